Context: an optimization exercise on an open-source flow, tuned for small area. The choices shown serve that exercise and are no tape-out recipe.
Only simulation tests tie the RTL to the original design; equivalence was not proved.
The runs stand in the order in which they began. Some may have run side by side, so a run need not build on the results above it, and the first need not be the original design.
Not every run is shown, and edits may drop behaviour that the tests do not exercise.
Power is estimated from default activity; no workload was simulated.

==> design/flow/config.mk <==
export PLATFORM = sky130hd
export DESIGN_NAME = apb_bus_monitor
export DESIGN_NICKNAME = apb_bus_monitor
export VERILOG_FILES = /design/flow/design.v
export SDC_FILE = /design/flow/constraint.sdc
export NUM_CORES = 4
export LEC_CHECK = 0
export CAP_MARGIN = 20
export CORE_MARGIN = 2
export CORE_UTILIZATION = 40
export SLEW_MARGIN = 20
==> design/flow/constraint.sdc <==
create_clock -name core_clock -period 8.0 [get_ports {apb_if_monitor}]
set_input_delay 1.6000 -clock core_clock [delete_from_list [all_inputs] [get_ports {apb_if_monitor}]]
set_output_delay 1.6000 -clock core_clock [all_outputs]
set_load 0.01 [all_outputs]
==> design/flow/design.v <==
`default_nettype none
package apb_mon_pkg;
    typedef enum logic [1:0] {
        phase_idle   = 2'd0,
        phase_setup  = 2'd1,
        phase_access = 2'd2
    } apb_phase_t;
    typedef enum logic [1:0] {
        viol_no_enable        = 2'd0,
        viol_unstable         = 2'd1,
        viol_enable_held      = 2'd2,
        viol_enable_no_select = 2'd3
    } apb_viol_t;
    typedef logic [3:0] viol_vec_t;
    typedef logic [$clog2(64)-1:0] bin_idx_t;
endpackage
`default_nettype wire
`default_nettype none
module apb_phase_tracker (
    input  wire                       apb_if_monitor,
    input  wire                       rst,
    input  wire                       presetn,
    input  wire                       psel,
    input  wire                       penable,
    input  wire                       pwrite,
    input  wire [32-1:0] paddr,
    input  wire [32-1:0] pwdata,
    input  wire                       pready,
    input  wire                       pslverr,
    output logic                      xfer_done,
    output logic [5:0]                xfer_bin,
    output logic [3:0]                viol_pulse
);
    apb_mon_pkg::apb_phase_t state;
    apb_mon_pkg::apb_phase_t state_next;
    logic                       cap_write;
    logic [32-1:0] cap_addr;
    logic [32-1:0] cap_wdata;
    logic      in_xfer;
    logic      complete;
    logic      changed;
    apb_mon_pkg::viol_vec_t viol_now;
    assign in_xfer  = (state == apb_mon_pkg::phase_setup) || (state == apb_mon_pkg::phase_access);
    assign complete = in_xfer && psel && penable && pready;
    assign changed = (paddr != cap_addr) || (pwrite != cap_write) ||
                     (cap_write && (pwdata != cap_wdata));
    always_comb begin
        state_next = state;
        case (state)
            apb_mon_pkg::phase_idle: begin
                if (psel && !penable) begin
                    state_next = apb_mon_pkg::phase_setup;
                end
            end
            apb_mon_pkg::phase_setup: begin
                if (!psel || !penable || complete) begin
                    state_next = apb_mon_pkg::phase_idle;
                end else begin
                    state_next = apb_mon_pkg::phase_access;
                end
            end
            apb_mon_pkg::phase_access: begin
                if (!psel || complete) begin
                    state_next = apb_mon_pkg::phase_idle;
                end
            end
            default: begin
                state_next = apb_mon_pkg::phase_idle;
            end
        endcase
    end
    always_comb begin
        viol_now = '0;
        viol_now[apb_mon_pkg::viol_no_enable]        = (state == apb_mon_pkg::phase_setup) && !penable;
        viol_now[apb_mon_pkg::viol_unstable]         = in_xfer && psel && penable && changed;
        viol_now[apb_mon_pkg::viol_enable_held]      = xfer_done && penable;
        viol_now[apb_mon_pkg::viol_enable_no_select] = penable && !psel;
    end
    always_ff @(posedge apb_if_monitor) begin
        if (rst || !presetn) begin
            state      <= apb_mon_pkg::phase_idle;
            xfer_done  <= 1'b0;
            viol_pulse <= '0;
        end else begin
            state      <= state_next;
            xfer_done  <= complete;
            viol_pulse <= viol_now;
        end
    end
    always_ff @(posedge apb_if_monitor) begin
        if ((state == apb_mon_pkg::phase_idle) && (state_next == apb_mon_pkg::phase_setup)) begin
            cap_write <= pwrite;
            cap_addr  <= paddr;
            cap_wdata <= pwdata;
        end
        if (complete) begin
            xfer_bin <= {pwrite, pslverr, paddr[32-1 -: 4]};
        end
    end
endmodule
`default_nettype wire
`default_nettype none
module apb_cov_counters (
    input  wire                                  apb_if_monitor,
    input  wire                                  rst,
    input  wire                                  xfer_done,
    input  wire [5:0]                            xfer_bin,
    input  wire [3:0]                            viol_pulse,
    input  wire                                  count_enable,
    input  wire                                  count_clear,
    output logic [64*16-1:0]   bin_counts,
    output logic [16-1:0]              viol_total
);
    logic [16-1:0] bin_q [64];
    logic bin_inc;
    logic total_inc;
    assign bin_inc   = count_enable && xfer_done && (bin_q[xfer_bin] != '1);
    assign total_inc = count_enable && (|viol_pulse) && (viol_total != '1);
    always_ff @(posedge apb_if_monitor) begin
        if (rst || count_clear) begin
            for (int i = 0; i < 64; i++) begin
                bin_q[i] <= '0;
            end
        end else if (bin_inc) begin
            bin_q[xfer_bin] <= bin_q[xfer_bin] + 1'b1;
        end
    end
    always_ff @(posedge apb_if_monitor) begin
        if (rst || count_clear) begin
            viol_total <= '0;
        end else if (total_inc) begin
            viol_total <= viol_total + 1'b1;
        end
    end
    always_comb begin
        for (int i = 0; i < 64; i++) begin
            bin_counts[i*16 +: 16] = bin_q[i];
        end
    end
endmodule
`default_nettype wire
`default_nettype none
module apb_mon_wb_regs (
    input  wire                                apb_if_monitor,
    input  wire                                rst,
    input  wire                                wb_cyc,
    input  wire                                wb_stb,
    input  wire                                wb_we,
    input  wire [7-1:0]           wb_adr,
    input  wire [32-1:0]          wb_wdata,
    output logic                               wb_ack,
    output logic [32-1:0]         wb_rdata,
    input  wire [3:0]                          viol_pulse,
    input  wire [64*16-1:0]  bin_counts,
    input  wire [16-1:0]             viol_total,
    output logic                               count_enable,
    output logic                               count_clear
);
    logic                        wb_req;
    logic                        wr_flags;
    logic                        wr_ctrl;
    logic [7-1:0]   bin_off;
    apb_mon_pkg::bin_idx_t                    bin_sel;
    apb_mon_pkg::viol_vec_t                   clr_mask;
    apb_mon_pkg::viol_vec_t                   flags_q;
    logic [32-1:0]  read_word;
    assign wb_req   = wb_cyc && wb_stb && !wb_ack;
    assign wr_flags = wb_req && wb_we && (wb_adr == 7'(64));
    assign wr_ctrl  = wb_req && wb_we && (wb_adr == 7'(66));
    assign count_clear = wr_ctrl && wb_wdata[1];
    assign clr_mask    = wr_flags ? apb_mon_pkg::viol_vec_t'(wb_wdata) : '0;
    assign bin_off = wb_adr - 7'(0);
    assign bin_sel = apb_mon_pkg::bin_idx_t'(bin_off);
    always_ff @(posedge apb_if_monitor) begin
        if (rst) begin
            wb_ack       <= 1'b0;
            count_enable <= 1'b1;
            flags_q      <= '0;
        end else begin
            wb_ack <= wb_req;
            if (wr_ctrl) begin
                count_enable <= wb_wdata[0];
            end
            flags_q <= (flags_q & ~clr_mask) | viol_pulse;
        end
    end
    always_comb begin
        read_word = '0;
        if (bin_off < 7'(64)) begin
            read_word = 32'(bin_counts[bin_sel*16 +: 16]);
        end else begin
            case (wb_adr)
                7'(64): read_word = 32'(flags_q);
                7'(65): read_word = 32'(viol_total);
                7'(66):       read_word = 32'(count_enable);
                default:                          read_word = '0;
            endcase
        end
    end
    always_ff @(posedge apb_if_monitor) begin
        if (wb_req) begin
            wb_rdata <= read_word;
        end
    end
endmodule
`default_nettype wire
`default_nettype none
module apb_bus_monitor (
    input  wire                        apb_if_monitor,
    input  wire                        rst,
    input  wire                        presetn,
    input  wire                        psel,
    input  wire                        penable,
    input  wire                        pwrite,
    input  wire [32-1:0]  paddr,
    input  wire [32-1:0]  pwdata,
    input  wire [32-1:0]  prdata,
    input  wire                        pready,
    input  wire                        pslverr,
    input  wire                        wb_cyc,
    input  wire                        wb_stb,
    input  wire                        wb_we,
    input  wire [7-1:0]   wb_adr,
    input  wire [32-1:0]  wb_wdata,
    output logic                       wb_ack,
    output logic [32-1:0] wb_rdata
);
    logic                               xfer_done;
    apb_mon_pkg::bin_idx_t                           xfer_bin;
    apb_mon_pkg::viol_vec_t                          viol_pulse;
    logic                               count_enable;
    logic                               count_clear;
    logic [64*16-1:0] bin_counts;
    logic [16-1:0]            viol_total;
    apb_phase_tracker i_apb_phase_tracker (
        .apb_if_monitor (apb_if_monitor),
        .rst            (rst),
        .presetn        (presetn),
        .psel           (psel),
        .penable        (penable),
        .pwrite         (pwrite),
        .paddr          (paddr),
        .pwdata         (pwdata),
        .pready         (pready),
        .pslverr        (pslverr),
        .xfer_done      (xfer_done),
        .xfer_bin       (xfer_bin),
        .viol_pulse     (viol_pulse)
    );
    apb_cov_counters i_apb_cov_counters (
        .apb_if_monitor (apb_if_monitor),
        .rst            (rst),
        .xfer_done      (xfer_done),
        .xfer_bin       (xfer_bin),
        .viol_pulse     (viol_pulse),
        .count_enable   (count_enable),
        .count_clear    (count_clear),
        .bin_counts     (bin_counts),
        .viol_total     (viol_total)
    );
    apb_mon_wb_regs i_apb_mon_wb_regs (
        .apb_if_monitor (apb_if_monitor),
        .rst            (rst),
        .wb_cyc         (wb_cyc),
        .wb_stb         (wb_stb),
        .wb_we          (wb_we),
        .wb_adr         (wb_adr),
        .wb_wdata       (wb_wdata),
        .wb_ack         (wb_ack),
        .wb_rdata       (wb_rdata),
        .viol_pulse     (viol_pulse),
        .bin_counts     (bin_counts),
        .viol_total     (viol_total),
        .count_enable   (count_enable),
        .count_clear    (count_clear)
    );
endmodule
`default_nettype wire
==> design/flow/run.sh <==
#!/bin/bash
# synth_recipe.tcl (not shown) runs the flow's synth.tcl, then flattens the netlist and writes it again
# the make line also repeats each setting of config.mk as NAME=value (left out here)
make -C /OpenROAD-flow-scripts/flow DESIGN_CONFIG=/design/flow/config.mk WORK_HOME=/design/flow/orfs CLKGATE_MAP_FILE= SYNTH_SCRIPT=/design/flow/synth_recipe.tcl finish
==> results of run 1 <==
[registers in the layout, indices dropped and copies added (netlist names), named ones only]
name / flops
i_apb_phase_tracker.xfer_bin: 6
i_apb_mon_wb_regs.wb_ack: 1
i_apb_phase_tracker.xfer_done: 1
i_apb_phase_tracker.viol_pulse: 4
i_apb_phase_tracker.cap_addr: 32
i_apb_phase_tracker.cap_wdata: 32
i_apb_cov_counters.viol_total: 16
i_apb_phase_tracker.state: 2
i_apb_cov_counters.bin_q: 1024
i_apb_mon_wb_regs.flags_q: 4
i_apb_mon_wb_regs.wb_rdata: 16
i_apb_mon_wb_regs.count_enable: 1
i_apb_phase_tracker.cap_write: 1
[cell usage after synthesis (4+ instances only)]
cell	instances
edfxtp_1	1111
nor2_1	1031
mux4_2	558
nand2_1	187
clkbuf_1	178
buf_2	94
buf_6	67
xnor2_1	56
buf_4	51
nand3_1	47
mux4_1	43
mux2i_1	42
or4_1	39
buf_1	37
dfxtp_1	35
nor2_2	30
or3_1	29
xor2_1	28
a21oi_1	22
nand4_1	21
a22o_1	18
a22oi_1	18
nor3_1	17
inv_1	14
buf_12	13
o21ai_0	12
a32oi_1	11
a31oi_1	10
o22ai_1	10
a211oi_1	9
a221oi_1	8
nor2b_1	8
nor4_1	8
o221ai_1	8
nand3b_1	7
ha_1	6
nand2b_1	6
nor2_4	6
nor3b_1	6
a21o_1	4
a311oi_1	4
buf_8	4
inv_2	4
or3b_2	4
[cells in the final DEF (no fill, tap or decap), types with 9 or more instances in the layout]
master           instances
a21oi_1                 21
nor3_1                  16
nand3_1                 47
nand4_1                 21
mux2i_1                 42
mux4_2                 558
dfxtp_1                 31
nor2_2                  32
buf_4                  149
buf_12                  10
edfxtp_1              1111
clkbuf_16              122
nand2_1                184
xor2_1                  22
a22o_1                  18
a32oi_1                 11
o22ai_1                 10
o21ai_0                 12
clkdlybuf4s50_1         98
xnor2_1                 52
a211oi_1                 9
a22oi_1                 18
clkbuf_1                29
or4_1                   39
mux4_1                  43
conb_1                  16
clkinv_2                25
or3_1                   29
clkinv_1                26
a31oi_1                 10
nor2_1                1029
inv_1                   14
[per-layer routing]
| layer | track usage (%) | up-vias | wire, µm |
|---|---|---|---|
| li1 | - | 15180 | - |
| met3 | 7.589 | 391 | 25000 |
| met4 | 11.66 | 8 | 10310 |
| met1 | 34.78 | 19490 | 72730 |
| met2 | 37.88 | 2480 | 85970 |
| met5 | 0 | - | 57 |
[cell families after synthesis]
family          Yosys count  share of synthesized area (%)
other cells               1                       0.006319
xor+xnor                 86                          1.295
flops                  1146                          57.40
fa+ha+maj                 6                         0.1265
buf+inv                 466                          4.765
mux                     645                          23.83
compound gates          158                          1.971
simple gates           1475                          10.61
[critical path, cell delays in order, from the launching register on]
cell	delay (ns)
dfxtp_4	0.74
buf_12	0.54
mux4_2	0.36
mux2i_1	0.07
a32oi_1	0.44
nand3_1	0.39
nand2_1	0.15
ha_1	0.28
or3b_1	0.43
or2_2	0.39
nor4_4	0.32
buf_4	0.42
or3_1	0.18
buf_4	0.30
nand2_1	0.69
[how the worst min path moves through the flow]
stage | from | to | slack [ns] | depth (start not counted)
final | i_apb_mon_wb_regs.wb_ack$_SDFF_PP0_ | i_apb_mon_wb_regs.wb_ack$_SDFF_PP0_ | 0.44 | 1
after global routing | i_apb_mon_wb_regs.wb_ack$_SDFF_PP0_ | i_apb_mon_wb_regs.wb_ack$_SDFF_PP0_ | 0.47 | 1
after CTS | i_apb_mon_wb_regs.wb_ack$_SDFF_PP0_ | i_apb_mon_wb_regs.wb_ack$_SDFF_PP0_ | 0.45 | 1
after detailed placement | i_apb_mon_wb_regs.wb_ack$_SDFF_PP0_ | i_apb_mon_wb_regs.wb_ack$_SDFF_PP0_ | 0.44 | 1
after global placement | i_apb_mon_wb_regs.wb_ack$_SDFF_PP0_ | i_apb_mon_wb_regs.wb_ack$_SDFF_PP0_ | 0.44 | 1
after floorplan | i_apb_phase_tracker.xfer_done$_SDFF_PP0_ | i_apb_phase_tracker.viol_pulse[2]$_SDFF_PP0_ | 0.43 | 2
[per-stage QoR]
step                      hold WS, ns  power, mW  cell area, µm²  util, %
after floorplan                0.4271      7.670           59410        -
after global placement         0.4414      8.166           61640    41.79
after detailed placement       0.4390      8.184           61670    41.82
after CTS                      0.4477      13.56           65460    44.38
after global routing           0.4746      13.86           65570    44.46
final                          0.4449      13.54           65570    44.46
[layout make-up]
cell class,instances,share of cell area (%)
flip-flops and latches,1146,51.97
multi-input cells,2386,34.69
clock buffers,157,4.948
repair buffers,264,3.763
well taps,1930,3.683
clock inverters,70,0.8243
inverters,19,0.1107
diodes,3,0.01145
[power by group]
part / switching (mW) / leakage [nW] / internal, mW / total [mW]
logic: 0.723 / 8.63 / 0.471 / 1.19
registers: 0.108 / 11.7 / 6.78 / 6.89
clock network: 2.46 / 1.85 / 2.99 / 5.45
total: 3.29 / 22.2 / 10.2 / 13.5
==> flow_summary.toml, run 1 <==
[worst_setup_path]
r2r_end = "i_apb_cov_counters.bin_q[20][15]$_SDFFCE_PN0P_"
endpoint = "i_apb_cov_counters.bin_q[20][15]$_SDFFCE_PN0P_"
required_ns = 8.25
end_kind = "flop"
arrival_ns = 6.67
r2r_slack_ns = 1.58
r2r_cells = 14
worstSetupPathType = "reg -> reg"
worstPathMaxFanout = 77
worst_setup_path_start_kind = "flop"

[placement]
routabilityCongestion = 0.9483
hpwl_um = 127600
dp.cells = 5741
io_buffers = 102
dp_slack_ns = 1.318

[floorplanning]
start_util_pct = 40.24
pin_count = 179
die_w_um = 389.2
rows = 141
dieArea_mm2 = 0.1515
core_area_mm2 = 0.1475
die_h_um = 389.2

[pwr]
p_per_area_mw_per_mm2 = 206.4
power_leakage_nw = 22.16
peakVddDrop_v = 0.0001645

[synthesis]
synth_cell_types = 89
synth_top_area_share_pct = 56.22
ys_warn_count = 3
synth-seq-cells = 1146
syn-mean-instance-area_um2 = 14.90
synth_edf_count = 1111
yosysTopAreaCell = "edfxtp_1"
yosysSeqAreaShare_pct = 57.40
syn_inst = 3983
synthArstFlopShare_pct = 0
syn_area_mm2 = 0.05934
synth_ff_type = "edfxtp_1"
synth_area_leaders = "edfxtp_1 56%, mux4_2 21%, nor2_1 6.5%"

[cells_and_area]
fillers = 13020
fin_cells = 5975
area_delta_synth_final_pct = 10.50
num-nets-final = 4090
multiInputGateArea_mm2 = 0.02275
layout-drive-gt1-share_pct = 24.42
regArea_mm2 = 0.03408

[sta]
hold_violations = 0
rsz0062_at_grt = "no"
relSlewSlack_pct = 12.47
max_clock_freq_mhz = 155.7
setup_slack_ns = 1.577
fin_skew_ns = 0.03301
fin_tns_setup_ns = 0
finalMaxSlewViolations = 0
worst_slew_pin_slew_ns = 1.280
period_minus_slack_ns = 6.423
post-route-period-util_pct = 80.28
setup_viol = 0

[clocking]
cts_sinks = 1146
ctsResizeCount = 0
clk_path_buf_depth = 3
postCtsHoldBufs = 0
cts_setup_buffers = 0
clock_latency_ns = 0.77
cts_tree = "built"
clk_pin_slew_ns = 0.06
htree_levels = 3
cts_buffers = 121
clockRootBuffer = "clkbuf_16"

[global_routing]
grt_pass1_wl_um = 275900
grt_max_degree = 85
grt_overflow_total = 0
grtUsageTotal_pct = 25.56
antenna_found_initial = 10
grt_pass1_vias = 36590

[run]
drv_cap = 0

[routing]
via_count = 37540
wirelength_um = 194100
drtIter0Drc = 5251
post_drt_wl_per_cell_um = 32.48
via_per_inst = 6.284
dr.pass1.iters = 5
route.detailed.drc = 0
ant_nets = 0

[worst_hold_path]
hp-class = "reg -> reg"

[run_status]
status = "no timing/DRC/antenna violations"
==> run 2: changes to the inputs <==
==> design/flow/design.v (replaced) <==
`default_nettype none
package apb_mon_pkg;
    typedef enum logic [1:0] {
        phase_idle   = 2'd0,
        phase_setup  = 2'd1,
        phase_access = 2'd2
    } apb_phase_t;
    typedef enum logic [1:0] {
        viol_no_enable        = 2'd0,
        viol_unstable         = 2'd1,
        viol_enable_held      = 2'd2,
        viol_enable_no_select = 2'd3
    } apb_viol_t;
    typedef logic [3:0] viol_vec_t;
    typedef logic [$clog2(64)-1:0] bin_idx_t;
endpackage
`default_nettype wire
`default_nettype none
module apb_bus_monitor (
    input  wire         apb_if_monitor,
    input  wire         rst,
    input  wire         presetn,
    input  wire         psel,
    input  wire         penable,
    input  wire         pwrite,
    input  wire [31:0]  paddr,
    input  wire [31:0]  pwdata,
    input  wire [31:0]  prdata,
    input  wire         pready,
    input  wire         pslverr,
    input  wire         wb_cyc,
    input  wire         wb_stb,
    input  wire         wb_we,
    input  wire [6:0]   wb_adr,
    input  wire [31:0]  wb_wdata,
    output logic        wb_ack,
    output logic [31:0] wb_rdata
);
    logic [1:0]  state;       
    logic        xfer_done;
    logic [5:0]  xfer_bin;
    logic [3:0]  viol_pulse;
    logic        cap_write;
    logic [31:0] cap_addr;
    logic [31:0] cap_wdata;
    logic       st_idle, st_setup, in_xfer, complete, changed, start;
    logic [1:0] state_next;
    logic [3:0] viol_now;
    assign st_idle  = (state == 2'd0);
    assign st_setup = (state == 2'd1);
    assign in_xfer  = (state == 2'd1) || (state == 2'd2);
    assign complete = in_xfer && psel && penable && pready;
    assign start    = st_idle && psel && !penable;
    assign changed  = (paddr != cap_addr) || (pwrite != cap_write) ||
                      (cap_write && (pwdata != cap_wdata));
    always_comb begin
        if (start)
            state_next = 2'd1;
        else if (psel && !complete && (st_setup ? penable : (state == 2'd2)))
            state_next = 2'd2;
        else
            state_next = 2'd0;
    end
    assign viol_now[0] = st_setup && !penable;
    assign viol_now[1] = in_xfer && psel && penable && changed;
    assign viol_now[2] = xfer_done && penable;
    assign viol_now[3] = penable && !psel;
    always_ff @(posedge apb_if_monitor) begin
        if (rst || !presetn) begin
            state      <= 2'd0;
            xfer_done  <= 1'b0;
            viol_pulse <= 4'd0;
        end else begin
            state      <= state_next;
            xfer_done  <= complete;
            viol_pulse <= viol_now;
        end
    end
    always_ff @(posedge apb_if_monitor) begin
        if (start) begin
            cap_write <= pwrite;
            cap_addr  <= paddr;
            cap_wdata <= pwdata;
        end
        if (complete) begin
            xfer_bin <= {pwrite, pslverr, paddr[31:28]};
        end
    end
    logic       wb_req, wr_flags, wr_ctrl, count_clear, count_enable;
    logic [3:0] flags_q;
    logic [3:0] clr_mask;
    assign wb_req      = wb_cyc && wb_stb && !wb_ack;
    assign wr_flags    = wb_req && wb_we && (wb_adr == 7'd64);
    assign wr_ctrl     = wb_req && wb_we && (wb_adr == 7'd66);
    assign count_clear = wr_ctrl && wb_wdata[1];
    assign clr_mask    = wr_flags ? wb_wdata[3:0] : 4'd0;
    always_ff @(posedge apb_if_monitor) begin
        if (rst) begin
            wb_ack       <= 1'b0;
            count_enable <= 1'b1;
            flags_q      <= 4'd0;
        end else begin
            wb_ack <= wb_req;
            if (wr_ctrl)
                count_enable <= wb_wdata[0];
            flags_q <= (flags_q & ~clr_mask) | viol_pulse;
        end
    end
    logic [15:0] bin_q [64];
    logic [15:0] viol_total;
    logic        clear_all;
    logic        pend;         
    logic        inc_now;
    logic [5:0]  sel;
    logic [63:0] sel_hot;
    logic [15:0] rd;
    logic        rd_full;
    logic [15:0] wr_bus;
    logic        inc_go;
    assign clear_all = rst || count_clear;
    assign inc_now   = pend || (xfer_done && count_enable && !wb_req);
    assign sel       = wb_req ? wb_adr[5:0] : xfer_bin;
    always_comb begin
        for (int i = 0; i < 64; i++)
            sel_hot[i] = (sel == 6'(i));
    end
    always_comb begin
        rd = 16'd0;
        for (int i = 0; i < 64; i++)
            rd = rd | (bin_q[i] & {16{sel_hot[i]}});
    end
    assign rd_full = &rd;
    assign inc_go  = inc_now && !rd_full;
    assign wr_bus  = (rd + 16'd1) & {16{!clear_all}};
    always_ff @(posedge apb_if_monitor) begin
        pend <= xfer_done && count_enable && wb_req && !clear_all;
    end
    always_ff @(posedge apb_if_monitor) begin
        for (int i = 0; i < 64; i++) begin
            if (clear_all || (inc_go && sel_hot[i]))
                bin_q[i] <= wr_bus;
        end
    end
    always_ff @(posedge apb_if_monitor) begin
        if (clear_all)
            viol_total <= 16'd0;
        else if (count_enable && (|viol_pulse) && (viol_total != 16'hFFFF))
            viol_total <= viol_total + 16'd1;
    end
    logic [15:0] read_word;
    logic [15:0] rdata_q;
    always_comb begin
        if (!wb_adr[6])
            read_word = rd;
        else begin
            case (wb_adr[5:0])
                6'd0:    read_word = {12'd0, flags_q};
                6'd1:    read_word = viol_total;
                6'd2:    read_word = {15'd0, count_enable};
                default: read_word = 16'd0;
            endcase
        end
    end
    always_ff @(posedge apb_if_monitor) begin
        if (wb_req)
            rdata_q <= read_word;
    end
    assign wb_rdata = {16'd0, rdata_q};
endmodule
`default_nettype wire
==> run 2 against run 1 <==
  * Still clean
  * Register-to-register slack got worse by 0.39 ns
  * Clock power rose by 9.9%
  * Count of clock-buffer cells in the layout fell by 5
  * Sequential share of layout area rose by 3.1 points
  * Power rose by 8.0%
  * Flip-flop and latch count fell by 5
  * Largest cell class unchanged
==> flow_summary.toml, run 2 <==
[floorplanning]
die_w_um = 352.5
start_util_pct = 40.44
rows = 127
pin_count = 179
core_area_mm2 = 0.1201
dieArea_mm2 = 0.1243
die_h_um = 352.5

[synthesis]
synth_xor_area_share_pct = 1.478
synth_compound_area_share_pct = 14.08
yosysSeqAreaShare_pct = 69.90
synth-seq-cells = 1141
synth_most_common_cell = "edfxtp_1"
synth_cell_types = 99
synth_ff_type = "edfxtp_1"
ys_warn_count = 2
syn_inst = 3327
synth_top_area_share_pct = 68.67
synth_edf_count = 1111
muxShareOfSynthArea_pct = 0.7494
syn-mean-instance-area_um2 = 14.60
syn_area_mm2 = 0.04858
synth_simple_gate_area_share_pct = 10.99
synth_area_leaders = "edfxtp_1 69%, a22oi_1 5.1%, a22o_1 1.7%"
yosysTopAreaCell = "edfxtp_1"
synthArstFlopShare_pct = 0
synthTopCellsByCount = "1111 x edfxtp_1, 330 x a22oi_1, 175 x nand2_1"
synth_comb_area_leader = "compound AO/OA/AOI/OAI gates"
synth_fa_ha_area_share_pct = 0.1288

[pwr]
power.share.clock_pct = 41.0
seqPwrFrac_pct = 50.4
power_leakage_nw = 21.67
power.internal_mw = 10.94
net-switching-power_mw = 3.677
peakVddDrop_v = 0.0002099
p_per_area_mw_per_mm2 = 237.2
p_comb_share_pct = 8.6
p_sw_share_pct = 25.16

[sta]
max_clock_freq_mhz = 134.5
setup_slack_ns = 0.5628
hold_violations = 0
relSlewSlack_pct = 12.43
period_minus_slack_ns = 7.437
rsz0062_at_grt = "no"
fin_tns_setup_ns = 0
post-route-period-util_pct = 92.96
fin_skew_ns = 0.07000
finalMaxSlewViolations = 0
worst_slew_pin_slew_ns = 1.302
setup_viol = 0

[routing]
via_per_inst = 7.077
post_drt_wl_per_cell_um = 51.08
drtIter0Drc = 8451
dr.pass1.iters = 8
route.detailed.drc = 0
wirelength_um = 292300
ant_nets = 0
via_count = 40500

[worst_setup_path]
required_ns = 8.43
worstSetupPathType = "in -> reg"
worstSetupStartpoint = "wb_adr[4]"
end_kind = "flop"
worstPathMaxFanout = 32
worst_setup_path_start_kind = "input pin"
arrival_ns = 7.87
worstReg2RegStart = "xfer_bin[1]$_DFFE_PP_"

[global_routing]
grtUsageTotal_pct = 46.27
grt_pass1_vias = 36890
grt_max_degree = 67
grt_pass1_wl_um = 374300
antenna_found_initial = 44
grt_overflow_total = 0

[placement]
io_buffers = 102
dpl_cell_area_mm2 = 0.05740
dp_slack_ns = 0.1898
routabilityCongestion = 1.083
dp.cells = 5481
hpwl_um = 217600

[cells_and_area]
fin_cells = 5723
regMostFlops = "bin_q"
final_cell_mix = "1111 x edfxtp_1, 510 x buf_4, 330 x a22oi_1"
final_common_cell = "edfxtp_1"
area_delta_synth_final_pct = 26.85
reg_top3 = "bin_q: 1024 flops, cap_addr: 32 flops, cap_wdata: 32 flops"
num-nets-final = 4146
fin_area_mm2 = 0.06163
largest_reg_flops = 1024
layout-drive-gt1-share_pct = 25.43

[worst_hold_path]
hp-class = "reg -> reg"
min_from = "viol_pulse[3]$_SDFF_PP0_"

[clocking]
cts_setup_buffers = 0
clock_latency_ns = 0.80
clockRootBuffer = "clkbuf_16"
htree_levels = 3
postCtsHoldBufs = 0
cts_buffers = 121
cts_sinks = 1141
cts_tree = "built"
ctsResizeCount = 0
clk_pin_slew_ns = 0.06
clk_path_buf_depth = 3

[run_status]
status = "no timing/DRC/antenna violations"

[run]
drv_cap = 0
## run 2: layer usage
layer	part of all wire (%)	track usage (%)
met1	36	58.88
met2	41	65.14
met3	14	16.49
met4	8.9	33.42
met5	0.051	0
## run 2: cells by family (layout without fill, tap and decap cells)
family                   Yosys count  after routing
AND/OR/NAND/NOR                  886            886
other                              1             29
flip-flops                      1141           1141
adder cells (fa/ha/maj)            5              5
AO/OA/AOI/OAI                    951            951
XOR/XNOR                          82             82
multiplexers                      34             34
buffers and inverters            227            983
## run 2: power groups by stage
stage | sequential [mW] | combinational [mW] | clock (mW)
4_1_cts | 7.35 | 1.20 | 5.97
2_1_floorplan | 7.38 | 0.392 | 0
5_1_grt | 7.39 | 1.25 | 6.18
3_5_place_dp | 7.48 | 1.20 | 0
6_report | 7.37 | 1.26 | 5.99
3_3_place_gp | 7.47 | 1.19 | 0
## run 2: path summary, 6_finish.rpt
check                                               to  slack (ns)  depth (start not counted)
worst min-delay path             flags_q[3]$_SDFF_PP0_        0.48                          2
worst max register to register  bin_q[5][14]$_DFFE_PP_        1.19                         13
worst max-delay path            bin_q[4][11]$_DFFE_PP_        0.56                         17
worst min register to register   flags_q[3]$_SDFF_PP0_        0.48                          2
## run 2: final cells by class
class | instances | area (µm²)
antenna | 13 | 32.53
clock buffer | 152 | 3196
clock inverter | 74 | 969.7
fill | 10210 | 58500
inverter | 14 | 55.05
multi-input combinational | 1974 | 13980
sequential | 1141 | 33960
tap | 1612 | 2017
timing repair buffer | 743 | 7413
## run 2: worst max-delay path, stage by stage
cell	delay [ns]
clkdlybuf4s50_1	0.64
nand2b_1	0.60
buf_4	0.51
nor3_1	0.12
or2_2	0.50
buf_4	0.21
buf_4	0.14
a222oi_1	0.67
o21ai_0	0.25
nor4b_1	0.82
buf_4	0.26
nand3_1	0.18
nand4b_1	0.24
nor4_4	0.12
buf_12	0.22
o21ai_2	0.39
buf_4	0.30
## run 2: stage by stage
| step | hold slack (ns) | util, % | total power [mW] |
|---|---|---|---|
| after floorplan | 0.4371 | - | 7.775 |
| after global placement | 0.4606 | 47.77 | 8.665 |
| after detailed placement | 0.4680 | 47.78 | 8.676 |
| after CTS | 0.4892 | 51.25 | 14.53 |
| after global routing | 0.5103 | 51.28 | 14.82 |
| final | 0.4836 | 51.30 | 14.62 |
==> run 3: changes to the inputs <==
--- a/design/flow/design.v
+++ b/design/flow/design.v
@@ -107,30 +107,65 @@
         end
     end
-    logic [15:0] bin_q [64];
+    logic [6:0]  lo_q [64];
+    logic [9:0]  ring [64];     
+    logic [5:0]  phase;
+    logic [6:0]  sweep;
     logic [15:0] viol_total;
     logic        clear_all;
-    logic        pend;         
+    logic        pend;          
     logic        inc_now;
     logic [5:0]  sel;
+    logic [5:0]  pos;
     logic [63:0] sel_hot;
+    logic [63:0] pos_hot;
+    logic [63:0] head_hot;
+    logic [6:0]  rd_lo;
+    logic [8:0]  rd_hi_raw;
+    logic        rd_s;
+    logic        rd_valid;
+    logic [8:0]  rd_hi;
     logic [15:0] rd;
     logic        rd_full;
-    logic [15:0] wr_bus;
-    logic        inc_go;
+    logic [6:0]  wr_lo;
+    logic        head_lo6;
+    logic        head_valid;
+    logic [9:0]  head_new;
     assign clear_all = rst || count_clear;
     assign inc_now   = pend || (xfer_done && count_enable && !wb_req);
     assign sel       = wb_req ? wb_adr[5:0] : xfer_bin;
-    always_comb begin
-        for (int i = 0; i < 64; i++)
-            sel_hot[i] = (sel == 6'(i));
-    end
-    always_comb begin
-        rd = 16'd0;
-        for (int i = 0; i < 64; i++)
-            rd = rd | (bin_q[i] & {16{sel_hot[i]}});
-    end
+    assign pos       = phase - sel - 6'd1;
+    apb_mon_dec6 u_dec_sel  (.a(sel),   .y(sel_hot));
+    apb_mon_dec6 u_dec_pos  (.a(pos),   .y(pos_hot));
+    apb_mon_dec6 u_dec_head (.a(phase), .y(head_hot));
+    for (genvar b = 0; b < 7; b++) begin : g_rd_lo
+        logic [63:0] col;
+        for (genvar i = 0; i < 64; i++) begin : g_col
+            assign col[i] = lo_q[i][b];
+        end
+        apb_mon_rd_bit u_rd_bit (.d(col), .s(sel_hot), .y(rd_lo[b]));
+    end
+    for (genvar b = 0; b < 10; b++) begin : g_rd_ring
+        logic [63:0] col;
+        logic        y;
+        for (genvar i = 0; i < 64; i++) begin : g_col
+            assign col[i] = ring[i][b];
+        end
+        apb_mon_rd_bit u_rd_bit (.d(col), .s(pos_hot), .y(y));
+        if (b == 0) begin : g_s
+            assign rd_s = y;
+        end else begin : g_h
+            assign rd_hi_raw[b-1] = y;
+        end
+    end
+    logic [63:0] head_col;
+    for (genvar i = 0; i < 64; i++) begin : g_head_col
+        assign head_col[i] = lo_q[i][6];
+    end
+    apb_mon_rd_bit u_rd_head (.d(head_col), .s(head_hot), .y(head_lo6));
+    assign rd_valid = {1'b0, pos} < sweep;
+    assign rd_hi    = rd_valid ? (rd_hi_raw + {8'd0, rd_s && !rd_lo[6]}) : 9'd0;
+    assign rd       = {rd_hi, rd_lo};
     assign rd_full = &rd;
-    assign inc_go  = inc_now && !rd_full;
-    assign wr_bus  = (rd + 16'd1) & {16{!clear_all}};
+    assign wr_lo   = ((rd_lo + 7'd1) | {7{rd_full}}) & {7{!clear_all}};
     always_ff @(posedge apb_if_monitor) begin
         pend <= xfer_done && count_enable && wb_req && !clear_all;
@@ -138,7 +173,26 @@
     always_ff @(posedge apb_if_monitor) begin
         for (int i = 0; i < 64; i++) begin
-            if (clear_all || (inc_go && sel_hot[i]))
-                bin_q[i] <= wr_bus;
-        end
+            if (clear_all || (inc_now && sel_hot[i]))
+                lo_q[i] <= wr_lo;
+        end
+    end
+    assign head_valid  = sweep[6];
+    assign head_new[0] = head_lo6;
+    assign head_new[9:1] = head_valid ?
+        (ring[63][9:1] + {8'd0, ring[63][0] && !head_lo6}) : 9'd0;
+    always_ff @(posedge apb_if_monitor) begin
+        ring[0] <= head_new;
+        for (int i = 1; i < 64; i++)
+            ring[i] <= ring[i-1];
+    end
+    always_ff @(posedge apb_if_monitor) begin
+        if (rst)
+            phase <= 6'd0;
+        else
+            phase <= phase + 6'd1;
+        if (clear_all)
+            sweep <= 7'd0;
+        else if (!sweep[6])
+            sweep <= sweep + 7'd1;
     end
     always_ff @(posedge apb_if_monitor) begin
@@ -163,8 +217,39 @@
     end
     always_ff @(posedge apb_if_monitor) begin
-        if (wb_req)
-            rdata_q <= read_word;
+        rdata_q <= read_word;
     end
     assign wb_rdata = {16'd0, rdata_q};
 endmodule
+module apb_mon_dec6 (
+    input  wire [5:0]  a,
+    output logic [63:0] y
+);
+    always_comb begin
+        for (int i = 0; i < 64; i++)
+            y[i] = (a == 6'(i));
+    end
+endmodule
+module apb_mon_rd_bit (
+    input  wire [63:0] d,
+    input  wire [63:0] s,
+    output wire        y
+);
+    wire [21:0] t;
+    for (genvar k = 0; k < 21; k++) begin : g_aoi
+        apb_mon_aoi222 u_aoi (
+            .a0(d[3*k]),   .s0(s[3*k]),
+            .a1(d[3*k+1]), .s1(s[3*k+1]),
+            .a2(d[3*k+2]), .s2(s[3*k+2]),
+            .y (t[k])
+        );
+    end
+    assign t[21] = ~(d[63] & s[63]);
+    assign y = ~&t;
+endmodule
+module apb_mon_aoi222 (
+    input  wire a0, s0, a1, s1, a2, s2,
+    output wire y
+);
+    assign y = ~((a0 & s0) | (a1 & s1) | (a2 & s2));
+endmodule
 `default_nettype wire
--- a/design/flow/config.mk
+++ b/design/flow/config.mk
@@ -6,6 +6,12 @@
 export NUM_CORES = 4
 export LEC_CHECK = 0
-export CAP_MARGIN = 20
+export CAP_MARGIN = 10
 export CORE_MARGIN = 2
-export CORE_UTILIZATION = 40
-export SLEW_MARGIN = 20
+export CORE_UTILIZATION = 45
+export CTS_BUF_LIST = sky130_fd_sc_hd__clkbuf_8
+export CTS_CLUSTER_DIAMETER = 50
+export CTS_CLUSTER_SIZE = 16
+export PLACE_DENSITY = 0.6
+export SLEW_MARGIN = 10
+export SYNTH_HIERARCHICAL = 1
+export SYNTH_MINIMUM_KEEP_SIZE = 0
==> run 3 against run 2 <==
  * Combinational power fell by 51%
  * Via count fell by 39%
  * Sequential power fell by 4.5%
  * Critical path depth rose by 8
  * Cell count fell by 28%
  * Critical endpoint is now lo_q[33][5]$_DFFE_PP_
  * Sequential share of layout area rose by 11 points
  * Critical path type unchanged
==> flow_summary.toml, run 3 <==
[global_routing]
grt_pass1_vias = 24840
antenna_found_initial = 2
grt_pass1_wl_um = 145300
grtUsageTotal_pct = 20.75
grt_overflow_total = 0
grt_max_degree = 66

[clocking]
cts_setup_buffers = 0
cts_tree = "built"
clk_path_buf_depth = 3
htree_levels = 3
clockRootBuffer = "clkbuf_8"
clock_latency_ns = 0.80
ctsResizeCount = 0
cts_buffers = 108
cts_sinks = 1218
clk_pin_slew_ns = 0.10
postCtsHoldBufs = 0

[routing]
wirelength_um = 94310
via_per_inst = 5.935
route.detailed.drc = 0
ant_nets = 0
drtIter0Drc = 3817
post_drt_wl_per_cell_um = 22.78
dr.pass1.iters = 13
via_count = 24570

[placement]
routabilityCongestion = 0.8816
hpwl_um = 65550
io_buffers = 102
dp_slack_ns = -0.06569

[synthesis]
synth-seq-cells = 1218
ys_warn_count = 10
syn-mean-instance-area_um2 = 14.87
syn_inst = 2646
synth_area_leaders = "edfxtp_1 40%, dfxtp_1 36%, a222oi_1 9.6%"
synth_cell_types = 61
synthArstFlopShare_pct = 0
syn_area_mm2 = 0.03935
synth_edf_count = 519
synthTopCellsByCount = "699 x dfxtp_1, 519 x edfxtp_1, 378 x a222oi_1"
yosysTopAreaCell = "edfxtp_1"
yosysSeqAreaShare_pct = 75.17
synth_top_area_share_pct = 39.61
synth_most_common_cell = "dfxtp_1"
synth_ff_type = "dfxtp_1"

[worst_setup_path]
required_ns = 8.55
worstPathMaxFanout = 64
end_kind = "flop"
arrival_ns = 7.94
worstSetupPathType = "in -> reg"
crit_buf_inv = 4
cp_top_family = "simple AND/OR/NAND/NOR gates"
worst_setup_path_start_kind = "input pin"
critical-path-max-stage-delay_ns = 0.78
slowest_stage = "nor2_1"
crit_top_cell = "ha_1"

[worst_hold_path]
hp-class = "reg -> reg"

[floorplanning]
die_h_um = 299.7
die_w_um = 299.7
rows = 108
core_area_mm2 = 0.08675
start_util_pct = 45.36
dieArea_mm2 = 0.08982
pin_count = 179

[run_status]
status = "no timing/DRC/antenna violations"

[cells_and_area]
fillers = 7261
area_delta_synth_final_pct = 14.11
regMostFlops = "ring"
final_common_cell = "dfxtp_1"
layout-drive-gt1-share_pct = 10.39
largest_reg_flops = 640
final_core_util_pct = 51.76
num-nets-final = 3080
final_cell_mix = "699 x dfxtp_1, 519 x edfxtp_1, 378 x a222oi_1"
reg_top3 = "ring: 640 flops, lo_q: 448 flops"

[sta]
setup_slack_ns = 0.6057
finalMaxSlewViolations = 0
worst_slew_pin_slew_ns = 1.028
post-route-period-util_pct = 92.43
hold_violations = 0
fin_skew_ns = 0.05721
max_clock_freq_mhz = 135.2
rsz0062_at_grt = "no"
relSlewSlack_pct = 31.19
setup_viol = 0
period_minus_slack_ns = 7.394
fin_tns_setup_ns = 0

[run]
drv_cap = 0

[pwr]
p_per_area_mw_per_mm2 = 254.5
power_leakage_nw = 15.97
peakVddDrop_v = 0.0001829
## run 3: cell count changes after synthesis, moves of 31 or more
| cell | change |
|---|---|
| dfxtp_1 | +669 |
| edfxtp_1 | -592 |
| a222oi_1 | +336 |
| a22oi_1 | -330 |
| nor2_1 | +144 |
| o21ai_0 | -136 |
| a22o_1 | -91 |
| nor3_1 | -76 |
| buf_2 | -69 |
| o21ai_1 | -60 |
| a21oi_1 | -49 |
| or2_2 | -36 |
| and3_1 | -34 |
| nor3_2 | -31 |
## run 3: per-module statistics from Yosys, one instance, submodules excluded
| module | cell area (µm²) | times used | cells | flip-flops and latches |
|---|---|---|---|---|
| apb_bus_monitor | 33250 | 1 | 1821 | 1218 |
| apb_mon_aoi222 | 10.01 | 378 | 1 | 0 |
| apb_mon_dec6 | 465.4 | 3 | 95 | 0 |
| apb_mon_rd_bit | 51.30 | 18 | 9 | 0 |
## run 3: final cells by class
type | instances | area [µm²] | area share [%]
Antenna cell | 2 | 5.005 | 0.01115
Clock buffer | 113 | 1555 | 3.464
Clock inverter | 67 | 713.2 | 1.588
Inverter | 28 | 105.1 | 0.2341
Multi-Input combinational cell | 1340 | 9415 | 20.97
Sequential cell | 1218 | 29580 | 65.87
Tap cell | 1155 | 1445 | 3.218
Timing Repair Buffer | 217 | 2085 | 4.642
## run 3: worst paths after layout
path	slack, ns	from	cells after the start	to
worst max-delay path	0.61	wb_cyc	25	lo_q[33][5]$_DFFE_PP_
worst min-delay path	0.30	ring[2][0]$_DFF_P_	0	ring[3][0]$_DFF_P_
worst max register to register	1.49	wb_ack$_SDFF_PP0_	24	lo_q[33][5]$_DFFE_PP_
worst min register to register	0.30	ring[2][0]$_DFF_P_	0	ring[3][0]$_DFF_P_
## run 3: cells by family after synthesis
logic type	after synthesis	synth area share, %
simple gates	725	9.119
flops	1218	75.17
xor+xnor	106	2.394
fa+ha+maj	22	0.7123
mux	13	0.3402
other cells	1	0.009530
buf+inv	103	1.304
compound gates	458	10.95
## run 3: power by group
part	switching [mW]	internal (mW)	total, mW
Clock	2.15	1.62	3.77
Sequential	0.126	6.92	7.04
Combinational	0.419	0.199	0.618
## run 3: stage by stage
stage                     cells  instance area (µm²)  power (mW)  hold WS (ns)
after floorplan            2661                39410       7.453        0.3305
after global placement     3958                42630       7.770        0.3324
after detailed placement   3958                42630       7.806        0.3361
after CTS                  4138                44900       11.53        0.2867
after global routing       4140                44900       11.84        0.3019
final                      4140                44900       11.43        0.3048
## run 3: routing by layer
layer	global-route usage (%)	vias up	part of all wire, %
met5	0	-	0
met4	7.476	0	3.3
met3	3.208	195	6.8
met2	34.07	1055	48
met1	28.09	12170	42
li1	-	11150	-
==> run 4: changes to the inputs <==
--- a/design/flow/design.v
+++ b/design/flow/design.v
@@ -107,36 +107,39 @@
         end
     end
-    logic [6:0]  lo_q [64];
-    logic [9:0]  ring [64];     
-    logic [5:0]  phase;
-    logic [6:0]  sweep;
-    logic [15:0] viol_total;
-    logic        clear_all;
-    logic        pend;          
-    logic        inc_now;
-    logic [5:0]  sel;
-    logic [5:0]  pos;
-    logic [63:0] sel_hot;
-    logic [63:0] pos_hot;
-    logic [63:0] head_hot;
-    logic [6:0]  rd_lo;
-    logic [8:0]  rd_hi_raw;
-    logic        rd_s;
-    logic        rd_valid;
-    logic [8:0]  rd_hi;
-    logic [15:0] rd;
-    logic        rd_full;
-    logic [6:0]  wr_lo;
-    logic        head_lo6;
-    logic        head_valid;
-    logic [9:0]  head_new;
+    localparam int LW = 5;        
+    localparam int HW = 16 - LW;  
+    logic [LW-1:0] lo_q [64];
+    logic [HW:0]   ring [4][16];   
+    logic [3:0]    phase;
+    logic [4:0]    sweep;
+    logic [15:0]   viol_total;
+    logic          clear_all;
+    logic          pend;           
+    logic          inc_now;
+    logic [5:0]    sel;
+    logic [5:0]    pos;
+    logic [63:0]   sel_hot;
+    logic [63:0]   pos_hot;
+    logic [15:0]   head_hot;
+    logic [LW-1:0] rd_lo;
+    logic [HW-1:0] rd_hi_raw;
+    logic          rd_s;
+    logic          rd_valid;
+    logic [HW-1:0] rd_hi;
+    logic [15:0]   rd;
+    logic          rd_full;
+    logic [LW-1:0] wr_lo;
+    logic          head_valid;
     assign clear_all = rst || count_clear;
     assign inc_now   = pend || (xfer_done && count_enable && !wb_req);
     assign sel       = wb_req ? wb_adr[5:0] : xfer_bin;
-    assign pos       = phase - sel - 6'd1;
+    assign pos       = {sel[5:4], phase - sel[3:0] - 4'd1};
     apb_mon_dec6 u_dec_sel  (.a(sel),   .y(sel_hot));
     apb_mon_dec6 u_dec_pos  (.a(pos),   .y(pos_hot));
-    apb_mon_dec6 u_dec_head (.a(phase), .y(head_hot));
-    for (genvar b = 0; b < 7; b++) begin : g_rd_lo
+    always_comb begin
+        for (int i = 0; i < 16; i++)
+            head_hot[i] = (phase == 4'(i));
+    end
+    for (genvar b = 0; b < LW; b++) begin : g_rd_lo
         logic [63:0] col;
         for (genvar i = 0; i < 64; i++) begin : g_col
@@ -145,9 +148,9 @@
         apb_mon_rd_bit u_rd_bit (.d(col), .s(sel_hot), .y(rd_lo[b]));
     end
-    for (genvar b = 0; b < 10; b++) begin : g_rd_ring
+    for (genvar b = 0; b <= HW; b++) begin : g_rd_ring
         logic [63:0] col;
         logic        y;
         for (genvar i = 0; i < 64; i++) begin : g_col
-            assign col[i] = ring[i][b];
+            assign col[i] = ring[i/16][i%16][b];
         end
         apb_mon_rd_bit u_rd_bit (.d(col), .s(pos_hot), .y(y));
@@ -158,14 +161,9 @@
         end
     end
-    logic [63:0] head_col;
-    for (genvar i = 0; i < 64; i++) begin : g_head_col
-        assign head_col[i] = lo_q[i][6];
-    end
-    apb_mon_rd_bit u_rd_head (.d(head_col), .s(head_hot), .y(head_lo6));
-    assign rd_valid = {1'b0, pos} < sweep;
-    assign rd_hi    = rd_valid ? (rd_hi_raw + {8'd0, rd_s && !rd_lo[6]}) : 9'd0;
+    assign rd_valid = {1'b0, pos[3:0]} < sweep;
+    assign rd_hi    = rd_valid ? (rd_hi_raw + HW'(rd_s && !rd_lo[LW-1])) : '0;
     assign rd       = {rd_hi, rd_lo};
     assign rd_full = &rd;
-    assign wr_lo   = ((rd_lo + 7'd1) | {7{rd_full}}) & {7{!clear_all}};
+    assign wr_lo   = ((rd_lo + LW'(1)) | {LW{rd_full}}) & {LW{!clear_all}};
     always_ff @(posedge apb_if_monitor) begin
         pend <= xfer_done && count_enable && wb_req && !clear_all;
@@ -177,22 +175,31 @@
         end
     end
-    assign head_valid  = sweep[6];
-    assign head_new[0] = head_lo6;
-    assign head_new[9:1] = head_valid ?
-        (ring[63][9:1] + {8'd0, ring[63][0] && !head_lo6}) : 9'd0;
-    always_ff @(posedge apb_if_monitor) begin
-        ring[0] <= head_new;
-        for (int i = 1; i < 64; i++)
-            ring[i] <= ring[i-1];
+    assign head_valid = sweep[4];
+    for (genvar r = 0; r < 4; r++) begin : g_ring
+        logic [15:0] hcol;
+        logic        head_msb;
+        logic [HW:0] head_new;
+        for (genvar i = 0; i < 16; i++) begin : g_hcol
+            assign hcol[i] = lo_q[16*r + i][LW-1];
+        end
+        apb_mon_rd16 u_rd_head (.d(hcol), .s(head_hot), .y(head_msb));
+        assign head_new[0]    = head_msb;
+        assign head_new[HW:1] = head_valid ?
+            (ring[r][15][HW:1] + HW'(ring[r][15][0] && !head_msb)) : '0;
+        always_ff @(posedge apb_if_monitor) begin
+            ring[r][0] <= head_new;
+            for (int i = 1; i < 16; i++)
+                ring[r][i] <= ring[r][i-1];
+        end
     end
     always_ff @(posedge apb_if_monitor) begin
         if (rst)
-            phase <= 6'd0;
+            phase <= 4'd0;
         else
-            phase <= phase + 6'd1;
+            phase <= phase + 4'd1;
         if (clear_all)
-            sweep <= 7'd0;
-        else if (!sweep[6])
-            sweep <= sweep + 7'd1;
+            sweep <= 5'd0;
+        else if (!sweep[4])
+            sweep <= sweep + 5'd1;
     end
     always_ff @(posedge apb_if_monitor) begin
@@ -247,4 +254,21 @@
     assign y = ~&t;
 endmodule
+module apb_mon_rd16 (
+    input  wire [15:0] d,
+    input  wire [15:0] s,
+    output wire        y
+);
+    wire [5:0] t;
+    for (genvar k = 0; k < 5; k++) begin : g_aoi
+        apb_mon_aoi222 u_aoi (
+            .a0(d[3*k]),   .s0(s[3*k]),
+            .a1(d[3*k+1]), .s1(s[3*k+1]),
+            .a2(d[3*k+2]), .s2(s[3*k+2]),
+            .y (t[k])
+        );
+    end
+    assign t[5] = ~(d[15] & s[15]);
+    assign y = ~&t;
+endmodule
 module apb_mon_aoi222 (
     input  wire a0, s0, a1, s1, a2, s2,
==> run 4 against run 3 <==
  * Still clean on timing, DRC and antenna
  * First-iteration DRC count down 7.0%
  * Die area is 2.9% lower
  * Power grew 1.0%
  * Cell count fell by 0.31%
  * Via count is 0.46% lower
  * Flip-flop and latch count fell by 4
  * Global-route usage is 0.91 points higher
  * Count of clock-buffer cells in the layout increased by 8
  * Core utilization is 0.72 points higher
  * Setup slack lost 0.29 ns
  * Maximum frequency is 3.8% lower
  * Routed wire length up 1.2%
  * Critical endpoint is now lo_q[29][0]$_DFFE_PP_
==> flow_summary.toml, run 4 <==
[synthesis]
synth_cell_types = 64
synthTopCellsByCount = "823 x dfxtp_1, 391 x edfxtp_1, 377 x a222oi_1"
muxShareOfSynthArea_pct = 0.3242
yosysSeqAreaShare_pct = 73.85
synth_compound_area_share_pct = 11.22
synth_fa_ha_area_share_pct = 0.8973
synth_comb_area_leader = "compound AO/OA/AOI/OAI gates"
synth_ff_type = "dfxtp_1"
syn_inst = 2645
synth_xor_area_share_pct = 2.993
synth_most_common_cell = "dfxtp_1"
ys_warn_count = 10
yosysTopAreaCell = "dfxtp_1"
syn-mean-instance-area_um2 = 14.45
syn_area_mm2 = 0.03821
synth-seq-cells = 1214
synth_area_leaders = "dfxtp_1 43%, edfxtp_1 31%, a222oi_1 9.9%"
synth_top_area_share_pct = 43.12
synthArstFlopShare_pct = 0
synth_simple_gate_area_share_pct = 9.592
synth_edf_count = 391

[run_status]
status = "no timing/DRC/antenna violations"

[pwr]
p_per_area_mw_per_mm2 = 262.4
peakVddDrop_v = 0.0001732
power_leakage_nw = 16.00

[global_routing]
grt_max_degree = 71
grt_overflow_total = 0
antenna_found_initial = 1
grt_pass1_wl_um = 145000
grt_pass1_vias = 24360
grtUsageTotal_pct = 21.66

[worst_setup_path]
end_kind = "flop"
arrival_ns = 8.17
worstSetupPathType = "in -> reg"
worstPathMaxFanout = 33
worst_setup_path_start_kind = "input pin"
required_ns = 8.48

[sta]
max_clock_freq_mhz = 130.1
rsz0062_at_grt = "no"
fin_tns_setup_ns = 0
worst_slew_pin_slew_ns = 1.124
period_minus_slack_ns = 7.687
post-route-period-util_pct = 96.08
setup_slack_ns = 0.3134
setup_viol = 0
hold_violations = 0
relSlewSlack_pct = 24.76
whs_ns = 0.3328
fin_skew_ns = 0.03670
finalMaxSlewViolations = 0

[placement]
routabilityCongestion = 0.8912
dp.cells = 3931
hpwl_um = 67490
io_buffers = 102
dp_slack_ns = -0.2716

[cells_and_area]
reg_top3 = "ring: 768 flops, lo_q: 320 flops"
fin_cells = 4127
regMostFlops = "ring"
final_cell_mix = "823 x dfxtp_1, 391 x edfxtp_1, 377 x a222oi_1"
num-nets-final = 3082
layout-drive-gt1-share_pct = 10.36
area_delta_synth_final_pct = 15.12
largest_reg_flops = 768
final_common_cell = "dfxtp_1"
final_core_util_pct = 52.48
fillers = 7068

[floorplanning]
dieArea_mm2 = 0.08725
core_area_mm2 = 0.08382
start_util_pct = 45.58
pin_count = 179
die_w_um = 295.4
rows = 106
die_h_um = 295.4

[clocking]
clk_path_buf_depth = 3
cts_buffers = 111
postCtsHoldBufs = 0
clockRootBuffer = "clkbuf_8"
clock_latency_ns = 0.76
htree_levels = 3
clk_pin_slew_ns = 0.09
cts_setup_buffers = 0
cts_tree = "built"
ctsResizeCount = 0
cts_sinks = 1214

[routing]
via_count = 24460
dr.pass1.iters = 13
wirelength_um = 95450
via_per_inst = 5.926
route.detailed.drc = 0
post_drt_wl_per_cell_um = 23.13
ant_nets = 0
drtIter0Drc = 3548

[run]
drv_cap = 0

[worst_hold_path]
hp-class = "reg -> reg"
## run 4: cell count changes after synthesis, moves of 7 or more
cell / change
buf_6: -7
and3_1: +22
and2_1: +45
nor3_1: -8
dfxtp_1: +124
nand3_1: +13
edfxtp_1: -128
nor2_1: -81
xnor2_1: +22
nor2b_1: +11
## run 4: modules after synthesis, one instance, submodules excluded
module	flip-flops and latches	cells	copies in the design	area (µm²)
apb_bus_monitor	1214	1913	1	32570
apb_mon_aoi222	0	1	377	10.01
apb_mon_dec6	0	95	2	465.4
apb_mon_rd16	0	3	4	16.27
apb_mon_rd_bit	0	9	17	51.30
## run 4: critical path, cell delays in order
cell and delay [ns]:
clkdlybuf4s50_1 0.48, nand3b_1 0.14, mux2i_1 0.39, ha_1 0.32, a21o_1 0.18, maj3_1 0.38, xnor3_1 0.49, nand4bb_1 0.34
nor2_1 0.89, a222oi_1 0.28, nand4_1 0.26, a211oi_1 0.07, nand2_1 0.08, nor2b_1 0.13, ha_1 0.17, nand3_1 0.27
nand3_1 0.26, nor4b_1 0.08, o32ai_2 0.85, o22ai_4 0.22, buf_12 0.23
## run 4: power by group
group	switching [mW]	internal, mW	total (mW)
Combinational	0.369	0.189	0.558
Clock	2.17	1.96	4.13
Sequential	0.128	6.73	6.86
Total	2.66	8.88	11.5
## run 4: cells by family after synthesis
family          count (synthesis)
flops                        1214
simple gates                  716
compound gates                452
xor+xnor                      129
buf+inv                        94
fa+ha+maj                      27
mux                            12
other cells                     1
## run 4: stage by stage
step	power (mW)	instance area, µm²
after global placement	7.525	41390
after global routing	11.96	43990
final	11.54	43990
after CTS	11.64	43980
after detailed placement	7.555	41390
after floorplan	7.220	38260
## run 4: final cells by class
class / count / area, µm² / share of cell area (%)
Antenna cell: 1 / 2.502 / 0.005689
Clock buffer: 121 / 1665 / 3.786
Clock inverter: 74 / 927.1 / 2.108
Inverter: 28 / 105.1 / 0.2389
Multi-Input combinational cell: 1352 / 9721 / 22.10
Sequential cell: 1214 / 28220 / 64.15
Tap cell: 1134 / 1419 / 3.226
Timing Repair Buffer: 203 / 1929 / 4.386
## run 4: worst paths after layout
kind	cells after the start	slack, ns	start	end
worst max-delay path	21	0.31	wb_cyc	lo_q[29][0]$_DFFE_PP_
worst min-delay path	0	0.33	ring[9][4]$_DFF_P_	ring[10][4]$_DFF_P_
worst max register to register	20	1.16	wb_ack$_SDFF_PP0_	lo_q[29][0]$_DFFE_PP_
worst min register to register	0	0.33	ring[9][4]$_DFF_P_	ring[10][4]$_DFF_P_
## run 4: layer usage
layer	routed length (µm)	vias to the layer above	global-route usage, %
li1	-	11070	-
met1	39760	12150	28.97
met2	45000	1061	35.05
met3	7072	179	3.826
met4	3611	0	8.654
met5	0	-	0
==> run 5: changes to the inputs <==
--- a/design/flow/design.v
+++ b/design/flow/design.v
@@ -107,5 +107,5 @@
         end
     end
-    localparam int LW = 5;        
+    localparam int LW = 4;        
     localparam int HW = 16 - LW;  
     logic [LW-1:0] lo_q [64];
@@ -179,4 +179,5 @@
         logic [15:0] hcol;
         logic        head_msb;
+        logic        snap_msb;
         logic [HW:0] head_new;
         for (genvar i = 0; i < 16; i++) begin : g_hcol
@@ -184,7 +185,9 @@
         end
         apb_mon_rd16 u_rd_head (.d(hcol), .s(head_hot), .y(head_msb));
-        assign head_new[0]    = head_msb;
+        assign snap_msb = (pend && (xfer_bin == {2'(r), phase})) ?
+                          wr_lo[LW-1] : head_msb;
+        assign head_new[0]    = snap_msb;
         assign head_new[HW:1] = head_valid ?
-            (ring[r][15][HW:1] + HW'(ring[r][15][0] && !head_msb)) : '0;
+            (ring[r][15][HW:1] + HW'(ring[r][15][0] && !snap_msb)) : '0;
         always_ff @(posedge apb_if_monitor) begin
             ring[r][0] <= head_new;
==> run 5 against run 4 <==
  * Still clean on timing, DRC and antenna
  * Count of clock-buffer cells in the layout is 6 lower
  * Synthesized area shrank 0.94%
  * Worst hold slack got worse by 0.0041 ns
  * Largest cell class unchanged
==> flow_summary.toml, run 5 <==
[run_status]
status = "no timing/DRC/antenna violations"

[global_routing]
grt_pass1_wl_um = 153800
grt-busiest-layer = "met2"
grtUsageMet3_pct = 4.721
grt_pass1_vias = 26070
antenna_found_initial = 1
grt_max_degree = 68
grtUsageTotal_pct = 23.09
grt_overflow_total = 0
grtUsageMet2_pct = 36.63
grt_use_met1_pct = 31.29

[synthesis]
synth_most_common_cell = "dfxtp_1"
synth-seq-cells = 1214
synth_area_leaders = "dfxtp_1 47%, edfxtp_1 26%, a222oi_1 10%"
synth_simple_gate_area_share_pct = 9.907
synth_comb_area_leader = "compound AO/OA/AOI/OAI gates"
synth_ff_type = "dfxtp_1"
synth_cell_types = 64
synth_compound_area_share_pct = 11.76
yosysSeqAreaShare_pct = 72.86
synth_xor_area_share_pct = 3.048
muxShareOfSynthArea_pct = 0.2942
synth_edf_count = 327
syn_inst = 2707
yosysTopAreaCell = "dfxtp_1"
synthTopCellsByCount = "887 x dfxtp_1, 377 x a222oi_1, 327 x edfxtp_1"
synth_fa_ha_area_share_pct = 0.9190
synth_top_area_share_pct = 46.92
syn-mean-instance-area_um2 = 13.98
syn_area_mm2 = 0.03785
synthArstFlopShare_pct = 0
ys_warn_count = 10

[sta]
fin_skew_ns = 0.04052
setup_viol = 0
finalMaxSlewViolations = 0
period_minus_slack_ns = 7.704
post-route-period-util_pct = 96.30
max_clock_freq_mhz = 129.8
worst_slew_pin_slew_ns = 0.8317
hold_violations = 0
relSlewSlack_pct = 44.55

[cells_and_area]
largest_reg_flops = 832
reg_top3 = "ring: 832 flops, lo_q: 256 flops"
final_common_cell = "dfxtp_1"
regMostFlops = "ring"
fillers = 6824
num-nets-final = 3350
area_delta_synth_final_pct = 18.96
final_cell_mix = "887 x dfxtp_1, 377 x a222oi_1, 327 x edfxtp_1"
layout-drive-gt1-share_pct = 16.32
fin_area_mm2 = 0.04502
regArea_mm2 = 0.02758
multiInputGateArea_mm2 = 0.01005
final_core_util_pct = 53.97

[worst_setup_path]
worstPathMaxFanout = 17
crit_buf_inv = 8
cp_top_family = "simple AND/OR/NAND/NOR gates"
crit_top_cell = "buf_4"
critical-path-max-stage-delay_ns = 0.62
worst_setup_path_start_kind = "input pin"
end_kind = "flop"
worstSetupPathType = "in -> reg"
required_ns = 8.63
slowest_stage = "or4b_1"
arrival_ns = 8.33

[floorplanning]
core_area_mm2 = 0.08342
rows = 106
die_w_um = 294.0
start_util_pct = 45.37
pin_count = 179
die_h_um = 294.0
dieArea_mm2 = 0.08644

[routing]
via_per_inst = 5.897
ant_nets = 0
via_count = 25530
route.detailed.drc = 0
drtIter0Drc = 4121
wirelength_um = 100800
dr.pass1.iters = 14
post_drt_wl_per_cell_um = 23.29

[placement]
hpwl_um = 71730
routabilityCongestion = 0.8905
io_buffers = 102
dpl_cell_area_mm2 = 0.04266

[run]
drv_cap = 0

[clocking]
clk_path_buf_depth = 3
htree_levels = 3
clk_pin_slew_ns = 0.09
cts_buffers = 107
cts_tree = "built"
clockRootBuffer = "clkbuf_8"
cts_sinks = 1214
clock_latency_ns = 0.75

[pwr]
peakVddDrop_v = 0.0001743
p_per_area_mw_per_mm2 = 248.2
power_leakage_nw = 16.89

[worst_hold_path]
hp-class = "reg -> reg"
## run 5: metrics by stage
step	hold slack (ns)	worst slack [ns]	setup TNS [ns]	std cells	power (mW)
floorplan	0.3305	-0.4820	-89.77	2722	7.147
global placement	0.3323	-0.8766	-70.55	4147	7.502
detailed placement	0.3363	-0.9437	-100.04	4147	7.525
CTS	0.3205	0.09723	0	4327	11.25
global route	0.3419	-0.008314	-0.01572	4329	11.56
finish	0.3287	0.2958	0	4329	11.18
## run 5: logic make-up after synthesis
family / Yosys count
flip-flops: 1214
AND/OR/NAND/NOR: 747
AO/OA/AOI/OAI: 476
XOR/XNOR: 130
buffers and inverters: 100
adder cells (fa/ha/maj): 28
multiplexers: 11
other: 1
## run 5: routing by layer
metal | vias to the layer above | part of all wire (%)
met1 | 12560 | 42
met3 | 178 | 8.7
met4 | 0 | 3.5
li1 | 11590 | -
met5 | - | 0
met2 | 1200 | 45
## run 5: worst paths after layout
| kind | start | to | slack, ns | cells after the start |
|---|---|---|---|---|
| worst max-delay path | wb_stb | ring[0][9]$_SDFF_PN0_ | 0.30 | 34 |
| worst min-delay path | ring[33][1]$_DFF_P_ | ring[34][1]$_DFF_P_ | 0.33 | 0 |
| worst max register to register | wb_ack$_SDFF_PP0_ | ring[0][9]$_SDFF_PN0_ | 1.36 | 32 |
| worst min register to register | ring[33][1]$_DFF_P_ | ring[34][1]$_DFF_P_ | 0.33 | 0 |
## run 5: power breakdown
group          total (mW)  switching [mW]  internal, mW
Combinational       0.613           0.380         0.233
Sequential           6.79           0.131          6.65
Clock                3.78            2.13          1.65
Total                11.2            2.64          8.54
## run 5: what timing repair did
action | in CTS | in global routing
resized for setup | 1 | 23
hold buffers | 0 | 0
pin swaps | 0 | 5
endpoints found under the setup margin | 16 | 34
setup buffers | 0 | 1
## run 5: cell type report
type                    instances  area share, %
diodes                          1       0.005558
clock buffers                 115          3.515
clock inverters                65          1.487
inverters                      29         0.2418
multi-input cells            1408          22.31
flip-flops and latches       1214          61.25
well taps                    1080          3.001
repair buffers                417          8.187
## run 5: Yosys stat by module (local to each module, per instance)
module,cells inside,cell area (µm²),flip-flops and latches
apb_mon_dec6,95,465.4,0
apb_mon_rd_bit,9,51.30,0
apb_bus_monitor,1975,32210,1214
apb_mon_aoi222,1,10.01,0
apb_mon_rd16,3,16.27,0
==> run 6: changes to the inputs <==
==> design/flow/flow/run.sh (new file) <==
#!/bin/bash
set -euo pipefail
export BUFFER_PORTS_ARGS="-buffer_cell sky130_fd_sc_hd__buf_1"
export CTS_ARGS="-sink_clustering_enable -repair_clock_nets -sink_clustering_size 16 -sink_clustering_max_diameter 50 -buf_list sky130_fd_sc_hd__clkbuf_8 -dont_use_dummy_load"
bash standard.sh > standard.log 2>&1
==> design/flow/standard.sh (new file) <==
#!/bin/bash
# synth_recipe.tcl (not shown) runs the flow's synth.tcl, then flattens the netlist and writes it again
# the make line also repeats each setting of config.mk as NAME=value (left out here)
make -C /OpenROAD-flow-scripts/flow DESIGN_CONFIG=/design/flow/config.mk WORK_HOME=/design/flow/orfs CLKGATE_MAP_FILE= SYNTH_SCRIPT=/design/flow/synth_recipe.tcl "${@:-finish}"
removed: design/flow/run.sh
==> run 6 against run 5 <==
  * Setup slack better by 0.028 ns
  * Synthesized cell count stayed put
  * Power is 7.6% lower
  * Routed wire length is 1.9% lower
  * Sequential share of layout area is 2.3 points higher
  * Count of clock-buffer cells in the layout is 11 lower
  * Sequential power hardly changed
  * Synthesized area stayed put
  * Critical path depth is 2 lower
  * Cell count is 2.0% lower
  * Clock skew is 0.10 ns higher
==> flow_summary.toml, run 6 <==
[pwr]
seqPwrFrac_pct = 65.7
net-switching-power_mw = 2.329
p_per_area_mw_per_mm2 = 238.0
peakVddDrop_v = 0.0001603
power_leakage_nw = 16.13
power.share.clock_pct = 28.9
p_sw_share_pct = 22.55
p_comb_share_pct = 5.4
power.internal_mw = 7.999

[clocking]
htree_levels = 3
cts_tree = "built"
clock_latency_ns = 0.77
clk_path_buf_depth = 3
clk_pin_slew_ns = 0.10
cts_sinks = 1214
clockRootBuffer = "clkbuf_8"
cts_buffers = 104

[worst_setup_path]
cp_top_family = "simple AND/OR/NAND/NOR gates"
end_kind = "flop"
critical-path-max-stage-delay_ns = 0.38
worstPathMaxFanout = 10
worst_setup_path_start_kind = "input pin"
arrival_ns = 8.27
worstSetupPathType = "in -> reg"
worstSetupStartpoint = "wb_stb"
crit_buf_inv = 8
required_ns = 8.60
crit_top_cell = "buf_4"
worstReg2RegStart = "wb_ack$_SDFF_PP0_"
slowest_stage = "a222oi_1"

[synthesis]
synth-seq-cells = 1214
synth_fa_ha_area_share_pct = 0.9190
synth_compound_area_share_pct = 11.76
synthArstFlopShare_pct = 0
synth_edf_count = 327
synth_simple_gate_area_share_pct = 9.907
synth_area_leaders = "dfxtp_1 47%, edfxtp_1 26%, a222oi_1 10%"
synth_cell_types = 64
synth_top_area_share_pct = 46.92
synth_comb_area_leader = "compound AO/OA/AOI/OAI gates"
yosysSeqAreaShare_pct = 72.86
ys_warn_count = 10
synth_xor_area_share_pct = 3.048
synthTopCellsByCount = "887 x dfxtp_1, 377 x a222oi_1, 327 x edfxtp_1"
syn-mean-instance-area_um2 = 13.98
synth_most_common_cell = "dfxtp_1"
muxShareOfSynthArea_pct = 0.2942
yosysTopAreaCell = "dfxtp_1"
synth_ff_type = "dfxtp_1"
syn_inst = 2707
syn_area_mm2 = 0.03785

[placement]
dp_slack_ns = -0.4407
io_buffers = 102
hpwl_um = 70800
routabilityCongestion = 0.8723

[sta]
setup_slack_ns = 0.3240
rsz0062_at_grt = "no"
fin_skew_ns = 0.1439
relSlewSlack_pct = 25.12
hold_violations = 0
finalMaxSlewViolations = 0
worst_slew_pin_slew_ns = 1.123
period_minus_slack_ns = 7.676
post-route-period-util_pct = 95.95
max_clock_freq_mhz = 130.3
setup_viol = 0

[routing]
post_drt_wl_per_cell_um = 23.31
drtIter0Drc = 3998
via_count = 25260
via_per_inst = 5.953
route.detailed.drc = 0
ant_nets = 0
dr.pass1.iters = 13
wirelength_um = 98910

[cells_and_area]
final_core_util_pct = 52.02
num-nets-final = 3336
reg_top3 = "ring: 832 flops, lo_q: 256 flops"
regMostFlops = "ring"
largest_reg_flops = 832
final_common_cell = "dfxtp_1"
fillers = 6950
final_cell_mix = "887 x dfxtp_1, 377 x a222oi_1, 327 x edfxtp_1"
area_delta_synth_final_pct = 14.66
layout-drive-gt1-share_pct = 13.89

[global_routing]
grt_pass1_wl_um = 149900
antenna_found_initial = 2
grt_max_degree = 67
grtUsageTotal_pct = 22.49
grt_pass1_vias = 25310
grt_overflow_total = 0

[floorplanning]
rows = 106
dieArea_mm2 = 0.08644
core_area_mm2 = 0.08342
pin_count = 179
start_util_pct = 45.37
die_h_um = 294.0
die_w_um = 294.0

[worst_hold_path]
min_from = "ring[27][11]$_DFF_P_"
hp-class = "reg -> reg"

[run]
drv_cap = 0

[run_status]
status = "no timing/DRC/antenna violations"
[run 6: cell counts after synthesis]
No cell type changed its count.
[run 6: final timing paths]
check | to | slack, ns | cells past startpoint
hold reg to reg | ring[28][11]$_DFF_P_ | 0.30 | 0
setup reg to reg | ring[16][11]$_SDFF_PN0_ | 1.06 | 30
setup / recovery | ring[16][11]$_SDFF_PN0_ | 0.32 | 32
hold / removal | ring[28][11]$_DFF_P_ | 0.30 | 0
[run 6: cell type report]
type | count | area, µm² | area share, %
sequential | 1214 | 27580 | 63.54
multi-input combinational | 1408 | 9957 | 22.94
timing repair buffer | 406 | 2965 | 6.833
clock buffer | 104 | 1431 | 3.298
tap | 1080 | 1351 | 3.114
inverter | 29 | 108.9 | 0.2508
antenna | 3 | 7.507 | 0.01730
[run 6: power by group through the flow]
stage	Combinational (mW)	Clock, mW	Sequential [mW]
finish	0.560	2.98	6.79
global placement	0.547	0	6.91
CTS	0.561	3.07	6.78
detailed placement	0.560	0	6.92
floorplan	0.272	0	6.87
global route	0.605	3.29	6.81
[run 6: layer usage]
metal  routed length, µm  vias to the layer above  part of all wire (%)  global-route usage (%)
met5                  13                        -                 0.013                       0
met4                3448                        2                   3.5                   8.611
met3                8052                      178                   8.1                   4.018
met2               44890                     1149                    45                   35.60
met1               42510                    12450                    43                   30.83
li1                    -                    11490                     -                       -
[run 6: worst reg2reg max path, delay by kind of cell, from the launching register on]
family	cells	cell delay, ns
compound gates	7	1.67
simple gates	9	1.87
flops	1	0.33
xor+xnor	1	0.15
buf+inv	7	1.12
mux	1	0.35
fa+ha+maj	5	1.35
[run 6: kinds of logic after synthesis]
family / Yosys count
DFF: 1214
adders and majority gates: 28
xor gates and xnor gates: 130
other: 1
and+or+nand+nor: 747
muxes: 11
buffers and inverters: 100
AOI/OAI and AO/OA: 476
[run 6: repair_timing]
item / 4_1_cts / 5_1_grt
setup buffers: 0 / 0
hold buffers: 0 / 0
endpoints found under the hold margin: 0 / 0
gates resized for setup: 0 / 4
setup endpoints to repair: 0 / 3
[run 6: stage by stage]
step	instances	area [µm²]	hold WS, ns	setup TNS, ns	power [mW]
global placement	4137	41950	0.3327	-4.834	7.456
detailed placement	4137	41950	0.3345	-6.003	7.482
floorplan	2722	37930	0.3305	-89.77	7.147
CTS	4241	43380	0.2955	0	10.41
finish	4244	43400	0.2953	0	10.33
global route	4243	43400	0.2816	0	10.71
[run 6: per-module statistics from Yosys (local to each module, per instance)]
| module | copies in the design | cells |
|---|---|---|
| apb_mon_aoi222 | 377 | 1 |
| apb_bus_monitor | 1 | 1975 |
| apb_mon_dec6 | 2 | 95 |
| apb_mon_rd16 | 4 | 3 |
| apb_mon_rd_bit | 17 | 9 |
==> run 7: changes to the inputs <==
--- a/design/flow/design.v
+++ b/design/flow/design.v
@@ -107,87 +107,56 @@
         end
     end
-    localparam int LW = 4;        
-    localparam int HW = 16 - LW;  
-    logic [LW-1:0] lo_q [64];
-    logic [HW:0]   ring [4][16];   
+    logic [15:0]   ring [4][16];
     logic [3:0]    phase;
     logic [4:0]    sweep;
+    logic [5:0]    q_bin [8];
+    logic [7:0]    q_pend;
+    logic [2:0]    q_wp;
     logic [15:0]   viol_total;
     logic          clear_all;
-    logic          pend;           
-    logic          inc_now;
-    logic [5:0]    sel;
+    logic          rec;
     logic [5:0]    pos;
-    logic [63:0]   sel_hot;
     logic [63:0]   pos_hot;
-    logic [15:0]   head_hot;
-    logic [LW-1:0] rd_lo;
-    logic [HW-1:0] rd_hi_raw;
-    logic          rd_s;
+    logic [15:0]   rd_raw;
     logic          rd_valid;
-    logic [HW-1:0] rd_hi;
+    logic [7:0]    rd_match;
+    logic [3:0]    rd_cnt;
+    logic [16:0]   rd_sum;
     logic [15:0]   rd;
-    logic          rd_full;
-    logic [LW-1:0] wr_lo;
     logic          head_valid;
+    logic [7:0]    q_due;
     assign clear_all = rst || count_clear;
-    assign inc_now   = pend || (xfer_done && count_enable && !wb_req);
-    assign sel       = wb_req ? wb_adr[5:0] : xfer_bin;
-    assign pos       = {sel[5:4], phase - sel[3:0] - 4'd1};
-    apb_mon_dec6 u_dec_sel  (.a(sel),   .y(sel_hot));
-    apb_mon_dec6 u_dec_pos  (.a(pos),   .y(pos_hot));
-    always_comb begin
-        for (int i = 0; i < 16; i++)
-            head_hot[i] = (phase == 4'(i));
-    end
-    for (genvar b = 0; b < LW; b++) begin : g_rd_lo
+    assign rec       = xfer_done && count_enable && !clear_all;
+    assign pos       = {wb_adr[5:4], phase - wb_adr[3:0] - 4'd1};
+    apb_mon_dec6 u_dec_pos (.a(pos), .y(pos_hot));
+    for (genvar b = 0; b < 16; b++) begin : g_rd_ring
         logic [63:0] col;
         for (genvar i = 0; i < 64; i++) begin : g_col
-            assign col[i] = lo_q[i][b];
-        end
-        apb_mon_rd_bit u_rd_bit (.d(col), .s(sel_hot), .y(rd_lo[b]));
-    end
-    for (genvar b = 0; b <= HW; b++) begin : g_rd_ring
-        logic [63:0] col;
-        logic        y;
-        for (genvar i = 0; i < 64; i++) begin : g_col
             assign col[i] = ring[i/16][i%16][b];
         end
-        apb_mon_rd_bit u_rd_bit (.d(col), .s(pos_hot), .y(y));
-        if (b == 0) begin : g_s
-            assign rd_s = y;
-        end else begin : g_h
-            assign rd_hi_raw[b-1] = y;
-        end
-    end
+        apb_mon_rd_bit u_rd_bit (.d(col), .s(pos_hot), .y(rd_raw[b]));
+    end
+    always_comb begin
+        for (int i = 0; i < 8; i++) begin
+            rd_match[i] = q_pend[i] && (q_bin[i] == wb_adr[5:0]);
+            q_due[i]    = q_pend[i] && (q_bin[i][3:0] == phase);
+        end
+    end
+    apb_mon_popcount8 u_rd_cnt (.a(rd_match), .y(rd_cnt));
     assign rd_valid = {1'b0, pos[3:0]} < sweep;
-    assign rd_hi    = rd_valid ? (rd_hi_raw + HW'(rd_s && !rd_lo[LW-1])) : '0;
-    assign rd       = {rd_hi, rd_lo};
-    assign rd_full = &rd;
-    assign wr_lo   = ((rd_lo + LW'(1)) | {LW{rd_full}}) & {LW{!clear_all}};
-    always_ff @(posedge apb_if_monitor) begin
-        pend <= xfer_done && count_enable && wb_req && !clear_all;
-    end
-    always_ff @(posedge apb_if_monitor) begin
-        for (int i = 0; i < 64; i++) begin
-            if (clear_all || (inc_now && sel_hot[i]))
-                lo_q[i] <= wr_lo;
-        end
-    end
+    assign rd_sum   = {1'b0, rd_valid ? rd_raw : 16'd0} + {13'd0, rd_cnt};
+    assign rd       = rd_sum[16] ? 16'hFFFF : rd_sum[15:0];
     assign head_valid = sweep[4];
     for (genvar r = 0; r < 4; r++) begin : g_ring
-        logic [15:0] hcol;
-        logic        head_msb;
-        logic        snap_msb;
-        logic [HW:0] head_new;
-        for (genvar i = 0; i < 16; i++) begin : g_hcol
-            assign hcol[i] = lo_q[16*r + i][LW-1];
-        end
-        apb_mon_rd16 u_rd_head (.d(hcol), .s(head_hot), .y(head_msb));
-        assign snap_msb = (pend && (xfer_bin == {2'(r), phase})) ?
-                          wr_lo[LW-1] : head_msb;
-        assign head_new[0]    = snap_msb;
-        assign head_new[HW:1] = head_valid ?
-            (ring[r][15][HW:1] + HW'(ring[r][15][0] && !snap_msb)) : '0;
+        logic [7:0]  due;
+        logic [3:0]  cnt;
+        logic [16:0] sum;
+        logic [15:0] head_new;
+        for (genvar i = 0; i < 8; i++) begin : g_due
+            assign due[i] = q_due[i] && (q_bin[i][5:4] == 2'(r));
+        end
+        apb_mon_popcount8 u_cnt (.a(due), .y(cnt));
+        assign sum      = {1'b0, head_valid ? ring[r][15] : 16'd0} + {13'd0, cnt};
+        assign head_new = sum[16] ? 16'hFFFF : sum[15:0];
         always_ff @(posedge apb_if_monitor) begin
             ring[r][0] <= head_new;
@@ -195,4 +164,18 @@
                 ring[r][i] <= ring[r][i-1];
         end
+    end
+    always_ff @(posedge apb_if_monitor) begin
+        for (int i = 0; i < 8; i++) begin
+            if (clear_all)
+                q_pend[i] <= 1'b0;
+            else if (rec && (q_wp == 3'(i)))
+                q_pend[i] <= 1'b1;
+            else if (q_due[i])
+                q_pend[i] <= 1'b0;
+            if (rec && (q_wp == 3'(i)))
+                q_bin[i] <= xfer_bin;
+        end
+        if (rec)
+            q_wp <= q_wp + 3'd1;
     end
     always_ff @(posedge apb_if_monitor) begin
@@ -240,4 +223,14 @@
     end
 endmodule
+module apb_mon_popcount8 (
+    input  wire [7:0]  a,
+    output logic [3:0] y
+);
+    always_comb begin
+        y = 4'd0;
+        for (int i = 0; i < 8; i++)
+            y = y + 4'(a[i]);
+    end
+endmodule
 module apb_mon_rd_bit (
     input  wire [63:0] d,
==> run 7 against run 6 <==
  * Still clean on timing, DRC and antenna
  * Register-to-register slack improved by 0.56 ns
  * Non-clock buffer count fell by 224
  * Critical path depth fell by 11
  * Routed wire length fell by 5.3%
  * Cell count fell by 3.5%
  * Synthesized area fell by 2.4%
  * Global-route usage fell by 0.65 points
==> flow_summary.toml, run 7 <==
[run_status]
status = "no timing/DRC/antenna violations"

[worst_setup_path]
slowest_stage = "nand2b_1"
arrival_ns = 7.11
worstReg2RegStart = "phase[3]$_SDFF_PP0_"
worstPathMaxFanout = 16
worstSetupPathType = "in -> reg"
path_cells = "buf_1, inv_1, ha_1, inv_1, fa_1, inv_1, nand2b_1, nor2_2, a222oi_1, nand4_1, a211oi_1, nand2_1, and2_1, ha_1, fa_1, a21o_1, a21o_1, nand2_1, nor2_1, a21oi_1, a22oi_1"
end_kind = "flop"
r2r_cells = 24
required_ns = 8.50
r2r_end = "ring[48][2]$_SDFF_PP1_"
worst_setup_path_start_kind = "input pin"
crit_buf_inv = 4
cp_top_family = "simple AND/OR/NAND/NOR gates"
crit_top_cell = "inv_1"
r2r_slack_ns = 1.62
critical-path-max-stage-delay_ns = 0.71

[sta]
max_clock_freq_mhz = 151.3
hold_violations = 0
fin_tns_setup_ns = 0
finalMaxSlewViolations = 0
setup_viol = 0
relSlewSlack_pct = 37.65
period_minus_slack_ns = 6.608
setup_slack_ns = 1.392
rsz0062_at_grt = "no"
fin_skew_ns = 0.08525
worst_slew_pin_slew_ns = 0.9343
post-route-period-util_pct = 82.60

[routing]
via_per_inst = 5.792
dr.pass1.iters = 14
drtIter0Drc = 2863
via_count = 23730
ant_nets = 0
route.detailed.drc = 0
wirelength_um = 93680
post_drt_wl_per_cell_um = 22.87

[floorplanning]
pin_count = 179
rows = 105
die_h_um = 290.5
core_area_mm2 = 0.08172
die_w_um = 290.5
dieArea_mm2 = 0.08438
start_util_pct = 45.20

[synthesis]
synth_cell_types = 63
ys_warn_count = 11
synth-seq-cells = 1208
synth_edf_count = 122
synth_area_leaders = "dfxtp_1 59%, edfxtp_1 9.9%, a222oi_1 9.1%"
syn_inst = 2787
synthTopCellsByCount = "1086 x dfxtp_1, 336 x a222oi_1, 131 x nand2_1"
synth_most_common_cell = "dfxtp_1"
synth_ff_type = "dfxtp_1"
yosysTopAreaCell = "dfxtp_1"
syn_area_mm2 = 0.03693
synthArstFlopShare_pct = 0
syn-mean-instance-area_um2 = 13.25
synth_top_area_share_pct = 58.87
yosysSeqAreaShare_pct = 68.79

[cells_and_area]
multiInputGateArea_mm2 = 0.01088
final_cell_mix = "1085 x dfxtp_1, 336 x a222oi_1, 131 x nand2_1"
final_common_cell = "dfxtp_1"
regMostFlops = "ring"
final_core_util_pct = 49.47
num-nets-final = 3252
largest_reg_flops = 1024
reg_top3 = "ring: 1024 flops, q_bin: 48 flops"
layout-drive-gt1-share_pct = 6.942
fillers = 7162
fin_area_mm2 = 0.04042
area_delta_synth_final_pct = 9.456
regArea_mm2 = 0.02541

[clocking]
clk_path_buf_depth = 3
clockRootBuffer = "clkbuf_8"
cts_sinks = 1208
clk_pin_slew_ns = 0.09
cts_setup_buffers = 0
htree_levels = 3
clock_latency_ns = 0.73
cts_buffers = 102
postCtsHoldBufs = 0
ctsResizeCount = 0
cts_tree = "built"

[pwr]
p_per_area_mw_per_mm2 = 230.9
power_leakage_nw = 15.14
peakVddDrop_v = 0.0001284
power_mw = 9.334

[placement]
dpl_cell_area_mm2 = 0.03900
dp_slack_ns = 0.6195
io_buffers = 102
hpwl_um = 68010
routabilityCongestion = 0.8928

[worst_hold_path]
hold_depth = 0
hp-class = "reg -> reg"
hold_end = "ring[49][4]$_DFF_P_"
min_from = "ring[48][4]$_SDFF_PP1_"

[global_routing]
grt_pass1_vias = 24420
grt_max_degree = 67
antenna_found_initial = 4
grt_pass1_wl_um = 143400
grtUsageTotal_pct = 21.84
grt_overflow_total = 0

[run]
drv_cap = 0
[run 7: changes by cell type in the layout (fill, tap and decap cells not counted), sizes merged, moves of 28 or more]
cell / previous run / this run
a222oi: 377 / 336
nand2: 225 / 131
edfxtp: 327 / 122
nor2: 178 / 127
xnor2: 59 / 87
inv: 29 / 100
buf: 406 / 182
dfxtp: 887 / 1086
xor2: 70 / 127
and2: 53 / 23
[run 7: how the worst max path moves through the flow]
| stage | from | endpoint | slack [ns] | depth (start not counted) |
|---|---|---|---|---|
| 6_report | wb_adr[0] | rdata_q[9]$_DFF_P_ | 1.39 | 21 |
| 2_1_floorplan | wb_adr[0] | rdata_q[5]$_DFF_P_ | 1.59 | 21 |
| 4_1_cts | wb_adr[0] | rdata_q[9]$_DFF_P_ | 1.32 | 20 |
| 3_5_place_dp | wb_adr[0] | rdata_q[5]$_DFF_P_ | 0.62 | 20 |
| 5_1_grt | wb_adr[0] | rdata_q[9]$_DFF_P_ | 1.03 | 21 |
| 3_3_place_gp | wb_adr[1] | rdata_q[9]$_DFF_P_ | 0.20 | 22 |
[run 7: cell type report]
| cell class | count | area share, % |
|---|---|---|
| Antenna cell | 2 | 0.01238 |
| Clock buffer | 102 | 3.473 |
| Inverter | 100 | 0.9286 |
| Multi-Input combinational cell | 1433 | 26.92 |
| Sequential cell | 1208 | 62.85 |
| Tap cell | 1070 | 3.312 |
| Timing Repair Buffer | 182 | 2.507 |
[run 7: layer usage]
metal  GRT usage [%]  vias up  part of all wire [%]
met5               0        -                 0.016
met4           9.010        2                   4.1
met3           3.548      165                   6.7
met2           36.20      891                    47
met1           28.51    11710                    42
li1                -    10960                     -
[run 7: logic make-up after synthesis]
logic type / count (synthesis) / synth area share (%)
xor gates and xnor gates: 214 / 5.075
AOI/OAI and AO/OA: 484 / 11.62
and+or+nand+nor: 631 / 9.090
muxes: 9 / 0.2439
buffers and inverters: 161 / 1.972
adders and majority gates: 79 / 3.205
other: 1 / 0.01015
DFF: 1208 / 68.79
[run 7: through the flow]
stage / cells / hold slack (ns)
after floorplan: 2802 / 0.3305
after global placement: 3989 / 0.3342
after detailed placement: 3993 / 0.3351
after global routing: 4096 / 0.3123
after CTS: 4095 / 0.3179
final: 4097 / 0.3163
[run 7: Yosys stat by module (local to each module, per instance)]
module	cell area (µm²)	flip-flops and latches	cells inside	times used
apb_bus_monitor	31390	1208	2107	1
apb_mon_aoi222	10.01	0	1	336
apb_mon_dec6	465.4	0	95	1
apb_mon_popcount8	178.9	0	21	5
apb_mon_rd_bit	51.30	0	9	16
[run 7: report_power, final]
group          leakage (nW)  internal (mW)  switching, mW
clock network         0.733           1.13           1.80
registers              9.87           6.12         0.0136
logic                  4.54         0.0808          0.183
total                  15.1           7.34           2.00
==> run 8: changes to the inputs <==
==> design/flow/flow/run.sh (replaced) <==
#!/bin/bash
set -euo pipefail
export BUFFER_PORTS_ARGS="-buffer_cell sky130_fd_sc_hd__buf_1"
export CTS_ARGS="-sink_clustering_enable -repair_clock_nets -sink_clustering_size 22 -sink_clustering_max_diameter 45 -buf_list sky130_fd_sc_hd__clkbuf_8 -dont_use_dummy_load"
bash standard.sh > standard.log 2>&1
--- a/design/flow/config.mk
+++ b/design/flow/config.mk
@@ -10,6 +10,6 @@
 export CORE_UTILIZATION = 45
 export CTS_BUF_LIST = sky130_fd_sc_hd__clkbuf_8
-export CTS_CLUSTER_DIAMETER = 50
-export CTS_CLUSTER_SIZE = 16
+export CTS_CLUSTER_DIAMETER = 45
+export CTS_CLUSTER_SIZE = 22
 export PLACE_DENSITY = 0.6
 export SLEW_MARGIN = 10
==> run 8 against run 7 <==
  * Still clean
  * Cell count is 0.20% higher
  * Synthesized area is the same
  * Register-to-register slack got worse by 0.04 ns
  * Sequential power barely moved
==> flow_summary.toml, run 8 <==
[clocking]
postCtsHoldBufs = 0
cts_setup_buffers = 0
clockRootBuffer = "clkbuf_8"
clk_pin_slew_ns = 0.12
cts_sinks = 1208
cts_tree = "built"
clk_path_buf_depth = 3
htree_levels = 3
ctsResizeCount = 0
clock_latency_ns = 0.77
cts_buffers = 110

[sta]
relSlewSlack_pct = 36.97
worst_slew_pin_slew_ns = 0.9444
whs_ns = 0.2914
max_clock_freq_mhz = 151.3
fin_skew_ns = 0.09303
finalMaxSlewViolations = 0
fin_tns_setup_ns = 0
rsz0062_at_grt = "no"
post-route-period-util_pct = 82.62
period_minus_slack_ns = 6.610
setup_viol = 0
hold_violations = 0

[cells_and_area]
fin_area_mm2 = 0.04053
final_common_cell = "dfxtp_1"
area_delta_synth_final_pct = 9.754
fin_cells = 4105
layout-drive-gt1-share_pct = 7.188
regMostFlops = "ring"
num-nets-final = 3260
final_cell_mix = "1085 x dfxtp_1, 336 x a222oi_1, 131 x nand2_1"
largest_reg_flops = 1024
reg_top3 = "ring: 1024 flops, q_bin: 48 flops"
fillers = 7155
regArea_mm2 = 0.02541
multiInputGateArea_mm2 = 0.01088

[worst_setup_path]
worst_setup_path_start_kind = "input pin"
worstPathMaxFanout = 16
crit_top_cell = "inv_1"
required_ns = 8.55
crit_buf_inv = 4
worstSetupStartpoint = "wb_adr[0]"
path_cells = "buf_1, inv_1, ha_1, inv_1, fa_1, inv_1, nand2b_1, nor2_2, a222oi_1, nand4_1, a211oi_1, nand2_1, and2_1, ha_1, fa_1, a21o_1, a21o_1, nand2_1, nor2_1, a21oi_1, a22oi_1"
worstReg2RegStart = "phase[3]$_SDFF_PP0_"
end_kind = "flop"
slowest_stage = "nand2b_1"
critical-path-max-stage-delay_ns = 0.71
worstSetupPathType = "in -> reg"
cp_top_family = "simple AND/OR/NAND/NOR gates"
arrival_ns = 7.16

[pwr]
p_sw_share_pct = 21.37
power.internal_mw = 7.423
power_mw = 9.440
p_per_area_mw_per_mm2 = 232.9
seqPwrFrac_pct = 65.0
p_comb_share_pct = 2.8
power_leakage_nw = 15.20
peakVddDrop_v = 0.0001285
power.share.clock_pct = 32.2
net-switching-power_mw = 2.017

[placement]
hpwl_um = 68010
routabilityCongestion = 0.8928
dpl_cell_area_mm2 = 0.03900
dp.cells = 3993
io_buffers = 102

[floorplanning]
dieArea_mm2 = 0.08438
core_area_mm2 = 0.08172
die_w_um = 290.5
start_util_pct = 45.20
die_h_um = 290.5
pin_count = 179
rows = 105

[run_status]
status = "no timing/DRC/antenna violations"

[synthesis]
synth_most_common_cell = "dfxtp_1"
synth-seq-cells = 1208
synth_area_leaders = "dfxtp_1 59%, edfxtp_1 9.9%, a222oi_1 9.1%"
yosysTopAreaCell = "dfxtp_1"
synth_ff_type = "dfxtp_1"
synthTopCellsByCount = "1086 x dfxtp_1, 336 x a222oi_1, 131 x nand2_1"
synth_top_area_share_pct = 58.87
syn_inst = 2787
synth_cell_types = 63
ys_warn_count = 11
synth_edf_count = 122
syn-mean-instance-area_um2 = 13.25
syn_area_mm2 = 0.03693
synthArstFlopShare_pct = 0
yosysSeqAreaShare_pct = 68.79

[routing]
ant_nets = 0
via_per_inst = 5.786
wirelength_um = 93830
wl_met2_um = 44990
wl_met3_um = 6402
met1_length_um = 39200
route.detailed.drc = 0
highest_layer = "met5"
dr.pass1.iters = 10
via_count = 23750
post_drt_wl_per_cell_um = 22.86
drtIter0Drc = 2997

[worst_hold_path]
min_from = "ring[62][15]$_DFF_P_"
hp-class = "reg -> reg"

[run]
drv_cap = 0

[global_routing]
grt_max_degree = 67
grtUsageTotal_pct = 21.87
antenna_found_initial = 4
grt_pass1_wl_um = 143600
grt_overflow_total = 0
grt_pass1_vias = 24360
run 8: changes by cell type in the layout (fill, tap and decap cells not counted), sizes merged:
cell | before | now
clkbuf | 102 | 110
run 8: final cells by class:
type	count	area share [%]
well taps	1070	3.303
multi-input cells	1433	26.85
diodes	2	0.01235
flip-flops and latches	1208	62.68
repair buffers	182	2.500
inverters	100	0.9260
clock buffers	110	3.735
run 8: routing by layer:
metal / vias up / track usage [%]
met3: 161 / 3.518
met1: 11690 / 28.66
met4: 2 / 7.646
met2: 904 / 36.79
met5: - / 0
li1: 11000 / -
run 8: worst paths after layout:
kind | endpoint | slack [ns] | cells past startpoint
worst min-delay path | ring[63][15]$_DFF_P_ | 0.29 | 0
worst max register to register | ring[48][2]$_SDFF_PP1_ | 1.58 | 23
worst min register to register | ring[63][15]$_DFF_P_ | 0.29 | 0
worst max-delay path | rdata_q[5]$_DFF_P_ | 1.39 | 21
run 8: power groups by stage:
stage	registers (mW)	clock network, mW	logic [mW]
after CTS	6.14	3.13	0.260
after global routing	6.14	3.35	0.286
after global placement	6.28	0	0.247
final	6.14	3.04	0.264
after detailed placement	6.28	0	0.259
after floorplan	6.27	0	0.157
run 8: per-module statistics from Yosys, one instance, submodules excluded:
module / cells / flops+latches / copies in the design / cell area (µm²)
apb_bus_monitor: 2107 / 1208 / 1 / 31390
apb_mon_aoi222: 1 / 0 / 336 / 10.01
apb_mon_dec6: 95 / 0 / 1 / 465.4
apb_mon_rd_bit: 9 / 0 / 16 / 51.30
apb_mon_popcount8: 21 / 0 / 5 / 178.9
run 8: cells by family (layout without fill, tap and decap cells):
family	Yosys count	in the layout	share of synthesized area, %
AND/OR/NAND/NOR	631	631	9.090
flip-flops	1208	1208	68.79
multiplexers	9	9	0.2439
adder cells (fa/ha/maj)	79	79	3.205
buffers and inverters	161	392	1.972
XOR/XNOR	214	214	5.075
AO/OA/AOI/OAI	484	484	11.62
other	1	18	0.01015
run 8: per-stage QoR:
step / utilization (%) / setup slack [ns]
2_1_floorplan: - / 1.591
3_3_place_gp: 47.64 / 0.2021
3_5_place_dp: 47.73 / 0.6195
4_1_cts: 49.58 / 1.369
5_1_grt: 49.60 / 1.064
6_report: 49.60 / 1.390
==> run 9: changes to the inputs <==
==> design/flow/flow/run.sh (replaced) <==
#!/bin/bash
set -euo pipefail
export BUFFER_PORTS_ARGS="-buffer_cell sky130_fd_sc_hd__buf_1"
export CTS_ARGS="-sink_clustering_enable -repair_clock_nets -sink_clustering_size 16 -sink_clustering_max_diameter 50 -buf_list sky130_fd_sc_hd__clkbuf_8 -dont_use_dummy_load"
bash standard.sh > standard.log 2>&1
--- a/design/flow/config.mk
+++ b/design/flow/config.mk
@@ -8,9 +8,9 @@
 export CAP_MARGIN = 10
 export CORE_MARGIN = 2
-export CORE_UTILIZATION = 45
+export CORE_UTILIZATION = 55
 export CTS_BUF_LIST = sky130_fd_sc_hd__clkbuf_8
-export CTS_CLUSTER_DIAMETER = 45
-export CTS_CLUSTER_SIZE = 22
-export PLACE_DENSITY = 0.6
+export CTS_CLUSTER_DIAMETER = 50
+export CTS_CLUSTER_SIZE = 16
+export PLACE_DENSITY = 0.65
 export SLEW_MARGIN = 10
 export SYNTH_HIERARCHICAL = 1
==> run 9 against run 8 <==
  * Sequential share of layout area up 0.59 points
  * Routed wire length is 3.1% lower
  * Synthesized area did not move
  * Combinational power fell by 3%
  * Cell count shrank 5.0%
  * Clock power shrank 2%
  * Critical path depth rose by 3
  * Maximum frequency down 0.18%
  * Via count is essentially flat
  * Sequential power about the same
  * Global-route usage grew 4.1 points
  * Critical path type is now reg -> reg
  * Critical endpoint is now ring[32][13]$_SDFF_PP1_
==> flow_summary.toml, run 9 <==
[run_status]
status = "no timing/DRC/antenna violations"

[clocking]
cts_setup_buffers = 0
htree_levels = 3
ctsResizeCount = 0
clk_path_buf_depth = 3
clockRootBuffer = "clkbuf_8"
clk_pin_slew_ns = 0.09
clock_latency_ns = 0.73
cts_buffers = 106
cts_tree = "built"
cts_sinks = 1208
postCtsHoldBufs = 0

[synthesis]
synth_cell_types = 63
synth_edf_count = 122
synth_most_common_cell = "dfxtp_1"
synthTopCellsByCount = "1086 x dfxtp_1, 336 x a222oi_1, 131 x nand2_1"
synth_simple_gate_area_share_pct = 9.090
synth_fa_ha_area_share_pct = 3.205
muxShareOfSynthArea_pct = 0.2439
syn_area_mm2 = 0.03693
synthArstFlopShare_pct = 0
synth-seq-cells = 1208
synth_top_area_share_pct = 58.87
synth_area_leaders = "dfxtp_1 59%, edfxtp_1 9.9%, a222oi_1 9.1%"
yosysTopAreaCell = "dfxtp_1"
synth_xor_area_share_pct = 5.075
synth_ff_type = "dfxtp_1"
syn-mean-instance-area_um2 = 13.25
ys_warn_count = 11
syn_inst = 2787
synth_comb_area_leader = "compound AO/OA/AOI/OAI gates"
yosysSeqAreaShare_pct = 68.79
synth_compound_area_share_pct = 11.62

[cells_and_area]
reg_top3 = "ring: 1024 flops, q_bin: 48 flops"
regMostFlops = "ring"
num-nets-final = 3252
final_core_util_pct = 60.11
final_common_cell = "dfxtp_1"
area_delta_synth_final_pct = 8.734
regArea_mm2 = 0.02541
fin_cells = 3900
final_cell_mix = "1085 x dfxtp_1, 336 x a222oi_1, 131 x nand2_1"
fillers = 5359
largest_reg_flops = 1024
multiInputGateArea_mm2 = 0.01087
layout-drive-gt1-share_pct = 6.744

[global_routing]
grt_pass1_wl_um = 139400
antenna_found_initial = 2
grt_max_degree = 67
grtUsageTotal_pct = 25.94
grt_pass1_vias = 24290
grt_overflow_total = 0

[placement]
io_buffers = 102
routabilityCongestion = 0.8821
hpwl_um = 65450
dp.cells = 3791

[sta]
max_clock_freq_mhz = 151.0
finalMaxSlewViolations = 0
period_minus_slack_ns = 6.622
fin_skew_ns = 0.08789
setup_viol = 0
whs_ns = 0.2937
post-route-period-util_pct = 82.77
fin_tns_setup_ns = 0
worst_slew_pin_slew_ns = 0.9825
hold_violations = 0
rsz0062_at_grt = "no"
relSlewSlack_pct = 34.03

[worst_setup_path]
crit_top_cell = "inv_1"
r2r_cells = 24
critical-path-max-stage-delay_ns = 0.66
slowest_stage = "nand4_1"
end_kind = "flop"
worstSetupPathType = "reg -> reg"
worstReg2RegStart = "phase[2]$_SDFF_PP0_"
cp_top_family = "adder cells"
worstPathMaxFanout = 13
r2r_slack_ns = 1.38
crit_buf_inv = 7
arrival_ns = 7.24
r2r_end = "ring[32][13]$_SDFF_PP1_"
required_ns = 8.62
worst_setup_path_start_kind = "flop"
path_cells = "buf_4, xor2_1, nor4_1, nand2_1, inv_1, nand2_1, nor2_1, fa_1, inv_1, fa_1, fa_1, inv_1, ha_1, inv_1, fa_1, inv_1, inv_1, fa_1, nor2b_1, o21ai_0, a21oi_1, nand4_1, and3_1, nor3_1"

[floorplanning]
dieArea_mm2 = 0.06924
start_util_pct = 55.29
rows = 95
pin_count = 179
core_area_mm2 = 0.06680
die_h_um = 263.1
die_w_um = 263.1

[routing]
dr.pass1.iters = 9
ant_nets = 0
drtIter0Drc = 3332
via_per_inst = 6.086
route.detailed.drc = 0
post_drt_wl_per_cell_um = 23.31
via_count = 23740
wirelength_um = 90900

[worst_hold_path]
min_from = "ring[36][1]$_DFF_P_"
hold_end = "ring[37][1]$_DFF_P_"
hp-class = "reg -> reg"
hold_depth = 0

[pwr]
peakVddDrop_v = 0.0001263
power_leakage_nw = 15.15
p_per_area_mw_per_mm2 = 233.3

[run]
drv_cap = 0
-- run 9: worst max-delay path by stage --
stage / from / end / slack (ns) / cells after the start
floorplan: wb_adr[0] / rdata_q[5]$_DFF_P_ / 1.59 / 21
global placement: wb_adr[3] / rdata_q[9]$_DFF_P_ / 0.96 / 19
detailed placement: wb_adr[3] / rdata_q[5]$_DFF_P_ / 0.78 / 18
CTS: phase[2]$_SDFF_PP0_ / ring[32][13]$_SDFF_PP1_ / 1.41 / 24
global route: phase[2]$_SDFF_PP0_ / ring[32][13]$_SDFF_PP1_ / 0.91 / 24
finish: phase[2]$_SDFF_PP0_ / ring[32][13]$_SDFF_PP1_ / 1.38 / 24
-- run 9: per-module statistics from Yosys (local to each module, per instance) --
module | flops+latches | times used | cells | area, µm²
apb_bus_monitor | 1208 | 1 | 2107 | 31390
apb_mon_dec6 | 0 | 1 | 95 | 465.4
apb_mon_popcount8 | 0 | 5 | 21 | 178.9
apb_mon_aoi222 | 0 | 336 | 1 | 10.01
apb_mon_rd_bit | 0 | 16 | 9 | 51.30
-- run 9: layer usage --
layer  GRT usage [%]  share of wire (%)  vias up
li1                -                  -    10980
met4           11.52                4.5        0
met3           4.228                6.5      172
met5               0                  0        -
met1           32.98                 41    11740
met2           43.78                 48      844
-- run 9: area by class of cell --
type | count | share of cell area (%)
well taps | 873 | 2.720
clock buffers | 106 | 3.633
flip-flops and latches | 1208 | 63.27
diodes | 2 | 0.01246
repair buffers | 178 | 2.374
inverters | 100 | 0.9347
multi-input cells | 1433 | 27.06
-- run 9: kinds of logic (layout without fill, tap and decap cells) --
group / Yosys count / after routing
other cells: 1 / 18
mux: 9 / 9
simple gates: 631 / 631
fa+ha+maj: 79 / 79
compound gates: 484 / 484
xor+xnor: 214 / 214
flops: 1208 / 1208
buf+inv: 161 / 384
-- run 9: where the power goes --
group	internal (mW)	switching, mW
Sequential	6.12	0.0125
Clock	1.18	1.80
Combinational	0.0786	0.178
Total	7.38	1.99
-- run 9: metrics by stage --
stage	cell area, µm²	setup slack (ns)	power (mW)
finish	40160	1.378	9.369
global route	40150	0.9089	9.691
CTS	40130	1.409	9.445
detailed placement	38680	0.7826	6.528
global placement	38680	0.9556	6.519
floorplan	36990	1.591	6.430
==> run 10: changes to the inputs <==
--- a/design/flow/design.v
+++ b/design/flow/design.v
@@ -176,5 +176,7 @@
                 q_bin[i] <= xfer_bin;
         end
-        if (rec)
+        if (rst)
+            q_wp <= 3'd0;
+        else if (rec)
             q_wp <= q_wp + 3'd1;
     end
--- a/design/flow/config.mk
+++ b/design/flow/config.mk
@@ -8,9 +8,9 @@
 export CAP_MARGIN = 10
 export CORE_MARGIN = 2
-export CORE_UTILIZATION = 55
+export CORE_UTILIZATION = 45
 export CTS_BUF_LIST = sky130_fd_sc_hd__clkbuf_8
 export CTS_CLUSTER_DIAMETER = 50
 export CTS_CLUSTER_SIZE = 16
-export PLACE_DENSITY = 0.65
+export PLACE_DENSITY = 0.6
 export SLEW_MARGIN = 10
 export SYNTH_HIERARCHICAL = 1
==> run 10 against run 9 <==
  * Still clean on timing, DRC and antenna
  * Largest power group unchanged
  * Synthesized cell count about the same
  * Highest routed layer unchanged
  * Combinational power up 4%
  * Worst hold slack worse by 0.028 ns
  * Count of clock-buffer cells in the layout down 4
  * Largest cell class unchanged
  * First-iteration DRC count down 6.8%
  * Critical path type unchanged
  * Clock power down 1%
  * Register-to-register slack worse by 0.07 ns
==> flow_summary.toml, run 10 <==
[worst_setup_path]
end_kind = "flop"
cp_top_family = "adder cells"
crit_buf_inv = 5
worst_setup_path_start_kind = "flop"
worstSetupStartpoint = "phase[3]$_SDFF_PP0_"
worstPathMaxFanout = 13
critical-path-max-stage-delay_ns = 0.73
worstSetupPathType = "reg -> reg"
required_ns = 8.68
slowest_stage = "dfxtp_1"
worstReg2RegStart = "phase[3]$_SDFF_PP0_"
arrival_ns = 7.37
path_cells = "xor2_1, nor4_1, and4_1, fa_1, inv_1, fa_1, fa_1, inv_1, ha_1, inv_1, fa_1, inv_1, inv_1, fa_1, nor2b_1, o21ai_0, a21oi_1, nand4_1, nor2b_1, mux2i_1"
r2r_slack_ns = 1.30

[sta]
hold_violations = 0
setup_viol = 0
period_minus_slack_ns = 6.696
finalMaxSlewViolations = 0
worst_slew_pin_slew_ns = 1.031
post-route-period-util_pct = 83.70
fin_tns_setup_ns = 0
rsz0062_at_grt = "no"
relSlewSlack_pct = 31.11
whs_ns = 0.2661
max_clock_freq_mhz = 149.3
fin_skew_ns = 0.09365

[clocking]
clk_path_buf_depth = 3
ctsResizeCount = 0
clock_latency_ns = 0.76
clk_pin_slew_ns = 0.10
cts_sinks = 1208
clockRootBuffer = "clkbuf_8"
htree_levels = 3
cts_setup_buffers = 0
postCtsHoldBufs = 0
cts_buffers = 102
cts_tree = "built"

[synthesis]
yosysSeqAreaShare_pct = 68.65
syn_area_mm2 = 0.03696
ys_warn_count = 11
yosysTopAreaCell = "dfxtp_1"
synth_edf_count = 119
synth_ff_type = "dfxtp_1"
syn_inst = 2789
synth_cell_types = 69
syn-mean-instance-area_um2 = 13.25
synthArstFlopShare_pct = 0
synthTopCellsByCount = "1089 x dfxtp_1, 336 x a222oi_1, 135 x nor2_1"
synth-seq-cells = 1208
synth_area_leaders = "dfxtp_1 59%, edfxtp_1 9.7%, a222oi_1 9.1%"
synth_most_common_cell = "dfxtp_1"
synth_top_area_share_pct = 58.99

[cells_and_area]
final_cell_mix = "1088 x dfxtp_1, 336 x a222oi_1, 135 x nor2_1"
regMostFlops = "ring"
final_core_util_pct = 49.52
reg_top3 = "ring: 1024 flops, q_bin: 48 flops"
num-nets-final = 3263
final_common_cell = "dfxtp_1"
area_delta_synth_final_pct = 9.479
largest_reg_flops = 1024
layout-drive-gt1-share_pct = 7.016

[routing]
drtIter0Drc = 3107
via_count = 23780
post_drt_wl_per_cell_um = 22.97
ant_nets = 0
wirelength_um = 94340
via_per_inst = 5.789
route.detailed.drc = 0
dr.pass1.iters = 10

[global_routing]
grtUsageTotal_pct = 22.04
grt_pass1_vias = 24790
antenna_found_initial = 2
grt_pass1_wl_um = 145100
grt_overflow_total = 0
grt_max_degree = 67

[floorplanning]
die_w_um = 290.6
pin_count = 179
core_area_mm2 = 0.08172
rows = 105
die_h_um = 290.6
start_util_pct = 45.23
dieArea_mm2 = 0.08444

[worst_hold_path]
hp-class = "reg -> reg"
min_from = "ring[40][2]$_DFF_P_"

[pwr]
peakVddDrop_v = 0.0001389
power_mw = 9.349
p_per_area_mw_per_mm2 = 231.1
power_leakage_nw = 15.10

[placement]
routabilityCongestion = 0.8944
hpwl_um = 68990
io_buffers = 102

[run]
drv_cap = 0

[run_status]
status = "no timing/DRC/antenna violations"
run 10: final timing paths:
check	to	cells after the start
worst max-delay path	ring[48][13]$_SDFF_PP1_	20
worst min-delay path	ring[41][2]$_DFF_P_	0
worst max register to register	ring[48][13]$_SDFF_PP1_	20
worst min register to register	ring[41][2]$_DFF_P_	0
run 10: final cells by class:
class / count / area [µm²]
Antenna cell: 2 / 5.005
Sequential cell: 1208 / 25380
Tap cell: 1070 / 1339
Multi-Input combinational cell: 1435 / 10910
Clock buffer: 102 / 1404
Timing Repair Buffer: 192 / 1059
Fill cell: 7109 / 41250
Inverter: 99 / 371.6
run 10: cells by family (layout without fill, tap and decap cells):
logic type | count (synthesis) | in the layout | synth area share (%)
and+or+nand+nor | 620 | 620 | 8.920
buffers and inverters | 161 | 393 | 1.987
DFF | 1208 | 1208 | 68.66
AOI/OAI and AO/OA | 492 | 492 | 11.77
adders and majority gates | 79 | 79 | 3.203
other | 1 | 18 | 0.01015
xor gates and xnor gates | 214 | 214 | 5.071
muxes | 14 | 14 | 0.3791
run 10: metal layers:
metal	vias up	share of wire (%)	global-route usage, %
met4	0	4.3	9.794
li1	10980	-	-
met3	186	6.8	3.510
met1	11710	41	28.17
met2	905	48	36.94
met5	-	0	0
run 10: where the power goes:
part	internal (mW)	total, mW	switching [mW]
Combinational	0.0848	0.268	0.183
Sequential	6.12	6.14	0.0145
Clock	1.13	2.94	1.81
Total	7.34	9.35	2.01
run 10: per-stage QoR:
stage / cell area [µm²] / instances / worst slack [ns]
after floorplan: 37020 / 2804 / 1.615
after global placement: 39050 / 4004 / 0.8056
after detailed placement: 39050 / 4004 / 0.7562
after CTS: 40460 / 4106 / 1.355
after global routing: 40460 / 4107 / 0.7628
final: 40460 / 4108 / 1.304
run 10: Yosys stat by module (local to each module, per instance):
module	cell area, µm²	flip-flops and latches
apb_mon_rd_bit	51.30	0
apb_mon_aoi222	10.01	0
apb_mon_popcount8	178.9	0
apb_bus_monitor	31420	1208
apb_mon_dec6	465.4	0
==> run 11: changes to the inputs <==
==> design/flow/flow/run.sh (replaced) <==
#!/bin/bash
set -euo pipefail
export BUFFER_PORTS_ARGS="-buffer_cell sky130_fd_sc_hd__buf_1"
export CTS_ARGS="-sink_clustering_enable -repair_clock_nets -sink_clustering_size 30 -sink_clustering_max_diameter 60 -buf_list sky130_fd_sc_hd__clkbuf_16 -dont_use_dummy_load"
bash standard.sh > standard.log 2>&1
--- a/design/flow/config.mk
+++ b/design/flow/config.mk
@@ -9,7 +9,7 @@
 export CORE_MARGIN = 2
 export CORE_UTILIZATION = 45
-export CTS_BUF_LIST = sky130_fd_sc_hd__clkbuf_8
-export CTS_CLUSTER_DIAMETER = 50
-export CTS_CLUSTER_SIZE = 16
+export CTS_BUF_LIST = sky130_fd_sc_hd__clkbuf_16
+export CTS_CLUSTER_DIAMETER = 60
+export CTS_CLUSTER_SIZE = 30
 export PLACE_DENSITY = 0.6
 export SLEW_MARGIN = 10
==> run 11 against run 10 <==
  * Still clean on timing, DRC and antenna
  * Sequential share of layout area is 0.15 points lower
  * Cell count decreased by 1.0%
  * Clock skew is 0.0084 ns higher
  * Clock power up 6%
  * Synthesized cell count did not move
  * Setup slack better by 0.058 ns
  * Count of clock-buffer cells in the layout down 42
  * Critical path depth is the same
  * Global-route usage decreased by 0.31 points
  * Combinational power about the same
  * Core utilization is 0.12 points higher
  * Register-to-register slack improved by 0.06 ns
  * Largest power group unchanged
==> flow_summary.toml, run 11 <==
[worst_hold_path]
hp-class = "reg -> reg"
min_from = "ring[27][15]$_DFF_P_"

[routing]
wirelength_um = 93360
post_drt_wl_per_cell_um = 22.97
ant_nets = 0
via_count = 23620
route.detailed.drc = 0
drtIter0Drc = 3260
dr.pass1.iters = 11
via_per_inst = 5.811

[clocking]
clock_latency_ns = 0.69
postCtsHoldBufs = 0
clk_pin_slew_ns = 0.11
cts_buffers = 60
htree_levels = 2
cts_setup_buffers = 0
clockRootBuffer = "clkbuf_16"
cts_tree = "built"
clk_path_buf_depth = 3
cts_sinks = 1208
ctsResizeCount = 0

[synthesis]
synth_cell_types = 69
synthTopCellsByCount = "1089 x dfxtp_1, 336 x a222oi_1, 135 x nor2_1"
syn_area_mm2 = 0.03696
syn-mean-instance-area_um2 = 13.25
synth_ff_type = "dfxtp_1"
yosysTopAreaCell = "dfxtp_1"
synthArstFlopShare_pct = 0
synth_edf_count = 119
syn_inst = 2789
synth-seq-cells = 1208
synth_most_common_cell = "dfxtp_1"
yosysSeqAreaShare_pct = 68.65
synth_top_area_share_pct = 58.99
synth_area_leaders = "dfxtp_1 59%, edfxtp_1 9.7%, a222oi_1 9.1%"
ys_warn_count = 11

[cells_and_area]
final_cell_mix = "1088 x dfxtp_1, 336 x a222oi_1, 135 x nor2_1"
fin_area_mm2 = 0.04056
final_core_util_pct = 49.63
regMostFlops = "ring"
area_delta_synth_final_pct = 9.736
reg_top3 = "ring: 1024 flops, q_bin: 48 flops"
layout-drive-gt1-share_pct = 5.711
final_common_cell = "dfxtp_1"
largest_reg_flops = 1024
num-nets-final = 3221

[global_routing]
grt_pass1_wl_um = 143600
grtUsageMet3_pct = 3.074
grt_max_degree = 67
grtUsageTotal_pct = 21.74
grt-busiest-layer = "met2"
grt_use_met1_pct = 28.03
grtUsageMet2_pct = 37.02
grt_overflow_total = 0
grt_pass1_vias = 24440
antenna_found_initial = 1

[floorplanning]
die_w_um = 290.6
rows = 105
start_util_pct = 45.23
core_area_mm2 = 0.08172
pin_count = 179
die_h_um = 290.6
dieArea_mm2 = 0.08444

[worst_setup_path]
end_kind = "flop"
worst_setup_path_start_kind = "flop"
worstPathMaxFanout = 13
required_ns = 8.60
worstSetupPathType = "reg -> reg"
worstReg2RegStart = "phase[3]$_SDFF_PP0_"
worstSetupStartpoint = "phase[3]$_SDFF_PP0_"
arrival_ns = 7.24

[placement]
dpl_cell_area_mm2 = 0.03905
dp_slack_ns = 0.7562
hpwl_um = 68990
io_buffers = 102
routabilityCongestion = 0.8944

[sta]
max_clock_freq_mhz = 150.6
finalMaxSlewViolations = 0
rsz0062_at_grt = "no"
relSlewSlack_pct = 32.01
worst_slew_pin_slew_ns = 1.007
fin_tns_setup_ns = 0
post-route-period-util_pct = 82.98
hold_violations = 0
setup_viol = 0
fin_skew_ns = 0.1021
period_minus_slack_ns = 6.638
setup_slack_ns = 1.362

[run_status]
status = "no timing/DRC/antenna violations"

[run]
drv_cap = 0

[pwr]
power_mw = 9.512
p_per_area_mw_per_mm2 = 234.5
peakVddDrop_v = 0.0002401
power_leakage_nw = 15.10
[run 11: cell type report]
| cell class | count | area, µm² |
|---|---|---|
| antenna | 1 | 2.502 |
| multi-input combinational | 1435 | 10910 |
| clock buffer | 60 | 1501 |
| tap | 1070 | 1339 |
| inverter | 99 | 371.6 |
| timing repair buffer | 192 | 1059 |
| sequential | 1208 | 25380 |
| fill | 7080 | 41160 |
[run 11: layer usage]
| metal | vias to the layer above | part of all wire, % |
|---|---|---|
| li1 | 10920 | - |
| met1 | 11690 | 41 |
| met2 | 856 | 48 |
| met3 | 152 | 6.6 |
| met4 | 0 | 3.8 |
| met5 | - | 0 |
[run 11: logic make-up (layout without fill, tap and decap cells)]
group,after synthesis,after routing,share of synthesized area (%)
buffers and inverters,161,351,1.987
flip-flops,1208,1208,68.66
XOR/XNOR,214,214,5.071
multiplexers,14,14,0.3791
other,1,17,0.01015
adder cells (fa/ha/maj),79,79,3.203
AO/OA/AOI/OAI,492,492,11.77
AND/OR/NAND/NOR,620,620,8.920
[run 11: final timing paths]
kind	to	slack, ns	depth (start not counted)
max	ring[48][13]$_SDFF_PP1_	1.36	20
min	ring[28][15]$_DFF_P_	0.29	0
max reg2reg	ring[48][13]$_SDFF_PP1_	1.36	20
min reg2reg	ring[28][15]$_DFF_P_	0.29	0
[run 11: worst max-delay path: stages (launching register included)]
cell and delay, ns:
dfxtp_1 0.73, xor2_1 0.14, nor4_1 0.49, and4_1 0.28, fa_1 0.43, inv_1 0.08
fa_1 0.44, fa_1 0.46, inv_1 0.07, ha_1 0.16, inv_1 0.06, fa_1 0.55
inv_1 0.12, inv_1 0.07, fa_1 0.44, nor2b_1 0.18, o21ai_0 0.28, a21oi_1 0.53
nand4_1 0.62, nor2b_1 0.34, mux2i_1 0.14
[run 11: modules after synthesis, one instance, submodules excluded]
module | cell area (µm²) | flops+latches | cells
apb_bus_monitor | 31420 | 1208 | 2109
apb_mon_dec6 | 465.4 | 0 | 95
apb_mon_rd_bit | 51.30 | 0 | 9
apb_mon_aoi222 | 10.01 | 0 | 1
apb_mon_popcount8 | 178.9 | 0 | 21
[run 11: stage by stage]
| step | cells | hold slack (ns) |
|---|---|---|
| floorplan | 2804 | 0.3305 |
| global placement | 4004 | 0.3318 |
| detailed placement | 4004 | 0.3346 |
| CTS | 4064 | 0.2982 |
| global route | 4064 | 0.3000 |
| finish | 4065 | 0.2945 |
[run 11: where the power goes]
group | switching [mW] | internal, mW | total (mW)
clock network | 1.78 | 1.33 | 3.11
registers | 0.0144 | 6.12 | 6.14
logic | 0.184 | 0.0848 | 0.268
==> run 12: changes to the inputs <==
--- a/design/flow/design.v
+++ b/design/flow/design.v
@@ -107,10 +107,15 @@
         end
     end
-    logic [15:0]   ring [4][16];
-    logic [3:0]    phase;
-    logic [4:0]    sweep;
-    logic [5:0]    q_bin [8];
-    logic [7:0]    q_pend;
-    logic [2:0]    q_wp;
+    localparam int NR = 8;           
+    localparam int NS = 64 / NR;     
+    localparam int PW = $clog2(NS);  
+    localparam int NQ = NS / 2;      
+    localparam int QW = $clog2(NQ);
+    logic [15:0]   ring [NR][NS];
+    logic [PW-1:0] phase;
+    logic [PW:0]   sweep;
+    logic [5:0]    q_bin [NQ];
+    logic [NQ-1:0] q_pend;
+    logic [QW-1:0] q_wp;
     logic [15:0]   viol_total;
     logic          clear_all;
@@ -120,74 +125,74 @@
     logic [15:0]   rd_raw;
     logic          rd_valid;
-    logic [7:0]    rd_match;
-    logic [3:0]    rd_cnt;
+    logic [NQ-1:0] rd_match;
+    logic [QW:0]   rd_cnt;
     logic [16:0]   rd_sum;
     logic [15:0]   rd;
     logic          head_valid;
-    logic [7:0]    q_due;
+    logic [NQ-1:0] q_due;
     assign clear_all = rst || count_clear;
     assign rec       = xfer_done && count_enable && !clear_all;
-    assign pos       = {wb_adr[5:4], phase - wb_adr[3:0] - 4'd1};
+    assign pos       = {wb_adr[5:PW], PW'(phase - wb_adr[PW-1:0] - PW'(1))};
     apb_mon_dec6 u_dec_pos (.a(pos), .y(pos_hot));
     for (genvar b = 0; b < 16; b++) begin : g_rd_ring
         logic [63:0] col;
         for (genvar i = 0; i < 64; i++) begin : g_col
-            assign col[i] = ring[i/16][i%16][b];
+            assign col[i] = ring[i/NS][i%NS][b];
         end
         apb_mon_rd_bit u_rd_bit (.d(col), .s(pos_hot), .y(rd_raw[b]));
     end
     always_comb begin
-        for (int i = 0; i < 8; i++) begin
+        for (int i = 0; i < NQ; i++) begin
             rd_match[i] = q_pend[i] && (q_bin[i] == wb_adr[5:0]);
-            q_due[i]    = q_pend[i] && (q_bin[i][3:0] == phase);
-        end
-    end
-    apb_mon_popcount8 u_rd_cnt (.a(rd_match), .y(rd_cnt));
-    assign rd_valid = {1'b0, pos[3:0]} < sweep;
-    assign rd_sum   = {1'b0, rd_valid ? rd_raw : 16'd0} + {13'd0, rd_cnt};
+            q_due[i]    = q_pend[i] && (q_bin[i][PW-1:0] == phase);
+        end
+    end
+    apb_mon_popcount #(.N(NQ)) u_rd_cnt (.a(rd_match), .y(rd_cnt));
+    assign rd_valid = {1'b0, pos[PW-1:0]} < sweep;
+    assign rd_sum   = {1'b0, rd_valid ? rd_raw : 16'd0} + 17'(rd_cnt);
     assign rd       = rd_sum[16] ? 16'hFFFF : rd_sum[15:0];
-    assign head_valid = sweep[4];
-    for (genvar r = 0; r < 4; r++) begin : g_ring
-        logic [7:0]  due;
-        logic [3:0]  cnt;
+    assign head_valid = sweep[PW];
+    for (genvar r = 0; r < NR; r++) begin : g_ring
+        logic [NQ-1:0] due;
+        logic [QW:0]   cnt;
         logic [16:0] sum;
         logic [15:0] head_new;
-        for (genvar i = 0; i < 8; i++) begin : g_due
-            assign due[i] = q_due[i] && (q_bin[i][5:4] == 2'(r));
-        end
-        apb_mon_popcount8 u_cnt (.a(due), .y(cnt));
-        assign sum      = {1'b0, head_valid ? ring[r][15] : 16'd0} + {13'd0, cnt};
+        for (genvar i = 0; i < NQ; i++) begin : g_due
+            assign due[i] = q_due[i] && (q_bin[i][5:PW] == (6-PW)'(r));
+        end
+        apb_mon_popcount #(.N(NQ)) u_cnt (.a(due), .y(cnt));
+        assign sum      = {1'b0, head_valid ? ring[r][NS-1] : 16'd0} + 17'(cnt);
         assign head_new = sum[16] ? 16'hFFFF : sum[15:0];
         always_ff @(posedge apb_if_monitor) begin
             ring[r][0] <= head_new;
-            for (int i = 1; i < 16; i++)
+            for (int i = 1; i < NS; i++)
                 ring[r][i] <= ring[r][i-1];
         end
     end
     always_ff @(posedge apb_if_monitor) begin
-        for (int i = 0; i < 8; i++) begin
+        for (int i = 0; i < NQ; i++) begin
             if (clear_all)
                 q_pend[i] <= 1'b0;
-            else if (rec && (q_wp == 3'(i)))
+            else if (rec && (q_wp == QW'(i)))
                 q_pend[i] <= 1'b1;
             else if (q_due[i])
                 q_pend[i] <= 1'b0;
-            if (rec && (q_wp == 3'(i)))
+            if (rec && (q_wp == QW'(i)))
                 q_bin[i] <= xfer_bin;
         end
         if (rst)
-            q_wp <= 3'd0;
+            q_wp <= '0;
         else if (rec)
-            q_wp <= q_wp + 3'd1;
+            q_wp <= q_wp + QW'(1);
     end
     always_ff @(posedge apb_if_monitor) begin
         if (rst)
-            phase <= 4'd0;
+            phase <= '0;
         else
-            phase <= phase + 4'd1;
+            phase <= phase + PW'(1);
         if (clear_all)
-            sweep <= 5'd0;
-        else if (!sweep[4])
-            sweep <= sweep + 5'd1;
+            sweep <= '0;
+        else if (!sweep[PW])
+            sweep <= sweep + (PW+1)'(1);
     end
     always_ff @(posedge apb_if_monitor) begin
@@ -225,12 +230,14 @@
     end
 endmodule
-module apb_mon_popcount8 (
-    input  wire [7:0]  a,
-    output logic [3:0] y
-);
-    always_comb begin
-        y = 4'd0;
-        for (int i = 0; i < 8; i++)
-            y = y + 4'(a[i]);
+module apb_mon_popcount #(
+    parameter int N = 8
+) (
+    input  wire [N-1:0]         a,
+    output logic [$clog2(N):0]  y
+);
+    always_comb begin
+        y = '0;
+        for (int i = 0; i < N; i++)
+            y = y + ($clog2(N)+1)'(a[i]);
     end
 endmodule
==> design/flow/flow/run.sh (replaced) <==
#!/bin/bash
set -euo pipefail
export BUFFER_PORTS_ARGS="-buffer_cell sky130_fd_sc_hd__buf_1"
export CTS_ARGS="-sink_clustering_enable -repair_clock_nets -sink_clustering_size 16 -sink_clustering_max_diameter 50 -buf_list sky130_fd_sc_hd__clkbuf_8 -dont_use_dummy_load"
bash standard.sh > standard.log 2>&1
--- a/design/flow/config.mk
+++ b/design/flow/config.mk
@@ -9,7 +9,7 @@
 export CORE_MARGIN = 2
 export CORE_UTILIZATION = 45
-export CTS_BUF_LIST = sky130_fd_sc_hd__clkbuf_16
-export CTS_CLUSTER_DIAMETER = 60
-export CTS_CLUSTER_SIZE = 30
+export CTS_BUF_LIST = sky130_fd_sc_hd__clkbuf_8
+export CTS_CLUSTER_DIAMETER = 50
+export CTS_CLUSTER_SIZE = 16
 export PLACE_DENSITY = 0.6
 export SLEW_MARGIN = 10
==> run 12 against run 11 <==
  * Global-route usage increased by 1.5 points
  * Still clean
  * Clock skew decreased by 0.033 ns
  * Core utilization increased by 0.14 points
  * Maximum frequency increased by 3.7%
  * Synthesized area decreased by 0.92%
  * Power decreased by 3.4%
  * Largest cell class unchanged
  * Critical path depth increased by 1
  * Count of clock-buffer cells in the layout increased by 47
==> flow_summary.toml, run 12 <==
[global_routing]
grt_overflow_total = 0
grt_max_degree = 67
antenna_found_initial = 2
grt_pass1_wl_um = 148900
grt_pass1_vias = 25090
grtUsageTotal_pct = 23.25

[worst_setup_path]
arrival_ns = 6.99
critical-path-max-stage-delay_ns = 0.74
required_ns = 8.59
crit_buf_inv = 3
worstSetupPathType = "in -> reg"
r2r_end = "rdata_q[3]$_DFF_P_"
worst_setup_path_start_kind = "input pin"
r2r_cells = 19
crit_cells = 21
cp_top_family = "simple AND/OR/NAND/NOR gates"
path_cells = "buf_1, inv_1, ha_1, fa_1, xnor2_2, buf_4, or4b_1, nor2_1, a222oi_1, nand3_1, nor4_1, nand2_1, and2_1, ha_1, fa_1, a21oi_1, nor2_1, and2_1, and3_1, a21oi_1, o32ai_1"
endpoint = "rdata_q[3]$_DFF_P_"
end_kind = "flop"
r2r_slack_ns = 2.27
worstPathMaxFanout = 11
worstSetupStartpoint = "wb_adr[0]"
worstReg2RegStart = "phase[0]$_SDFF_PP0_"
slowest_stage = "nor2_1"

[floorplanning]
rows = 104
pin_count = 179
start_util_pct = 45.46
dieArea_mm2 = 0.08367
die_w_um = 289.3
die_h_um = 289.3
core_area_mm2 = 0.08055

[sta]
rsz0062_at_grt = "no"
fin_tns_setup_ns = 0
hold_violations = 0
worst_slew_pin_slew_ns = 1.250
fin_skew_ns = 0.06905
finalMaxSlewViolations = 0
relSlewSlack_pct = 16.37
post-route-period-util_pct = 80.00
max_clock_freq_mhz = 156.3
setup_viol = 0
period_minus_slack_ns = 6.400
setup_slack_ns = 1.600
whs_ns = 0.2980

[cells_and_area]
final_cell_mix = "1081 x dfxtp_1, 336 x a222oi_1, 180 x nand2_1"
reg_top3 = "ring: 1024 flops, cap_addr: 32 flops, cap_wdata: 32 flops"
layout-drive-gt1-share_pct = 6.635
final_common_cell = "dfxtp_1"
final_core_util_pct = 49.77
area_delta_synth_final_pct = 9.475
num-nets-final = 3360
regMostFlops = "ring"
fin_cells = 4197
fin_area_mm2 = 0.04009
largest_reg_flops = 1024

[synthesis]
synth_top_area_share_pct = 59.15
syn_area_mm2 = 0.03662
ys_warn_count = 11
synth_most_common_cell = "dfxtp_1"
syn_inst = 2905
synth_area_leaders = "dfxtp_1 59%, a222oi_1 9.2%, edfxtp_1 7.8%"
synth-seq-cells = 1177
synthArstFlopShare_pct = 0
yosysTopAreaCell = "dfxtp_1"
synth_edf_count = 95
syn-mean-instance-area_um2 = 12.61
synthTopCellsByCount = "1082 x dfxtp_1, 336 x a222oi_1, 180 x nand2_1"
yosysSeqAreaShare_pct = 66.94
synth_cell_types = 62
synth_ff_type = "dfxtp_1"

[routing]
ant_nets = 0
dr.pass1.iters = 14
via_count = 24960
via_per_inst = 5.946
wirelength_um = 98670
post_drt_wl_per_cell_um = 23.51
drtIter0Drc = 3192
route.detailed.drc = 0

[placement]
dp_slack_ns = 0.9540
routabilityCongestion = 0.9041
hpwl_um = 70030
io_buffers = 102
dp.cells = 4087
dpl_cell_area_mm2 = 0.03859

[clocking]
clk_path_buf_depth = 3
cts_buffers = 107
clock_latency_ns = 0.74
htree_levels = 3
cts_tree = "built"
ctsResizeCount = 0
clk_pin_slew_ns = 0.09
clockRootBuffer = "clkbuf_8"
postCtsHoldBufs = 0
cts_sinks = 1177
cts_setup_buffers = 0

[worst_hold_path]
hp-class = "reg -> reg"
min_from = "ring[52][15]$_DFF_P_"
hold_depth = 0

[run]
drv_cap = 0

[pwr]
p_per_area_mw_per_mm2 = 229.2
peakVddDrop_v = 0.0001531
power_leakage_nw = 15.06
power_mw = 9.188

[run_status]
status = "no timing/DRC/antenna violations"
-- run 12: cell types whose count changed in the layout (fill, tap and decap cells not counted), moves of 8 or more --
cell / change
xor2_1: -8
clkbuf_16: -60
nor2_1: +33
nand2_1: +48
o21ai_0: +49
nand3_1: +24
clkbuf_8: +107
buf_4: -15
inv_1: -11
nand2b_1: +17
and3_1: +13
nor3_1: -8
edfxtp_1: -24
-- run 12: per-module statistics from Yosys, one instance, submodules excluded, a selection --
module           cells  flops+latches  copies in the design
apb_mon_rd_bit       9              0                    16
apb_mon_aoi222       1              0                   336
apb_bus_monitor   2258           1177                     1
apb_mon_dec6        95              0                     1
-- run 12: how the worst min path moves through the flow --
stage | to | slack, ns
5_1_grt | ring[53][15]$_DFF_P_ | 0.30
3_3_place_gp | ring[52][12]$_DFF_P_ | 0.33
2_1_floorplan | ring[10][0]$_DFF_P_ | 0.33
4_1_cts | ring[63][7]$_DFF_P_ | 0.30
6_report | ring[53][15]$_DFF_P_ | 0.30
3_5_place_dp | ring[1][14]$_DFF_P_ | 0.34
-- run 12: logic make-up (layout without fill, tap and decap cells) --
| logic type | Yosys count | after routing | share of synthesized area (%) |
|---|---|---|---|
| xor gates and xnor gates | 205 | 205 | 4.903 |
| muxes | 19 | 19 | 0.5194 |
| and+or+nand+nor | 735 | 735 | 10.30 |
| DFF | 1177 | 1177 | 66.94 |
| AOI/OAI and AO/OA | 533 | 533 | 12.40 |
| other | 1 | 18 | 0.01024 |
| adders and majority gates | 77 | 77 | 3.021 |
| buffers and inverters | 158 | 373 | 1.900 |
-- run 12: power breakdown --
part / total [mW] / switching (mW) / internal (mW)
Combinational: 0.248 / 0.177 / 0.0718
Clock: 2.98 / 1.79 / 1.19
Sequential: 5.96 / 0.0130 / 5.95
Total: 9.19 / 1.98 / 7.21
-- run 12: per-layer routing --
metal	track usage, %	wire length (µm)
met5	0	0
met3	3.709	7418
met2	37.92	45910
met1	31.18	42020
met4	8.724	3328
-- run 12: final cells by class --
cell class | instances | area, µm²
Clock buffer | 107 | 1473
Multi-Input combinational cell | 1585 | 11480
Fill cell | 7011 | 40460
Tap cell | 1060 | 1326
Antenna cell | 2 | 5.005
Inverter | 89 | 335.3
Sequential cell | 1177 | 24520
Timing Repair Buffer | 177 | 947.2
==> run 13: changes to the inputs <==
==> design/flow/flow/run.sh (replaced) <==
#!/bin/bash
set -euo pipefail
export BUFFER_PORTS_ARGS="-buffer_cell sky130_fd_sc_hd__buf_1"
export CTS_ARGS="-sink_clustering_enable -repair_clock_nets -sink_clustering_size 10 -sink_clustering_max_diameter 35 -buf_list sky130_fd_sc_hd__clkbuf_4 -dont_use_dummy_load"
bash standard.sh > standard.log 2>&1
--- a/design/flow/config.mk
+++ b/design/flow/config.mk
@@ -9,7 +9,7 @@
 export CORE_MARGIN = 2
 export CORE_UTILIZATION = 45
-export CTS_BUF_LIST = sky130_fd_sc_hd__clkbuf_8
-export CTS_CLUSTER_DIAMETER = 50
-export CTS_CLUSTER_SIZE = 16
+export CTS_BUF_LIST = sky130_fd_sc_hd__clkbuf_4
+export CTS_CLUSTER_DIAMETER = 35
+export CTS_CLUSTER_SIZE = 10
 export PLACE_DENSITY = 0.6
 export SLEW_MARGIN = 10
==> run 13 against run 12 <==
  * Highest routed layer is now met5
  * Maximum frequency grew 5.7%
  * Register-to-register slack better by 0.02 ns
  * Global-route usage is 0.35 points higher
  * Via count is 1.6% higher
  * Setup slack gained 0.34 ns
  * Synthesized area unchanged
==> flow_summary.toml, run 13 <==
[routing]
via_count = 25350
dr.pass1.iters = 13
post_drt_wl_per_cell_um = 23.36
ant_nets = 0
via_per_inst = 5.947
route.detailed.drc = 0
wirelength_um = 99550
drtIter0Drc = 3295

[synthesis]
synth_comb_area_leader = "compound AO/OA/AOI/OAI gates"
synthArstFlopShare_pct = 0
synth_area_leaders = "dfxtp_1 59%, a222oi_1 9.2%, edfxtp_1 7.8%"
synth_xor_area_share_pct = 4.903
synth_most_common_cell = "dfxtp_1"
yosysTopAreaCell = "dfxtp_1"
synth_edf_count = 95
synth_simple_gate_area_share_pct = 10.30
muxShareOfSynthArea_pct = 0.5194
syn_area_mm2 = 0.03662
synth_compound_area_share_pct = 12.40
synth_top_area_share_pct = 59.15
synth_ff_type = "dfxtp_1"
yosysSeqAreaShare_pct = 66.94
ys_warn_count = 11
syn-mean-instance-area_um2 = 12.61
synth_cell_types = 62
synthTopCellsByCount = "1082 x dfxtp_1, 336 x a222oi_1, 180 x nand2_1"
syn_inst = 2905
synth-seq-cells = 1177
synth_fa_ha_area_share_pct = 3.021

[pwr]
p_per_area_mw_per_mm2 = 225.8
power_leakage_nw = 15.07
peakVddDrop_v = 0.0001266

[worst_hold_path]
hold_end = "ring[36][12]$_DFF_P_"
hp-class = "reg -> reg"
hold_depth = 0
min_from = "ring[35][12]$_DFF_P_"

[global_routing]
grt_pass1_wl_um = 150400
grt_max_degree = 67
antenna_found_initial = 4
grt_pass1_vias = 25560
grtUsageTotal_pct = 23.60
grt_overflow_total = 0

[run]
drv_cap = 0

[worst_setup_path]
slowest_stage = "nor2_1"
path_cells = "buf_1, inv_1, ha_1, fa_1, xnor2_2, buf_4, nand4bb_1, nor2_1, buf_4, a222oi_1, nand4_1, a211oi_1, nand2_1, and2_1, ha_1, a21oi_1, nor2_1, and2_1, and3_1, a21oi_1, o22ai_1"
end_kind = "flop"
worst_setup_path_start_kind = "input pin"
arrival_ns = 6.86
r2r_cells = 19
r2r_end = "rdata_q[1]$_DFF_P_"
critical-path-max-stage-delay_ns = 0.74
worstReg2RegStart = "phase[0]$_SDFF_PP0_"
worstPathMaxFanout = 11
r2r_slack_ns = 2.29
required_ns = 8.80
worstSetupPathType = "in -> reg"

[placement]
dpl_cell_area_mm2 = 0.03859
routabilityCongestion = 0.9041
io_buffers = 102
hpwl_um = 70030
dp.cells = 4087

[clocking]
postCtsHoldBufs = 0
clk_path_buf_depth = 3
cts_tree = "built"
clockRootBuffer = "clkbuf_4"
cts_buffers = 168
clock_latency_ns = 1.06
ctsResizeCount = 0
cts_sinks = 1177
clk_pin_slew_ns = 0.10
cts_setup_buffers = 0
htree_levels = 4

[cells_and_area]
largest_reg_flops = 1024
final_common_cell = "dfxtp_1"
reg_top3 = "ring: 1024 flops, cap_addr: 32 flops, cap_wdata: 32 flops"
fin_area_mm2 = 0.03989
num-nets-final = 3421
regMostFlops = "ring"
layout-drive-gt1-share_pct = 8.417
final_cell_mix = "1081 x dfxtp_1, 336 x a222oi_1, 180 x nand2_1"
area_delta_synth_final_pct = 8.925
fin_cells = 4262

[floorplanning]
die_w_um = 289.3
start_util_pct = 45.46
die_h_um = 289.3
core_area_mm2 = 0.08055
rows = 104
dieArea_mm2 = 0.08367
pin_count = 179

[sta]
finalMaxSlewViolations = 0
setup_viol = 0
post-route-period-util_pct = 75.70
period_minus_slack_ns = 6.056
hold_violations = 0
worst_slew_pin_slew_ns = 1.294
fin_tns_setup_ns = 0
relSlewSlack_pct = 13.44
max_clock_freq_mhz = 165.1
fin_skew_ns = 0.1565
rsz0062_at_grt = "no"

[run_status]
status = "no timing/DRC/antenna violations"
[run 13: Yosys stat by module (local to each module, per instance), a selection]
module,area [µm²],cells,flip-flops and latches,times used
apb_mon_aoi222,10.01,1,0,336
apb_mon_rd_bit,51.30,9,0,16
apb_mon_dec6,465.4,95,0,1
apb_bus_monitor,31390,2258,1177,1
[run 13: kinds of logic (layout without fill, tap and decap cells)]
logic type / Yosys count / count (layout)
flip-flops: 1177 / 1177
AND/OR/NAND/NOR: 735 / 735
AO/OA/AOI/OAI: 533 / 533
XOR/XNOR: 205 / 205
buffers and inverters: 158 / 434
adder cells (fa/ha/maj): 77 / 77
multiplexers: 19 / 19
other: 1 / 22
[run 13: report_power, final]
part	switching, mW	internal, mW
logic	0.177	0.0717
registers	0.0130	5.95
clock network	1.84	0.961
[run 13: how the worst max path moves through the flow]
stage / start / depth (start not counted) / slack (ns) / to
after floorplan: wb_adr[1] / 21 / 1.80 / rdata_q[10]$_DFF_P_
after global placement: wb_adr[0] / 21 / 1.04 / rdata_q[3]$_DFF_P_
after detailed placement: wb_adr[0] / 21 / 0.95 / rdata_q[3]$_DFF_P_
after CTS: wb_adr[0] / 21 / 2.04 / rdata_q[2]$_DFF_P_
after global routing: wb_adr[0] / 21 / 1.77 / rdata_q[0]$_DFF_P_
final: wb_adr[0] / 21 / 1.94 / rdata_q[1]$_DFF_P_
[run 13: layout make-up]
| type | instances | area, µm² |
|---|---|---|
| clock buffer | 168 | 1261 |
| antenna | 6 | 15.01 |
| sequential | 1177 | 24520 |
| inverter | 89 | 335.3 |
| fill | 7058 | 40660 |
| tap | 1060 | 1326 |
| timing repair buffer | 177 | 947.2 |
| multi-input combinational | 1585 | 11480 |
[run 13: per-layer routing]
layer | wire length (µm) | share of wire [%] | vias to the layer above | GRT usage [%]
met1 | 41430 | 42 | 12460 | 31.23
li1 | - | - | 11520 | -
met5 | 13 | 0.013 | - | 0
met2 | 46280 | 46 | 1184 | 38.07
met4 | 3269 | 3.3 | 2 | 9.768
met3 | 8550 | 8.6 | 181 | 4.409
[run 13: critical path: cells and delay by family]
| family | cells | cell delay (ns) |
|---|---|---|
| simple gates | 8 | 2.07 |
| compound gates | 5 | 0.82 |
| xor+xnor | 1 | 0.54 |
| fa+ha+maj | 3 | 0.90 |
| buf+inv | 4 | 0.91 |
[run 13: through the flow]
| step | total power [mW] | setup WS [ns] | utilization, % | hold WS, ns |
|---|---|---|---|---|
| floorplan | 6.234 | 1.799 | - | 0.3305 |
| global placement | 6.336 | 1.040 | 47.91 | 0.3326 |
| detailed placement | 6.343 | 0.9540 | 47.91 | 0.3353 |
| CTS | 9.091 | 2.041 | 49.48 | 0.2062 |
| global route | 9.348 | 1.769 | 49.52 | 0.2171 |
| finish | 9.008 | 1.944 | 49.52 | 0.2328 |
==> run 14: changes to the inputs <==
--- a/design/flow/design.v
+++ b/design/flow/design.v
@@ -259,21 +259,4 @@
     assign y = ~&t;
 endmodule
-module apb_mon_rd16 (
-    input  wire [15:0] d,
-    input  wire [15:0] s,
-    output wire        y
-);
-    wire [5:0] t;
-    for (genvar k = 0; k < 5; k++) begin : g_aoi
-        apb_mon_aoi222 u_aoi (
-            .a0(d[3*k]),   .s0(s[3*k]),
-            .a1(d[3*k+1]), .s1(s[3*k+1]),
-            .a2(d[3*k+2]), .s2(s[3*k+2]),
-            .y (t[k])
-        );
-    end
-    assign t[5] = ~(d[15] & s[15]);
-    assign y = ~&t;
-endmodule
 module apb_mon_aoi222 (
     input  wire a0, s0, a1, s1, a2, s2,
==> run 14 against run 13 <==
  * Sequential share of layout area stayed put
  * Register-to-register slack about the same
  * Sequential power about the same
==> flow_summary.toml, run 14 <==
[synthesis]
muxShareOfSynthArea_pct = 0.5194
synthTopCellsByCount = "1082 x dfxtp_1, 336 x a222oi_1, 180 x nand2_1"
synth_compound_area_share_pct = 12.40
syn_area_mm2 = 0.03662
synth_simple_gate_area_share_pct = 10.30
synth_top_area_share_pct = 59.15
syn-mean-instance-area_um2 = 12.61
synth_ff_type = "dfxtp_1"
synth_area_leaders = "dfxtp_1 59%, a222oi_1 9.2%, edfxtp_1 7.8%"
synth_edf_count = 95
synth_cell_types = 62
yosysSeqAreaShare_pct = 66.94
ys_warn_count = 11
synthArstFlopShare_pct = 0
synth_comb_area_leader = "compound AO/OA/AOI/OAI gates"
synth_fa_ha_area_share_pct = 3.021
syn_inst = 2905
synth_most_common_cell = "dfxtp_1"
synth-seq-cells = 1177
synth_xor_area_share_pct = 4.903
yosysTopAreaCell = "dfxtp_1"

[run_status]
status = "no timing/DRC/antenna violations"

[sta]
worst_slew_pin_slew_ns = 1.294
setup_viol = 0
post-route-period-util_pct = 75.70
max_clock_freq_mhz = 165.1
hold_violations = 0
fin_tns_setup_ns = 0
finalMaxSlewViolations = 0
period_minus_slack_ns = 6.056
relSlewSlack_pct = 13.44
rsz0062_at_grt = "no"
fin_skew_ns = 0.1565

[global_routing]
grt_pass1_vias = 25560
grt_pass1_wl_um = 150400
grt-busiest-layer = "met2"
grtUsageMet3_pct = 4.409
grt_max_degree = 67
grt_use_met1_pct = 31.23
antenna_found_initial = 4
grtUsageTotal_pct = 23.60
grtUsageMet2_pct = 38.07
grt_overflow_total = 0

[routing]
drtIter0Drc = 3295
route.detailed.drc = 0
post_drt_wl_per_cell_um = 23.36
wirelength_um = 99550
via_per_inst = 5.947
ant_nets = 0
via_count = 25350
dr.pass1.iters = 13

[floorplanning]
die_h_um = 289.3
rows = 104
core_area_mm2 = 0.08055
start_util_pct = 45.46
pin_count = 179
dieArea_mm2 = 0.08367
die_w_um = 289.3

[placement]
hpwl_um = 70030
routabilityCongestion = 0.9041
io_buffers = 102
dp.cells = 4087
dpl_cell_area_mm2 = 0.03859

[cells_and_area]
fin_area_mm2 = 0.03989
layout-drive-gt1-share_pct = 8.417
fillers = 7058
largest_reg_flops = 1024
fin_cells = 4262
final_core_util_pct = 49.52
final_cell_mix = "1081 x dfxtp_1, 336 x a222oi_1, 180 x nand2_1"
final_common_cell = "dfxtp_1"
regMostFlops = "ring"
num-nets-final = 3421
reg_top3 = "ring: 1024 flops, cap_addr: 32 flops, cap_wdata: 32 flops"
area_delta_synth_final_pct = 8.925

[worst_setup_path]
r2r_end = "rdata_q[1]$_DFF_P_"
end_kind = "flop"
worstSetupStartpoint = "wb_adr[0]"
required_ns = 8.80
worstPathMaxFanout = 11
worst_setup_path_start_kind = "input pin"
worstReg2RegStart = "phase[0]$_SDFF_PP0_"
r2r_cells = 19
critical-path-max-stage-delay_ns = 0.74
slowest_stage = "nor2_1"
r2r_slack_ns = 2.29
path_cells = "buf_1, inv_1, ha_1, fa_1, xnor2_2, buf_4, nand4bb_1, nor2_1, buf_4, a222oi_1, nand4_1, a211oi_1, nand2_1, and2_1, ha_1, a21oi_1, nor2_1, and2_1, and3_1, a21oi_1, o22ai_1"
worstSetupPathType = "in -> reg"
arrival_ns = 6.86

[worst_hold_path]
hold_end = "ring[36][12]$_DFF_P_"
hp-class = "reg -> reg"
min_from = "ring[35][12]$_DFF_P_"
hold_depth = 0

[clocking]
clk_pin_slew_ns = 0.10
htree_levels = 4
cts_setup_buffers = 0
clk_path_buf_depth = 3
cts_tree = "built"
postCtsHoldBufs = 0
ctsResizeCount = 0
cts_sinks = 1177
clockRootBuffer = "clkbuf_4"
clock_latency_ns = 1.06
cts_buffers = 168

[run]
drv_cap = 0

[pwr]
power_leakage_nw = 15.07
power_mw = 9.008
peakVddDrop_v = 0.0001266
p_per_area_mw_per_mm2 = 225.8
-- run 14: cell counts after synthesis --
No cell type changed its count.
-- run 14: stage by stage --
stage	setup slack, ns	hold WS, ns
after floorplan	1.799	0.3305
after global placement	1.040	0.3326
after detailed placement	0.9540	0.3353
after CTS	2.041	0.2062
after global routing	1.769	0.2171
final	1.944	0.2328
-- run 14: how the worst max path moves through the flow --
| stage | end | slack, ns |
|---|---|---|
| after floorplan | rdata_q[10]$_DFF_P_ | 1.80 |
| after CTS | rdata_q[2]$_DFF_P_ | 2.04 |
| after global routing | rdata_q[0]$_DFF_P_ | 1.77 |
| final | rdata_q[1]$_DFF_P_ | 1.94 |
| after detailed placement | rdata_q[3]$_DFF_P_ | 0.95 |
| after global placement | rdata_q[3]$_DFF_P_ | 1.04 |
-- run 14: power breakdown --
group          internal, mW  switching (mW)  total (mW)
Sequential             5.95          0.0130        5.96
Clock                 0.961            1.84        2.80
Combinational        0.0717           0.177       0.249
Total                  6.98            2.03        9.01
-- run 14: critical path, delay by kind of cell --
family / cells / cell delay, ns
AOI/OAI and AO/OA: 5 / 0.82
xor gates and xnor gates: 1 / 0.54
adders and majority gates: 3 / 0.90
buffers and inverters: 4 / 0.91
and+or+nand+nor: 8 / 2.07
-- run 14: kinds of logic after synthesis --
kind of cell	Yosys count
compound gates	533
xor+xnor	205
fa+ha+maj	77
buf+inv	158
flops	1177
mux	19
other cells	1
simple gates	735
-- run 14: per-layer routing --
| metal | share of wire (%) | wire, µm |
|---|---|---|
| met1 | 42 | 41430 |
| met5 | 0.013 | 13 |
| met3 | 8.6 | 8550 |
| met2 | 46 | 46280 |
| met4 | 3.3 | 3269 |
-- run 14: final cells by class --
class	count	area, µm²	share of cell area (%)
well taps	1060	1326	3.325
clock buffers	168	1261	3.162
inverters	89	335.3	0.8407
flip-flops and latches	1177	24520	61.47
multi-input cells	1585	11480	28.79
diodes	6	15.01	0.03764
repair buffers	177	947.2	2.375
-- run 14: per-module statistics from Yosys (local to each module, per instance), excerpt --
module,times used,cells inside,flops+latches
apb_bus_monitor,1,2258,1177
apb_mon_aoi222,336,1,0
apb_mon_dec6,1,95,0
apb_mon_rd_bit,16,9,0

==> static timing again, ports no longer ideal <==
In the flow no input, the clock included, has a driving cell. The finished layouts below were timed again as built, in two steps.
Step 1 sets driving cells, clkbuf_16 on the clock port and buf_2 on the other inputs (assumed; they add their load-dependent delay and slew).
Step 2 times the ports against the registers' clock, not the clock port: input delays grow and output delays shrink by t, the midpoint of the rising clock arrivals with the driver on.
Three values: ideal, step 1, step 2; two values: the first two.
| run | t, ns | setup WS [ns] | cell pins on the clock port's net |
|---|---|---|---|
| run 1 | 0.829 | 1.577 / 1.577 / 1.158 | 1 |
| run 2 | 0.844 | 0.563 / 0.598 / -0.246 | 1 |
| run 3 | 0.831 | 0.606 / 0.646 / -0.185 | 1 |
| run 4 | 0.804 | 0.313 / 0.343 / -0.461 | 1 |
| run 5 | 0.799 | 0.296 / 0.336 / -0.464 | 1 |
| run 6 | 0.766 | 0.324 / 0.370 / -0.396 | 1 |
| run 7 | 0.754 | 1.392 / 1.425 / 0.671 | 1 |
| run 8 | 0.782 | 1.390 / 1.423 / 0.641 | 1 |
| run 9 | 0.746 | 1.378 / 1.378 / 0.800 | 1 |
| run 10 | 0.761 | 1.304 / 1.304 / 0.743 | 1 |
| run 11 | 0.704 | 1.362 / 1.362 / 0.827 | 1 |
| run 12 | 0.770 | 1.600 / 1.631 / 0.861 | 1 |
| run 13 | 1.049 | 1.944 / 1.973 / 0.924 | 1 |
| run 14 | 1.049 | 1.944 / 1.973 / 0.924 | 1 |
With both steps, setup timing fails in 5 of these runs, where it was met with ideal ports.
